Source: an optimization exercise on an open RTL-to-GDS flow (aim: small area and few clock cycles per item). Production flows keep margins and buffers that such runs may drop.
At most, simulation tests tie the RTL to the original design; equivalence was not proved.
Order is by start time. A run may have started before the one above it ended, and the first run may already hold edits.
Not every run is shown, and edits may drop behaviour that the tests do not exercise.
The RTL of runs 4 and 7 was laid out without a check of its function.
Power is estimated from default activity; no workload was simulated.

<file path="flow/config.mk">
export PLATFORM = sky130hd
export DESIGN_NAME = fp_mult_pipe
export DESIGN_NICKNAME = fp_mult_pipe
export VERILOG_FILES = /design/flow/design.v
export SDC_FILE = /design/flow/constraint.sdc
export NUM_CORES = 4
export LEC_CHECK = 0
export CAP_MARGIN = 20
export CORE_MARGIN = 2
export CORE_UTILIZATION = 40
export SLEW_MARGIN = 20
</file>
<file path="flow/run.sh">
#!/bin/bash
# synth_recipe.tcl (not shown) runs the flow's synth.tcl, then flattens the netlist and writes it again
# the make line also repeats each setting of config.mk as NAME=value (left out here)
make -C /OpenROAD-flow-scripts/flow DESIGN_CONFIG=/design/flow/config.mk WORK_HOME=/design/flow/orfs CLKGATE_MAP_FILE= SYNTH_SCRIPT=/design/flow/synth_recipe.tcl finish
</file>
<file path="flow/constraint.sdc">
create_clock -name core_clock -period 7.5 [get_ports {clk}]
set_input_delay 1.5000 -clock core_clock [delete_from_list [all_inputs] [get_ports {clk}]]
set_output_delay 1.5000 -clock core_clock [all_outputs]
set_load 0.01 [all_outputs]
</file>
<file path="flow/design.v">
module fp_mult_pipe #(
    parameter int EXP_W      = 8,
    parameter int MAN_W      = 23,
    parameter int PIPE_DEPTH = 3,
    parameter int TAG_W      = 4
) (
    input  logic                 clk,
    input  logic                 rst,
    input  logic                 in_valid,
    output logic                 in_ready,
    input  logic [EXP_W+MAN_W:0] a,
    input  logic [EXP_W+MAN_W:0] b,
    input  logic [2:0]           rnd,
    output logic                 out_valid,
    input  logic                 out_ready,
    output logic [EXP_W+MAN_W:0] z,
    output logic [7:0]           status
);
    localparam int W  = EXP_W + MAN_W + 1;
    localparam int PW = 2 * MAN_W + 2;
    localparam int XW = EXP_W + 2;
    localparam logic [XW-1:0]    BIAS      = {3'b000, {(EXP_W-1){1'b1}}};
    localparam logic [XW-1:0]    EXP_LIMIT = {2'b00, {EXP_W{1'b1}}};
    localparam logic [XW-1:0]    EXP_ONE   = {{(XW-1){1'b0}}, 1'b1};
    localparam logic [EXP_W-1:0] EXP_ONES  = {EXP_W{1'b1}};
    localparam logic [EXP_W-1:0] EXP_MAXF  = {{(EXP_W-1){1'b1}}, 1'b0};
    localparam logic [EXP_W-1:0] EXP_MINN  = {{(EXP_W-1){1'b0}}, 1'b1};
    localparam logic [EXP_W-1:0] EXP_ZERO  = {EXP_W{1'b0}};
    localparam logic [MAN_W-1:0] FRAC_ONES = {MAN_W{1'b1}};
    localparam logic [MAN_W-1:0] FRAC_ZERO = {MAN_W{1'b0}};
    localparam logic [W-1:0]     QNAN      = {1'b0, {EXP_W{1'b1}}, 1'b1, {(MAN_W-1){1'b0}}};
    localparam logic [2:0] RND_NEAR    = 3'd0;
    localparam logic [2:0] RND_ZERO    = 3'd1;
    localparam logic [2:0] RND_PINF    = 3'd2;
    localparam logic [2:0] RND_NINF    = 3'd3;
    localparam logic [2:0] RND_NEAR_UP = 3'd4;
    localparam logic [2:0] RND_AWAY    = 3'd5;
    if (EXP_W < 3 || MAN_W < 2 || PIPE_DEPTH < 3 || TAG_W < 1) begin : g_param_check
        $error("fp_mult_pipe: unsupported parameter set");
    end
    typedef struct packed {
        logic           sign;
        logic [XW-1:0]  exp;
        logic [PW-1:0]  prod;
        logic           nan;
        logic           inf;
        logic           zero;
        logic [2:0]     rnd;
    } mid_t;
    function automatic logic round_up(input logic [2:0] mode, input logic sgn,
                                      input logic lsb, input logic g, input logic s);
        logic r;
        case (mode)
            RND_ZERO:    r = 1'b0;
            RND_PINF:    r = !sgn && (g || s);
            RND_NINF:    r = sgn && (g || s);
            RND_NEAR_UP: r = g;
            RND_AWAY:    r = g || s;
            default:     r = g && (s || lsb);    
        endcase
        round_up = r;
    endfunction
    logic [PIPE_DEPTH-1:0] v_r;
    logic [PIPE_DEPTH-1:0] adv_s;
    logic                  chain_s;
    always_comb begin
        chain_s = !v_r[PIPE_DEPTH-1] || out_ready;
        adv_s   = {PIPE_DEPTH{1'b0}};
        adv_s[PIPE_DEPTH-1] = chain_s;
        for (int k = PIPE_DEPTH - 2; k >= 0; k--) begin
            chain_s  = !v_r[k] || chain_s;
            adv_s[k] = chain_s;
        end
    end
    assign in_ready  = adv_s[0] && !rst;
    assign out_valid = v_r[PIPE_DEPTH-1];
    always_ff @(posedge clk) begin
        if (rst) begin
            v_r <= {PIPE_DEPTH{1'b0}};
        end else begin
            if (adv_s[0]) begin
                v_r[0] <= in_valid;
            end
            for (int k = 1; k < PIPE_DEPTH; k++) begin
                if (adv_s[k]) begin
                    v_r[k] <= v_r[k-1];
                end
            end
        end
    end
    logic [EXP_W-1:0] ea_s, eb_s;
    logic [MAN_W-1:0] fa_s, fb_s;
    logic             a_zero_s, a_inf_s, a_nan_s;
    logic             b_zero_s, b_inf_s, b_nan_s;
    logic             nan_s, inf_s, zero_s;
    logic [XW-1:0]    exp_sum_s;
    always_comb begin
        ea_s      = a[W-2:MAN_W];
        eb_s      = b[W-2:MAN_W];
        fa_s      = a[MAN_W-1:0];
        fb_s      = b[MAN_W-1:0];
        a_zero_s  = (ea_s == EXP_ZERO);
        b_zero_s  = (eb_s == EXP_ZERO);
        a_inf_s   = (ea_s == EXP_ONES) && (fa_s == FRAC_ZERO);
        b_inf_s   = (eb_s == EXP_ONES) && (fb_s == FRAC_ZERO);
        a_nan_s   = (ea_s == EXP_ONES) && (fa_s != FRAC_ZERO);
        b_nan_s   = (eb_s == EXP_ONES) && (fb_s != FRAC_ZERO);
        nan_s     = a_nan_s || b_nan_s || (a_inf_s && b_zero_s) || (a_zero_s && b_inf_s);
        inf_s     = !nan_s && (a_inf_s || b_inf_s);
        zero_s    = !nan_s && !inf_s && (a_zero_s || b_zero_s);
        exp_sum_s = {2'b00, ea_s} + {2'b00, eb_s} - BIAS;
    end
    logic             s0_sign_r;
    logic [XW-1:0]    s0_exp_r;
    logic [MAN_W:0]   s0_ma_r, s0_mb_r;
    logic             s0_nan_r, s0_inf_r, s0_zero_r;
    logic [2:0]       s0_rnd_r;
    always_ff @(posedge clk) begin
        if (rst) begin
            s0_sign_r <= 1'b0;
            s0_exp_r  <= {XW{1'b0}};
            s0_ma_r   <= {(MAN_W+1){1'b0}};
            s0_mb_r   <= {(MAN_W+1){1'b0}};
            s0_nan_r  <= 1'b0;
            s0_inf_r  <= 1'b0;
            s0_zero_r <= 1'b0;
            s0_rnd_r  <= 3'd0;
        end else if (adv_s[0]) begin
            s0_sign_r <= a[W-1] ^ b[W-1];
            s0_exp_r  <= exp_sum_s;
            s0_ma_r   <= {1'b1, fa_s};
            s0_mb_r   <= {1'b1, fb_s};
            s0_nan_r  <= nan_s;
            s0_inf_r  <= inf_s;
            s0_zero_r <= zero_s;
            s0_rnd_r  <= rnd;
        end
    end
    mid_t mid_in_s;
    localparam int MID_W = 1 + XW + PW + 3 + 3;
    logic [MID_W-1:0] mid_r [1:PIPE_DEPTH-2];
    always_comb begin
        mid_in_s.sign = s0_sign_r;
        mid_in_s.exp  = s0_exp_r;
        mid_in_s.prod = {{(MAN_W+1){1'b0}}, s0_ma_r} * {{(MAN_W+1){1'b0}}, s0_mb_r};
        mid_in_s.nan  = s0_nan_r;
        mid_in_s.inf  = s0_inf_r;
        mid_in_s.zero = s0_zero_r;
        mid_in_s.rnd  = s0_rnd_r;
    end
    always_ff @(posedge clk) begin
        if (rst) begin
            for (int k = 1; k <= PIPE_DEPTH - 2; k++) begin
                mid_r[k] <= '0;
            end
        end else begin
            if (adv_s[1]) begin
                mid_r[1] <= mid_in_s;
            end
            for (int k = 2; k <= PIPE_DEPTH - 2; k++) begin
                if (adv_s[k]) begin
                    mid_r[k] <= mid_r[k-1];
                end
            end
        end
    end
    mid_t             fin_s;
    logic             msb_s, guard_s, sticky_s, up_s, inexact_s;
    logic [MAN_W:0]   mant_s;
    logic [MAN_W+1:0] man_sum_s;
    logic [MAN_W-1:0] frac_s;
    logic [XW-1:0]    exp_norm_s, exp_rnd_s;
    logic             ovf_s, unf_s, to_inf_s, to_min_s;
    logic [W-1:0]     res_z_s;
    logic [7:0]       res_status_s;
    always_comb begin
        fin_s = mid_r[PIPE_DEPTH-2];
        msb_s = fin_s.prod[PW-1];
        if (msb_s) begin
            mant_s   = fin_s.prod[PW-1:MAN_W+1];
            guard_s  = fin_s.prod[MAN_W];
            sticky_s = |fin_s.prod[MAN_W-1:0];
        end else begin
            mant_s   = fin_s.prod[PW-2:MAN_W];
            guard_s  = fin_s.prod[MAN_W-1];
            sticky_s = |fin_s.prod[MAN_W-2:0];
        end
        exp_norm_s = fin_s.exp + {{(XW-1){1'b0}}, msb_s};
        up_s       = round_up(fin_s.rnd, fin_s.sign, mant_s[0], guard_s, sticky_s);
        man_sum_s  = {1'b0, mant_s} + {{(MAN_W+1){1'b0}}, up_s};
        exp_rnd_s  = exp_norm_s + {{(XW-1){1'b0}}, man_sum_s[MAN_W+1]};
        frac_s     = man_sum_s[MAN_W+1] ? man_sum_s[MAN_W:1] : man_sum_s[MAN_W-1:0];
        inexact_s  = guard_s || sticky_s;
        ovf_s      = $signed(exp_rnd_s) >= $signed(EXP_LIMIT);
        unf_s      = $signed(exp_rnd_s) < $signed(EXP_ONE);
        to_inf_s = 1'b1;
        case (fin_s.rnd)
            RND_ZERO: to_inf_s = 1'b0;
            RND_PINF: to_inf_s = !fin_s.sign;
            RND_NINF: to_inf_s = fin_s.sign;
            default:  to_inf_s = 1'b1;
        endcase
        to_min_s = 1'b0;
        case (fin_s.rnd)
            RND_AWAY: to_min_s = 1'b1;
            RND_PINF: to_min_s = !fin_s.sign;
            RND_NINF: to_min_s = fin_s.sign;
            default:  to_min_s = 1'b0;
        endcase
        res_z_s      = {fin_s.sign, exp_rnd_s[EXP_W-1:0], frac_s};
        res_status_s = {2'b00, inexact_s, 5'b00000};
        if (fin_s.nan) begin
            res_z_s      = QNAN;
            res_status_s = 8'h04;
        end else if (fin_s.inf) begin
            res_z_s      = {fin_s.sign, EXP_ONES, FRAC_ZERO};
            res_status_s = 8'h02;
        end else if (fin_s.zero) begin
            res_z_s      = {fin_s.sign, EXP_ZERO, FRAC_ZERO};
            res_status_s = 8'h01;
        end else if (ovf_s) begin
            if (to_inf_s) begin
                res_z_s      = {fin_s.sign, EXP_ONES, FRAC_ZERO};
                res_status_s = 8'h32;
            end else begin
                res_z_s      = {fin_s.sign, EXP_MAXF, FRAC_ONES};
                res_status_s = 8'h30;
            end
        end else if (unf_s) begin
            if (to_min_s) begin
                res_z_s      = {fin_s.sign, EXP_MINN, FRAC_ZERO};
                res_status_s = 8'h28;
            end else begin
                res_z_s      = {fin_s.sign, EXP_ZERO, FRAC_ZERO};
                res_status_s = 8'h29;
            end
        end else begin
            res_z_s      = {fin_s.sign, exp_rnd_s[EXP_W-1:0], frac_s};
            res_status_s = {2'b00, inexact_s, 5'b00000};
        end
    end
    logic [W-1:0]     z_r;
    logic [7:0]       status_r;
    always_ff @(posedge clk) begin
        if (rst) begin
            z_r       <= {W{1'b0}};
            status_r  <= 8'h00;
        end else if (adv_s[PIPE_DEPTH-1] && v_r[PIPE_DEPTH-2]) begin
            z_r       <= res_z_s;
            status_r  <= res_status_s;
        end
    end
    assign z      = z_r;
    assign status = status_r;
endmodule
</file>
==> results of run 1 <==
## layer usage
layer / track usage / routed length [um] / share of wire
met1: 0.2853 / 31580 / 0.45
met2: 0.3759 / 34910 / 0.49
met3: 0.02610 / 2829 / 0.040
met4: 0.04896 / 1586 / 0.022
met5: 0 / 15 / 0.00021
## layout make-up
cell class | count | area [um^2]
clock buffer | 17 | 425.4
inverter | 573 | 2151
multi-input combinational | 2269 | 20710
timing repair buffer | 215 | 1924
tap | 873 | 1092
sequential | 170 | 3438
fill | 6724 | 36970
clock inverter | 15 | 209.0
## cells in the mapped netlist, types with 13 or more instances
cell / count / area (um^2)
clkbuf_1: 161 / 604.3
nor4_1: 22 / 137.6
dfxtp_1: 170 / 3403
nand2_1: 551 / 2068
nand3_1: 23 / 115.1
a211oi_1: 39 / 292.8
o21bai_1: 14 / 105.1
and2_1: 293 / 1833
ha_1: 194 / 2427
xnor2_1: 47 / 411.6
fa_1: 483 / 9669
inv_1: 572 / 2147
o21ai_0: 60 / 300.3
xor2_1: 14 / 122.6
a21o_1: 27 / 202.7
a21oi_1: 184 / 920.9
nor2_1: 92 / 345.3
nor3_1: 19 / 95.09
mux2i_1: 13 / 130.1
nand4_1: 24 / 150.1
## critical path, stage by stage (launching register included)
cell and delay [ns]:
dfxtp_2 0.50, buf_4 0.31, nand2_1 0.11, fa_1 0.51, fa_1 0.54, inv_1 0.05, fa_1 0.49, fa_1 0.60
fa_1 0.45, fa_1 0.49, inv_1 0.05, fa_1 0.47, inv_1 0.04, ha_1 0.35, o211ai_1 0.15, or2_2 0.33
or3_1 0.34, nor4_1 0.21, nor2_1 0.07, buf_4 0.16, a31o_2 0.27, o21ai_0 0.19, xor2_1 0.09, a22o_1 0.18
## power by group
| part | internal (mW) | leakage [nW] | switching (mW) |
|---|---|---|---|
| Clock | 0.463 | 0.303 | 0.496 |
| Combinational | 1.61 | 12.4 | 2.16 |
| Sequential | 1.03 | 1.41 | 0.164 |
## what timing repair did
action,4_1_cts,5_1_grt
resized for setup,0,32
setup buffers,0,0
setup endpoints to repair,0,19
hold buffers,0,0
## through the flow
stage / instance area (um^2) / power [mW] / utilization / hold WS [ns]
2_1_floorplan: 26930 / 3.857 / - / 0.4315
4_1_cts: 29900 / 5.958 / 0.4468 / 0.4532
6_report: 29960 / 5.928 / 0.4476 / 0.4520
3_3_place_gp: 29270 / 4.962 / 0.4373 / 0.4403
5_1_grt: 29960 / 6.571 / 0.4476 / 0.4677
3_5_place_dp: 29270 / 4.969 / 0.4373 / 0.4437
## worst min-delay path by stage
| stage | from | to | cells past startpoint |
|---|---|---|---|
| after floorplan | mid_r[1][11] | mid_r[1][11] | 2 |
| after global placement | s0_mb_r[19] | s0_mb_r[19] | 2 |
| after detailed placement | s0_exp_r[2] | s0_exp_r[2] | 2 |
| after CTS | s0_exp_r[7] | mid_r[1][61] | 2 |
| after global routing | s0_exp_r[5] | s0_exp_r[5] | 2 |
| final | s0_exp_r[7] | mid_r[1][61] | 2 |
## flip-flops by register name (all words and copies together) (netlist names)
signal	flops
s0_exp_r	10
s0_mb_r	23
mid_r	65
s0_ma_r	24
status_r	6
z_r	32
s0_sign_r	1
s0_nan_r	1
s0_inf_r	1
s0_zero_r	1
v_r	3
s0_rnd_r	3
## logic make-up (layout without fill, tap and decap cells)
logic type                 count (synthesis)  after routing
other                                      1              2
xor gates and xnor gates                  61             61
AOI/OAI and AO/OA                        414            414
muxes                                     17             17
buffers and inverters                    754            820
adders and majority gates                677            677
DFF                                      170            170
and+or+nand+nor                         1098           1098
==> summary.txt, run 1 <==
status complete, no violations; VDD IR-drop max 0.2399 mV; H-tree lvl count 4; Critical Path Sink Type register; Via density 5.114; Worst setup SP type register; max-slew violations 0; register bit total from synthesis 170; DRT iter0 DRCs 1011; Seq/Total Area, Yosys 0.1264; wire length per cell 17.17 um; post-synthesis mux area share 0.006506; Avg Cell Area, Syn 8.435 um^2; P per Cell Area 197.9 nW/um^2; height of the chip 263.4 um; CP Data Required Time 7.84 ns; Max Clk Rate 141.4 MHz; Num CTS Buffers 17; first-pass GRT wire length 119400 um; worst hold path class register to register; nets@finish 3994; DP HPWL 57750 um; Netlist cell types 70; Placed Cells incl. Taps 4100; P&R area growth vs syn 11.26%; Fin. Hold Viols 0; Static Leakage 14.10 nW; post-layout minimum cycle time 7.072 ns; Post-synth EDFFs 0; critical path class register to register; reg2reg start s0_ma_r[15]; max-cap check violation count 0; Total Wirelength 70930 um; final setup TNS 0 ns; vias in the first global route 22380; largest family of logic cells by synthesized area adder cells; core area 66920 um^2; Mapped Area 26920 um^2; Post-Layout Cell Count 4132; largest net degree at the start of global routing 72; # IOs 113; share of synthesized registers carrying an async set or reset 0; Simple-Gate Fraction of Synth Area 0.1955; remaining antenna violation count 0; total grt overflow 0; Mapped Cells 3192; Top FF cell, synth dfxtp_1; die width 263.4 um; commonest non-fill, non-tap cell in the layout inv_1; yosys warns 2; Setup violations, final 0; final worst slack 0.4277 ns; antenna cells 0; period utilization 0.9430; worst reg-to-reg path cell count 23; GRT Total Usage 0.2154; CTS Buffer Depth 2; clk root buf clkbuf_16; Worst Clk Skew 0.02314 ns; CP max FO 15; adder-cell share of the synthesized area 0.4493; R2R setup slack 0.43 ns; Initial Util 0.4023; CTS tree done; pre-CTS WS 0.1501 ns; routability cong. 0.8758; CTS sink cnt 170; Least-Margin Pin Slew 1.023 ns; post-synthesis xor/xnor area fraction 0.01984; Slew headroom 0.3125; Die ar. 69400 um^2; via count 21130; crit path capture mid_r[1][52]; DR pass1 iterations 5; num rows 95; Worst Setup SP s0_ma_r[15]; latest clock arrival within the worst-skew pair 0.46 ns; I/O Buffers 110; Clock Pin Slew Worst Setup and Hold Paths 0.09 ns; most frequent cells in the layout inv_1, nand2_1, fa_1; Reg-to-Reg End mid_r[1][52]; Compound-Gate Fraction of Synth Area 0.09648; share of post-route cells with drive strength above 1 0.06137; DR DRC count 0; Worst EP arrival 7.41 ns; initial antenna violation count 2
Testbench counts, summed over its fixed seeds: cycles 12,024, items 12,000.
==> inputs of run 2 (changes only) <==
==> flow/design.v (replaced) <==
module fp_mult_pipe #(
    parameter int EXP_W = 8,
    parameter int MAN_W = 23
) (
    input  logic                 clk,
    input  logic                 rst,
    input  logic                 in_valid,
    output logic                 in_ready,
    input  logic [EXP_W+MAN_W:0] a,
    input  logic [EXP_W+MAN_W:0] b,
    input  logic [2:0]           rnd,
    output logic                 out_valid,
    input  logic                 out_ready,
    output logic [EXP_W+MAN_W:0] z,
    output logic [7:0]           status
);
    localparam logic [1:0] RC_NE = 2'd0;     
    localparam logic [1:0] RC_NU = 2'd1;     
    localparam logic [1:0] RC_Z  = 2'd2;     
    localparam logic [1:0] RC_A  = 2'd3;     
    localparam logic [1:0] SP_NONE = 2'd0;
    localparam logic [1:0] SP_ZERO = 2'd1;
    localparam logic [1:0] SP_INF  = 2'd2;
    localparam logic [1:0] SP_NAN  = 2'd3;
    logic v_r;
    logic adv_s;
    assign adv_s     = !v_r || out_ready;
    assign in_ready  = adv_s && !rst;
    assign out_valid = v_r;
    always_ff @(posedge clk) begin
        if (rst) begin
            v_r <= 1'b0;
        end else if (adv_s) begin
            v_r <= in_valid;
        end
    end
    logic [7:0]  ea_s, eb_s;
    logic [22:0] fa_s, fb_s;
    logic        a_zero_s, a_inf_s, a_nan_s;
    logic        b_zero_s, b_inf_s, b_nan_s;
    logic        sign_s;
    logic [1:0]  sp_s, rc_s;
    logic [8:0]  esum_s;
    logic [23:0] ma_s, mb_s;
    logic [47:0] mul_r0_s, mul_r1_s, prod_s;
    logic        low_s;
    always_comb begin
        ea_s     = a[30:23];
        eb_s     = b[30:23];
        fa_s     = a[22:0];
        fb_s     = b[22:0];
        sign_s   = a[31] ^ b[31];
        a_zero_s = (ea_s == 8'h00);
        b_zero_s = (eb_s == 8'h00);
        a_inf_s  = (ea_s == 8'hFF) && (fa_s == 23'd0);
        b_inf_s  = (eb_s == 8'hFF) && (fb_s == 23'd0);
        a_nan_s  = (ea_s == 8'hFF) && (fa_s != 23'd0);
        b_nan_s  = (eb_s == 8'hFF) && (fb_s != 23'd0);
        if (a_nan_s || b_nan_s || (a_inf_s && b_zero_s) || (a_zero_s && b_inf_s)) begin
            sp_s = SP_NAN;
        end else if (a_inf_s || b_inf_s) begin
            sp_s = SP_INF;
        end else if (a_zero_s || b_zero_s) begin
            sp_s = SP_ZERO;
        end else begin
            sp_s = SP_NONE;
        end
        case (rnd)
            3'd1:    rc_s = RC_Z;
            3'd2:    rc_s = sign_s ? RC_Z : RC_A;
            3'd3:    rc_s = sign_s ? RC_A : RC_Z;
            3'd4:    rc_s = RC_NU;
            3'd5:    rc_s = RC_A;
            default: rc_s = RC_NE;
        endcase
        esum_s = {1'b0, ea_s} + {1'b0, eb_s};
    end
    assign ma_s = {1'b1, fa_s};
    assign mb_s = {1'b1, fb_s};
    logic bo0_one, bo0_two, bo0_neg;
    assign bo0_one = mb_s[0] ^ 1'b0;
    assign bo0_two = (mb_s[1] & !mb_s[0] & !1'b0) | (!mb_s[1] & mb_s[0] & 1'b0);
    assign bo0_neg = mb_s[1];
    logic [24:0] bo0_pp;
    assign bo0_pp[0] = bo0_neg ^ ((bo0_one & ma_s[0]) | (bo0_two & 1'b0));
    assign bo0_pp[1] = bo0_neg ^ ((bo0_one & ma_s[1]) | (bo0_two & ma_s[0]));
    assign bo0_pp[2] = bo0_neg ^ ((bo0_one & ma_s[2]) | (bo0_two & ma_s[1]));
    assign bo0_pp[3] = bo0_neg ^ ((bo0_one & ma_s[3]) | (bo0_two & ma_s[2]));
    assign bo0_pp[4] = bo0_neg ^ ((bo0_one & ma_s[4]) | (bo0_two & ma_s[3]));
    assign bo0_pp[5] = bo0_neg ^ ((bo0_one & ma_s[5]) | (bo0_two & ma_s[4]));
    assign bo0_pp[6] = bo0_neg ^ ((bo0_one & ma_s[6]) | (bo0_two & ma_s[5]));
    assign bo0_pp[7] = bo0_neg ^ ((bo0_one & ma_s[7]) | (bo0_two & ma_s[6]));
    assign bo0_pp[8] = bo0_neg ^ ((bo0_one & ma_s[8]) | (bo0_two & ma_s[7]));
    assign bo0_pp[9] = bo0_neg ^ ((bo0_one & ma_s[9]) | (bo0_two & ma_s[8]));
    assign bo0_pp[10] = bo0_neg ^ ((bo0_one & ma_s[10]) | (bo0_two & ma_s[9]));
    assign bo0_pp[11] = bo0_neg ^ ((bo0_one & ma_s[11]) | (bo0_two & ma_s[10]));
    assign bo0_pp[12] = bo0_neg ^ ((bo0_one & ma_s[12]) | (bo0_two & ma_s[11]));
    assign bo0_pp[13] = bo0_neg ^ ((bo0_one & ma_s[13]) | (bo0_two & ma_s[12]));
    assign bo0_pp[14] = bo0_neg ^ ((bo0_one & ma_s[14]) | (bo0_two & ma_s[13]));
    assign bo0_pp[15] = bo0_neg ^ ((bo0_one & ma_s[15]) | (bo0_two & ma_s[14]));
    assign bo0_pp[16] = bo0_neg ^ ((bo0_one & ma_s[16]) | (bo0_two & ma_s[15]));
    assign bo0_pp[17] = bo0_neg ^ ((bo0_one & ma_s[17]) | (bo0_two & ma_s[16]));
    assign bo0_pp[18] = bo0_neg ^ ((bo0_one & ma_s[18]) | (bo0_two & ma_s[17]));
    assign bo0_pp[19] = bo0_neg ^ ((bo0_one & ma_s[19]) | (bo0_two & ma_s[18]));
    assign bo0_pp[20] = bo0_neg ^ ((bo0_one & ma_s[20]) | (bo0_two & ma_s[19]));
    assign bo0_pp[21] = bo0_neg ^ ((bo0_one & ma_s[21]) | (bo0_two & ma_s[20]));
    assign bo0_pp[22] = bo0_neg ^ ((bo0_one & ma_s[22]) | (bo0_two & ma_s[21]));
    assign bo0_pp[23] = bo0_neg ^ ((bo0_one & ma_s[23]) | (bo0_two & ma_s[22]));
    assign bo0_pp[24] = bo0_neg ^ ((bo0_one & 1'b0) | (bo0_two & ma_s[23]));
    logic bo1_one, bo1_two, bo1_neg;
    assign bo1_one = mb_s[2] ^ mb_s[1];
    assign bo1_two = (mb_s[3] & !mb_s[2] & !mb_s[1]) | (!mb_s[3] & mb_s[2] & mb_s[1]);
    assign bo1_neg = mb_s[3];
    logic [24:0] bo1_pp;
    assign bo1_pp[0] = bo1_neg ^ ((bo1_one & ma_s[0]) | (bo1_two & 1'b0));
    assign bo1_pp[1] = bo1_neg ^ ((bo1_one & ma_s[1]) | (bo1_two & ma_s[0]));
    assign bo1_pp[2] = bo1_neg ^ ((bo1_one & ma_s[2]) | (bo1_two & ma_s[1]));
    assign bo1_pp[3] = bo1_neg ^ ((bo1_one & ma_s[3]) | (bo1_two & ma_s[2]));
    assign bo1_pp[4] = bo1_neg ^ ((bo1_one & ma_s[4]) | (bo1_two & ma_s[3]));
    assign bo1_pp[5] = bo1_neg ^ ((bo1_one & ma_s[5]) | (bo1_two & ma_s[4]));
    assign bo1_pp[6] = bo1_neg ^ ((bo1_one & ma_s[6]) | (bo1_two & ma_s[5]));
    assign bo1_pp[7] = bo1_neg ^ ((bo1_one & ma_s[7]) | (bo1_two & ma_s[6]));
    assign bo1_pp[8] = bo1_neg ^ ((bo1_one & ma_s[8]) | (bo1_two & ma_s[7]));
    assign bo1_pp[9] = bo1_neg ^ ((bo1_one & ma_s[9]) | (bo1_two & ma_s[8]));
    assign bo1_pp[10] = bo1_neg ^ ((bo1_one & ma_s[10]) | (bo1_two & ma_s[9]));
    assign bo1_pp[11] = bo1_neg ^ ((bo1_one & ma_s[11]) | (bo1_two & ma_s[10]));
    assign bo1_pp[12] = bo1_neg ^ ((bo1_one & ma_s[12]) | (bo1_two & ma_s[11]));
    assign bo1_pp[13] = bo1_neg ^ ((bo1_one & ma_s[13]) | (bo1_two & ma_s[12]));
    assign bo1_pp[14] = bo1_neg ^ ((bo1_one & ma_s[14]) | (bo1_two & ma_s[13]));
    assign bo1_pp[15] = bo1_neg ^ ((bo1_one & ma_s[15]) | (bo1_two & ma_s[14]));
    assign bo1_pp[16] = bo1_neg ^ ((bo1_one & ma_s[16]) | (bo1_two & ma_s[15]));
    assign bo1_pp[17] = bo1_neg ^ ((bo1_one & ma_s[17]) | (bo1_two & ma_s[16]));
    assign bo1_pp[18] = bo1_neg ^ ((bo1_one & ma_s[18]) | (bo1_two & ma_s[17]));
    assign bo1_pp[19] = bo1_neg ^ ((bo1_one & ma_s[19]) | (bo1_two & ma_s[18]));
    assign bo1_pp[20] = bo1_neg ^ ((bo1_one & ma_s[20]) | (bo1_two & ma_s[19]));
    assign bo1_pp[21] = bo1_neg ^ ((bo1_one & ma_s[21]) | (bo1_two & ma_s[20]));
    assign bo1_pp[22] = bo1_neg ^ ((bo1_one & ma_s[22]) | (bo1_two & ma_s[21]));
    assign bo1_pp[23] = bo1_neg ^ ((bo1_one & ma_s[23]) | (bo1_two & ma_s[22]));
    assign bo1_pp[24] = bo1_neg ^ ((bo1_one & 1'b0) | (bo1_two & ma_s[23]));
    logic bo2_one, bo2_two, bo2_neg;
    assign bo2_one = mb_s[4] ^ mb_s[3];
    assign bo2_two = (mb_s[5] & !mb_s[4] & !mb_s[3]) | (!mb_s[5] & mb_s[4] & mb_s[3]);
    assign bo2_neg = mb_s[5];
    logic [24:0] bo2_pp;
    assign bo2_pp[0] = bo2_neg ^ ((bo2_one & ma_s[0]) | (bo2_two & 1'b0));
    assign bo2_pp[1] = bo2_neg ^ ((bo2_one & ma_s[1]) | (bo2_two & ma_s[0]));
    assign bo2_pp[2] = bo2_neg ^ ((bo2_one & ma_s[2]) | (bo2_two & ma_s[1]));
    assign bo2_pp[3] = bo2_neg ^ ((bo2_one & ma_s[3]) | (bo2_two & ma_s[2]));
    assign bo2_pp[4] = bo2_neg ^ ((bo2_one & ma_s[4]) | (bo2_two & ma_s[3]));
    assign bo2_pp[5] = bo2_neg ^ ((bo2_one & ma_s[5]) | (bo2_two & ma_s[4]));
    assign bo2_pp[6] = bo2_neg ^ ((bo2_one & ma_s[6]) | (bo2_two & ma_s[5]));
    assign bo2_pp[7] = bo2_neg ^ ((bo2_one & ma_s[7]) | (bo2_two & ma_s[6]));
    assign bo2_pp[8] = bo2_neg ^ ((bo2_one & ma_s[8]) | (bo2_two & ma_s[7]));
    assign bo2_pp[9] = bo2_neg ^ ((bo2_one & ma_s[9]) | (bo2_two & ma_s[8]));
    assign bo2_pp[10] = bo2_neg ^ ((bo2_one & ma_s[10]) | (bo2_two & ma_s[9]));
    assign bo2_pp[11] = bo2_neg ^ ((bo2_one & ma_s[11]) | (bo2_two & ma_s[10]));
    assign bo2_pp[12] = bo2_neg ^ ((bo2_one & ma_s[12]) | (bo2_two & ma_s[11]));
    assign bo2_pp[13] = bo2_neg ^ ((bo2_one & ma_s[13]) | (bo2_two & ma_s[12]));
    assign bo2_pp[14] = bo2_neg ^ ((bo2_one & ma_s[14]) | (bo2_two & ma_s[13]));
    assign bo2_pp[15] = bo2_neg ^ ((bo2_one & ma_s[15]) | (bo2_two & ma_s[14]));
    assign bo2_pp[16] = bo2_neg ^ ((bo2_one & ma_s[16]) | (bo2_two & ma_s[15]));
    assign bo2_pp[17] = bo2_neg ^ ((bo2_one & ma_s[17]) | (bo2_two & ma_s[16]));
    assign bo2_pp[18] = bo2_neg ^ ((bo2_one & ma_s[18]) | (bo2_two & ma_s[17]));
    assign bo2_pp[19] = bo2_neg ^ ((bo2_one & ma_s[19]) | (bo2_two & ma_s[18]));
    assign bo2_pp[20] = bo2_neg ^ ((bo2_one & ma_s[20]) | (bo2_two & ma_s[19]));
    assign bo2_pp[21] = bo2_neg ^ ((bo2_one & ma_s[21]) | (bo2_two & ma_s[20]));
    assign bo2_pp[22] = bo2_neg ^ ((bo2_one & ma_s[22]) | (bo2_two & ma_s[21]));
    assign bo2_pp[23] = bo2_neg ^ ((bo2_one & ma_s[23]) | (bo2_two & ma_s[22]));
    assign bo2_pp[24] = bo2_neg ^ ((bo2_one & 1'b0) | (bo2_two & ma_s[23]));
    logic bo3_one, bo3_two, bo3_neg;
    assign bo3_one = mb_s[6] ^ mb_s[5];
    assign bo3_two = (mb_s[7] & !mb_s[6] & !mb_s[5]) | (!mb_s[7] & mb_s[6] & mb_s[5]);
    assign bo3_neg = mb_s[7];
    logic [24:0] bo3_pp;
    assign bo3_pp[0] = bo3_neg ^ ((bo3_one & ma_s[0]) | (bo3_two & 1'b0));
    assign bo3_pp[1] = bo3_neg ^ ((bo3_one & ma_s[1]) | (bo3_two & ma_s[0]));
    assign bo3_pp[2] = bo3_neg ^ ((bo3_one & ma_s[2]) | (bo3_two & ma_s[1]));
    assign bo3_pp[3] = bo3_neg ^ ((bo3_one & ma_s[3]) | (bo3_two & ma_s[2]));
    assign bo3_pp[4] = bo3_neg ^ ((bo3_one & ma_s[4]) | (bo3_two & ma_s[3]));
    assign bo3_pp[5] = bo3_neg ^ ((bo3_one & ma_s[5]) | (bo3_two & ma_s[4]));
    assign bo3_pp[6] = bo3_neg ^ ((bo3_one & ma_s[6]) | (bo3_two & ma_s[5]));
    assign bo3_pp[7] = bo3_neg ^ ((bo3_one & ma_s[7]) | (bo3_two & ma_s[6]));
    assign bo3_pp[8] = bo3_neg ^ ((bo3_one & ma_s[8]) | (bo3_two & ma_s[7]));
    assign bo3_pp[9] = bo3_neg ^ ((bo3_one & ma_s[9]) | (bo3_two & ma_s[8]));
    assign bo3_pp[10] = bo3_neg ^ ((bo3_one & ma_s[10]) | (bo3_two & ma_s[9]));
    assign bo3_pp[11] = bo3_neg ^ ((bo3_one & ma_s[11]) | (bo3_two & ma_s[10]));
    assign bo3_pp[12] = bo3_neg ^ ((bo3_one & ma_s[12]) | (bo3_two & ma_s[11]));
    assign bo3_pp[13] = bo3_neg ^ ((bo3_one & ma_s[13]) | (bo3_two & ma_s[12]));
    assign bo3_pp[14] = bo3_neg ^ ((bo3_one & ma_s[14]) | (bo3_two & ma_s[13]));
    assign bo3_pp[15] = bo3_neg ^ ((bo3_one & ma_s[15]) | (bo3_two & ma_s[14]));
    assign bo3_pp[16] = bo3_neg ^ ((bo3_one & ma_s[16]) | (bo3_two & ma_s[15]));
    assign bo3_pp[17] = bo3_neg ^ ((bo3_one & ma_s[17]) | (bo3_two & ma_s[16]));
    assign bo3_pp[18] = bo3_neg ^ ((bo3_one & ma_s[18]) | (bo3_two & ma_s[17]));
    assign bo3_pp[19] = bo3_neg ^ ((bo3_one & ma_s[19]) | (bo3_two & ma_s[18]));
    assign bo3_pp[20] = bo3_neg ^ ((bo3_one & ma_s[20]) | (bo3_two & ma_s[19]));
    assign bo3_pp[21] = bo3_neg ^ ((bo3_one & ma_s[21]) | (bo3_two & ma_s[20]));
    assign bo3_pp[22] = bo3_neg ^ ((bo3_one & ma_s[22]) | (bo3_two & ma_s[21]));
    assign bo3_pp[23] = bo3_neg ^ ((bo3_one & ma_s[23]) | (bo3_two & ma_s[22]));
    assign bo3_pp[24] = bo3_neg ^ ((bo3_one & 1'b0) | (bo3_two & ma_s[23]));
    logic bo4_one, bo4_two, bo4_neg;
    assign bo4_one = mb_s[8] ^ mb_s[7];
    assign bo4_two = (mb_s[9] & !mb_s[8] & !mb_s[7]) | (!mb_s[9] & mb_s[8] & mb_s[7]);
    assign bo4_neg = mb_s[9];
    logic [24:0] bo4_pp;
    assign bo4_pp[0] = bo4_neg ^ ((bo4_one & ma_s[0]) | (bo4_two & 1'b0));
    assign bo4_pp[1] = bo4_neg ^ ((bo4_one & ma_s[1]) | (bo4_two & ma_s[0]));
    assign bo4_pp[2] = bo4_neg ^ ((bo4_one & ma_s[2]) | (bo4_two & ma_s[1]));
    assign bo4_pp[3] = bo4_neg ^ ((bo4_one & ma_s[3]) | (bo4_two & ma_s[2]));
    assign bo4_pp[4] = bo4_neg ^ ((bo4_one & ma_s[4]) | (bo4_two & ma_s[3]));
    assign bo4_pp[5] = bo4_neg ^ ((bo4_one & ma_s[5]) | (bo4_two & ma_s[4]));
    assign bo4_pp[6] = bo4_neg ^ ((bo4_one & ma_s[6]) | (bo4_two & ma_s[5]));
    assign bo4_pp[7] = bo4_neg ^ ((bo4_one & ma_s[7]) | (bo4_two & ma_s[6]));
    assign bo4_pp[8] = bo4_neg ^ ((bo4_one & ma_s[8]) | (bo4_two & ma_s[7]));
    assign bo4_pp[9] = bo4_neg ^ ((bo4_one & ma_s[9]) | (bo4_two & ma_s[8]));
    assign bo4_pp[10] = bo4_neg ^ ((bo4_one & ma_s[10]) | (bo4_two & ma_s[9]));
    assign bo4_pp[11] = bo4_neg ^ ((bo4_one & ma_s[11]) | (bo4_two & ma_s[10]));
    assign bo4_pp[12] = bo4_neg ^ ((bo4_one & ma_s[12]) | (bo4_two & ma_s[11]));
    assign bo4_pp[13] = bo4_neg ^ ((bo4_one & ma_s[13]) | (bo4_two & ma_s[12]));
    assign bo4_pp[14] = bo4_neg ^ ((bo4_one & ma_s[14]) | (bo4_two & ma_s[13]));
    assign bo4_pp[15] = bo4_neg ^ ((bo4_one & ma_s[15]) | (bo4_two & ma_s[14]));
    assign bo4_pp[16] = bo4_neg ^ ((bo4_one & ma_s[16]) | (bo4_two & ma_s[15]));
    assign bo4_pp[17] = bo4_neg ^ ((bo4_one & ma_s[17]) | (bo4_two & ma_s[16]));
    assign bo4_pp[18] = bo4_neg ^ ((bo4_one & ma_s[18]) | (bo4_two & ma_s[17]));
    assign bo4_pp[19] = bo4_neg ^ ((bo4_one & ma_s[19]) | (bo4_two & ma_s[18]));
    assign bo4_pp[20] = bo4_neg ^ ((bo4_one & ma_s[20]) | (bo4_two & ma_s[19]));
    assign bo4_pp[21] = bo4_neg ^ ((bo4_one & ma_s[21]) | (bo4_two & ma_s[20]));
    assign bo4_pp[22] = bo4_neg ^ ((bo4_one & ma_s[22]) | (bo4_two & ma_s[21]));
    assign bo4_pp[23] = bo4_neg ^ ((bo4_one & ma_s[23]) | (bo4_two & ma_s[22]));
    assign bo4_pp[24] = bo4_neg ^ ((bo4_one & 1'b0) | (bo4_two & ma_s[23]));
    logic bo5_one, bo5_two, bo5_neg;
    assign bo5_one = mb_s[10] ^ mb_s[9];
    assign bo5_two = (mb_s[11] & !mb_s[10] & !mb_s[9]) | (!mb_s[11] & mb_s[10] & mb_s[9]);
    assign bo5_neg = mb_s[11];
    logic [24:0] bo5_pp;
    assign bo5_pp[0] = bo5_neg ^ ((bo5_one & ma_s[0]) | (bo5_two & 1'b0));
    assign bo5_pp[1] = bo5_neg ^ ((bo5_one & ma_s[1]) | (bo5_two & ma_s[0]));
    assign bo5_pp[2] = bo5_neg ^ ((bo5_one & ma_s[2]) | (bo5_two & ma_s[1]));
    assign bo5_pp[3] = bo5_neg ^ ((bo5_one & ma_s[3]) | (bo5_two & ma_s[2]));
    assign bo5_pp[4] = bo5_neg ^ ((bo5_one & ma_s[4]) | (bo5_two & ma_s[3]));
    assign bo5_pp[5] = bo5_neg ^ ((bo5_one & ma_s[5]) | (bo5_two & ma_s[4]));
    assign bo5_pp[6] = bo5_neg ^ ((bo5_one & ma_s[6]) | (bo5_two & ma_s[5]));
    assign bo5_pp[7] = bo5_neg ^ ((bo5_one & ma_s[7]) | (bo5_two & ma_s[6]));
    assign bo5_pp[8] = bo5_neg ^ ((bo5_one & ma_s[8]) | (bo5_two & ma_s[7]));
    assign bo5_pp[9] = bo5_neg ^ ((bo5_one & ma_s[9]) | (bo5_two & ma_s[8]));
    assign bo5_pp[10] = bo5_neg ^ ((bo5_one & ma_s[10]) | (bo5_two & ma_s[9]));
    assign bo5_pp[11] = bo5_neg ^ ((bo5_one & ma_s[11]) | (bo5_two & ma_s[10]));
    assign bo5_pp[12] = bo5_neg ^ ((bo5_one & ma_s[12]) | (bo5_two & ma_s[11]));
    assign bo5_pp[13] = bo5_neg ^ ((bo5_one & ma_s[13]) | (bo5_two & ma_s[12]));
    assign bo5_pp[14] = bo5_neg ^ ((bo5_one & ma_s[14]) | (bo5_two & ma_s[13]));
    assign bo5_pp[15] = bo5_neg ^ ((bo5_one & ma_s[15]) | (bo5_two & ma_s[14]));
    assign bo5_pp[16] = bo5_neg ^ ((bo5_one & ma_s[16]) | (bo5_two & ma_s[15]));
    assign bo5_pp[17] = bo5_neg ^ ((bo5_one & ma_s[17]) | (bo5_two & ma_s[16]));
    assign bo5_pp[18] = bo5_neg ^ ((bo5_one & ma_s[18]) | (bo5_two & ma_s[17]));
    assign bo5_pp[19] = bo5_neg ^ ((bo5_one & ma_s[19]) | (bo5_two & ma_s[18]));
    assign bo5_pp[20] = bo5_neg ^ ((bo5_one & ma_s[20]) | (bo5_two & ma_s[19]));
    assign bo5_pp[21] = bo5_neg ^ ((bo5_one & ma_s[21]) | (bo5_two & ma_s[20]));
    assign bo5_pp[22] = bo5_neg ^ ((bo5_one & ma_s[22]) | (bo5_two & ma_s[21]));
    assign bo5_pp[23] = bo5_neg ^ ((bo5_one & ma_s[23]) | (bo5_two & ma_s[22]));
    assign bo5_pp[24] = bo5_neg ^ ((bo5_one & 1'b0) | (bo5_two & ma_s[23]));
    logic bo6_one, bo6_two, bo6_neg;
    assign bo6_one = mb_s[12] ^ mb_s[11];
    assign bo6_two = (mb_s[13] & !mb_s[12] & !mb_s[11]) | (!mb_s[13] & mb_s[12] & mb_s[11]);
    assign bo6_neg = mb_s[13];
    logic [24:0] bo6_pp;
    assign bo6_pp[0] = bo6_neg ^ ((bo6_one & ma_s[0]) | (bo6_two & 1'b0));
    assign bo6_pp[1] = bo6_neg ^ ((bo6_one & ma_s[1]) | (bo6_two & ma_s[0]));
    assign bo6_pp[2] = bo6_neg ^ ((bo6_one & ma_s[2]) | (bo6_two & ma_s[1]));
    assign bo6_pp[3] = bo6_neg ^ ((bo6_one & ma_s[3]) | (bo6_two & ma_s[2]));
    assign bo6_pp[4] = bo6_neg ^ ((bo6_one & ma_s[4]) | (bo6_two & ma_s[3]));
    assign bo6_pp[5] = bo6_neg ^ ((bo6_one & ma_s[5]) | (bo6_two & ma_s[4]));
    assign bo6_pp[6] = bo6_neg ^ ((bo6_one & ma_s[6]) | (bo6_two & ma_s[5]));
    assign bo6_pp[7] = bo6_neg ^ ((bo6_one & ma_s[7]) | (bo6_two & ma_s[6]));
    assign bo6_pp[8] = bo6_neg ^ ((bo6_one & ma_s[8]) | (bo6_two & ma_s[7]));
    assign bo6_pp[9] = bo6_neg ^ ((bo6_one & ma_s[9]) | (bo6_two & ma_s[8]));
    assign bo6_pp[10] = bo6_neg ^ ((bo6_one & ma_s[10]) | (bo6_two & ma_s[9]));
    assign bo6_pp[11] = bo6_neg ^ ((bo6_one & ma_s[11]) | (bo6_two & ma_s[10]));
    assign bo6_pp[12] = bo6_neg ^ ((bo6_one & ma_s[12]) | (bo6_two & ma_s[11]));
    assign bo6_pp[13] = bo6_neg ^ ((bo6_one & ma_s[13]) | (bo6_two & ma_s[12]));
    assign bo6_pp[14] = bo6_neg ^ ((bo6_one & ma_s[14]) | (bo6_two & ma_s[13]));
    assign bo6_pp[15] = bo6_neg ^ ((bo6_one & ma_s[15]) | (bo6_two & ma_s[14]));
    assign bo6_pp[16] = bo6_neg ^ ((bo6_one & ma_s[16]) | (bo6_two & ma_s[15]));
    assign bo6_pp[17] = bo6_neg ^ ((bo6_one & ma_s[17]) | (bo6_two & ma_s[16]));
    assign bo6_pp[18] = bo6_neg ^ ((bo6_one & ma_s[18]) | (bo6_two & ma_s[17]));
    assign bo6_pp[19] = bo6_neg ^ ((bo6_one & ma_s[19]) | (bo6_two & ma_s[18]));
    assign bo6_pp[20] = bo6_neg ^ ((bo6_one & ma_s[20]) | (bo6_two & ma_s[19]));
    assign bo6_pp[21] = bo6_neg ^ ((bo6_one & ma_s[21]) | (bo6_two & ma_s[20]));
    assign bo6_pp[22] = bo6_neg ^ ((bo6_one & ma_s[22]) | (bo6_two & ma_s[21]));
    assign bo6_pp[23] = bo6_neg ^ ((bo6_one & ma_s[23]) | (bo6_two & ma_s[22]));
    assign bo6_pp[24] = bo6_neg ^ ((bo6_one & 1'b0) | (bo6_two & ma_s[23]));
    logic bo7_one, bo7_two, bo7_neg;
    assign bo7_one = mb_s[14] ^ mb_s[13];
    assign bo7_two = (mb_s[15] & !mb_s[14] & !mb_s[13]) | (!mb_s[15] & mb_s[14] & mb_s[13]);
    assign bo7_neg = mb_s[15];
    logic [24:0] bo7_pp;
    assign bo7_pp[0] = bo7_neg ^ ((bo7_one & ma_s[0]) | (bo7_two & 1'b0));
    assign bo7_pp[1] = bo7_neg ^ ((bo7_one & ma_s[1]) | (bo7_two & ma_s[0]));
    assign bo7_pp[2] = bo7_neg ^ ((bo7_one & ma_s[2]) | (bo7_two & ma_s[1]));
    assign bo7_pp[3] = bo7_neg ^ ((bo7_one & ma_s[3]) | (bo7_two & ma_s[2]));
    assign bo7_pp[4] = bo7_neg ^ ((bo7_one & ma_s[4]) | (bo7_two & ma_s[3]));
    assign bo7_pp[5] = bo7_neg ^ ((bo7_one & ma_s[5]) | (bo7_two & ma_s[4]));
    assign bo7_pp[6] = bo7_neg ^ ((bo7_one & ma_s[6]) | (bo7_two & ma_s[5]));
    assign bo7_pp[7] = bo7_neg ^ ((bo7_one & ma_s[7]) | (bo7_two & ma_s[6]));
    assign bo7_pp[8] = bo7_neg ^ ((bo7_one & ma_s[8]) | (bo7_two & ma_s[7]));
    assign bo7_pp[9] = bo7_neg ^ ((bo7_one & ma_s[9]) | (bo7_two & ma_s[8]));
    assign bo7_pp[10] = bo7_neg ^ ((bo7_one & ma_s[10]) | (bo7_two & ma_s[9]));
    assign bo7_pp[11] = bo7_neg ^ ((bo7_one & ma_s[11]) | (bo7_two & ma_s[10]));
    assign bo7_pp[12] = bo7_neg ^ ((bo7_one & ma_s[12]) | (bo7_two & ma_s[11]));
    assign bo7_pp[13] = bo7_neg ^ ((bo7_one & ma_s[13]) | (bo7_two & ma_s[12]));
    assign bo7_pp[14] = bo7_neg ^ ((bo7_one & ma_s[14]) | (bo7_two & ma_s[13]));
    assign bo7_pp[15] = bo7_neg ^ ((bo7_one & ma_s[15]) | (bo7_two & ma_s[14]));
    assign bo7_pp[16] = bo7_neg ^ ((bo7_one & ma_s[16]) | (bo7_two & ma_s[15]));
    assign bo7_pp[17] = bo7_neg ^ ((bo7_one & ma_s[17]) | (bo7_two & ma_s[16]));
    assign bo7_pp[18] = bo7_neg ^ ((bo7_one & ma_s[18]) | (bo7_two & ma_s[17]));
    assign bo7_pp[19] = bo7_neg ^ ((bo7_one & ma_s[19]) | (bo7_two & ma_s[18]));
    assign bo7_pp[20] = bo7_neg ^ ((bo7_one & ma_s[20]) | (bo7_two & ma_s[19]));
    assign bo7_pp[21] = bo7_neg ^ ((bo7_one & ma_s[21]) | (bo7_two & ma_s[20]));
    assign bo7_pp[22] = bo7_neg ^ ((bo7_one & ma_s[22]) | (bo7_two & ma_s[21]));
    assign bo7_pp[23] = bo7_neg ^ ((bo7_one & ma_s[23]) | (bo7_two & ma_s[22]));
    assign bo7_pp[24] = bo7_neg ^ ((bo7_one & 1'b0) | (bo7_two & ma_s[23]));
    logic bo8_one, bo8_two, bo8_neg;
    assign bo8_one = mb_s[16] ^ mb_s[15];
    assign bo8_two = (mb_s[17] & !mb_s[16] & !mb_s[15]) | (!mb_s[17] & mb_s[16] & mb_s[15]);
    assign bo8_neg = mb_s[17];
    logic [24:0] bo8_pp;
    assign bo8_pp[0] = bo8_neg ^ ((bo8_one & ma_s[0]) | (bo8_two & 1'b0));
    assign bo8_pp[1] = bo8_neg ^ ((bo8_one & ma_s[1]) | (bo8_two & ma_s[0]));
    assign bo8_pp[2] = bo8_neg ^ ((bo8_one & ma_s[2]) | (bo8_two & ma_s[1]));
    assign bo8_pp[3] = bo8_neg ^ ((bo8_one & ma_s[3]) | (bo8_two & ma_s[2]));
    assign bo8_pp[4] = bo8_neg ^ ((bo8_one & ma_s[4]) | (bo8_two & ma_s[3]));
    assign bo8_pp[5] = bo8_neg ^ ((bo8_one & ma_s[5]) | (bo8_two & ma_s[4]));
    assign bo8_pp[6] = bo8_neg ^ ((bo8_one & ma_s[6]) | (bo8_two & ma_s[5]));
    assign bo8_pp[7] = bo8_neg ^ ((bo8_one & ma_s[7]) | (bo8_two & ma_s[6]));
    assign bo8_pp[8] = bo8_neg ^ ((bo8_one & ma_s[8]) | (bo8_two & ma_s[7]));
    assign bo8_pp[9] = bo8_neg ^ ((bo8_one & ma_s[9]) | (bo8_two & ma_s[8]));
    assign bo8_pp[10] = bo8_neg ^ ((bo8_one & ma_s[10]) | (bo8_two & ma_s[9]));
    assign bo8_pp[11] = bo8_neg ^ ((bo8_one & ma_s[11]) | (bo8_two & ma_s[10]));
    assign bo8_pp[12] = bo8_neg ^ ((bo8_one & ma_s[12]) | (bo8_two & ma_s[11]));
    assign bo8_pp[13] = bo8_neg ^ ((bo8_one & ma_s[13]) | (bo8_two & ma_s[12]));
    assign bo8_pp[14] = bo8_neg ^ ((bo8_one & ma_s[14]) | (bo8_two & ma_s[13]));
    assign bo8_pp[15] = bo8_neg ^ ((bo8_one & ma_s[15]) | (bo8_two & ma_s[14]));
    assign bo8_pp[16] = bo8_neg ^ ((bo8_one & ma_s[16]) | (bo8_two & ma_s[15]));
    assign bo8_pp[17] = bo8_neg ^ ((bo8_one & ma_s[17]) | (bo8_two & ma_s[16]));
    assign bo8_pp[18] = bo8_neg ^ ((bo8_one & ma_s[18]) | (bo8_two & ma_s[17]));
    assign bo8_pp[19] = bo8_neg ^ ((bo8_one & ma_s[19]) | (bo8_two & ma_s[18]));
    assign bo8_pp[20] = bo8_neg ^ ((bo8_one & ma_s[20]) | (bo8_two & ma_s[19]));
    assign bo8_pp[21] = bo8_neg ^ ((bo8_one & ma_s[21]) | (bo8_two & ma_s[20]));
    assign bo8_pp[22] = bo8_neg ^ ((bo8_one & ma_s[22]) | (bo8_two & ma_s[21]));
    assign bo8_pp[23] = bo8_neg ^ ((bo8_one & ma_s[23]) | (bo8_two & ma_s[22]));
    assign bo8_pp[24] = bo8_neg ^ ((bo8_one & 1'b0) | (bo8_two & ma_s[23]));
    logic bo9_one, bo9_two, bo9_neg;
    assign bo9_one = mb_s[18] ^ mb_s[17];
    assign bo9_two = (mb_s[19] & !mb_s[18] & !mb_s[17]) | (!mb_s[19] & mb_s[18] & mb_s[17]);
    assign bo9_neg = mb_s[19];
    logic [24:0] bo9_pp;
    assign bo9_pp[0] = bo9_neg ^ ((bo9_one & ma_s[0]) | (bo9_two & 1'b0));
    assign bo9_pp[1] = bo9_neg ^ ((bo9_one & ma_s[1]) | (bo9_two & ma_s[0]));
    assign bo9_pp[2] = bo9_neg ^ ((bo9_one & ma_s[2]) | (bo9_two & ma_s[1]));
    assign bo9_pp[3] = bo9_neg ^ ((bo9_one & ma_s[3]) | (bo9_two & ma_s[2]));
    assign bo9_pp[4] = bo9_neg ^ ((bo9_one & ma_s[4]) | (bo9_two & ma_s[3]));
    assign bo9_pp[5] = bo9_neg ^ ((bo9_one & ma_s[5]) | (bo9_two & ma_s[4]));
    assign bo9_pp[6] = bo9_neg ^ ((bo9_one & ma_s[6]) | (bo9_two & ma_s[5]));
    assign bo9_pp[7] = bo9_neg ^ ((bo9_one & ma_s[7]) | (bo9_two & ma_s[6]));
    assign bo9_pp[8] = bo9_neg ^ ((bo9_one & ma_s[8]) | (bo9_two & ma_s[7]));
    assign bo9_pp[9] = bo9_neg ^ ((bo9_one & ma_s[9]) | (bo9_two & ma_s[8]));
    assign bo9_pp[10] = bo9_neg ^ ((bo9_one & ma_s[10]) | (bo9_two & ma_s[9]));
    assign bo9_pp[11] = bo9_neg ^ ((bo9_one & ma_s[11]) | (bo9_two & ma_s[10]));
    assign bo9_pp[12] = bo9_neg ^ ((bo9_one & ma_s[12]) | (bo9_two & ma_s[11]));
    assign bo9_pp[13] = bo9_neg ^ ((bo9_one & ma_s[13]) | (bo9_two & ma_s[12]));
    assign bo9_pp[14] = bo9_neg ^ ((bo9_one & ma_s[14]) | (bo9_two & ma_s[13]));
    assign bo9_pp[15] = bo9_neg ^ ((bo9_one & ma_s[15]) | (bo9_two & ma_s[14]));
    assign bo9_pp[16] = bo9_neg ^ ((bo9_one & ma_s[16]) | (bo9_two & ma_s[15]));
    assign bo9_pp[17] = bo9_neg ^ ((bo9_one & ma_s[17]) | (bo9_two & ma_s[16]));
    assign bo9_pp[18] = bo9_neg ^ ((bo9_one & ma_s[18]) | (bo9_two & ma_s[17]));
    assign bo9_pp[19] = bo9_neg ^ ((bo9_one & ma_s[19]) | (bo9_two & ma_s[18]));
    assign bo9_pp[20] = bo9_neg ^ ((bo9_one & ma_s[20]) | (bo9_two & ma_s[19]));
    assign bo9_pp[21] = bo9_neg ^ ((bo9_one & ma_s[21]) | (bo9_two & ma_s[20]));
    assign bo9_pp[22] = bo9_neg ^ ((bo9_one & ma_s[22]) | (bo9_two & ma_s[21]));
    assign bo9_pp[23] = bo9_neg ^ ((bo9_one & ma_s[23]) | (bo9_two & ma_s[22]));
    assign bo9_pp[24] = bo9_neg ^ ((bo9_one & 1'b0) | (bo9_two & ma_s[23]));
    logic bo10_one, bo10_two, bo10_neg;
    assign bo10_one = mb_s[20] ^ mb_s[19];
    assign bo10_two = (mb_s[21] & !mb_s[20] & !mb_s[19]) | (!mb_s[21] & mb_s[20] & mb_s[19]);
    assign bo10_neg = mb_s[21];
    logic [24:0] bo10_pp;
    assign bo10_pp[0] = bo10_neg ^ ((bo10_one & ma_s[0]) | (bo10_two & 1'b0));
    assign bo10_pp[1] = bo10_neg ^ ((bo10_one & ma_s[1]) | (bo10_two & ma_s[0]));
    assign bo10_pp[2] = bo10_neg ^ ((bo10_one & ma_s[2]) | (bo10_two & ma_s[1]));
    assign bo10_pp[3] = bo10_neg ^ ((bo10_one & ma_s[3]) | (bo10_two & ma_s[2]));
    assign bo10_pp[4] = bo10_neg ^ ((bo10_one & ma_s[4]) | (bo10_two & ma_s[3]));
    assign bo10_pp[5] = bo10_neg ^ ((bo10_one & ma_s[5]) | (bo10_two & ma_s[4]));
    assign bo10_pp[6] = bo10_neg ^ ((bo10_one & ma_s[6]) | (bo10_two & ma_s[5]));
    assign bo10_pp[7] = bo10_neg ^ ((bo10_one & ma_s[7]) | (bo10_two & ma_s[6]));
    assign bo10_pp[8] = bo10_neg ^ ((bo10_one & ma_s[8]) | (bo10_two & ma_s[7]));
    assign bo10_pp[9] = bo10_neg ^ ((bo10_one & ma_s[9]) | (bo10_two & ma_s[8]));
    assign bo10_pp[10] = bo10_neg ^ ((bo10_one & ma_s[10]) | (bo10_two & ma_s[9]));
    assign bo10_pp[11] = bo10_neg ^ ((bo10_one & ma_s[11]) | (bo10_two & ma_s[10]));
    assign bo10_pp[12] = bo10_neg ^ ((bo10_one & ma_s[12]) | (bo10_two & ma_s[11]));
    assign bo10_pp[13] = bo10_neg ^ ((bo10_one & ma_s[13]) | (bo10_two & ma_s[12]));
    assign bo10_pp[14] = bo10_neg ^ ((bo10_one & ma_s[14]) | (bo10_two & ma_s[13]));
    assign bo10_pp[15] = bo10_neg ^ ((bo10_one & ma_s[15]) | (bo10_two & ma_s[14]));
    assign bo10_pp[16] = bo10_neg ^ ((bo10_one & ma_s[16]) | (bo10_two & ma_s[15]));
    assign bo10_pp[17] = bo10_neg ^ ((bo10_one & ma_s[17]) | (bo10_two & ma_s[16]));
    assign bo10_pp[18] = bo10_neg ^ ((bo10_one & ma_s[18]) | (bo10_two & ma_s[17]));
    assign bo10_pp[19] = bo10_neg ^ ((bo10_one & ma_s[19]) | (bo10_two & ma_s[18]));
    assign bo10_pp[20] = bo10_neg ^ ((bo10_one & ma_s[20]) | (bo10_two & ma_s[19]));
    assign bo10_pp[21] = bo10_neg ^ ((bo10_one & ma_s[21]) | (bo10_two & ma_s[20]));
    assign bo10_pp[22] = bo10_neg ^ ((bo10_one & ma_s[22]) | (bo10_two & ma_s[21]));
    assign bo10_pp[23] = bo10_neg ^ ((bo10_one & ma_s[23]) | (bo10_two & ma_s[22]));
    assign bo10_pp[24] = bo10_neg ^ ((bo10_one & 1'b0) | (bo10_two & ma_s[23]));
    logic bo11_one, bo11_two, bo11_neg;
    assign bo11_one = mb_s[22] ^ mb_s[21];
    assign bo11_two = (mb_s[23] & !mb_s[22] & !mb_s[21]) | (!mb_s[23] & mb_s[22] & mb_s[21]);
    assign bo11_neg = 1'b1;
    logic [24:0] bo11_pp;
    assign bo11_pp[0] = !((bo11_one & ma_s[0]) | (bo11_two & 1'b0));
    assign bo11_pp[1] = !((bo11_one & ma_s[1]) | (bo11_two & ma_s[0]));
    assign bo11_pp[2] = !((bo11_one & ma_s[2]) | (bo11_two & ma_s[1]));
    assign bo11_pp[3] = !((bo11_one & ma_s[3]) | (bo11_two & ma_s[2]));
    assign bo11_pp[4] = !((bo11_one & ma_s[4]) | (bo11_two & ma_s[3]));
    assign bo11_pp[5] = !((bo11_one & ma_s[5]) | (bo11_two & ma_s[4]));
    assign bo11_pp[6] = !((bo11_one & ma_s[6]) | (bo11_two & ma_s[5]));
    assign bo11_pp[7] = !((bo11_one & ma_s[7]) | (bo11_two & ma_s[6]));
    assign bo11_pp[8] = !((bo11_one & ma_s[8]) | (bo11_two & ma_s[7]));
    assign bo11_pp[9] = !((bo11_one & ma_s[9]) | (bo11_two & ma_s[8]));
    assign bo11_pp[10] = !((bo11_one & ma_s[10]) | (bo11_two & ma_s[9]));
    assign bo11_pp[11] = !((bo11_one & ma_s[11]) | (bo11_two & ma_s[10]));
    assign bo11_pp[12] = !((bo11_one & ma_s[12]) | (bo11_two & ma_s[11]));
    assign bo11_pp[13] = !((bo11_one & ma_s[13]) | (bo11_two & ma_s[12]));
    assign bo11_pp[14] = !((bo11_one & ma_s[14]) | (bo11_two & ma_s[13]));
    assign bo11_pp[15] = !((bo11_one & ma_s[15]) | (bo11_two & ma_s[14]));
    assign bo11_pp[16] = !((bo11_one & ma_s[16]) | (bo11_two & ma_s[15]));
    assign bo11_pp[17] = !((bo11_one & ma_s[17]) | (bo11_two & ma_s[16]));
    assign bo11_pp[18] = !((bo11_one & ma_s[18]) | (bo11_two & ma_s[17]));
    assign bo11_pp[19] = !((bo11_one & ma_s[19]) | (bo11_two & ma_s[18]));
    assign bo11_pp[20] = !((bo11_one & ma_s[20]) | (bo11_two & ma_s[19]));
    assign bo11_pp[21] = !((bo11_one & ma_s[21]) | (bo11_two & ma_s[20]));
    assign bo11_pp[22] = !((bo11_one & ma_s[22]) | (bo11_two & ma_s[21]));
    assign bo11_pp[23] = !((bo11_one & ma_s[23]) | (bo11_two & ma_s[22]));
    assign bo11_pp[24] = !((bo11_one & 1'b0) | (bo11_two & ma_s[23]));
    logic t0_s, t0_c;
    assign t0_s = !bo0_neg ^ bo1_pp[23];
    assign t0_c = !bo0_neg & bo1_pp[23];
    logic t1_s, t1_c;
    assign t1_s = bo1_pp[24] ^ bo2_pp[22];
    assign t1_c = bo1_pp[24] & bo2_pp[22];
    logic t2_s, t2_c;
    assign t2_s = bo0_pp[16] ^ bo1_pp[14];
    assign t2_c = bo0_pp[16] & bo1_pp[14];
    logic t3_s, t3_c;
    assign t3_s = bo0_pp[17] ^ bo1_pp[15];
    assign t3_c = bo0_pp[17] & bo1_pp[15];
    logic t4_s, t4_c;
    assign {t4_c, t4_s} = {1'b0, bo0_pp[18]} + {1'b0, bo1_pp[16]} + {1'b0, bo2_pp[14]};
    logic t5_s, t5_c;
    assign t5_s = bo3_pp[12] ^ bo4_pp[10];
    assign t5_c = bo3_pp[12] & bo4_pp[10];
    logic t6_s, t6_c;
    assign {t6_c, t6_s} = {1'b0, bo0_pp[19]} + {1'b0, bo1_pp[17]} + {1'b0, bo2_pp[15]};
    logic t7_s, t7_c;
    assign t7_s = bo3_pp[13] ^ bo4_pp[11];
    assign t7_c = bo3_pp[13] & bo4_pp[11];
    logic t8_s, t8_c;
    assign {t8_c, t8_s} = {1'b0, bo0_pp[20]} + {1'b0, bo1_pp[18]} + {1'b0, bo2_pp[16]};
    logic t9_s, t9_c;
    assign {t9_c, t9_s} = {1'b0, bo3_pp[14]} + {1'b0, bo4_pp[12]} + {1'b0, bo5_pp[10]};
    logic t10_s, t10_c;
    assign t10_s = bo6_pp[8] ^ bo7_pp[6];
    assign t10_c = bo6_pp[8] & bo7_pp[6];
    logic t11_s, t11_c;
    assign {t11_c, t11_s} = {1'b0, bo0_pp[21]} + {1'b0, bo1_pp[19]} + {1'b0, bo2_pp[17]};
    logic t12_s, t12_c;
    assign {t12_c, t12_s} = {1'b0, bo3_pp[15]} + {1'b0, bo4_pp[13]} + {1'b0, bo5_pp[11]};
    logic t13_s, t13_c;
    assign t13_s = bo6_pp[9] ^ bo7_pp[7];
    assign t13_c = bo6_pp[9] & bo7_pp[7];
    logic t14_s, t14_c;
    assign {t14_c, t14_s} = {1'b0, bo0_pp[22]} + {1'b0, bo1_pp[20]} + {1'b0, bo2_pp[18]};
    logic t15_s, t15_c;
    assign {t15_c, t15_s} = {1'b0, bo3_pp[16]} + {1'b0, bo4_pp[14]} + {1'b0, bo5_pp[12]};
    logic t16_s, t16_c;
    assign {t16_c, t16_s} = {1'b0, bo6_pp[10]} + {1'b0, bo7_pp[8]} + {1'b0, bo8_pp[6]};
    logic t17_s, t17_c;
    assign t17_s = bo9_pp[4] ^ bo10_pp[2];
    assign t17_c = bo9_pp[4] & bo10_pp[2];
    logic t18_s, t18_c;
    assign {t18_c, t18_s} = {1'b0, bo0_pp[23]} + {1'b0, bo1_pp[21]} + {1'b0, bo2_pp[19]};
    logic t19_s, t19_c;
    assign {t19_c, t19_s} = {1'b0, bo3_pp[17]} + {1'b0, bo4_pp[15]} + {1'b0, bo5_pp[13]};
    logic t20_s, t20_c;
    assign {t20_c, t20_s} = {1'b0, bo6_pp[11]} + {1'b0, bo7_pp[9]} + {1'b0, bo8_pp[7]};
    logic t21_s, t21_c;
    assign t21_s = bo9_pp[5] ^ bo10_pp[3];
    assign t21_c = bo9_pp[5] & bo10_pp[3];
    logic t22_s, t22_c;
    assign {t22_c, t22_s} = {1'b0, bo0_pp[24]} + {1'b0, bo1_pp[22]} + {1'b0, bo2_pp[20]};
    logic t23_s, t23_c;
    assign {t23_c, t23_s} = {1'b0, bo3_pp[18]} + {1'b0, bo4_pp[16]} + {1'b0, bo5_pp[14]};
    logic t24_s, t24_c;
    assign {t24_c, t24_s} = {1'b0, bo6_pp[12]} + {1'b0, bo7_pp[10]} + {1'b0, bo8_pp[8]};
    logic t25_s, t25_c;
    assign {t25_c, t25_s} = {1'b0, bo9_pp[6]} + {1'b0, bo10_pp[4]} + {1'b0, bo11_pp[2]};
    logic t26_s, t26_c;
    assign {t26_c, t26_s} = {1'b0, bo2_pp[21]} + {1'b0, bo3_pp[19]} + {1'b0, bo4_pp[17]};
    logic t27_s, t27_c;
    assign {t27_c, t27_s} = {1'b0, bo5_pp[15]} + {1'b0, bo6_pp[13]} + {1'b0, bo7_pp[11]};
    logic t28_s, t28_c;
    assign {t28_c, t28_s} = {1'b0, bo8_pp[9]} + {1'b0, bo9_pp[7]} + {1'b0, bo10_pp[5]};
    logic t29_s, t29_c;
    assign {t29_c, t29_s} = {1'b0, bo11_pp[3]} + {1'b0, ma_s[1]} + {1'b0, 1'b1};
    logic t30_s, t30_c;
    assign {t30_c, t30_s} = {1'b0, bo3_pp[20]} + {1'b0, bo4_pp[18]} + {1'b0, bo5_pp[16]};
    logic t31_s, t31_c;
    assign {t31_c, t31_s} = {1'b0, bo6_pp[14]} + {1'b0, bo7_pp[12]} + {1'b0, bo8_pp[10]};
    logic t32_s, t32_c;
    assign {t32_c, t32_s} = {1'b0, bo9_pp[8]} + {1'b0, bo10_pp[6]} + {1'b0, bo11_pp[4]};
    logic t33_s, t33_c;
    assign {t33_c, t33_s} = {1'b0, ma_s[2]} + {1'b0, 1'b1} + {1'b0, t0_c};
    logic t34_s, t34_c;
    assign {t34_c, t34_s} = {1'b0, !bo1_neg} + {1'b0, bo2_pp[23]} + {1'b0, bo3_pp[21]};
    logic t35_s, t35_c;
    assign {t35_c, t35_s} = {1'b0, bo4_pp[19]} + {1'b0, bo5_pp[17]} + {1'b0, bo6_pp[15]};
    logic t36_s, t36_c;
    assign {t36_c, t36_s} = {1'b0, bo7_pp[13]} + {1'b0, bo8_pp[11]} + {1'b0, bo9_pp[9]};
    logic t37_s, t37_c;
    assign {t37_c, t37_s} = {1'b0, bo10_pp[7]} + {1'b0, bo11_pp[5]} + {1'b0, ma_s[3]};
    logic t38_s, t38_c;
    assign {t38_c, t38_s} = {1'b0, bo2_pp[24]} + {1'b0, bo3_pp[22]} + {1'b0, bo4_pp[20]};
    logic t39_s, t39_c;
    assign {t39_c, t39_s} = {1'b0, bo5_pp[18]} + {1'b0, bo6_pp[16]} + {1'b0, bo7_pp[14]};
    logic t40_s, t40_c;
    assign {t40_c, t40_s} = {1'b0, bo8_pp[12]} + {1'b0, bo9_pp[10]} + {1'b0, bo10_pp[8]};
    logic t41_s, t41_c;
    assign t41_s = bo11_pp[6] ^ ma_s[4];
    assign t41_c = bo11_pp[6] & ma_s[4];
    logic t42_s, t42_c;
    assign {t42_c, t42_s} = {1'b0, !bo2_neg} + {1'b0, bo3_pp[23]} + {1'b0, bo4_pp[21]};
    logic t43_s, t43_c;
    assign {t43_c, t43_s} = {1'b0, bo5_pp[19]} + {1'b0, bo6_pp[17]} + {1'b0, bo7_pp[15]};
    logic t44_s, t44_c;
    assign {t44_c, t44_s} = {1'b0, bo8_pp[13]} + {1'b0, bo9_pp[11]} + {1'b0, bo10_pp[9]};
    logic t45_s, t45_c;
    assign {t45_c, t45_s} = {1'b0, bo3_pp[24]} + {1'b0, bo4_pp[22]} + {1'b0, bo5_pp[20]};
    logic t46_s, t46_c;
    assign {t46_c, t46_s} = {1'b0, bo6_pp[18]} + {1'b0, bo7_pp[16]} + {1'b0, bo8_pp[14]};
    logic t47_s, t47_c;
    assign t47_s = bo9_pp[12] ^ bo10_pp[10];
    assign t47_c = bo9_pp[12] & bo10_pp[10];
    logic t48_s, t48_c;
    assign {t48_c, t48_s} = {1'b0, !bo3_neg} + {1'b0, bo4_pp[23]} + {1'b0, bo5_pp[21]};
    logic t49_s, t49_c;
    assign {t49_c, t49_s} = {1'b0, bo6_pp[19]} + {1'b0, bo7_pp[17]} + {1'b0, bo8_pp[15]};
    logic t50_s, t50_c;
    assign {t50_c, t50_s} = {1'b0, bo4_pp[24]} + {1'b0, bo5_pp[22]} + {1'b0, bo6_pp[20]};
    logic t51_s, t51_c;
    assign t51_s = bo7_pp[18] ^ bo8_pp[16];
    assign t51_c = bo7_pp[18] & bo8_pp[16];
    logic t52_s, t52_c;
    assign {t52_c, t52_s} = {1'b0, !bo4_neg} + {1'b0, bo5_pp[23]} + {1'b0, bo6_pp[21]};
    logic t53_s, t53_c;
    assign t53_s = bo5_pp[24] ^ bo6_pp[22];
    assign t53_c = bo5_pp[24] & bo6_pp[22];
    logic t54_s, t54_c;
    assign t54_s = bo0_pp[10] ^ bo1_pp[8];
    assign t54_c = bo0_pp[10] & bo1_pp[8];
    logic t55_s, t55_c;
    assign t55_s = bo0_pp[11] ^ bo1_pp[9];
    assign t55_c = bo0_pp[11] & bo1_pp[9];
    logic t56_s, t56_c;
    assign {t56_c, t56_s} = {1'b0, bo0_pp[12]} + {1'b0, bo1_pp[10]} + {1'b0, bo2_pp[8]};
    logic t57_s, t57_c;
    assign t57_s = bo3_pp[6] ^ bo4_pp[4];
    assign t57_c = bo3_pp[6] & bo4_pp[4];
    logic t58_s, t58_c;
    assign {t58_c, t58_s} = {1'b0, bo0_pp[13]} + {1'b0, bo1_pp[11]} + {1'b0, bo2_pp[9]};
    logic t59_s, t59_c;
    assign t59_s = bo3_pp[7] ^ bo4_pp[5];
    assign t59_c = bo3_pp[7] & bo4_pp[5];
    logic t60_s, t60_c;
    assign {t60_c, t60_s} = {1'b0, bo0_pp[14]} + {1'b0, bo1_pp[12]} + {1'b0, bo2_pp[10]};
    logic t61_s, t61_c;
    assign {t61_c, t61_s} = {1'b0, bo3_pp[8]} + {1'b0, bo4_pp[6]} + {1'b0, bo5_pp[4]};
    logic t62_s, t62_c;
    assign t62_s = bo6_pp[2] ^ bo7_pp[0];
    assign t62_c = bo6_pp[2] & bo7_pp[0];
    logic t63_s, t63_c;
    assign {t63_c, t63_s} = {1'b0, bo0_pp[15]} + {1'b0, bo1_pp[13]} + {1'b0, bo2_pp[11]};
    logic t64_s, t64_c;
    assign {t64_c, t64_s} = {1'b0, bo3_pp[9]} + {1'b0, bo4_pp[7]} + {1'b0, bo5_pp[5]};
    logic t65_s, t65_c;
    assign t65_s = bo6_pp[3] ^ bo7_pp[1];
    assign t65_c = bo6_pp[3] & bo7_pp[1];
    logic t66_s, t66_c;
    assign {t66_c, t66_s} = {1'b0, bo2_pp[12]} + {1'b0, bo3_pp[10]} + {1'b0, bo4_pp[8]};
    logic t67_s, t67_c;
    assign {t67_c, t67_s} = {1'b0, bo5_pp[6]} + {1'b0, bo6_pp[4]} + {1'b0, bo7_pp[2]};
    logic t68_s, t68_c;
    assign {t68_c, t68_s} = {1'b0, bo8_pp[0]} + {1'b0, bo8_neg} + {1'b0, t2_s};
    logic t69_s, t69_c;
    assign {t69_c, t69_s} = {1'b0, bo2_pp[13]} + {1'b0, bo3_pp[11]} + {1'b0, bo4_pp[9]};
    logic t70_s, t70_c;
    assign {t70_c, t70_s} = {1'b0, bo5_pp[7]} + {1'b0, bo6_pp[5]} + {1'b0, bo7_pp[3]};
    logic t71_s, t71_c;
    assign {t71_c, t71_s} = {1'b0, bo8_pp[1]} + {1'b0, t2_c} + {1'b0, t3_s};
    logic t72_s, t72_c;
    assign {t72_c, t72_s} = {1'b0, bo5_pp[8]} + {1'b0, bo6_pp[6]} + {1'b0, bo7_pp[4]};
    logic t73_s, t73_c;
    assign {t73_c, t73_s} = {1'b0, bo8_pp[2]} + {1'b0, bo9_pp[0]} + {1'b0, bo9_neg};
    logic t74_s, t74_c;
    assign {t74_c, t74_s} = {1'b0, t3_c} + {1'b0, t4_s} + {1'b0, t5_s};
    logic t75_s, t75_c;
    assign {t75_c, t75_s} = {1'b0, bo5_pp[9]} + {1'b0, bo6_pp[7]} + {1'b0, bo7_pp[5]};
    logic t76_s, t76_c;
    assign {t76_c, t76_s} = {1'b0, bo8_pp[3]} + {1'b0, bo9_pp[1]} + {1'b0, t4_c};
    logic t77_s, t77_c;
    assign {t77_c, t77_s} = {1'b0, t5_c} + {1'b0, t6_s} + {1'b0, t7_s};
    logic t78_s, t78_c;
    assign {t78_c, t78_s} = {1'b0, bo8_pp[4]} + {1'b0, bo9_pp[2]} + {1'b0, bo10_pp[0]};
    logic t79_s, t79_c;
    assign {t79_c, t79_s} = {1'b0, bo10_neg} + {1'b0, t6_c} + {1'b0, t7_c};
    logic t80_s, t80_c;
    assign {t80_c, t80_s} = {1'b0, t8_s} + {1'b0, t9_s} + {1'b0, t10_s};
    logic t81_s, t81_c;
    assign {t81_c, t81_s} = {1'b0, bo8_pp[5]} + {1'b0, bo9_pp[3]} + {1'b0, bo10_pp[1]};
    logic t82_s, t82_c;
    assign {t82_c, t82_s} = {1'b0, t8_c} + {1'b0, t9_c} + {1'b0, t10_c};
    logic t83_s, t83_c;
    assign {t83_c, t83_s} = {1'b0, t11_s} + {1'b0, t12_s} + {1'b0, t13_s};
    logic t84_s, t84_c;
    assign {t84_c, t84_s} = {1'b0, bo11_pp[0]} + {1'b0, 1'b1} + {1'b0, t11_c};
    logic t85_s, t85_c;
    assign {t85_c, t85_s} = {1'b0, t12_c} + {1'b0, t13_c} + {1'b0, t14_s};
    logic t86_s, t86_c;
    assign {t86_c, t86_s} = {1'b0, t15_s} + {1'b0, t16_s} + {1'b0, t17_s};
    logic t87_s, t87_c;
    assign {t87_c, t87_s} = {1'b0, bo11_pp[1]} + {1'b0, t14_c} + {1'b0, t15_c};
    logic t88_s, t88_c;
    assign {t88_c, t88_s} = {1'b0, t16_c} + {1'b0, t17_c} + {1'b0, t18_s};
    logic t89_s, t89_c;
    assign {t89_c, t89_s} = {1'b0, t19_s} + {1'b0, t20_s} + {1'b0, t21_s};
    logic t90_s, t90_c;
    assign {t90_c, t90_s} = {1'b0, ma_s[0]} + {1'b0, t18_c} + {1'b0, t19_c};
    logic t91_s, t91_c;
    assign {t91_c, t91_s} = {1'b0, t20_c} + {1'b0, t21_c} + {1'b0, t22_s};
    logic t92_s, t92_c;
    assign {t92_c, t92_s} = {1'b0, t23_s} + {1'b0, t24_s} + {1'b0, t25_s};
    logic t93_s, t93_c;
    assign {t93_c, t93_s} = {1'b0, t0_s} + {1'b0, t22_c} + {1'b0, t23_c};
    logic t94_s, t94_c;
    assign {t94_c, t94_s} = {1'b0, t24_c} + {1'b0, t25_c} + {1'b0, t26_s};
    logic t95_s, t95_c;
    assign {t95_c, t95_s} = {1'b0, t27_s} + {1'b0, t28_s} + {1'b0, t29_s};
    logic t96_s, t96_c;
    assign {t96_c, t96_s} = {1'b0, t1_s} + {1'b0, t26_c} + {1'b0, t27_c};
    logic t97_s, t97_c;
    assign {t97_c, t97_s} = {1'b0, t28_c} + {1'b0, t29_c} + {1'b0, t30_s};
    logic t98_s, t98_c;
    assign {t98_c, t98_s} = {1'b0, t31_s} + {1'b0, t32_s} + {1'b0, t33_s};
    logic t99_s, t99_c;
    assign {t99_c, t99_s} = {1'b0, t1_c} + {1'b0, t30_c} + {1'b0, t31_c};
    logic t100_s, t100_c;
    assign {t100_c, t100_s} = {1'b0, t32_c} + {1'b0, t33_c} + {1'b0, t34_s};
    logic t101_s, t101_c;
    assign {t101_c, t101_s} = {1'b0, t35_s} + {1'b0, t36_s} + {1'b0, t37_s};
    logic t102_s, t102_c;
    assign {t102_c, t102_s} = {1'b0, 1'b1} + {1'b0, t34_c} + {1'b0, t35_c};
    logic t103_s, t103_c;
    assign {t103_c, t103_s} = {1'b0, t36_c} + {1'b0, t37_c} + {1'b0, t38_s};
    logic t104_s, t104_c;
    assign {t104_c, t104_s} = {1'b0, t39_s} + {1'b0, t40_s} + {1'b0, t41_s};
    logic t105_s, t105_c;
    assign {t105_c, t105_s} = {1'b0, bo11_pp[7]} + {1'b0, ma_s[5]} + {1'b0, t38_c};
    logic t106_s, t106_c;
    assign {t106_c, t106_s} = {1'b0, t39_c} + {1'b0, t40_c} + {1'b0, t41_c};
    logic t107_s, t107_c;
    assign {t107_c, t107_s} = {1'b0, t42_s} + {1'b0, t43_s} + {1'b0, t44_s};
    logic t108_s, t108_c;
    assign {t108_c, t108_s} = {1'b0, bo11_pp[8]} + {1'b0, ma_s[6]} + {1'b0, 1'b1};
    logic t109_s, t109_c;
    assign {t109_c, t109_s} = {1'b0, t42_c} + {1'b0, t43_c} + {1'b0, t44_c};
    logic t110_s, t110_c;
    assign {t110_c, t110_s} = {1'b0, t45_s} + {1'b0, t46_s} + {1'b0, t47_s};
    logic t111_s, t111_c;
    assign {t111_c, t111_s} = {1'b0, bo9_pp[13]} + {1'b0, bo10_pp[11]} + {1'b0, bo11_pp[9]};
    logic t112_s, t112_c;
    assign {t112_c, t112_s} = {1'b0, ma_s[7]} + {1'b0, t45_c} + {1'b0, t46_c};
    logic t113_s, t113_c;
    assign {t113_c, t113_s} = {1'b0, t47_c} + {1'b0, t48_s} + {1'b0, t49_s};
    logic t114_s, t114_c;
    assign {t114_c, t114_s} = {1'b0, bo9_pp[14]} + {1'b0, bo10_pp[12]} + {1'b0, bo11_pp[10]};
    logic t115_s, t115_c;
    assign {t115_c, t115_s} = {1'b0, ma_s[8]} + {1'b0, 1'b1} + {1'b0, t48_c};
    logic t116_s, t116_c;
    assign {t116_c, t116_s} = {1'b0, t49_c} + {1'b0, t50_s} + {1'b0, t51_s};
    logic t117_s, t117_c;
    assign {t117_c, t117_s} = {1'b0, bo7_pp[19]} + {1'b0, bo8_pp[17]} + {1'b0, bo9_pp[15]};
    logic t118_s, t118_c;
    assign {t118_c, t118_s} = {1'b0, bo10_pp[13]} + {1'b0, bo11_pp[11]} + {1'b0, ma_s[9]};
    logic t119_s, t119_c;
    assign {t119_c, t119_s} = {1'b0, t50_c} + {1'b0, t51_c} + {1'b0, t52_s};
    logic t120_s, t120_c;
    assign {t120_c, t120_s} = {1'b0, bo7_pp[20]} + {1'b0, bo8_pp[18]} + {1'b0, bo9_pp[16]};
    logic t121_s, t121_c;
    assign {t121_c, t121_s} = {1'b0, bo10_pp[14]} + {1'b0, bo11_pp[12]} + {1'b0, ma_s[10]};
    logic t122_s, t122_c;
    assign {t122_c, t122_s} = {1'b0, 1'b1} + {1'b0, t52_c} + {1'b0, t53_s};
    logic t123_s, t123_c;
    assign {t123_c, t123_s} = {1'b0, !bo5_neg} + {1'b0, bo6_pp[23]} + {1'b0, bo7_pp[21]};
    logic t124_s, t124_c;
    assign {t124_c, t124_s} = {1'b0, bo8_pp[19]} + {1'b0, bo9_pp[17]} + {1'b0, bo10_pp[15]};
    logic t125_s, t125_c;
    assign {t125_c, t125_s} = {1'b0, bo11_pp[13]} + {1'b0, ma_s[11]} + {1'b0, t53_c};
    logic t126_s, t126_c;
    assign {t126_c, t126_s} = {1'b0, bo6_pp[24]} + {1'b0, bo7_pp[22]} + {1'b0, bo8_pp[20]};
    logic t127_s, t127_c;
    assign {t127_c, t127_s} = {1'b0, bo9_pp[18]} + {1'b0, bo10_pp[16]} + {1'b0, bo11_pp[14]};
    logic t128_s, t128_c;
    assign t128_s = ma_s[12] ^ 1'b1;
    assign t128_c = ma_s[12] & 1'b1;
    logic t129_s, t129_c;
    assign {t129_c, t129_s} = {1'b0, !bo6_neg} + {1'b0, bo7_pp[23]} + {1'b0, bo8_pp[21]};
    logic t130_s, t130_c;
    assign {t130_c, t130_s} = {1'b0, bo9_pp[19]} + {1'b0, bo10_pp[17]} + {1'b0, bo11_pp[15]};
    logic t131_s, t131_c;
    assign {t131_c, t131_s} = {1'b0, bo7_pp[24]} + {1'b0, bo8_pp[22]} + {1'b0, bo9_pp[20]};
    logic t132_s, t132_c;
    assign t132_s = bo10_pp[18] ^ bo11_pp[16];
    assign t132_c = bo10_pp[18] & bo11_pp[16];
    logic t133_s, t133_c;
    assign {t133_c, t133_s} = {1'b0, !bo7_neg} + {1'b0, bo8_pp[23]} + {1'b0, bo9_pp[21]};
    logic t134_s, t134_c;
    assign t134_s = bo8_pp[24] ^ bo9_pp[22];
    assign t134_c = bo8_pp[24] & bo9_pp[22];
    logic t135_s, t135_c;
    assign t135_s = bo0_pp[6] ^ bo1_pp[4];
    assign t135_c = bo0_pp[6] & bo1_pp[4];
    logic t136_s, t136_c;
    assign t136_s = bo0_pp[7] ^ bo1_pp[5];
    assign t136_c = bo0_pp[7] & bo1_pp[5];
    logic t137_s, t137_c;
    assign {t137_c, t137_s} = {1'b0, bo0_pp[8]} + {1'b0, bo1_pp[6]} + {1'b0, bo2_pp[4]};
    logic t138_s, t138_c;
    assign t138_s = bo3_pp[2] ^ bo4_pp[0];
    assign t138_c = bo3_pp[2] & bo4_pp[0];
    logic t139_s, t139_c;
    assign {t139_c, t139_s} = {1'b0, bo0_pp[9]} + {1'b0, bo1_pp[7]} + {1'b0, bo2_pp[5]};
    logic t140_s, t140_c;
    assign t140_s = bo3_pp[3] ^ bo4_pp[1];
    assign t140_c = bo3_pp[3] & bo4_pp[1];
    logic t141_s, t141_c;
    assign {t141_c, t141_s} = {1'b0, bo2_pp[6]} + {1'b0, bo3_pp[4]} + {1'b0, bo4_pp[2]};
    logic t142_s, t142_c;
    assign {t142_c, t142_s} = {1'b0, bo5_pp[0]} + {1'b0, bo5_neg} + {1'b0, t54_s};
    logic t143_s, t143_c;
    assign {t143_c, t143_s} = {1'b0, bo2_pp[7]} + {1'b0, bo3_pp[5]} + {1'b0, bo4_pp[3]};
    logic t144_s, t144_c;
    assign {t144_c, t144_s} = {1'b0, bo5_pp[1]} + {1'b0, t54_c} + {1'b0, t55_s};
    logic t145_s, t145_c;
    assign {t145_c, t145_s} = {1'b0, bo5_pp[2]} + {1'b0, bo6_pp[0]} + {1'b0, bo6_neg};
    logic t146_s, t146_c;
    assign {t146_c, t146_s} = {1'b0, t55_c} + {1'b0, t56_s} + {1'b0, t57_s};
    logic t147_s, t147_c;
    assign {t147_c, t147_s} = {1'b0, bo5_pp[3]} + {1'b0, bo6_pp[1]} + {1'b0, t56_c};
    logic t148_s, t148_c;
    assign {t148_c, t148_s} = {1'b0, t57_c} + {1'b0, t58_s} + {1'b0, t59_s};
    logic t149_s, t149_c;
    assign {t149_c, t149_s} = {1'b0, bo7_neg} + {1'b0, t58_c} + {1'b0, t59_c};
    logic t150_s, t150_c;
    assign {t150_c, t150_s} = {1'b0, t60_s} + {1'b0, t61_s} + {1'b0, t62_s};
    logic t151_s, t151_c;
    assign {t151_c, t151_s} = {1'b0, t60_c} + {1'b0, t61_c} + {1'b0, t62_c};
    logic t152_s, t152_c;
    assign {t152_c, t152_s} = {1'b0, t63_s} + {1'b0, t64_s} + {1'b0, t65_s};
    logic t153_s, t153_c;
    assign {t153_c, t153_s} = {1'b0, t63_c} + {1'b0, t64_c} + {1'b0, t65_c};
    logic t154_s, t154_c;
    assign {t154_c, t154_s} = {1'b0, t66_s} + {1'b0, t67_s} + {1'b0, t68_s};
    logic t155_s, t155_c;
    assign {t155_c, t155_s} = {1'b0, t66_c} + {1'b0, t67_c} + {1'b0, t68_c};
    logic t156_s, t156_c;
    assign {t156_c, t156_s} = {1'b0, t69_s} + {1'b0, t70_s} + {1'b0, t71_s};
    logic t157_s, t157_c;
    assign {t157_c, t157_s} = {1'b0, t69_c} + {1'b0, t70_c} + {1'b0, t71_c};
    logic t158_s, t158_c;
    assign {t158_c, t158_s} = {1'b0, t72_s} + {1'b0, t73_s} + {1'b0, t74_s};
    logic t159_s, t159_c;
    assign {t159_c, t159_s} = {1'b0, t72_c} + {1'b0, t73_c} + {1'b0, t74_c};
    logic t160_s, t160_c;
    assign {t160_c, t160_s} = {1'b0, t75_s} + {1'b0, t76_s} + {1'b0, t77_s};
    logic t161_s, t161_c;
    assign {t161_c, t161_s} = {1'b0, t75_c} + {1'b0, t76_c} + {1'b0, t77_c};
    logic t162_s, t162_c;
    assign {t162_c, t162_s} = {1'b0, t78_s} + {1'b0, t79_s} + {1'b0, t80_s};
    logic t163_s, t163_c;
    assign {t163_c, t163_s} = {1'b0, t78_c} + {1'b0, t79_c} + {1'b0, t80_c};
    logic t164_s, t164_c;
    assign {t164_c, t164_s} = {1'b0, t81_s} + {1'b0, t82_s} + {1'b0, t83_s};
    logic t165_s, t165_c;
    assign {t165_c, t165_s} = {1'b0, t81_c} + {1'b0, t82_c} + {1'b0, t83_c};
    logic t166_s, t166_c;
    assign {t166_c, t166_s} = {1'b0, t84_s} + {1'b0, t85_s} + {1'b0, t86_s};
    logic t167_s, t167_c;
    assign {t167_c, t167_s} = {1'b0, t84_c} + {1'b0, t85_c} + {1'b0, t86_c};
    logic t168_s, t168_c;
    assign {t168_c, t168_s} = {1'b0, t87_s} + {1'b0, t88_s} + {1'b0, t89_s};
    logic t169_s, t169_c;
    assign {t169_c, t169_s} = {1'b0, t87_c} + {1'b0, t88_c} + {1'b0, t89_c};
    logic t170_s, t170_c;
    assign {t170_c, t170_s} = {1'b0, t90_s} + {1'b0, t91_s} + {1'b0, t92_s};
    logic t171_s, t171_c;
    assign {t171_c, t171_s} = {1'b0, t90_c} + {1'b0, t91_c} + {1'b0, t92_c};
    logic t172_s, t172_c;
    assign {t172_c, t172_s} = {1'b0, t93_s} + {1'b0, t94_s} + {1'b0, t95_s};
    logic t173_s, t173_c;
    assign {t173_c, t173_s} = {1'b0, t93_c} + {1'b0, t94_c} + {1'b0, t95_c};
    logic t174_s, t174_c;
    assign {t174_c, t174_s} = {1'b0, t96_s} + {1'b0, t97_s} + {1'b0, t98_s};
    logic t175_s, t175_c;
    assign {t175_c, t175_s} = {1'b0, t96_c} + {1'b0, t97_c} + {1'b0, t98_c};
    logic t176_s, t176_c;
    assign {t176_c, t176_s} = {1'b0, t99_s} + {1'b0, t100_s} + {1'b0, t101_s};
    logic t177_s, t177_c;
    assign {t177_c, t177_s} = {1'b0, t99_c} + {1'b0, t100_c} + {1'b0, t101_c};
    logic t178_s, t178_c;
    assign {t178_c, t178_s} = {1'b0, t102_s} + {1'b0, t103_s} + {1'b0, t104_s};
    logic t179_s, t179_c;
    assign {t179_c, t179_s} = {1'b0, t102_c} + {1'b0, t103_c} + {1'b0, t104_c};
    logic t180_s, t180_c;
    assign {t180_c, t180_s} = {1'b0, t105_s} + {1'b0, t106_s} + {1'b0, t107_s};
    logic t181_s, t181_c;
    assign {t181_c, t181_s} = {1'b0, t105_c} + {1'b0, t106_c} + {1'b0, t107_c};
    logic t182_s, t182_c;
    assign {t182_c, t182_s} = {1'b0, t108_s} + {1'b0, t109_s} + {1'b0, t110_s};
    logic t183_s, t183_c;
    assign {t183_c, t183_s} = {1'b0, t108_c} + {1'b0, t109_c} + {1'b0, t110_c};
    logic t184_s, t184_c;
    assign {t184_c, t184_s} = {1'b0, t111_s} + {1'b0, t112_s} + {1'b0, t113_s};
    logic t185_s, t185_c;
    assign {t185_c, t185_s} = {1'b0, t111_c} + {1'b0, t112_c} + {1'b0, t113_c};
    logic t186_s, t186_c;
    assign {t186_c, t186_s} = {1'b0, t114_s} + {1'b0, t115_s} + {1'b0, t116_s};
    logic t187_s, t187_c;
    assign {t187_c, t187_s} = {1'b0, t114_c} + {1'b0, t115_c} + {1'b0, t116_c};
    logic t188_s, t188_c;
    assign {t188_c, t188_s} = {1'b0, t117_s} + {1'b0, t118_s} + {1'b0, t119_s};
    logic t189_s, t189_c;
    assign {t189_c, t189_s} = {1'b0, t117_c} + {1'b0, t118_c} + {1'b0, t119_c};
    logic t190_s, t190_c;
    assign {t190_c, t190_s} = {1'b0, t120_s} + {1'b0, t121_s} + {1'b0, t122_s};
    logic t191_s, t191_c;
    assign {t191_c, t191_s} = {1'b0, t120_c} + {1'b0, t121_c} + {1'b0, t122_c};
    logic t192_s, t192_c;
    assign {t192_c, t192_s} = {1'b0, t123_s} + {1'b0, t124_s} + {1'b0, t125_s};
    logic t193_s, t193_c;
    assign {t193_c, t193_s} = {1'b0, t123_c} + {1'b0, t124_c} + {1'b0, t125_c};
    logic t194_s, t194_c;
    assign {t194_c, t194_s} = {1'b0, t126_s} + {1'b0, t127_s} + {1'b0, t128_s};
    logic t195_s, t195_c;
    assign {t195_c, t195_s} = {1'b0, ma_s[13]} + {1'b0, t126_c} + {1'b0, t127_c};
    logic t196_s, t196_c;
    assign {t196_c, t196_s} = {1'b0, t128_c} + {1'b0, t129_s} + {1'b0, t130_s};
    logic t197_s, t197_c;
    assign {t197_c, t197_s} = {1'b0, ma_s[14]} + {1'b0, 1'b1} + {1'b0, t129_c};
    logic t198_s, t198_c;
    assign {t198_c, t198_s} = {1'b0, t130_c} + {1'b0, t131_s} + {1'b0, t132_s};
    logic t199_s, t199_c;
    assign {t199_c, t199_s} = {1'b0, bo10_pp[19]} + {1'b0, bo11_pp[17]} + {1'b0, ma_s[15]};
    logic t200_s, t200_c;
    assign {t200_c, t200_s} = {1'b0, t131_c} + {1'b0, t132_c} + {1'b0, t133_s};
    logic t201_s, t201_c;
    assign {t201_c, t201_s} = {1'b0, bo10_pp[20]} + {1'b0, bo11_pp[18]} + {1'b0, ma_s[16]};
    logic t202_s, t202_c;
    assign {t202_c, t202_s} = {1'b0, 1'b1} + {1'b0, t133_c} + {1'b0, t134_s};
    logic t203_s, t203_c;
    assign {t203_c, t203_s} = {1'b0, !bo8_neg} + {1'b0, bo9_pp[23]} + {1'b0, bo10_pp[21]};
    logic t204_s, t204_c;
    assign {t204_c, t204_s} = {1'b0, bo11_pp[19]} + {1'b0, ma_s[17]} + {1'b0, t134_c};
    logic t205_s, t205_c;
    assign {t205_c, t205_s} = {1'b0, bo9_pp[24]} + {1'b0, bo10_pp[22]} + {1'b0, bo11_pp[20]};
    logic t206_s, t206_c;
    assign t206_s = ma_s[18] ^ 1'b1;
    assign t206_c = ma_s[18] & 1'b1;
    logic t207_s, t207_c;
    assign {t207_c, t207_s} = {1'b0, !bo9_neg} + {1'b0, bo10_pp[23]} + {1'b0, bo11_pp[21]};
    logic t208_s, t208_c;
    assign t208_s = bo10_pp[24] ^ bo11_pp[22];
    assign t208_c = bo10_pp[24] & bo11_pp[22];
    logic t209_s, t209_c;
    assign t209_s = bo0_pp[4] ^ bo1_pp[2];
    assign t209_c = bo0_pp[4] & bo1_pp[2];
    logic t210_s, t210_c;
    assign t210_s = bo0_pp[5] ^ bo1_pp[3];
    assign t210_c = bo0_pp[5] & bo1_pp[3];
    logic t211_s, t211_c;
    assign {t211_c, t211_s} = {1'b0, bo2_pp[2]} + {1'b0, bo3_pp[0]} + {1'b0, bo3_neg};
    logic t212_s, t212_c;
    assign {t212_c, t212_s} = {1'b0, bo2_pp[3]} + {1'b0, bo3_pp[1]} + {1'b0, t135_c};
    logic t213_s, t213_c;
    assign {t213_c, t213_s} = {1'b0, bo4_neg} + {1'b0, t136_c} + {1'b0, t137_s};
    logic t214_s, t214_c;
    assign {t214_c, t214_s} = {1'b0, t137_c} + {1'b0, t138_c} + {1'b0, t139_s};
    logic t215_s, t215_c;
    assign {t215_c, t215_s} = {1'b0, t139_c} + {1'b0, t140_c} + {1'b0, t141_s};
    logic t216_s, t216_c;
    assign {t216_c, t216_s} = {1'b0, t141_c} + {1'b0, t142_c} + {1'b0, t143_s};
    logic t217_s, t217_c;
    assign {t217_c, t217_s} = {1'b0, t143_c} + {1'b0, t144_c} + {1'b0, t145_s};
    logic t218_s, t218_c;
    assign {t218_c, t218_s} = {1'b0, t145_c} + {1'b0, t146_c} + {1'b0, t147_s};
    logic t219_s, t219_c;
    assign {t219_c, t219_s} = {1'b0, t147_c} + {1'b0, t148_c} + {1'b0, t149_s};
    logic t220_s, t220_c;
    assign {t220_c, t220_s} = {1'b0, t149_c} + {1'b0, t150_c} + {1'b0, t151_s};
    logic t221_s, t221_c;
    assign {t221_c, t221_s} = {1'b0, t151_c} + {1'b0, t152_c} + {1'b0, t153_s};
    logic t222_s, t222_c;
    assign {t222_c, t222_s} = {1'b0, t153_c} + {1'b0, t154_c} + {1'b0, t155_s};
    logic t223_s, t223_c;
    assign {t223_c, t223_s} = {1'b0, t155_c} + {1'b0, t156_c} + {1'b0, t157_s};
    logic t224_s, t224_c;
    assign {t224_c, t224_s} = {1'b0, t157_c} + {1'b0, t158_c} + {1'b0, t159_s};
    logic t225_s, t225_c;
    assign {t225_c, t225_s} = {1'b0, t159_c} + {1'b0, t160_c} + {1'b0, t161_s};
    logic t226_s, t226_c;
    assign {t226_c, t226_s} = {1'b0, t161_c} + {1'b0, t162_c} + {1'b0, t163_s};
    logic t227_s, t227_c;
    assign {t227_c, t227_s} = {1'b0, t163_c} + {1'b0, t164_c} + {1'b0, t165_s};
    logic t228_s, t228_c;
    assign {t228_c, t228_s} = {1'b0, t165_c} + {1'b0, t166_c} + {1'b0, t167_s};
    logic t229_s, t229_c;
    assign {t229_c, t229_s} = {1'b0, t167_c} + {1'b0, t168_c} + {1'b0, t169_s};
    logic t230_s, t230_c;
    assign {t230_c, t230_s} = {1'b0, t169_c} + {1'b0, t170_c} + {1'b0, t171_s};
    logic t231_s, t231_c;
    assign {t231_c, t231_s} = {1'b0, t171_c} + {1'b0, t172_c} + {1'b0, t173_s};
    logic t232_s, t232_c;
    assign {t232_c, t232_s} = {1'b0, t173_c} + {1'b0, t174_c} + {1'b0, t175_s};
    logic t233_s, t233_c;
    assign {t233_c, t233_s} = {1'b0, t175_c} + {1'b0, t176_c} + {1'b0, t177_s};
    logic t234_s, t234_c;
    assign {t234_c, t234_s} = {1'b0, t177_c} + {1'b0, t178_c} + {1'b0, t179_s};
    logic t235_s, t235_c;
    assign {t235_c, t235_s} = {1'b0, t179_c} + {1'b0, t180_c} + {1'b0, t181_s};
    logic t236_s, t236_c;
    assign {t236_c, t236_s} = {1'b0, t181_c} + {1'b0, t182_c} + {1'b0, t183_s};
    logic t237_s, t237_c;
    assign {t237_c, t237_s} = {1'b0, t183_c} + {1'b0, t184_c} + {1'b0, t185_s};
    logic t238_s, t238_c;
    assign {t238_c, t238_s} = {1'b0, t185_c} + {1'b0, t186_c} + {1'b0, t187_s};
    logic t239_s, t239_c;
    assign {t239_c, t239_s} = {1'b0, t187_c} + {1'b0, t188_c} + {1'b0, t189_s};
    logic t240_s, t240_c;
    assign {t240_c, t240_s} = {1'b0, t189_c} + {1'b0, t190_c} + {1'b0, t191_s};
    logic t241_s, t241_c;
    assign {t241_c, t241_s} = {1'b0, t191_c} + {1'b0, t192_c} + {1'b0, t193_s};
    logic t242_s, t242_c;
    assign {t242_c, t242_s} = {1'b0, t193_c} + {1'b0, t194_c} + {1'b0, t195_s};
    logic t243_s, t243_c;
    assign {t243_c, t243_s} = {1'b0, t195_c} + {1'b0, t196_c} + {1'b0, t197_s};
    logic t244_s, t244_c;
    assign {t244_c, t244_s} = {1'b0, t197_c} + {1'b0, t198_c} + {1'b0, t199_s};
    logic t245_s, t245_c;
    assign {t245_c, t245_s} = {1'b0, t199_c} + {1'b0, t200_c} + {1'b0, t201_s};
    logic t246_s, t246_c;
    assign {t246_c, t246_s} = {1'b0, t201_c} + {1'b0, t202_c} + {1'b0, t203_s};
    logic t247_s, t247_c;
    assign {t247_c, t247_s} = {1'b0, t203_c} + {1'b0, t204_c} + {1'b0, t205_s};
    logic t248_s, t248_c;
    assign {t248_c, t248_s} = {1'b0, ma_s[19]} + {1'b0, t205_c} + {1'b0, t206_c};
    logic t249_s, t249_c;
    assign {t249_c, t249_s} = {1'b0, ma_s[20]} + {1'b0, 1'b1} + {1'b0, t207_c};
    logic t250_s, t250_c;
    assign {t250_c, t250_s} = {1'b0, !bo10_neg} + {1'b0, bo11_pp[23]} + {1'b0, ma_s[21]};
    logic t251_s, t251_c;
    assign t251_s = bo11_pp[24] ^ ma_s[22];
    assign t251_c = bo11_pp[24] & ma_s[22];
    logic t252_s, t252_c;
    assign t252_s = bo0_pp[2] ^ bo1_pp[0];
    assign t252_c = bo0_pp[2] & bo1_pp[0];
    logic t253_s, t253_c;
    assign t253_s = bo0_pp[3] ^ bo1_pp[1];
    assign t253_c = bo0_pp[3] & bo1_pp[1];
    logic t254_s, t254_c;
    assign {t254_c, t254_s} = {1'b0, bo2_pp[0]} + {1'b0, bo2_neg} + {1'b0, t209_s};
    logic t255_s, t255_c;
    assign {t255_c, t255_s} = {1'b0, bo2_pp[1]} + {1'b0, t209_c} + {1'b0, t210_s};
    logic t256_s, t256_c;
    assign {t256_c, t256_s} = {1'b0, t135_s} + {1'b0, t210_c} + {1'b0, t211_s};
    logic t257_s, t257_c;
    assign {t257_c, t257_s} = {1'b0, t136_s} + {1'b0, t211_c} + {1'b0, t212_s};
    logic t258_s, t258_c;
    assign {t258_c, t258_s} = {1'b0, t138_s} + {1'b0, t212_c} + {1'b0, t213_s};
    logic t259_s, t259_c;
    assign {t259_c, t259_s} = {1'b0, t140_s} + {1'b0, t213_c} + {1'b0, t214_s};
    logic t260_s, t260_c;
    assign {t260_c, t260_s} = {1'b0, t142_s} + {1'b0, t214_c} + {1'b0, t215_s};
    logic t261_s, t261_c;
    assign {t261_c, t261_s} = {1'b0, t144_s} + {1'b0, t215_c} + {1'b0, t216_s};
    logic t262_s, t262_c;
    assign {t262_c, t262_s} = {1'b0, t146_s} + {1'b0, t216_c} + {1'b0, t217_s};
    logic t263_s, t263_c;
    assign {t263_c, t263_s} = {1'b0, t148_s} + {1'b0, t217_c} + {1'b0, t218_s};
    logic t264_s, t264_c;
    assign {t264_c, t264_s} = {1'b0, t150_s} + {1'b0, t218_c} + {1'b0, t219_s};
    logic t265_s, t265_c;
    assign {t265_c, t265_s} = {1'b0, t152_s} + {1'b0, t219_c} + {1'b0, t220_s};
    logic t266_s, t266_c;
    assign {t266_c, t266_s} = {1'b0, t154_s} + {1'b0, t220_c} + {1'b0, t221_s};
    logic t267_s, t267_c;
    assign {t267_c, t267_s} = {1'b0, t156_s} + {1'b0, t221_c} + {1'b0, t222_s};
    logic t268_s, t268_c;
    assign {t268_c, t268_s} = {1'b0, t158_s} + {1'b0, t222_c} + {1'b0, t223_s};
    logic t269_s, t269_c;
    assign {t269_c, t269_s} = {1'b0, t160_s} + {1'b0, t223_c} + {1'b0, t224_s};
    logic t270_s, t270_c;
    assign {t270_c, t270_s} = {1'b0, t162_s} + {1'b0, t224_c} + {1'b0, t225_s};
    logic t271_s, t271_c;
    assign {t271_c, t271_s} = {1'b0, t164_s} + {1'b0, t225_c} + {1'b0, t226_s};
    logic t272_s, t272_c;
    assign {t272_c, t272_s} = {1'b0, t166_s} + {1'b0, t226_c} + {1'b0, t227_s};
    logic t273_s, t273_c;
    assign {t273_c, t273_s} = {1'b0, t168_s} + {1'b0, t227_c} + {1'b0, t228_s};
    logic t274_s, t274_c;
    assign {t274_c, t274_s} = {1'b0, t170_s} + {1'b0, t228_c} + {1'b0, t229_s};
    logic t275_s, t275_c;
    assign {t275_c, t275_s} = {1'b0, t172_s} + {1'b0, t229_c} + {1'b0, t230_s};
    logic t276_s, t276_c;
    assign {t276_c, t276_s} = {1'b0, t174_s} + {1'b0, t230_c} + {1'b0, t231_s};
    logic t277_s, t277_c;
    assign {t277_c, t277_s} = {1'b0, t176_s} + {1'b0, t231_c} + {1'b0, t232_s};
    logic t278_s, t278_c;
    assign {t278_c, t278_s} = {1'b0, t178_s} + {1'b0, t232_c} + {1'b0, t233_s};
    logic t279_s, t279_c;
    assign {t279_c, t279_s} = {1'b0, t180_s} + {1'b0, t233_c} + {1'b0, t234_s};
    logic t280_s, t280_c;
    assign {t280_c, t280_s} = {1'b0, t182_s} + {1'b0, t234_c} + {1'b0, t235_s};
    logic t281_s, t281_c;
    assign {t281_c, t281_s} = {1'b0, t184_s} + {1'b0, t235_c} + {1'b0, t236_s};
    logic t282_s, t282_c;
    assign {t282_c, t282_s} = {1'b0, t186_s} + {1'b0, t236_c} + {1'b0, t237_s};
    logic t283_s, t283_c;
    assign {t283_c, t283_s} = {1'b0, t188_s} + {1'b0, t237_c} + {1'b0, t238_s};
    logic t284_s, t284_c;
    assign {t284_c, t284_s} = {1'b0, t190_s} + {1'b0, t238_c} + {1'b0, t239_s};
    logic t285_s, t285_c;
    assign {t285_c, t285_s} = {1'b0, t192_s} + {1'b0, t239_c} + {1'b0, t240_s};
    logic t286_s, t286_c;
    assign {t286_c, t286_s} = {1'b0, t194_s} + {1'b0, t240_c} + {1'b0, t241_s};
    logic t287_s, t287_c;
    assign {t287_c, t287_s} = {1'b0, t196_s} + {1'b0, t241_c} + {1'b0, t242_s};
    logic t288_s, t288_c;
    assign {t288_c, t288_s} = {1'b0, t198_s} + {1'b0, t242_c} + {1'b0, t243_s};
    logic t289_s, t289_c;
    assign {t289_c, t289_s} = {1'b0, t200_s} + {1'b0, t243_c} + {1'b0, t244_s};
    logic t290_s, t290_c;
    assign {t290_c, t290_s} = {1'b0, t202_s} + {1'b0, t244_c} + {1'b0, t245_s};
    logic t291_s, t291_c;
    assign {t291_c, t291_s} = {1'b0, t204_s} + {1'b0, t245_c} + {1'b0, t246_s};
    logic t292_s, t292_c;
    assign {t292_c, t292_s} = {1'b0, t206_s} + {1'b0, t246_c} + {1'b0, t247_s};
    logic t293_s, t293_c;
    assign {t293_c, t293_s} = {1'b0, t207_s} + {1'b0, t247_c} + {1'b0, t248_s};
    logic t294_s, t294_c;
    assign {t294_c, t294_s} = {1'b0, t208_s} + {1'b0, t248_c} + {1'b0, t249_s};
    logic t295_s, t295_c;
    assign {t295_c, t295_s} = {1'b0, t208_c} + {1'b0, t249_c} + {1'b0, t250_s};
    logic t296_s, t296_c;
    assign {t296_c, t296_s} = {1'b0, 1'b1} + {1'b0, t250_c} + {1'b0, t251_s};
    logic t297_s, t297_c;
    assign t297_s = 1'b1 ^ t251_c;
    assign t297_c = 1'b1 & t251_c;
    assign mul_r0_s = {t296_c, t295_c, t294_c, t293_c, t292_c, t291_c, t290_c, t289_c, t288_c, t287_c, t286_c, t285_c, t284_c, t283_c, t282_c, t281_c, t280_c, t279_c, t278_c, t277_c, t276_c, t275_c, t274_c, t273_c, t272_c, t271_c, t270_c, t269_c, t268_c, t267_c, t266_c, t265_c, t264_c, t263_c, t262_c, t261_c, t260_c, t259_c, t258_c, t257_c, t256_c, t255_c, t254_c, t253_c, t252_c, bo1_neg, bo0_pp[1], bo0_pp[0]};
    assign mul_r1_s = {t297_s, t296_s, t295_s, t294_s, t293_s, t292_s, t291_s, t290_s, t289_s, t288_s, t287_s, t286_s, t285_s, t284_s, t283_s, t282_s, t281_s, t280_s, t279_s, t278_s, t277_s, t276_s, t275_s, t274_s, t273_s, t272_s, t271_s, t270_s, t269_s, t268_s, t267_s, t266_s, t265_s, t264_s, t263_s, t262_s, t261_s, t260_s, t259_s, t258_s, t257_s, t256_s, t255_s, t254_s, t253_s, t252_s, 1'b0, bo0_neg};
    assign prod_s = mul_r0_s + mul_r1_s;
    assign low_s  = |prod_s[21:0];
    logic        sign_r;
    logic [1:0]  sp_r, rc_r;
    logic [8:0]  esum_r;
    logic [25:0] prod_r;         
    logic        low_r;          
    always_ff @(posedge clk) begin
        if (adv_s) begin
            sign_r <= sign_s;
            sp_r   <= sp_s;
            rc_r   <= rc_s;
            esum_r <= esum_s;
            prod_r <= prod_s[47:22];
            low_r  <= low_s;
        end
    end
    logic        msb_s, guard_s, sticky_s, up_s, carry_s;
    logic [23:0] mant_s;
    logic [24:0] man_sum_s;
    logic [9:0]  exp_s;
    logic        ovf_s, unf_s;
    logic [31:0] res_z_s;
    logic [5:0]  res_st_s;
    always_comb begin
        msb_s = prod_r[25];
        if (msb_s) begin
            mant_s   = prod_r[25:2];
            guard_s  = prod_r[1];
            sticky_s = prod_r[0] || low_r;
        end else begin
            mant_s   = prod_r[24:1];
            guard_s  = prod_r[0];
            sticky_s = low_r;
        end
        case (rc_r)
            RC_Z:    up_s = 1'b0;
            RC_A:    up_s = guard_s || sticky_s;
            RC_NU:   up_s = guard_s;
            default: up_s = guard_s && (sticky_s || mant_s[0]);
        endcase
        man_sum_s = {1'b0, mant_s} + {24'd0, up_s};
        carry_s   = man_sum_s[24];
        exp_s = {1'b0, esum_r} - 10'd127 + {9'd0, msb_s} + {9'd0, carry_s};
        ovf_s = !exp_s[9] && (exp_s[8:0] >= 9'd255);
        unf_s = exp_s[9] || (exp_s == 10'd0);
        if (sp_r == SP_NAN) begin
            res_z_s  = 32'h7FC00000;
            res_st_s = 6'h04;
        end else if (sp_r == SP_INF) begin
            res_z_s  = {sign_r, 8'hFF, 23'd0};
            res_st_s = 6'h02;
        end else if (sp_r == SP_ZERO) begin
            res_z_s  = {sign_r, 8'h00, 23'd0};
            res_st_s = 6'h01;
        end else if (ovf_s) begin
            if (rc_r != RC_Z) begin
                res_z_s  = {sign_r, 8'hFF, 23'd0};
                res_st_s = 6'h32;
            end else begin
                res_z_s  = {sign_r, 8'hFE, 23'h7FFFFF};
                res_st_s = 6'h30;
            end
        end else if (unf_s) begin
            if (rc_r == RC_A) begin
                res_z_s  = {sign_r, 8'h01, 23'd0};
                res_st_s = 6'h28;
            end else begin
                res_z_s  = {sign_r, 8'h00, 23'd0};
                res_st_s = 6'h29;
            end
        end else begin
            res_z_s  = {sign_r, exp_s[7:0], man_sum_s[22:0]};
            res_st_s = {guard_s || sticky_s, 5'b00000};
        end
    end
    assign z      = res_z_s;
    assign status = {2'b00, res_st_s};
endmodule
--- a/flow/config.mk
+++ b/flow/config.mk
@@ -5,6 +5,7 @@
 export SDC_FILE = /design/flow/constraint.sdc
 export NUM_CORES = 4
 export LEC_CHECK = 0
+export ABC_AREA = 1
 export CAP_MARGIN = 20
 export CORE_MARGIN = 2
 export CORE_UTILIZATION = 40
==> summary.txt, run 2 <==
hold path startpoint v_r; Clock Pin Slew Worst Setup and Hold Paths 0.06 ns (-0.03 ns); worst path cell trace clkdlybuf4s50_1, clkinv_1, o21ai_1, buf_12, o22ai_1, xor2_1, fa_1, inv_1, fa_1, fa_1, fa_1, fa_1, inv_1, ha_1, nand2_1, o21ai_0, a21oi_1, o21ai_0, a21oi_1, o21ai_1, xor2_1; top cells by area, synth fa_1, xor2_1, o22ai_1; Worst Clk Skew 0.006668 ns (-0.01648 ns); Synth top cells by count inv_1, nand2_1, xor2_1; status complete, no violations; total grt overflow 0 (unchanged); Final Util 0.4676 (+0.01997); DR pass1 iterations 5 (unchanged); Least-Margin Pin Slew 1.138 ns (+0.1153 ns); yosys warns 1 (-1); GRT Total Usage 0.2658 (+0.05033); Initial Util 0.4029 (+0.0006120); remaining antenna violation count 0 (unchanged); Worst path max stage delay 0.61 ns (about the same); DRT iter0 DRCs 1625 (+61%); Worst Setup SP b[15]; max-cap check violation count 0 (unchanged); antenna cells 0 (unchanged); register bit total from synthesis 42 (-75%); Netlist cell types 50 (-29%); core area 45090 um^2 (-33%); H-tree lvl count 2 (-2); CP Data Required Time 7.61 ns (-0.23 ns); Worst EP arrival 7.38 ns (-0.03 ns); CTS sink cnt 42 (-75%); Avg Cell Area, Syn 7.579 um^2 (-10%); largest net degree at the start of global routing 43 (-40%); clk root buf clkbuf_16; Mapped Cells 2397 (-25%); share of synthesized registers carrying an async set or reset 0 (unchanged); I/O Buffers 110 (unchanged); Largest register FFs 26 (-60%); Num CTS Buffers 5 (-12); via count 17250 (-18%); Reg with most FFs prod_r; height of the chip 217.1 um (-18%); # IOs 113 (unchanged); Post-Layout Cell Count 3148 (-24%); share of post-route cells with drive strength above 1 0.1016 (+0.04028); P&R area growth vs syn 16.05%; Mapped Area 18170 um^2 (-33%); most frequent cells in the layout inv_1, nand2_1, xor2_1; Setup violations, final 0 (unchanged); Total Wirelength 63550 um (-10%); DR DRC count 0 (unchanged); Post-synth EDFFs 41 (+41); CP max stage cell clkdlybuf4s50_1; Die ar. 47140 um^2 (-32%); cell with the most instances after synthesis inv_1; period utilization 0.9692 (+0.02627); CTS Hold Buffers Added 0 (unchanged); post-synth top area share 0.2733 (-0.08586); final worst slack 0.2306 ns (-0.1971 ns); Critical Path Sink Type register; die width 217.1 um (-18%); initial antenna violation count 2 (unchanged); Fin. Hold Viols 0 (unchanged); final setup TNS 0 ns (unchanged); WP buf/inv 5 (unchanged); wire length per cell 20.19 um (+18%); R2R setup slack 6.06 ns (+5.63 ns); commonest non-fill, non-tap cell in the layout inv_1; CP max FO 23 (+8); cell mode on critical path fa_1; first-pass GRT wire length 97860 um (-18%); latest clock arrival within the worst-skew pair 0.29 ns (-0.17 ns); Via density 5.481 (+7.2%); reg2reg start v_r; worst hold path class register to register; post-layout minimum cycle time 7.269 ns (+0.1970 ns); nets@finish 2975 (-26%); critical path class input port to register; Yosys top cell by area fa_1; Crit path max-delay family adder cells; Seq/Total Area, Yosys 0.06887 (-0.05754); Worst setup SP type input port; num rows 78 (-18%); Slew headroom 0.2343 (-0.07818); Max Clk Rate 137.6 MHz (-2.7%); vias in the first global route 17180 (-23%); DP HPWL 52110 um (-9.8%); routability cong. 1.016 (+16%); Placed Cells incl. Taps 3138 (-23%); max-slew violations 0 (unchanged); pre-CTS WS -0.4107 ns (-0.5608 ns); CTS tree done; CTS Buffer Depth 2 (unchanged); Top FF cell, synth edfxtp_1; biggest regs prod_r: 26 flops, esum_r: 9 flops
run 2: cell types whose count changed in the layout (fill, tap and decap cells not counted), moves of 206 or more:
| cell | change |
|---|---|
| and2_1 | -291 |
| fa_1 | -237 |
| xor2_1 | +278 |
| nand2_1 | -208 |
| o22ai_1 | +262 |
| inv_1 | -206 |
run 2: cell type report:
class / count / area, um^2
clock buffers: 6 / 128.9
clock inverters: 2 / 8.758
fillers: 4613 / 24010
inverters: 390 / 1466
multi-input cells: 1827 / 14930
flip-flops and latches: 42 / 1251
well taps: 600 / 750.7
repair buffers: 281 / 2544
run 2: cells by family after synthesis:
kind of cell	Yosys count	synth area share
other	1	0.0002064
flip-flops	42	0.06887
XOR/XNOR	314	0.1514
adder cells (fa/ha/maj)	357	0.3483
AO/OA/AOI/OAI	504	0.1648
multiplexers	1	0.0005510
buffers and inverters	529	0.1140
AND/OR/NAND/NOR	649	0.1518
run 2: path summary, 6_finish.rpt:
kind,to,cells after the start
max reg2reg,prod_r[6],1
max,prod_r[20],21
min,v_r,2
min reg2reg,v_r,2
run 2: metal layers:
metal  track usage  vias to the layer above  part of all wire  wire length [um]
met2        0.4403                      803              0.45             28710
li1              -                     8107                 -                 -
met1        0.3664                     8221              0.44             27820
met3       0.03256                      120             0.081              5125
met4       0.07192                        2             0.030              1882
met5             0                        -           0.00020                13
run 2: worst min-delay path, delay by kind of cell, from the launching register on:
kind	cells	cell delay (ns)
simple gates	1	0.70
flops	1	0.33
compound gates	1	0.13
run 2: repair_timing:
action	CTS	global route
endpoints found under the setup margin	25	47
resized for setup	4	36
pin swaps	0	1
setup buffers	0	2
run 2: stage by stage:
stage / hold slack [ns] / area (um^2)
2_1_floorplan: 1.413 / 18170
3_3_place_gp: 1.220 / 20810
3_5_place_dp: 1.257 / 20810
4_1_cts: 1.265 / 20960
5_1_grt: 1.313 / 21080
6_report: 1.195 / 21080
Testbench counts for the RTL of run 2, summed over its fixed seeds: cycles 12,008, items 12,000.
Power of run 2 is not shown: default switching activity piles up to over one toggle a cycle in this logic, so the estimate is an artifact.
==> inputs of run 3 (changes only) <==
--- a/flow/design.v
+++ b/flow/design.v
@@ -42,8 +42,8 @@
     logic [1:0]  sp_s, rc_s;
     logic [8:0]  esum_s;
     logic [23:0] ma_s, mb_s;
-    logic [47:0] mul_r0_s, mul_r1_s, prod_s;
-    logic        low_s;
+    logic [25:0] prod_hi_s;      
+    logic        low_s;          
     always_comb begin
         ea_s     = a[30:23];
         eb_s     = b[30:23];
@@ -1068,10 +1068,587 @@
     logic t297_s, t297_c;
     assign t297_s = 1'b1 ^ t251_c;
     assign t297_c = 1'b1 & t251_c;
-    assign mul_r0_s = {t296_c, t295_c, t294_c, t293_c, t292_c, t291_c, t290_c, t289_c, t288_c, t287_c, t286_c, t285_c, t284_c, t283_c, t282_c, t281_c, t280_c, t279_c, t278_c, t277_c, t276_c, t275_c, t274_c, t273_c, t272_c, t271_c, t270_c, t269_c, t268_c, t267_c, t266_c, t265_c, t264_c, t263_c, t262_c, t261_c, t260_c, t259_c, t258_c, t257_c, t256_c, t255_c, t254_c, t253_c, t252_c, bo1_neg, bo0_pp[1], bo0_pp[0]};
-    assign mul_r1_s = {t297_s, t296_s, t295_s, t294_s, t293_s, t292_s, t291_s, t290_s, t289_s, t288_s, t287_s, t286_s, t285_s, t284_s, t283_s, t282_s, t281_s, t280_s, t279_s, t278_s, t277_s, t276_s, t275_s, t274_s, t273_s, t272_s, t271_s, t270_s, t269_s, t268_s, t267_s, t266_s, t265_s, t264_s, t263_s, t262_s, t261_s, t260_s, t259_s, t258_s, t257_s, t256_s, t255_s, t254_s, t253_s, t252_s, 1'b0, bo0_neg};
-    assign prod_s = mul_r0_s + mul_r1_s;
-    assign low_s  = |prod_s[21:0];
+    logic ad_g0;
+    logic ad_p0;
+    logic ad_t0;
+    assign ad_g0 = bo0_pp[0] & bo0_neg;
+    assign ad_p0 = bo0_pp[0] ^ bo0_neg;
+    assign ad_t0 = bo0_pp[0] | bo0_neg;
+    logic ad_g2;
+    logic ad_p2;
+    logic ad_t2;
+    assign ad_g2 = bo1_neg & t252_s;
+    assign ad_p2 = bo1_neg ^ t252_s;
+    assign ad_t2 = bo1_neg | t252_s;
+    logic ad_g3;
+    logic ad_p3;
+    logic ad_t3;
+    assign ad_g3 = t252_c & t253_s;
+    assign ad_p3 = t252_c ^ t253_s;
+    assign ad_t3 = t252_c | t253_s;
+    logic ad_g4;
+    logic ad_p4;
+    logic ad_t4;
+    assign ad_g4 = t253_c & t254_s;
+    assign ad_p4 = t253_c ^ t254_s;
+    assign ad_t4 = t253_c | t254_s;
+    logic ad_g5;
+    logic ad_p5;
+    logic ad_t5;
+    assign ad_g5 = t254_c & t255_s;
+    assign ad_p5 = t254_c ^ t255_s;
+    assign ad_t5 = t254_c | t255_s;
+    logic ad_g6;
+    logic ad_p6;
+    logic ad_t6;
+    assign ad_g6 = t255_c & t256_s;
+    assign ad_p6 = t255_c ^ t256_s;
+    assign ad_t6 = t255_c | t256_s;
+    logic ad_g7;
+    logic ad_p7;
+    logic ad_t7;
+    assign ad_g7 = t256_c & t257_s;
+    assign ad_p7 = t256_c ^ t257_s;
+    assign ad_t7 = t256_c | t257_s;
+    logic ad_g8;
+    logic ad_p8;
+    logic ad_t8;
+    assign ad_g8 = t257_c & t258_s;
+    assign ad_p8 = t257_c ^ t258_s;
+    assign ad_t8 = t257_c | t258_s;
+    logic ad_g9;
+    logic ad_p9;
+    logic ad_t9;
+    assign ad_g9 = t258_c & t259_s;
+    assign ad_p9 = t258_c ^ t259_s;
+    assign ad_t9 = t258_c | t259_s;
+    logic ad_g10;
+    logic ad_p10;
+    logic ad_t10;
+    assign ad_g10 = t259_c & t260_s;
+    assign ad_p10 = t259_c ^ t260_s;
+    assign ad_t10 = t259_c | t260_s;
+    logic ad_g11;
+    logic ad_p11;
+    logic ad_t11;
+    assign ad_g11 = t260_c & t261_s;
+    assign ad_p11 = t260_c ^ t261_s;
+    assign ad_t11 = t260_c | t261_s;
+    logic ad_g12;
+    logic ad_p12;
+    logic ad_t12;
+    assign ad_g12 = t261_c & t262_s;
+    assign ad_p12 = t261_c ^ t262_s;
+    assign ad_t12 = t261_c | t262_s;
+    logic ad_g13;
+    logic ad_p13;
+    logic ad_t13;
+    assign ad_g13 = t262_c & t263_s;
+    assign ad_p13 = t262_c ^ t263_s;
+    assign ad_t13 = t262_c | t263_s;
+    logic ad_g14;
+    logic ad_p14;
+    logic ad_t14;
+    assign ad_g14 = t263_c & t264_s;
+    assign ad_p14 = t263_c ^ t264_s;
+    assign ad_t14 = t263_c | t264_s;
+    logic ad_g15;
+    logic ad_p15;
+    logic ad_t15;
+    assign ad_g15 = t264_c & t265_s;
+    assign ad_p15 = t264_c ^ t265_s;
+    assign ad_t15 = t264_c | t265_s;
+    logic ad_g16;
+    logic ad_p16;
+    logic ad_t16;
+    assign ad_g16 = t265_c & t266_s;
+    assign ad_p16 = t265_c ^ t266_s;
+    assign ad_t16 = t265_c | t266_s;
+    logic ad_g17;
+    logic ad_p17;
+    logic ad_t17;
+    assign ad_g17 = t266_c & t267_s;
+    assign ad_p17 = t266_c ^ t267_s;
+    assign ad_t17 = t266_c | t267_s;
+    logic ad_g18;
+    logic ad_p18;
+    logic ad_t18;
+    assign ad_g18 = t267_c & t268_s;
+    assign ad_p18 = t267_c ^ t268_s;
+    assign ad_t18 = t267_c | t268_s;
+    logic ad_g19;
+    logic ad_p19;
+    logic ad_t19;
+    assign ad_g19 = t268_c & t269_s;
+    assign ad_p19 = t268_c ^ t269_s;
+    assign ad_t19 = t268_c | t269_s;
+    logic ad_g20;
+    logic ad_p20;
+    logic ad_t20;
+    assign ad_g20 = t269_c & t270_s;
+    assign ad_p20 = t269_c ^ t270_s;
+    assign ad_t20 = t269_c | t270_s;
+    logic ad_g21;
+    logic ad_p21;
+    logic ad_t21;
+    assign ad_g21 = t270_c & t271_s;
+    assign ad_p21 = t270_c ^ t271_s;
+    assign ad_t21 = t270_c | t271_s;
+    logic ad_g22;
+    logic ad_p22;
+    logic ad_t22;
+    assign ad_g22 = t271_c & t272_s;
+    assign ad_p22 = t271_c ^ t272_s;
+    assign ad_t22 = t271_c | t272_s;
+    logic ad_g23;
+    logic ad_p23;
+    logic ad_t23;
+    assign ad_g23 = t272_c & t273_s;
+    assign ad_p23 = t272_c ^ t273_s;
+    assign ad_t23 = t272_c | t273_s;
+    logic ad_g24;
+    logic ad_p24;
+    logic ad_t24;
+    assign ad_g24 = t273_c & t274_s;
+    assign ad_p24 = t273_c ^ t274_s;
+    assign ad_t24 = t273_c | t274_s;
+    logic ad_g25;
+    logic ad_p25;
+    logic ad_t25;
+    assign ad_g25 = t274_c & t275_s;
+    assign ad_p25 = t274_c ^ t275_s;
+    assign ad_t25 = t274_c | t275_s;
+    logic ad_g26;
+    logic ad_p26;
+    logic ad_t26;
+    assign ad_g26 = t275_c & t276_s;
+    assign ad_p26 = t275_c ^ t276_s;
+    assign ad_t26 = t275_c | t276_s;
+    logic ad_g27;
+    logic ad_p27;
+    logic ad_t27;
+    assign ad_g27 = t276_c & t277_s;
+    assign ad_p27 = t276_c ^ t277_s;
+    assign ad_t27 = t276_c | t277_s;
+    logic ad_g28;
+    logic ad_p28;
+    logic ad_t28;
+    assign ad_g28 = t277_c & t278_s;
+    assign ad_p28 = t277_c ^ t278_s;
+    assign ad_t28 = t277_c | t278_s;
+    logic ad_g29;
+    logic ad_p29;
+    logic ad_t29;
+    assign ad_g29 = t278_c & t279_s;
+    assign ad_p29 = t278_c ^ t279_s;
+    assign ad_t29 = t278_c | t279_s;
+    logic ad_g30;
+    logic ad_p30;
+    logic ad_t30;
+    assign ad_g30 = t279_c & t280_s;
+    assign ad_p30 = t279_c ^ t280_s;
+    assign ad_t30 = t279_c | t280_s;
+    logic ad_g31;
+    logic ad_p31;
+    logic ad_t31;
+    assign ad_g31 = t280_c & t281_s;
+    assign ad_p31 = t280_c ^ t281_s;
+    assign ad_t31 = t280_c | t281_s;
+    logic ad_g32;
+    logic ad_p32;
+    logic ad_t32;
+    assign ad_g32 = t281_c & t282_s;
+    assign ad_p32 = t281_c ^ t282_s;
+    assign ad_t32 = t281_c | t282_s;
+    logic ad_g33;
+    logic ad_p33;
+    logic ad_t33;
+    assign ad_g33 = t282_c & t283_s;
+    assign ad_p33 = t282_c ^ t283_s;
+    assign ad_t33 = t282_c | t283_s;
+    logic ad_g34;
+    logic ad_p34;
+    logic ad_t34;
+    assign ad_g34 = t283_c & t284_s;
+    assign ad_p34 = t283_c ^ t284_s;
+    assign ad_t34 = t283_c | t284_s;
+    logic ad_g35;
+    logic ad_p35;
+    logic ad_t35;
+    assign ad_g35 = t284_c & t285_s;
+    assign ad_p35 = t284_c ^ t285_s;
+    assign ad_t35 = t284_c | t285_s;
+    logic ad_g36;
+    logic ad_p36;
+    logic ad_t36;
+    assign ad_g36 = t285_c & t286_s;
+    assign ad_p36 = t285_c ^ t286_s;
+    assign ad_t36 = t285_c | t286_s;
+    logic ad_g37;
+    logic ad_p37;
+    logic ad_t37;
+    assign ad_g37 = t286_c & t287_s;
+    assign ad_p37 = t286_c ^ t287_s;
+    assign ad_t37 = t286_c | t287_s;
+    logic ad_g38;
+    logic ad_p38;
+    logic ad_t38;
+    assign ad_g38 = t287_c & t288_s;
+    assign ad_p38 = t287_c ^ t288_s;
+    assign ad_t38 = t287_c | t288_s;
+    logic ad_g39;
+    logic ad_p39;
+    logic ad_t39;
+    assign ad_g39 = t288_c & t289_s;
+    assign ad_p39 = t288_c ^ t289_s;
+    assign ad_t39 = t288_c | t289_s;
+    logic ad_g40;
+    logic ad_p40;
+    logic ad_t40;
+    assign ad_g40 = t289_c & t290_s;
+    assign ad_p40 = t289_c ^ t290_s;
+    assign ad_t40 = t289_c | t290_s;
+    logic ad_g41;
+    logic ad_p41;
+    logic ad_t41;
+    assign ad_g41 = t290_c & t291_s;
+    assign ad_p41 = t290_c ^ t291_s;
+    assign ad_t41 = t290_c | t291_s;
+    logic ad_g42;
+    logic ad_p42;
+    logic ad_t42;
+    assign ad_g42 = t291_c & t292_s;
+    assign ad_p42 = t291_c ^ t292_s;
+    assign ad_t42 = t291_c | t292_s;
+    logic ad_g43;
+    logic ad_p43;
+    logic ad_t43;
+    assign ad_g43 = t292_c & t293_s;
+    assign ad_p43 = t292_c ^ t293_s;
+    assign ad_t43 = t292_c | t293_s;
+    logic ad_g44;
+    logic ad_p44;
+    logic ad_t44;
+    assign ad_g44 = t293_c & t294_s;
+    assign ad_p44 = t293_c ^ t294_s;
+    assign ad_t44 = t293_c | t294_s;
+    logic ad_g45;
+    logic ad_p45;
+    logic ad_t45;
+    assign ad_g45 = t294_c & t295_s;
+    assign ad_p45 = t294_c ^ t295_s;
+    assign ad_t45 = t294_c | t295_s;
+    logic ad_g46;
+    logic ad_p46;
+    logic ad_t46;
+    assign ad_g46 = t295_c & t296_s;
+    assign ad_p46 = t295_c ^ t296_s;
+    assign ad_t46 = t295_c | t296_s;
+    logic ad_g47;
+    logic ad_p47;
+    logic ad_t47;
+    assign ad_g47 = t296_c & t297_s;
+    assign ad_p47 = t296_c ^ t297_s;
+    assign ad_t47 = t296_c | t297_s;
+    assign low_s = (ad_p0 ^ 1'b0) | (bo0_pp[1] ^ ad_t0) | (ad_p2 ^ bo0_pp[1]) | (ad_p3 ^ ad_t2) | (ad_p4 ^ ad_t3) | (ad_p5 ^ ad_t4) | (ad_p6 ^ ad_t5) | (ad_p7 ^ ad_t6) | (ad_p8 ^ ad_t7) | (ad_p9 ^ ad_t8) | (ad_p10 ^ ad_t9) | (ad_p11 ^ ad_t10) | (ad_p12 ^ ad_t11) | (ad_p13 ^ ad_t12) | (ad_p14 ^ ad_t13) | (ad_p15 ^ ad_t14) | (ad_p16 ^ ad_t15) | (ad_p17 ^ ad_t16) | (ad_p18 ^ ad_t17) | (ad_p19 ^ ad_t18) | (ad_p20 ^ ad_t19) | (ad_p21 ^ ad_t20);
+    logic ad_G1;
+    assign ad_G1 = 1'b0 | (bo0_pp[1] & ad_g0);
+    logic ad_P1;
+    assign ad_P1 = bo0_pp[1] & ad_p0;
+    logic ad_G2;
+    assign ad_G2 = ad_g3 | (ad_p3 & ad_g2);
+    logic ad_P2;
+    assign ad_P2 = ad_p3 & ad_p2;
+    logic ad_G3;
+    assign ad_G3 = ad_g5 | (ad_p5 & ad_g4);
+    logic ad_P3;
+    assign ad_P3 = ad_p5 & ad_p4;
+    logic ad_G4;
+    assign ad_G4 = ad_g7 | (ad_p7 & ad_g6);
+    logic ad_P4;
+    assign ad_P4 = ad_p7 & ad_p6;
+    logic ad_G5;
+    assign ad_G5 = ad_g9 | (ad_p9 & ad_g8);
+    logic ad_P5;
+    assign ad_P5 = ad_p9 & ad_p8;
+    logic ad_G6;
+    assign ad_G6 = ad_g11 | (ad_p11 & ad_g10);
+    logic ad_P6;
+    assign ad_P6 = ad_p11 & ad_p10;
+    logic ad_G7;
+    assign ad_G7 = ad_g13 | (ad_p13 & ad_g12);
+    logic ad_P7;
+    assign ad_P7 = ad_p13 & ad_p12;
+    logic ad_G8;
+    assign ad_G8 = ad_g15 | (ad_p15 & ad_g14);
+    logic ad_P8;
+    assign ad_P8 = ad_p15 & ad_p14;
+    logic ad_G9;
+    assign ad_G9 = ad_g17 | (ad_p17 & ad_g16);
+    logic ad_P9;
+    assign ad_P9 = ad_p17 & ad_p16;
+    logic ad_G10;
+    assign ad_G10 = ad_g19 | (ad_p19 & ad_g18);
+    logic ad_P10;
+    assign ad_P10 = ad_p19 & ad_p18;
+    logic ad_G11;
+    assign ad_G11 = ad_g21 | (ad_p21 & ad_g20);
+    logic ad_P11;
+    assign ad_P11 = ad_p21 & ad_p20;
+    logic ad_G12;
+    assign ad_G12 = ad_G2 | (ad_P2 & ad_G1);
+    logic ad_P12;
+    assign ad_P12 = ad_P2 & ad_P1;
+    logic ad_G13;
+    assign ad_G13 = ad_G4 | (ad_P4 & ad_G3);
+    logic ad_P13;
+    assign ad_P13 = ad_P4 & ad_P3;
+    logic ad_G14;
+    assign ad_G14 = ad_G6 | (ad_P6 & ad_G5);
+    logic ad_P14;
+    assign ad_P14 = ad_P6 & ad_P5;
+    logic ad_G15;
+    assign ad_G15 = ad_G8 | (ad_P8 & ad_G7);
+    logic ad_P15;
+    assign ad_P15 = ad_P8 & ad_P7;
+    logic ad_G16;
+    assign ad_G16 = ad_G10 | (ad_P10 & ad_G9);
+    logic ad_P16;
+    assign ad_P16 = ad_P10 & ad_P9;
+    logic ad_G17;
+    assign ad_G17 = ad_G13 | (ad_P13 & ad_G12);
+    logic ad_P17;
+    assign ad_P17 = ad_P13 & ad_P12;
+    logic ad_G18;
+    assign ad_G18 = ad_G15 | (ad_P15 & ad_G14);
+    logic ad_P18;
+    assign ad_P18 = ad_P15 & ad_P14;
+    logic ad_G19;
+    assign ad_G19 = ad_G11 | (ad_P11 & ad_G16);
+    logic ad_P19;
+    assign ad_P19 = ad_P11 & ad_P16;
+    logic ad_G20;
+    assign ad_G20 = ad_G18 | (ad_P18 & ad_G17);
+    logic ad_P20;
+    assign ad_P20 = ad_P18 & ad_P17;
+    logic ad_G21;
+    assign ad_G21 = ad_G19 | (ad_P19 & ad_G20);
+    logic ad_P21;
+    assign ad_P21 = ad_P19 & ad_P20;
+    logic ad_G22;
+    assign ad_G22 = ad_g22 | (ad_p22 & ad_G21);
+    logic ad_G23;
+    assign ad_G23 = ad_g24 | (ad_p24 & ad_g23);
+    logic ad_P23;
+    assign ad_P23 = ad_p24 & ad_p23;
+    logic ad_G24;
+    assign ad_G24 = ad_g26 | (ad_p26 & ad_g25);
+    logic ad_P24;
+    assign ad_P24 = ad_p26 & ad_p25;
+    logic ad_G25;
+    assign ad_G25 = ad_g28 | (ad_p28 & ad_g27);
+    logic ad_P25;
+    assign ad_P25 = ad_p28 & ad_p27;
+    logic ad_G26;
+    assign ad_G26 = ad_g30 | (ad_p30 & ad_g29);
+    logic ad_P26;
+    assign ad_P26 = ad_p30 & ad_p29;
+    logic ad_G27;
+    assign ad_G27 = ad_g32 | (ad_p32 & ad_g31);
+    logic ad_P27;
+    assign ad_P27 = ad_p32 & ad_p31;
+    logic ad_G28;
+    assign ad_G28 = ad_g34 | (ad_p34 & ad_g33);
+    logic ad_P28;
+    assign ad_P28 = ad_p34 & ad_p33;
+    logic ad_G29;
+    assign ad_G29 = ad_g36 | (ad_p36 & ad_g35);
+    logic ad_P29;
+    assign ad_P29 = ad_p36 & ad_p35;
+    logic ad_G30;
+    assign ad_G30 = ad_g38 | (ad_p38 & ad_g37);
+    logic ad_P30;
+    assign ad_P30 = ad_p38 & ad_p37;
+    logic ad_G31;
+    assign ad_G31 = ad_g40 | (ad_p40 & ad_g39);
+    logic ad_P31;
+    assign ad_P31 = ad_p40 & ad_p39;
+    logic ad_G32;
+    assign ad_G32 = ad_g42 | (ad_p42 & ad_g41);
+    logic ad_P32;
+    assign ad_P32 = ad_p42 & ad_p41;
+    logic ad_G33;
+    assign ad_G33 = ad_g44 | (ad_p44 & ad_g43);
+    logic ad_P33;
+    assign ad_P33 = ad_p44 & ad_p43;
+    logic ad_G34;
+    assign ad_G34 = ad_g46 | (ad_p46 & ad_g45);
+    logic ad_P34;
+    assign ad_P34 = ad_p46 & ad_p45;
+    logic ad_G35;
+    assign ad_G35 = ad_g23 | (ad_p23 & ad_G22);
+    logic ad_G36;
+    assign ad_G36 = ad_G23 | (ad_P23 & ad_G22);
+    logic ad_G37;
+    assign ad_G37 = ad_g27 | (ad_p27 & ad_G24);
+    logic ad_P37;
+    assign ad_P37 = ad_p27 & ad_P24;
+    logic ad_G38;
+    assign ad_G38 = ad_G25 | (ad_P25 & ad_G24);
+    logic ad_P38;
+    assign ad_P38 = ad_P25 & ad_P24;
+    logic ad_G39;
+    assign ad_G39 = ad_g31 | (ad_p31 & ad_G26);
+    logic ad_P39;
+    assign ad_P39 = ad_p31 & ad_P26;
+    logic ad_G40;
+    assign ad_G40 = ad_G27 | (ad_P27 & ad_G26);
+    logic ad_P40;
+    assign ad_P40 = ad_P27 & ad_P26;
+    logic ad_G41;
+    assign ad_G41 = ad_g35 | (ad_p35 & ad_G28);
+    logic ad_P41;
+    assign ad_P41 = ad_p35 & ad_P28;
+    logic ad_G42;
+    assign ad_G42 = ad_G29 | (ad_P29 & ad_G28);
+    logic ad_P42;
+    assign ad_P42 = ad_P29 & ad_P28;
+    logic ad_G43;
+    assign ad_G43 = ad_g39 | (ad_p39 & ad_G30);
+    logic ad_P43;
+    assign ad_P43 = ad_p39 & ad_P30;
+    logic ad_G44;
+    assign ad_G44 = ad_G31 | (ad_P31 & ad_G30);
+    logic ad_P44;
+    assign ad_P44 = ad_P31 & ad_P30;
+    logic ad_G45;
+    assign ad_G45 = ad_g43 | (ad_p43 & ad_G32);
+    logic ad_P45;
+    assign ad_P45 = ad_p43 & ad_P32;
+    logic ad_G46;
+    assign ad_G46 = ad_G33 | (ad_P33 & ad_G32);
+    logic ad_P46;
+    assign ad_P46 = ad_P33 & ad_P32;
+    logic ad_G47;
+    assign ad_G47 = ad_g47 | (ad_p47 & ad_G34);
+    logic ad_P47;
+    assign ad_P47 = ad_p47 & ad_P34;
+    logic ad_G48;
+    assign ad_G48 = ad_g25 | (ad_p25 & ad_G36);
+    logic ad_G49;
+    assign ad_G49 = ad_G24 | (ad_P24 & ad_G36);
+    logic ad_G50;
+    assign ad_G50 = ad_G37 | (ad_P37 & ad_G36);
+    logic ad_G51;
+    assign ad_G51 = ad_G38 | (ad_P38 & ad_G36);
+    logic ad_G52;
+    assign ad_G52 = ad_g33 | (ad_p33 & ad_G40);
+    logic ad_P52;
+    assign ad_P52 = ad_p33 & ad_P40;
+    logic ad_G53;
+    assign ad_G53 = ad_G28 | (ad_P28 & ad_G40);
+    logic ad_P53;
+    assign ad_P53 = ad_P28 & ad_P40;
+    logic ad_G54;
+    assign ad_G54 = ad_G41 | (ad_P41 & ad_G40);
+    logic ad_P54;
+    assign ad_P54 = ad_P41 & ad_P40;
+    logic ad_G55;
+    assign ad_G55 = ad_G42 | (ad_P42 & ad_G40);
+    logic ad_P55;
+    assign ad_P55 = ad_P42 & ad_P40;
+    logic ad_G56;
+    assign ad_G56 = ad_g41 | (ad_p41 & ad_G44);
+    logic ad_P56;
+    assign ad_P56 = ad_p41 & ad_P44;
+    logic ad_G57;
+    assign ad_G57 = ad_G32 | (ad_P32 & ad_G44);
+    logic ad_P57;
+    assign ad_P57 = ad_P32 & ad_P44;
+    logic ad_G58;
+    assign ad_G58 = ad_G45 | (ad_P45 & ad_G44);
+    logic ad_P58;
+    assign ad_P58 = ad_P45 & ad_P44;
+    logic ad_G59;
+    assign ad_G59 = ad_G46 | (ad_P46 & ad_G44);
+    logic ad_P59;
+    assign ad_P59 = ad_P46 & ad_P44;
+    logic ad_G60;
+    assign ad_G60 = ad_g29 | (ad_p29 & ad_G51);
+    logic ad_G61;
+    assign ad_G61 = ad_G26 | (ad_P26 & ad_G51);
+    logic ad_G62;
+    assign ad_G62 = ad_G39 | (ad_P39 & ad_G51);
+    logic ad_G63;
+    assign ad_G63 = ad_G40 | (ad_P40 & ad_G51);
+    logic ad_G64;
+    assign ad_G64 = ad_G52 | (ad_P52 & ad_G51);
+    logic ad_G65;
+    assign ad_G65 = ad_G53 | (ad_P53 & ad_G51);
+    logic ad_G66;
+    assign ad_G66 = ad_G54 | (ad_P54 & ad_G51);
+    logic ad_G67;
+    assign ad_G67 = ad_G55 | (ad_P55 & ad_G51);
+    logic ad_G68;
+    assign ad_G68 = ad_g45 | (ad_p45 & ad_G59);
+    logic ad_P68;
+    assign ad_P68 = ad_p45 & ad_P59;
+    logic ad_G69;
+    assign ad_G69 = ad_G34 | (ad_P34 & ad_G59);
+    logic ad_P69;
+    assign ad_P69 = ad_P34 & ad_P59;
+    logic ad_G70;
+    assign ad_G70 = ad_G47 | (ad_P47 & ad_G59);
+    logic ad_P70;
+    assign ad_P70 = ad_P47 & ad_P59;
+    logic ad_G71;
+    assign ad_G71 = ad_g37 | (ad_p37 & ad_G67);
+    logic ad_G72;
+    assign ad_G72 = ad_G30 | (ad_P30 & ad_G67);
+    logic ad_G73;
+    assign ad_G73 = ad_G43 | (ad_P43 & ad_G67);
+    logic ad_G74;
+    assign ad_G74 = ad_G44 | (ad_P44 & ad_G67);
+    logic ad_G75;
+    assign ad_G75 = ad_G56 | (ad_P56 & ad_G67);
+    logic ad_G76;
+    assign ad_G76 = ad_G57 | (ad_P57 & ad_G67);
+    logic ad_G77;
+    assign ad_G77 = ad_G58 | (ad_P58 & ad_G67);
+    logic ad_G78;
+    assign ad_G78 = ad_G59 | (ad_P59 & ad_G67);
+    logic ad_G79;
+    assign ad_G79 = ad_G68 | (ad_P68 & ad_G67);
+    logic ad_G80;
+    assign ad_G80 = ad_G69 | (ad_P69 & ad_G67);
+    logic ad_G81;
+    assign ad_G81 = ad_G70 | (ad_P70 & ad_G67);
+    assign prod_hi_s[0] = ad_p22 ^ ad_G21;
+    assign prod_hi_s[1] = ad_p23 ^ ad_G22;
+    assign prod_hi_s[2] = ad_p24 ^ ad_G35;
+    assign prod_hi_s[3] = ad_p25 ^ ad_G36;
+    assign prod_hi_s[4] = ad_p26 ^ ad_G48;
+    assign prod_hi_s[5] = ad_p27 ^ ad_G49;
+    assign prod_hi_s[6] = ad_p28 ^ ad_G50;
+    assign prod_hi_s[7] = ad_p29 ^ ad_G51;
+    assign prod_hi_s[8] = ad_p30 ^ ad_G60;
+    assign prod_hi_s[9] = ad_p31 ^ ad_G61;
+    assign prod_hi_s[10] = ad_p32 ^ ad_G62;
+    assign prod_hi_s[11] = ad_p33 ^ ad_G63;
+    assign prod_hi_s[12] = ad_p34 ^ ad_G64;
+    assign prod_hi_s[13] = ad_p35 ^ ad_G65;
+    assign prod_hi_s[14] = ad_p36 ^ ad_G66;
+    assign prod_hi_s[15] = ad_p37 ^ ad_G67;
+    assign prod_hi_s[16] = ad_p38 ^ ad_G71;
+    assign prod_hi_s[17] = ad_p39 ^ ad_G72;
+    assign prod_hi_s[18] = ad_p40 ^ ad_G73;
+    assign prod_hi_s[19] = ad_p41 ^ ad_G74;
+    assign prod_hi_s[20] = ad_p42 ^ ad_G75;
+    assign prod_hi_s[21] = ad_p43 ^ ad_G76;
+    assign prod_hi_s[22] = ad_p44 ^ ad_G77;
+    assign prod_hi_s[23] = ad_p45 ^ ad_G78;
+    assign prod_hi_s[24] = ad_p46 ^ ad_G79;
+    assign prod_hi_s[25] = ad_p47 ^ ad_G80;
     logic        sign_r;
     logic [1:0]  sp_r, rc_r;
     logic [8:0]  esum_r;
@@ -1083,7 +1660,7 @@
             sp_r   <= sp_s;
             rc_r   <= rc_s;
             esum_r <= esum_s;
-            prod_r <= prod_s[47:22];
+            prod_r <= prod_hi_s;
             low_r  <= low_s;
         end
     end
==> flow/flow/run.sh (new file) <==
#!/bin/bash
# The standard layout (standard.sh: the standard flow's synthesis and ORFS flow), with every
# input and output port buffered by a plain buf_1 instead of the default port
# buffer cell. The make output is kept in flow_make.log; each ORFS step writes
# its own log under orfs/logs/.
set -euo pipefail
export BUFFER_PORTS_ARGS="-buffer_cell sky130_fd_sc_hd__buf_1"
bash standard.sh finish > flow_make.log 2>&1
==> flow/standard.sh (new file) <==
#!/bin/bash
# synth_recipe.tcl (not shown) runs the flow's synth.tcl, then flattens the netlist and writes it again
# the make line also repeats each setting of config.mk as NAME=value (left out here)
make -C /OpenROAD-flow-scripts/flow DESIGN_CONFIG=/design/flow/config.mk WORK_HOME=/design/flow/orfs CLKGATE_MAP_FILE= SYNTH_SCRIPT=/design/flow/synth_recipe.tcl "${@:-finish}"
removed: flow/run.sh
==> summary.txt, run 3 <==
Slew headroom 0.3438 (+0.1094); CP max FO 9 (-61%); # IOs 113 (unchanged); Num CTS Buffers 5 (unchanged); most frequent cells in the layout inv_1, xor2_1, o22ai_1; Top FF cell, synth edfxtp_1; CTS Buffer Depth 2 (unchanged); Fin. Hold Viols 0 (unchanged); GRT Total Usage 0.2522 (-0.01351); share of post-route cells with drive strength above 1 0.1290 (+0.02733); height of the chip 213.6 um (-1.6%); Largest register FFs 26 (unchanged); Worst path max stage delay 0.59 ns (-0.02 ns); critical path class input port to register; initial antenna violation count 3 (+1); yosys warns 1 (unchanged); Max Clk Rate 137.8 MHz (+0.20%); DR pass1 iterations 5 (unchanged); CP max stage cell fa_1; CTS Hold Buffers Added 0 (unchanged); Final Util 0.4557 (-0.01190); cell mode on critical path nand2_1; vias in the first global route 15710 (-8.6%); DR DRC count 0 (unchanged); largest net degree at the start of global routing 43 (unchanged); Seq/Total Area, Yosys 0.07122 (+0.002349); biggest regs prod_r: 26 flops, esum_r: 9 flops; Clock Pin Slew Worst Setup and Hold Paths 0.06 ns (about the same); Via density 5.326 (-2.8%); period utilization 0.9674 (-0.001898); Synth top cells by count inv_1, xor2_1, o22ai_1; register bit total from synthesis 42 (unchanged); Worst Clk Skew 0.009502 ns (+0.002834 ns); remaining antenna violation count 0 (unchanged); post-synth top area share 0.2883 (+0.01502); I/O Buffers 110 (unchanged); total grt overflow 0 (unchanged); cell with the most instances after synthesis inv_1; Reg with most FFs prod_r; Initial Util 0.4069 (+0.004008); fillcell total 4340 (-5.9%); worst hold path class register to register; Post-Layout Inst Area 19670 um^2 (-6.7%); WP buf/inv 5 (unchanged); max-slew violations 0 (unchanged); Worst Hold Depth 2 (unchanged); H-tree lvl count 2 (unchanged); footprint of the multi-input gates 14180 um^2 (-5.0%); status complete, no violations; worst reg-to-reg path cell count 1 (unchanged); Worst setup SP type input port; Post-synth EDFFs 41 (unchanged); Mapped Area 17570 um^2 (-3.3%); Crit path depth 29 (+38%); Critical Path Sink Type register; DP HPWL 47290 um (-9.3%); P&R area growth vs syn 11.98%; Mapped Cells 2177 (-9.2%); Yosys top cell by area fa_1; Least-Margin Pin Slew 0.9809 ns (-0.1571 ns); top cells by area, synth fa_1, xor2_1, o22ai_1; first-pass GRT wire length 88220 um (-9.8%); nets@finish 2773 (-6.8%); Avg Cell Area, Syn 8.070 um^2 (+6.5%); Crit path max-delay family adder cells; die width 213.6 um (-1.6%); Setup violations, final 0 (unchanged); CTS sink cnt 42 (unchanged); Total Wirelength 56490 um (-11%); routability cong. 0.9564 (-5.9%); CP Data Required Time 7.54 ns (-0.07 ns); Worst EP arrival 7.30 ns (-0.08 ns); latest clock arrival within the worst-skew pair 0.29 ns (about the same); DRT iter0 DRCs 1272 (-22%); Placed Area 19380 um^2 (-6.9%); FF+latch area 1251 um^2 (unchanged); wire length per cell 19.39 um (-3.9%); clk root buf clkbuf_16; num rows 76 (-2.6%); CTS tree done; max-cap check violation count 0 (unchanged); via count 15510 (-10%); share of synthesized registers carrying an async set or reset 0 (unchanged); Die ar. 45610 um^2 (-3.2%); post-layout minimum cycle time 7.255 ns (-0.01424 ns); commonest non-fill, non-tap cell in the layout inv_1; Netlist cell types 52 (+4.0%); core area 43170 um^2 (-4.3%)
-- run 3: tightest hold or removal path, stage by stage, from the launching register on --
cell and delay (ns):
dfxtp_1 0.33, nand2_2 0.70, a21oi_1 0.13
-- run 3: path summary, 6_finish.rpt --
path         start         end  slack, ns
max reg2reg    v_r  prod_r[13]       6.05
max           b[5]  prod_r[18]       0.24
min reg2reg    v_r         v_r       1.20
min            v_r         v_r       1.20
-- run 3: logic make-up (layout without fill, tap and decap cells) --
kind of cell / after synthesis / count (layout) / share of synthesized area
other cells: 1 / 4 / 0.0002135
fa+ha+maj: 377 / 377 / 0.3766
buf+inv: 558 / 706 / 0.1273
xor+xnor: 297 / 297 / 0.1496
mux: 2 / 2 / 0.001140
compound gates: 422 / 422 / 0.1503
flops: 42 / 42 / 0.07122
simple gates: 478 / 478 / 0.1236
-- run 3: routing by layer --
layer | wire length, um | track usage | up-vias
met2 | 25610 | 0.4145 | 618
met3 | 4295 | 0.03500 | 102
met1 | 24350 | 0.3401 | 7482
met4 | 2220 | 0.09052 | 2
li1 | - | - | 7310
met5 | 13 | 0 | -
-- run 3: what timing repair did --
action | CTS | global route
setup buffers | 0 | 2
pin swaps | 0 | 9
setup endpoints to repair | 13 | 51
endpoints found under the hold margin | 0 | 0
resized for setup | 2 | 30
-- run 3: cell type report --
type	instances	share of cell area
well taps	585	0.03721
multi-input cells	1578	0.7210
clock inverters	2	0.001908
clock buffers	6	0.006551
diodes	2	0.0002544
repair buffers	278	0.08898
flip-flops and latches	42	0.06360
inverters	420	0.08046
-- run 3: stage by stage --
stage	std cells	TNS [ns]	hold WS (ns)	setup WS (ns)
floorplan	2178	0	1.413	0.02988
global placement	2901	-3.117	1.223	-0.2471
detailed placement	2901	-7.140	1.235	-0.4459
CTS	2909	0	1.254	0.007931
global route	2912	-0.03261	1.327	-0.01876
finish	2913	0	1.202	0.2449
Testbench counts for the RTL of run 3, summed over its fixed seeds: cycles 12,008, items 12,000.
Power of run 3 is left out for the same reason.
==> inputs of run 4 (changes only) <==
--- a/flow/design.v
+++ b/flow/design.v
@@ -1486,169 +1486,109 @@
     logic ad_P34;
     assign ad_P34 = ad_p46 & ad_p45;
     logic ad_G35;
-    assign ad_G35 = ad_g23 | (ad_p23 & ad_G22);
+    assign ad_G35 = ad_G23 | (ad_P23 & ad_G22);
     logic ad_G36;
-    assign ad_G36 = ad_G23 | (ad_P23 & ad_G22);
+    assign ad_G36 = ad_G25 | (ad_P25 & ad_G24);
+    logic ad_P36;
+    assign ad_P36 = ad_P25 & ad_P24;
     logic ad_G37;
-    assign ad_G37 = ad_g27 | (ad_p27 & ad_G24);
+    assign ad_G37 = ad_G27 | (ad_P27 & ad_G26);
     logic ad_P37;
-    assign ad_P37 = ad_p27 & ad_P24;
+    assign ad_P37 = ad_P27 & ad_P26;
     logic ad_G38;
-    assign ad_G38 = ad_G25 | (ad_P25 & ad_G24);
+    assign ad_G38 = ad_G29 | (ad_P29 & ad_G28);
     logic ad_P38;
-    assign ad_P38 = ad_P25 & ad_P24;
+    assign ad_P38 = ad_P29 & ad_P28;
     logic ad_G39;
-    assign ad_G39 = ad_g31 | (ad_p31 & ad_G26);
+    assign ad_G39 = ad_G31 | (ad_P31 & ad_G30);
     logic ad_P39;
-    assign ad_P39 = ad_p31 & ad_P26;
+    assign ad_P39 = ad_P31 & ad_P30;
     logic ad_G40;
-    assign ad_G40 = ad_G27 | (ad_P27 & ad_G26);
+    assign ad_G40 = ad_G33 | (ad_P33 & ad_G32);
     logic ad_P40;
-    assign ad_P40 = ad_P27 & ad_P26;
+    assign ad_P40 = ad_P33 & ad_P32;
     logic ad_G41;
-    assign ad_G41 = ad_g35 | (ad_p35 & ad_G28);
-    logic ad_P41;
-    assign ad_P41 = ad_p35 & ad_P28;
+    assign ad_G41 = ad_G36 | (ad_P36 & ad_G35);
     logic ad_G42;
-    assign ad_G42 = ad_G29 | (ad_P29 & ad_G28);
+    assign ad_G42 = ad_G38 | (ad_P38 & ad_G37);
     logic ad_P42;
-    assign ad_P42 = ad_P29 & ad_P28;
+    assign ad_P42 = ad_P38 & ad_P37;
     logic ad_G43;
-    assign ad_G43 = ad_g39 | (ad_p39 & ad_G30);
+    assign ad_G43 = ad_G40 | (ad_P40 & ad_G39);
     logic ad_P43;
-    assign ad_P43 = ad_p39 & ad_P30;
+    assign ad_P43 = ad_P40 & ad_P39;
     logic ad_G44;
-    assign ad_G44 = ad_G31 | (ad_P31 & ad_G30);
-    logic ad_P44;
-    assign ad_P44 = ad_P31 & ad_P30;
+    assign ad_G44 = ad_G42 | (ad_P42 & ad_G41);
     logic ad_G45;
-    assign ad_G45 = ad_g43 | (ad_p43 & ad_G32);
-    logic ad_P45;
-    assign ad_P45 = ad_p43 & ad_P32;
+    assign ad_G45 = ad_G43 | (ad_P43 & ad_G44);
     logic ad_G46;
-    assign ad_G46 = ad_G33 | (ad_P33 & ad_G32);
-    logic ad_P46;
-    assign ad_P46 = ad_P33 & ad_P32;
+    assign ad_G46 = ad_G37 | (ad_P37 & ad_G41);
     logic ad_G47;
-    assign ad_G47 = ad_g47 | (ad_p47 & ad_G34);
-    logic ad_P47;
-    assign ad_P47 = ad_p47 & ad_P34;
+    assign ad_G47 = ad_G39 | (ad_P39 & ad_G44);
     logic ad_G48;
-    assign ad_G48 = ad_g25 | (ad_p25 & ad_G36);
+    assign ad_G48 = ad_G24 | (ad_P24 & ad_G35);
     logic ad_G49;
-    assign ad_G49 = ad_G24 | (ad_P24 & ad_G36);
+    assign ad_G49 = ad_G26 | (ad_P26 & ad_G41);
     logic ad_G50;
-    assign ad_G50 = ad_G37 | (ad_P37 & ad_G36);
+    assign ad_G50 = ad_G28 | (ad_P28 & ad_G46);
     logic ad_G51;
-    assign ad_G51 = ad_G38 | (ad_P38 & ad_G36);
+    assign ad_G51 = ad_G30 | (ad_P30 & ad_G44);
     logic ad_G52;
-    assign ad_G52 = ad_g33 | (ad_p33 & ad_G40);
-    logic ad_P52;
-    assign ad_P52 = ad_p33 & ad_P40;
+    assign ad_G52 = ad_G32 | (ad_P32 & ad_G47);
     logic ad_G53;
-    assign ad_G53 = ad_G28 | (ad_P28 & ad_G40);
-    logic ad_P53;
-    assign ad_P53 = ad_P28 & ad_P40;
+    assign ad_G53 = ad_G34 | (ad_P34 & ad_G45);
     logic ad_G54;
-    assign ad_G54 = ad_G41 | (ad_P41 & ad_G40);
-    logic ad_P54;
-    assign ad_P54 = ad_P41 & ad_P40;
+    assign ad_G54 = ad_g23 | (ad_p23 & ad_G22);
     logic ad_G55;
-    assign ad_G55 = ad_G42 | (ad_P42 & ad_G40);
-    logic ad_P55;
-    assign ad_P55 = ad_P42 & ad_P40;
+    assign ad_G55 = ad_g25 | (ad_p25 & ad_G35);
     logic ad_G56;
-    assign ad_G56 = ad_g41 | (ad_p41 & ad_G44);
-    logic ad_P56;
-    assign ad_P56 = ad_p41 & ad_P44;
+    assign ad_G56 = ad_g27 | (ad_p27 & ad_G48);
     logic ad_G57;
-    assign ad_G57 = ad_G32 | (ad_P32 & ad_G44);
-    logic ad_P57;
-    assign ad_P57 = ad_P32 & ad_P44;
+    assign ad_G57 = ad_g29 | (ad_p29 & ad_G41);
     logic ad_G58;
-    assign ad_G58 = ad_G45 | (ad_P45 & ad_G44);
-    logic ad_P58;
-    assign ad_P58 = ad_P45 & ad_P44;
+    assign ad_G58 = ad_g31 | (ad_p31 & ad_G49);
     logic ad_G59;
-    assign ad_G59 = ad_G46 | (ad_P46 & ad_G44);
-    logic ad_P59;
-    assign ad_P59 = ad_P46 & ad_P44;
+    assign ad_G59 = ad_g33 | (ad_p33 & ad_G46);
     logic ad_G60;
-    assign ad_G60 = ad_g29 | (ad_p29 & ad_G51);
+    assign ad_G60 = ad_g35 | (ad_p35 & ad_G50);
     logic ad_G61;
-    assign ad_G61 = ad_G26 | (ad_P26 & ad_G51);
+    assign ad_G61 = ad_g37 | (ad_p37 & ad_G44);
     logic ad_G62;
-    assign ad_G62 = ad_G39 | (ad_P39 & ad_G51);
+    assign ad_G62 = ad_g39 | (ad_p39 & ad_G51);
     logic ad_G63;
-    assign ad_G63 = ad_G40 | (ad_P40 & ad_G51);
+    assign ad_G63 = ad_g41 | (ad_p41 & ad_G47);
     logic ad_G64;
-    assign ad_G64 = ad_G52 | (ad_P52 & ad_G51);
+    assign ad_G64 = ad_g43 | (ad_p43 & ad_G52);
     logic ad_G65;
-    assign ad_G65 = ad_G53 | (ad_P53 & ad_G51);
+    assign ad_G65 = ad_g45 | (ad_p45 & ad_G45);
     logic ad_G66;
-    assign ad_G66 = ad_G54 | (ad_P54 & ad_G51);
-    logic ad_G67;
-    assign ad_G67 = ad_G55 | (ad_P55 & ad_G51);
-    logic ad_G68;
-    assign ad_G68 = ad_g45 | (ad_p45 & ad_G59);
-    logic ad_P68;
-    assign ad_P68 = ad_p45 & ad_P59;
-    logic ad_G69;
-    assign ad_G69 = ad_G34 | (ad_P34 & ad_G59);
-    logic ad_P69;
-    assign ad_P69 = ad_P34 & ad_P59;
-    logic ad_G70;
-    assign ad_G70 = ad_G47 | (ad_P47 & ad_G59);
-    logic ad_P70;
-    assign ad_P70 = ad_P47 & ad_P59;
-    logic ad_G71;
-    assign ad_G71 = ad_g37 | (ad_p37 & ad_G67);
-    logic ad_G72;
-    assign ad_G72 = ad_G30 | (ad_P30 & ad_G67);
-    logic ad_G73;
-    assign ad_G73 = ad_G43 | (ad_P43 & ad_G67);
-    logic ad_G74;
-    assign ad_G74 = ad_G44 | (ad_P44 & ad_G67);
-    logic ad_G75;
-    assign ad_G75 = ad_G56 | (ad_P56 & ad_G67);
-    logic ad_G76;
-    assign ad_G76 = ad_G57 | (ad_P57 & ad_G67);
-    logic ad_G77;
-    assign ad_G77 = ad_G58 | (ad_P58 & ad_G67);
-    logic ad_G78;
-    assign ad_G78 = ad_G59 | (ad_P59 & ad_G67);
-    logic ad_G79;
-    assign ad_G79 = ad_G68 | (ad_P68 & ad_G67);
-    logic ad_G80;
-    assign ad_G80 = ad_G69 | (ad_P69 & ad_G67);
-    logic ad_G81;
-    assign ad_G81 = ad_G70 | (ad_P70 & ad_G67);
+    assign ad_G66 = ad_g47 | (ad_p47 & ad_G53);
     assign prod_hi_s[0] = ad_p22 ^ ad_G21;
     assign prod_hi_s[1] = ad_p23 ^ ad_G22;
-    assign prod_hi_s[2] = ad_p24 ^ ad_G35;
-    assign prod_hi_s[3] = ad_p25 ^ ad_G36;
-    assign prod_hi_s[4] = ad_p26 ^ ad_G48;
-    assign prod_hi_s[5] = ad_p27 ^ ad_G49;
-    assign prod_hi_s[6] = ad_p28 ^ ad_G50;
-    assign prod_hi_s[7] = ad_p29 ^ ad_G51;
-    assign prod_hi_s[8] = ad_p30 ^ ad_G60;
-    assign prod_hi_s[9] = ad_p31 ^ ad_G61;
-    assign prod_hi_s[10] = ad_p32 ^ ad_G62;
-    assign prod_hi_s[11] = ad_p33 ^ ad_G63;
-    assign prod_hi_s[12] = ad_p34 ^ ad_G64;
-    assign prod_hi_s[13] = ad_p35 ^ ad_G65;
-    assign prod_hi_s[14] = ad_p36 ^ ad_G66;
-    assign prod_hi_s[15] = ad_p37 ^ ad_G67;
-    assign prod_hi_s[16] = ad_p38 ^ ad_G71;
-    assign prod_hi_s[17] = ad_p39 ^ ad_G72;
-    assign prod_hi_s[18] = ad_p40 ^ ad_G73;
-    assign prod_hi_s[19] = ad_p41 ^ ad_G74;
-    assign prod_hi_s[20] = ad_p42 ^ ad_G75;
-    assign prod_hi_s[21] = ad_p43 ^ ad_G76;
-    assign prod_hi_s[22] = ad_p44 ^ ad_G77;
-    assign prod_hi_s[23] = ad_p45 ^ ad_G78;
-    assign prod_hi_s[24] = ad_p46 ^ ad_G79;
-    assign prod_hi_s[25] = ad_p47 ^ ad_G80;
+    assign prod_hi_s[2] = ad_p24 ^ ad_G54;
+    assign prod_hi_s[3] = ad_p25 ^ ad_G35;
+    assign prod_hi_s[4] = ad_p26 ^ ad_G55;
+    assign prod_hi_s[5] = ad_p27 ^ ad_G48;
+    assign prod_hi_s[6] = ad_p28 ^ ad_G56;
+    assign prod_hi_s[7] = ad_p29 ^ ad_G41;
+    assign prod_hi_s[8] = ad_p30 ^ ad_G57;
+    assign prod_hi_s[9] = ad_p31 ^ ad_G49;
+    assign prod_hi_s[10] = ad_p32 ^ ad_G58;
+    assign prod_hi_s[11] = ad_p33 ^ ad_G46;
+    assign prod_hi_s[12] = ad_p34 ^ ad_G59;
+    assign prod_hi_s[13] = ad_p35 ^ ad_G50;
+    assign prod_hi_s[14] = ad_p36 ^ ad_G60;
+    assign prod_hi_s[15] = ad_p37 ^ ad_G44;
+    assign prod_hi_s[16] = ad_p38 ^ ad_G61;
+    assign prod_hi_s[17] = ad_p39 ^ ad_G51;
+    assign prod_hi_s[18] = ad_p40 ^ ad_G62;
+    assign prod_hi_s[19] = ad_p41 ^ ad_G47;
+    assign prod_hi_s[20] = ad_p42 ^ ad_G63;
+    assign prod_hi_s[21] = ad_p43 ^ ad_G52;
+    assign prod_hi_s[22] = ad_p44 ^ ad_G64;
+    assign prod_hi_s[23] = ad_p45 ^ ad_G45;
+    assign prod_hi_s[24] = ad_p46 ^ ad_G65;
+    assign prod_hi_s[25] = ad_p47 ^ ad_G53;
     logic        sign_r;
     logic [1:0]  sp_r, rc_r;
     logic [8:0]  esum_r;
==> summary.txt, run 4 <==
status complete, no violations; Least-Margin Pin Slew 0.9821 ns (+0.001264 ns); core area 42040 um^2 (-2.6%); share of post-route cells with drive strength above 1 0.1461 (+0.01709); num rows 75 (-1.3%); Num CTS Buffers 5 (unchanged); final setup TNS 0 ns (unchanged); Netlist cell types 48 (-7.7%); Post-Layout Inst Area 19750 um^2 (+0.37%); Mapped Area 17070 um^2 (-2.8%); Total Wirelength 56550 um (+0.10%); DR DRC count 0 (unchanged); commonest non-fill, non-tap cell in the layout inv_1; hold path startpoint v_r; WP buf/inv 5 (unchanged); die width 210.6 um (-1.4%); CTS tree done; CP max stage cell fa_2; Post-Layout Cell Count 2853 (-2.1%); Slew headroom 0.3429 (-0.0008460); fillcell total 4180 (-3.7%); GRT Total Usage 0.2555 (+0.003250); Seq/Total Area, Yosys 0.07329 (+0.002072); post-layout minimum cycle time 7.278 ns (+0.02265 ns); vias in the first global route 15420 (-1.8%); DRT iter0 DRCs 1406 (+11%); total grt overflow 0 (unchanged); Yosys top cell by area fa_1; Placed Area 19320 um^2 (-0.31%); antenna cells 0 (-2); final worst slack 0.2222 ns (-0.02265 ns); Worst EP arrival 7.31 ns (about the same); post-synth top area share 0.3061 (+0.01777); H-tree lvl count 2 (unchanged); # IOs 113 (unchanged); first-pass GRT wire length 87910 um (-0.35%); initial antenna violation count 0 (-3); RSZ-0062 raised after global routing true; critical path class input port to register; Placed Cells incl. Taps 2839 (-2.1%); Worst Clk Skew 0.006337 ns (-0.003165 ns); Avg Cell Area, Syn 8.121 um^2 (+0.64%); most frequent cells in the layout inv_1, xor2_1, o22ai_1; Initial Util 0.4061 (-0.0008669); Worst setup SP type input port; Clock Pin Slew Worst Setup and Hold Paths 0.06 ns (about the same); cell with the most instances after synthesis inv_1; Worst Setup SP b[9]; FF+latch area 1251 um^2 (unchanged); largest net degree at the start of global routing 43 (unchanged); via count 15650 (+0.86%); CP max FO 4 (-5); Reg with most FFs prod_r; Max Clk Rate 137.4 MHz (-0.31%); max-slew violations 0 (unchanged); latest clock arrival within the worst-skew pair 0.29 ns (about the same); Worst path max stage delay 0.59 ns (about the same); footprint of the multi-input gates 13980 um^2 (-1.5%); P&R area growth vs syn 15.66%; Die ar. 44350 um^2 (-2.8%); Top FF cell, synth edfxtp_1; max-cap check violation count 0 (unchanged); Synth top cells by count inv_1, xor2_1, o22ai_1; yosys warns 1 (unchanged); Crit path max-delay family adder cells; remaining antenna violation count 0 (unchanged); Fin. Hold Viols 0 (unchanged); pre-CTS WS -0.3617 ns (+0.08418 ns); Mapped Cells 2102 (-3.4%); worst hold path class register to register; CP Data Required Time 7.54 ns (about the same); Via density 5.485 (+3.0%); CTS Hold Buffers Added 0 (unchanged); nets@finish 2769 (-0.14%); Setup violations, final 0 (unchanged); Critical Path Sink Type register; DP HPWL 47050 um (-0.51%); reg2reg start v_r; period utilization 0.9704 (+0.003020); Largest register FFs 26 (unchanged); biggest regs prod_r: 26 flops, esum_r: 9 flops; Post-synth EDFFs 41 (unchanged); clk root buf clkbuf_16; register bit total from synthesis 42 (unchanged); height of the chip 210.6 um (-1.4%); top cells by area, synth fa_1, xor2_1, o22ai_1; wire length per cell 19.82 um (+2.2%); CTS sink cnt 42 (unchanged); routability cong. 0.9527 (-0.39%); I/O Buffers 110 (unchanged); share of synthesized registers carrying an async set or reset 0 (unchanged); CTS Buffer Depth 2 (unchanged); DR pass1 iterations 5 (unchanged)
run 4: stage by stage:
step                        util  hold WS (ns)
final                     0.4697         1.232
after global routing      0.4697         1.347
after detailed placement  0.4596         1.254
after CTS                 0.4641         1.265
after floorplan                -         1.413
after global placement    0.4596         1.202
run 4: path summary, 6_finish.rpt:
check | slack, ns | endpoint | cells past startpoint
worst min-delay path | 1.23 | v_r | 2
worst max register to register | 6.06 | prod_r[17] | 1
worst max-delay path | 0.22 | prod_r[22] | 30
worst min register to register | 1.23 | v_r | 2
run 4: what timing repair did:
action,CTS,global route
pin swaps,1,21
setup endpoints to repair,1,49
setup buffers,0,6
resized for setup,7,50
run 4: cells by family after synthesis:
family | synth area share
compound gates | 0.1460
xor+xnor | 0.1519
fa+ha+maj | 0.3970
buf+inv | 0.1210
flops | 0.07329
mux | 0.001173
other cells | 0.0002197
simple gates | 0.1094
run 4: layer usage:
layer,track usage,vias to the layer above,part of all wire
li1,-,7205,-
met1,0.3651,7601,0.44
met2,0.4012,746,0.44
met3,0.03427,96,0.085
met4,0.08135,0,0.032
met5,0,-,0
run 4: final cells by class:
type | count | share of cell area
Tap cell | 539 | 0.03415
Clock buffer | 6 | 0.006527
Timing Repair Buffer | 341 | 0.1117
Clock inverter | 2 | 0.001901
Multi-Input combinational cell | 1533 | 0.7078
Inverter | 390 | 0.07452
Sequential cell | 42 | 0.06337
run 4: worst min-delay path: cells and delay by family (launching register included):
family / cells / cell delay, ns
compound gates: 1 / 0.14
flops: 1 / 0.33
simple gates: 1 / 0.72
Power of run 4 is left out for the same reason.
==> run 5: too many edits to list; what changed since run 4 <==
flow/design.v: 1668 -> 1722 lines; modules unchanged: 0
  fp_mult_pipe: edited, 1668 -> 1722 lines, shown in part
==> module fp_mult_pipe, changes in run 5, first 38 of 1615 lines <==
@@ -438,636 +438,630 @@
     assign bo11_pp[23] = !((bo11_one & ma_s[23]) | (bo11_two & ma_s[22]));
     assign bo11_pp[24] = !((bo11_one & 1'b0) | (bo11_two & ma_s[23]));
     logic t0_s, t0_c;
-    assign t0_s = !bo0_neg ^ bo1_pp[23];
-    assign t0_c = !bo0_neg & bo1_pp[23];
+    assign t0_s = bo0_pp[16] ^ bo1_pp[14];
+    assign t0_c = bo0_pp[16] & bo1_pp[14];
     logic t1_s, t1_c;
-    assign t1_s = bo1_pp[24] ^ bo2_pp[22];
-    assign t1_c = bo1_pp[24] & bo2_pp[22];
+    assign t1_s = bo0_pp[17] ^ bo1_pp[15];
+    assign t1_c = bo0_pp[17] & bo1_pp[15];
     logic t2_s, t2_c;
-    assign t2_s = bo0_pp[16] ^ bo1_pp[14];
-    assign t2_c = bo0_pp[16] & bo1_pp[14];
+    assign {t2_c, t2_s} = {1'b0, bo0_pp[18]} + {1'b0, bo1_pp[16]} + {1'b0, bo2_pp[14]};
     logic t3_s, t3_c;
-    assign t3_s = bo0_pp[17] ^ bo1_pp[15];
-    assign t3_c = bo0_pp[17] & bo1_pp[15];
+    assign t3_s = bo3_pp[12] ^ bo4_pp[10];
+    assign t3_c = bo3_pp[12] & bo4_pp[10];
     logic t4_s, t4_c;
-    assign {t4_c, t4_s} = {1'b0, bo0_pp[18]} + {1'b0, bo1_pp[16]} + {1'b0, bo2_pp[14]};
+    assign {t4_c, t4_s} = {1'b0, bo0_pp[19]} + {1'b0, bo1_pp[17]} + {1'b0, bo2_pp[15]};
     logic t5_s, t5_c;
-    assign t5_s = bo3_pp[12] ^ bo4_pp[10];
-    assign t5_c = bo3_pp[12] & bo4_pp[10];
+    assign t5_s = bo3_pp[13] ^ bo4_pp[11];
+    assign t5_c = bo3_pp[13] & bo4_pp[11];
     logic t6_s, t6_c;
-    assign {t6_c, t6_s} = {1'b0, bo0_pp[19]} + {1'b0, bo1_pp[17]} + {1'b0, bo2_pp[15]};
+    assign {t6_c, t6_s} = {1'b0, bo0_pp[20]} + {1'b0, bo1_pp[18]} + {1'b0, bo2_pp[16]};
     logic t7_s, t7_c;
-    assign t7_s = bo3_pp[13] ^ bo4_pp[11];
-    assign t7_c = bo3_pp[13] & bo4_pp[11];
+    assign {t7_c, t7_s} = {1'b0, bo3_pp[14]} + {1'b0, bo4_pp[12]} + {1'b0, bo5_pp[10]};
     logic t8_s, t8_c;
==> summary.txt, run 5 <==
via count 15570 (-0.50%); worst reg-to-reg path cell count 1 (unchanged); Fin. Hold Viols 0 (unchanged); Simple-Gate Fraction of Synth Area 0.1294 (+0.01997); Worst Clk Skew 0.008859 ns (+0.002522 ns); most frequent cells in the layout inv_1, xor2_1, nand2_1; Endpoint, Worst Hold v_r; Largest register FFs 26 (unchanged); initial antenna violation count 0 (unchanged); post-synthesis xor/xnor area fraction 0.1486 (-0.003320); routability cong. 0.9667 (+1.5%); met2 global-route usage 0.4015 (about the same); Avg Cell Area, Syn 7.902 um^2 (-2.7%); wire length per cell 18.73 um (-5.5%); GR Util met3 0.03560 (+0.001331); remaining antenna violation count 0 (unchanged); Reg with most FFs prod_r; cell with the most instances after synthesis inv_1; Max Clk Rate 141.1 MHz (+2.7%); core area 42980 um^2 (+2.2%); Setup violations, final 0 (unchanged); CP max stage cell fa_1; Least-Margin Pin Slew 1.083 ns (+0.1012 ns); max-slew violations 0 (unchanged); height of the chip 212.5 um (+0.90%); Critical Path Sink Type register; largest family of logic cells by synthesized area adder cells; share of post-route cells with drive strength above 1 0.1264 (-0.01963); CP max FO 7 (+3); antenna cells 0 (unchanged); biggest regs prod_r: 26 flops, esum_r: 9 flops; commonest non-fill, non-tap cell in the layout inv_1; Post-synth EDFFs 41 (unchanged); Total Wirelength 54960 um (-2.8%); Via density 5.306 (-3.3%); met1 GRT Util 0.3387 (-0.02648); die width 212.5 um (+0.90%); I/O Buffers 110 (unchanged); RSZ-0062 raised after global routing true; DR DRC count 0 (unchanged); GRT Total Usage 0.2459 (-0.009597); DRT iter0 DRCs 1284 (-8.7%); DR pass1 iterations 5 (unchanged); nets@finish 2796 (+0.98%); H-tree lvl count 2 (unchanged); latest clock arrival within the worst-skew pair 0.29 ns (about the same); Clock Pin Slew Worst Setup and Hold Paths 0.06 ns (about the same); post-synth top area share 0.2936 (-0.01244); Reg-to-Reg End prod_r[11]; hold path startpoint v_r; CP Data Required Time 7.66 ns (+0.12 ns); Netlist cell types 48 (unchanged); Mapped Area 17390 um^2 (+1.8%); first-pass GRT wire length 86080 um (-2.1%); # IOs 113 (unchanged); Slew headroom 0.2711 (-0.07179); Mapped Cells 2200 (+4.7%); post-layout minimum cycle time 7.090 ns (-0.1881 ns); top cells by area, synth fa_1, xor2_1, o22ai_1; Worst setup SP type input port; max-cap check violation count 0 (unchanged); largest net degree at the start of global routing 43 (unchanged); R2R setup slack 6.08 ns (+0.02 ns); register bit total from synthesis 42 (unchanged); Compound-Gate Fraction of Synth Area 0.1414 (-0.004580); post-synthesis mux area share 0.001151 (-0.00002118); Hold WS 1.198 ns (-0.03391 ns); CTS sink cnt 42 (unchanged); period utilization 0.9453 (-0.02508); Initial Util 0.4045 (-0.001583); Seq/Total Area, Yosys 0.07197 (-0.001324); clk root buf clkbuf_16; Top FF cell, synth edfxtp_1; total grt overflow 0 (unchanged); DP HPWL 46160 um (-1.9%); worst hold path class register to register; share of synthesized registers carrying an async set or reset 0 (unchanged); yosys warns 1 (unchanged); num rows 76 (+1.3%); Worst path max stage delay 0.53 ns (-0.06 ns); Worst EP arrival 7.25 ns (-0.06 ns); CTS Buffer Depth 2 (unchanged); adder-cell share of the synthesized area 0.3814 (-0.01552); vias in the first global route 15510 (+0.62%); critical path class input port to register; reg2reg start v_r; Synth top cells by count inv_1, xor2_1, nand2_1; CTS tree done; P&R area growth vs syn 12.65%; grt peak-use layer met2; Worst Hold Depth 2 (unchanged); Yosys top cell by area fa_1; Die ar. 45150 um^2 (+1.8%); Num CTS Buffers 5 (unchanged); status complete, no violations
## run 5: cell types whose count changed in the layout (fill, tap and decap cells not counted), moves of 8 or more
cell / delta
nand3_1: +12
buf_4: -61
nand2_1: +47
inv_1: +34
inv_2: +10
o21ai_0: -10
o21ai_2: +8
## run 5: layout make-up
cell class | count | area (um^2)
inverters | 425 | 1595
well taps | 585 | 732.0
clock inverters | 3 | 21.27
multi-input cells | 1598 | 14180
flip-flops and latches | 42 | 1251
repair buffers | 276 | 1678
fillers | 4361 | 23400
clock buffers | 5 | 125.1
## run 5: kinds of logic (layout without fill, tap and decap cells)
family	count (synthesis)	count (layout)
DFF	42	42
xor gates and xnor gates	295	295
buffers and inverters	561	709
and+or+nand+nor	517	517
adders and majority gates	377	377
AOI/OAI and AO/OA	405	405
muxes	2	2
other	1	2
## run 5: through the flow
stage	std cells	instance area [um^2]	setup TNS, ns	utilization	setup WS (ns)
final	2934	19590	0	0.4557	0.4103
after global placement	2925	19200	-1.302	0.4466	-0.1308
after floorplan	2201	17390	0	-	0.004054
after detailed placement	2925	19200	-4.238	0.4466	-0.2963
after global routing	2934	19590	-0.03701	0.4557	-0.02895
after CTS	2933	19340	0	0.4500	0.01280
## run 5: metal layers
metal,vias to the layer above,part of all wire
li1,7370,-
met1,7463,0.44
met2,652,0.45
met3,84,0.082
met4,0,0.030
met5,-,0
## run 5: worst max-delay path by stage
| stage | start | to | slack, ns |
|---|---|---|---|
| floorplan | b[1] | prod_r[15] | 0.004 |
| global placement | b[3] | prod_r[15] | -0.13 |
| detailed placement | b[1] | prod_r[20] | -0.30 |
| CTS | b[1] | prod_r[17] | 0.01 |
| global route | b[1] | prod_r[17] | -0.03 |
| finish | b[1] | prod_r[15] | 0.41 |
## run 5: critical path, delay by kind of cell
kind | cells | cell delay, ns
simple gates | 10 | 0.97
xor+xnor | 1 | 0.20
buf+inv | 8 | 0.76
compound gates | 4 | 0.63
fa+ha+maj | 8 | 3.18
## run 5: what timing repair did
item | in CTS | in global routing
setup endpoints to repair | 0 | 34
setup buffers | 0 | 1
hold buffers | 0 | 0
gates resized for setup | 0 | 51
Testbench counts for the RTL of run 5, summed over its fixed seeds: cycles 12,008, items 12,000.
Power of run 5 is left out for the same reason.
==> inputs of run 6 (changes only) <==
==> flow/design.v: back to that of run 3 <==
--- a/flow/config.mk
+++ b/flow/config.mk
@@ -8,5 +8,6 @@
 export ABC_AREA = 1
 export CAP_MARGIN = 20
 export CORE_MARGIN = 2
-export CORE_UTILIZATION = 40
+export CORE_UTILIZATION = 60
+export CTS_BUF_LIST = sky130_fd_sc_hd__clkbuf_4 sky130_fd_sc_hd__clkbuf_8
 export SLEW_MARGIN = 20
==> summary.txt, run 6 <==
max-cap check violation count 0 (unchanged); Netlist cell types 52 (+8.3%); Setup violations, final 0 (unchanged); footprint of the multi-input gates 14240 um^2 (+0.43%); Worst Clk Skew 0.007482 ns (-0.001378 ns); Worst EP arrival 7.44 ns (+0.19 ns); Worst Hold Depth 2 (unchanged); post-synth top area share 0.2883 (-0.005332); Avg Cell Area, Syn 8.070 um^2 (+2.1%); Clock Pin Slew Worst Setup and Hold Paths 0.09 ns (+0.03 ns); total grt overflow 0 (unchanged); final worst slack 0.2447 ns (-0.1656 ns); Worst Setup SP b[3]; Slew headroom 0.2233 (-0.04781); reg2reg start v_r; commonest non-fill, non-tap cell in the layout inv_1; pre-CTS WS -0.2250 ns (+0.07131 ns); largest net degree at the start of global routing 43 (unchanged); CTS tree done; Top FF cell, synth edfxtp_1; CP max FO 6 (-1); latest clock arrival within the worst-skew pair 0.32 ns (+0.03 ns); initial antenna violation count 1 (+1); Mapped Area 17570 um^2 (+1.1%); status complete, no violations; clk root buf clkbuf_8; wire length per cell 20.35 um (+8.6%); cell mode on critical path fa_1; Placed Cells incl. Taps 2685 (-8.2%); share of post-route cells with drive strength above 1 0.1240 (-0.002409); routability cong. 0.9864 (+2.0%); die width 175.1 um (-18%); Via density 5.835 (+10%); share of synthesized registers carrying an async set or reset 0 (unchanged); max-slew violations 0 (unchanged); critical path class input port to register; Least-Margin Pin Slew 1.154 ns (+0.07106 ns); Worst setup SP type input port; Hold WS 1.215 ns (+0.01697 ns); DR pass1 iterations 6 (+1); register bit total from synthesis 42 (unchanged); remaining antenna violation count 0 (unchanged); GRT Total Usage 0.3593 (+0.1134); P&R area growth vs syn 9.714%; CTS Buffer Depth 2 (unchanged); Num CTS Buffers 5 (unchanged); fillcell total 2507 (-43%); post-layout minimum cycle time 7.255 ns (+0.1656 ns); Mapped Cells 2177 (-1.0%); worst hold path class register to register; Critical Path Sink Type register; cell with the most instances after synthesis inv_1; Worst path max stage delay 0.55 ns (+0.02 ns); # IOs 113 (unchanged); worst reg-to-reg path cell count 1 (unchanged); yosys warns 1 (unchanged); Post-Layout Inst Area 19270 um^2 (-1.6%); Reg with most FFs prod_r; top cells by area, synth fa_1, xor2_1, o22ai_1; nets@finish 2761 (-1.3%); CTS sink cnt 42 (unchanged); core area 28780 um^2 (-33%); DP HPWL 45260 um (-2.0%); Placed Area 18980 um^2 (-1.1%); Total Wirelength 54930 um (about the same); CP max stage cell fa_1; I/O Buffers 110 (unchanged); height of the chip 175.1 um (-18%); first-pass GRT wire length 85430 um (-0.76%); most frequent cells in the layout inv_1, xor2_1, o22ai_1; Die ar. 30670 um^2 (-32%); num rows 62 (-18%); Seq/Total Area, Yosys 0.07122 (-0.0007483); Fin. Hold Viols 0 (unchanged); Max Clk Rate 137.8 MHz (-2.3%); period utilization 0.9674 (+0.02208); H-tree lvl count 2 (unchanged); DRT iter0 DRCs 1535 (+20%); vias in the first global route 15500 (-0.090%); biggest regs prod_r: 26 flops, esum_r: 9 flops; hold path startpoint v_r; CP Data Required Time 7.69 ns (+0.03 ns); DR DRC count 0 (unchanged); FF+latch area 1251 um^2 (unchanged); Largest register FFs 26 (unchanged); CTS Hold Buffers Added 0 (unchanged); Yosys top cell by area fa_1; Post-Layout Cell Count 2699 (-8.0%); Synth top cells by count inv_1, xor2_1, o22ai_1; Initial Util 0.6104 (+0.2059); Post-synth EDFFs 41 (unchanged); via count 15750 (+1.2%)
run 6: cell types whose count changed in the layout (fill, tap and decap cells not counted), sizes merged, moves of 6 or more:
cell,previous run,this run
nand2,285,253
inv,422,401
clkinv,5,21
buf,274,260
o21ai,61,69
or2,14,8
run 6: final cells by class:
type / count / share of cell area
multi-input combinational: 1580 / 0.7390
inverter: 420 / 0.08238
antenna: 1 / 0.0001298
clock buffer: 5 / 0.003570
clock inverter: 3 / 0.0008439
sequential: 42 / 0.06491
tap: 384 / 0.02493
timing repair buffer: 264 / 0.08426
run 6: kinds of logic after synthesis:
family / Yosys count / synth area share
AO/OA/AOI/OAI: 422 / 0.1503
XOR/XNOR: 297 / 0.1496
adder cells (fa/ha/maj): 377 / 0.3766
buffers and inverters: 558 / 0.1273
flip-flops: 42 / 0.07122
multiplexers: 2 / 0.001140
other: 1 / 0.0002135
AND/OR/NAND/NOR: 478 / 0.1236
run 6: final timing paths:
path           endpoint  slack, ns
min reg2reg         v_r       1.22
min                 v_r       1.22
max          prod_r[15]       0.24
max reg2reg  prod_r[19]       6.04
run 6: worst max-delay path, delay by kind of cell:
family	cells	cell delay, ns
AO/OA/AOI/OAI	5	0.91
buffers and inverters	6	0.48
adder cells (fa/ha/maj)	8	3.53
XOR/XNOR	1	0.18
AND/OR/NAND/NOR	8	0.85
run 6: what timing repair did:
item	in CTS	in global routing
endpoints found under the hold margin	0	0
setup buffers	0	3
endpoints found under the setup margin	7	53
gates resized for setup	1	36
pin swaps	0	12
cloned	0	2
run 6: metal layers:
metal / wire length, um / vias to the layer above / share of wire / GRT usage
li1: - / 7292 / - / -
met4: 1619 / 0 / 0.029 / 0.1066
met2: 25420 / 772 / 0.46 / 0.5851
met1: 22650 / 7600 / 0.41 / 0.4920
met3: 5241 / 86 / 0.095 / 0.06310
met5: 0 / - / 0 / 0
run 6: stage by stage:
| stage | TNS, ns | util |
|---|---|---|
| final | 0 | 0.6697 |
| after global routing | -0.01229 | 0.6697 |
| after CTS | 0 | 0.6628 |
| after detailed placement | -2.632 | 0.6596 |
| after global placement | -0.01089 | 0.6596 |
| after floorplan | 0 | - |
Testbench counts for the RTL of run 6, summed over its fixed seeds: cycles 12,008, items 12,000.
Power of run 6 is left out for the same reason.
--- run 7: outline of the changes from run 6 ---
flow/design.v: 1728 -> 1662 lines; modules unchanged: 0
  fp_mult_pipe: edited, 1728 -> 1662 lines, shown in part
==> module fp_mult_pipe, changes in run 7, first 38 of 1615 lines <==
@@ -438,636 +438,630 @@
     assign bo11_pp[23] = !((bo11_one & ma_s[23]) | (bo11_two & ma_s[22]));
     assign bo11_pp[24] = !((bo11_one & 1'b0) | (bo11_two & ma_s[23]));
     logic t0_s, t0_c;
-    assign t0_s = !bo0_neg ^ bo1_pp[23];
-    assign t0_c = !bo0_neg & bo1_pp[23];
+    assign t0_s = bo0_pp[16] ^ bo1_pp[14];
+    assign t0_c = bo0_pp[16] & bo1_pp[14];
     logic t1_s, t1_c;
-    assign t1_s = bo1_pp[24] ^ bo2_pp[22];
-    assign t1_c = bo1_pp[24] & bo2_pp[22];
+    assign t1_s = bo0_pp[17] ^ bo1_pp[15];
+    assign t1_c = bo0_pp[17] & bo1_pp[15];
     logic t2_s, t2_c;
-    assign t2_s = bo0_pp[16] ^ bo1_pp[14];
-    assign t2_c = bo0_pp[16] & bo1_pp[14];
+    assign {t2_c, t2_s} = {1'b0, bo0_pp[18]} + {1'b0, bo1_pp[16]} + {1'b0, bo2_pp[14]};
     logic t3_s, t3_c;
-    assign t3_s = bo0_pp[17] ^ bo1_pp[15];
-    assign t3_c = bo0_pp[17] & bo1_pp[15];
+    assign t3_s = bo3_pp[12] ^ bo4_pp[10];
+    assign t3_c = bo3_pp[12] & bo4_pp[10];
     logic t4_s, t4_c;
-    assign {t4_c, t4_s} = {1'b0, bo0_pp[18]} + {1'b0, bo1_pp[16]} + {1'b0, bo2_pp[14]};
+    assign {t4_c, t4_s} = {1'b0, bo0_pp[19]} + {1'b0, bo1_pp[17]} + {1'b0, bo2_pp[15]};
     logic t5_s, t5_c;
-    assign t5_s = bo3_pp[12] ^ bo4_pp[10];
-    assign t5_c = bo3_pp[12] & bo4_pp[10];
+    assign t5_s = bo3_pp[13] ^ bo4_pp[11];
+    assign t5_c = bo3_pp[13] & bo4_pp[11];
     logic t6_s, t6_c;
-    assign {t6_c, t6_s} = {1'b0, bo0_pp[19]} + {1'b0, bo1_pp[17]} + {1'b0, bo2_pp[15]};
+    assign {t6_c, t6_s} = {1'b0, bo0_pp[20]} + {1'b0, bo1_pp[18]} + {1'b0, bo2_pp[16]};
     logic t7_s, t7_c;
-    assign t7_s = bo3_pp[13] ^ bo4_pp[11];
-    assign t7_c = bo3_pp[13] & bo4_pp[11];
+    assign {t7_c, t7_s} = {1'b0, bo3_pp[14]} + {1'b0, bo4_pp[12]} + {1'b0, bo5_pp[10]};
     logic t8_s, t8_c;
--- a/flow/config.mk
+++ b/flow/config.mk
@@ -8,6 +8,5 @@
 export ABC_AREA = 1
 export CAP_MARGIN = 20
 export CORE_MARGIN = 2
-export CORE_UTILIZATION = 60
-export CTS_BUF_LIST = sky130_fd_sc_hd__clkbuf_4 sky130_fd_sc_hd__clkbuf_8
+export CORE_UTILIZATION = 40
 export SLEW_MARGIN = 20
==> summary.txt, run 7 <==
Avg Cell Area, Syn 8.115 um^2 (+0.56%); most frequent cells in the layout inv_1, xor2_1, o22ai_1; status complete, no violations; WP buf/inv 5 (-1); Num CTS Buffers 5 (unchanged); clk root buf clkbuf_16; H-tree lvl count 2 (unchanged); core area 42230 um^2 (+47%); Via density 5.404 (-7.4%); Seq/Total Area, Yosys 0.07270 (+0.001476); top cells by area, synth fa_1, xor2_1, o22ai_1; first-pass GRT wire length 88150 um (+3.2%); Worst Hold Depth 2 (unchanged); cell with the most instances after synthesis inv_1; reg2reg start v_r; Least-Margin Pin Slew 1.007 ns (-0.1474 ns); Endpoint, Worst Hold v_r; period utilization 0.9749 (+0.007558); share of synthesized registers carrying an async set or reset 0 (unchanged); Initial Util 0.4076 (-0.2028); worst hold path class register to register; DR pass1 iterations 6 (unchanged); CTS Buffer Depth 2 (unchanged); routed wl met2 25320 um (-0.39%); Die ar. 44700 um^2 (+46%); cell mode on critical path nand2_2; CTS tree done; Top FF cell, synth edfxtp_1; Fin. Hold Viols 0 (unchanged); vias in the first global route 15690 (+1.3%); biggest regs prod_r: 26 flops, esum_r: 9 flops; Largest register FFs 26 (unchanged); remaining antenna violation count 0 (unchanged); Metal-1 WL 24350 um (+7.5%); CTS Hold Buffers Added 0 (unchanged); P&R area growth vs syn 18.04%; hold path startpoint v_r; die width 211.4 um (+21%); share of post-route cells with drive strength above 1 0.1705 (+0.04645); CP Data Required Time 7.54 ns (-0.15 ns); GRT Total Usage 0.2550 (-0.1044); Reg with most FFs prod_r; top layer in use met4; wire length per cell 19.58 um (-3.8%); Worst setup SP type input port; register bit total from synthesis 42 (unchanged); DR DRC count 0 (unchanged); R2R setup slack 6.06 ns (+0.02 ns); DP HPWL 47610 um (+5.2%); Max Clk Rate 136.8 MHz (-0.78%); critical path class input port to register; Mapped Cells 2121 (-2.6%); Post-synth EDFFs 41 (unchanged); CP max stage cell fa_1; Slew headroom 0.3225 (+0.09921); CP max FO 4 (-2); Worst path max stage delay 0.58 ns (+0.03 ns); DRT iter0 DRCs 1363 (-11%); Mapped Area 17210 um^2 (-2.0%); max-slew violations 0 (unchanged); final worst slack 0.1880 ns (-0.05669 ns); Worst EP arrival 7.35 ns (-0.09 ns); largest net degree at the start of global routing 43 (unchanged); via count 15690 (-0.36%); total grt overflow 0 (unchanged); Reg-to-Reg End prod_r[12]; height of the chip 211.4 um (+21%); Crit path max-delay family adder cells; pre-CTS WS -0.3950 ns (-0.1700 ns); Yosys top cell by area fa_1; post-synth top area share 0.3059 (+0.01760); worst reg-to-reg path cell count 1 (unchanged); latest clock arrival within the worst-skew pair 0.29 ns (-0.03 ns); met3 WL 4822 um (-8.0%); Total Wirelength 56850 um (+3.5%); Critical Path Sink Type register; initial antenna violation count 2 (+1); Synth top cells by count inv_1, xor2_1, o22ai_1; # IOs 113 (unchanged); post-layout minimum cycle time 7.312 ns (+0.05669 ns); routability cong. 0.9922 (+0.59%); commonest non-fill, non-tap cell in the layout inv_1; Worst Clk Skew 0.008747 ns (+0.001265 ns); Clock Pin Slew Worst Setup and Hold Paths 0.07 ns (-0.02 ns); Setup violations, final 0 (unchanged); I/O Buffers 110 (unchanged); Final Util 0.4811 (-0.1886); max-cap check violation count 0 (unchanged); Netlist cell types 50 (-3.8%); CTS sink cnt 42 (unchanged); num rows 75 (+21%); nets@finish 2817 (+2.0%); yosys warns 1 (unchanged)
## run 7: changes by cell type after synthesis, moves of 5 or more
cell	delta
a21oi_2	-20
inv_1	-13
nand2_2	-13
buf_1	+11
xor2_1	+11
fa_1	+10
nand3_2	-10
buf_2	-7
o21ai_1	-7
nor3_1	+6
o21ai_2	-6
o211ai_1	+5
o21ai_0	-5
## run 7: cells by family (layout without fill, tap and decap cells)
| kind of cell | Yosys count | after routing | synth area share |
|---|---|---|---|
| buf+inv | 535 | 777 | 0.1212 |
| simple gates | 465 | 465 | 0.1178 |
| compound gates | 390 | 390 | 0.1385 |
| fa+ha+maj | 383 | 383 | 0.3931 |
| xor+xnor | 303 | 303 | 0.1553 |
| flops | 42 | 42 | 0.07270 |
| mux | 2 | 2 | 0.001163 |
| other cells | 1 | 3 | 0.0002179 |
## run 7: worst max path at each step
stage               start         end  slack, ns  cells after the start
finish               b[5]  prod_r[22]       0.19                     32
CTS                  b[2]  prod_r[20]      0.008                     30
global placement     b[5]  prod_r[22]      -0.32                     33
global route         b[5]  prod_r[22]      -0.08                     32
floorplan            b[9]  prod_r[22]      0.002                     31
detailed placement   b[1]  prod_r[22]      -0.40                     31
## run 7: what timing repair did
| item | 4_1_cts | 5_1_grt |
|---|---|---|
| gates resized for setup | 17 | 84 |
| pin swaps | 16 | 47 |
| setup buffers | 2 | 15 |
| cloned | 0 | 0 |
| endpoints found under the setup margin | 5 | 52 |
## run 7: routing by layer
metal / GRT usage / vias up
met1: 0.3513 / 7474
met3: 0.03605 / 123
met4: 0.09713 / 0
met5: 0 / -
li1: - / 7319
met2: 0.4069 / 778
## run 7: layout make-up
cell class | instances | area, um^2
clock inverter | 2 | 37.54
multi-input combinational | 1545 | 14260
fill | 4125 | 21910
clock buffer | 6 | 128.9
antenna | 1 | 2.502
timing repair buffer | 367 | 2439
tap | 539 | 674.4
inverter | 402 | 1521
sequential | 42 | 1251
## run 7: metrics by stage
stage	TNS (ns)	hold WS, ns	cells	cell area [um^2]
floorplan	0	1.413	2122	17290
global placement	-2.542	1.215	2878	19620
detailed placement	-3.823	1.241	2878	19620
CTS	0	1.248	2888	19870
global route	-0.3390	1.332	2903	20310
finish	0	1.200	2904	20320
## run 7: worst min-delay path, stage by stage (launching register included)
cell	delay (ns)
dfxtp_1	0.33
nand2_2	0.70
a21oi_1	0.12
Power of run 7 is not shown: the default activity estimate is doubtful for this run.
==> inputs of run 8 (changes only) <==
==> flow/design.v: back to that of run 5 <==
--- a/flow/flow/run.sh
+++ b/flow/flow/run.sh
@@ -5,4 +5,5 @@
 # its own log under orfs/logs/.
 set -euo pipefail
 export BUFFER_PORTS_ARGS="-buffer_cell sky130_fd_sc_hd__buf_1"
+export GPL_KEEP_OVERFLOW=0
 bash standard.sh finish > flow_make.log 2>&1
--- a/flow/config.mk
+++ b/flow/config.mk
@@ -8,5 +8,6 @@
 export ABC_AREA = 1
 export CAP_MARGIN = 20
 export CORE_MARGIN = 2
-export CORE_UTILIZATION = 40
+export CORE_UTILIZATION = 60
+export CTS_BUF_LIST = sky130_fd_sc_hd__clkbuf_4 sky130_fd_sc_hd__clkbuf_8
 export SLEW_MARGIN = 20
==> summary.txt, run 8 <==
status complete, no violations; most frequent cells in the layout inv_1, xor2_1, o22ai_1; top layer in use met4; Die ar. 30350 um^2 (-32%); max-cap check violation count 0 (unchanged); Initial Util 0.6074 (+0.1998); P&R area growth vs syn 8.420%; Reg with most FFs prod_r; post-synthesis xor/xnor area fraction 0.1486 (-0.006663); Worst setup SP type input port; Via density 6.000 (+11%); footprint of the multi-input gates 14400 um^2 (+0.99%); Mapped Cells 2200 (+3.7%); top cells by area, synth fa_1, xor2_1, o22ai_1; Simple-Gate Fraction of Synth Area 0.1294 (+0.01156); Worst path max stage delay 0.55 ns (-0.03 ns); largest net degree at the start of global routing 32 (-26%); reg2reg start v_r; # IOs 113 (unchanged); FF+latch area 1251 um^2 (unchanged); routed wl met2 24400 um (-3.6%); worst reg-to-reg path cell count 2 (+1); cell mode on critical path fa_1; commonest non-fill, non-tap cell in the layout inv_1; R2R setup slack 6.32 ns (+0.26 ns); Max Clk Rate 136.7 MHz (about the same); wire length per cell 20.77 um (+6.1%); biggest regs prod_r: 26 flops, esum_r: 9 flops; CP max stage cell fa_1; die width 174.2 um (-18%); Reg-to-Reg End prod_r[24]; post-synth top area share 0.2936 (-0.01227); hold path startpoint v_r; DP HPWL 39490 um (-17%); Metal-1 WL 21490 um (-12%); Worst Clk Skew 0.008393 ns (-0.0003538 ns); Worst Hold Depth 2 (unchanged); via count 15710 (+0.13%); post-layout minimum cycle time 7.317 ns (+0.005420 ns); Slew headroom 0.2601 (-0.06246); Num CTS Buffers 5 (unchanged); num rows 62 (-17%); CTS tree done; clk root buf clkbuf_8; Largest register FFs 26 (unchanged); post-synthesis mux area share 0.001151 (-0.00001164); largest family of logic cells by synthesized area adder cells; core area 28630 um^2 (-32%); remaining antenna violation count 0 (unchanged); adder-cell share of the synthesized area 0.3814 (-0.01171); I/O Buffers 110 (unchanged); routability cong. 0.9566 (-3.6%); Placed Area 17830 um^2 (-9.1%); vias in the first global route 15530 (-1.0%); Top FF cell, synth edfxtp_1; Mapped Area 17390 um^2 (+1.0%); DRT iter0 DRCs 1698 (+25%); CP Data Required Time 7.56 ns (+0.02 ns); CTS Hold Buffers Added 0 (unchanged); register bit total from synthesis 42 (unchanged); total grt overflow 0 (unchanged); Fin. Hold Viols 0 (unchanged); fillcell total 2573 (-38%); share of synthesized registers carrying an async set or reset 0 (unchanged); RSZ-0062 raised after global routing true; first-pass GRT wire length 84150 um (-4.5%); period utilization 0.9757 (about the same); CP max FO 24 (+20); Total Wirelength 54400 um (-4.3%); Synth top cells by count inv_1, xor2_1, nand2_1; WP buf/inv 3 (-2); share of post-route cells with drive strength above 1 0.1002 (-0.07025); antenna cells 0 (-1); height of the chip 174.2 um (-18%); GRT Total Usage 0.3552 (+0.1002); critical path class input port to register; max-slew violations 0 (unchanged); Compound-Gate Fraction of Synth Area 0.1414 (+0.002933); Post-Layout Inst Area 18850 um^2 (-7.2%); Avg Cell Area, Syn 7.902 um^2 (-2.6%); final setup TNS 0 ns (unchanged); H-tree lvl count 2 (unchanged); Post-synth EDFFs 41 (unchanged); nets@finish 2682 (-4.8%); CTS sink cnt 42 (unchanged); Yosys top cell by area fa_1; Seq/Total Area, Yosys 0.07197 (-0.0007272); cell with the most instances after synthesis inv_1; Clock Pin Slew Worst Setup and Hold Paths 0.08 ns (about the same); Endpoint, Worst Hold v_r; initial antenna violation count 1 (-1); latest clock arrival within the worst-skew pair 0.31 ns (+0.02 ns); Worst EP arrival 7.38 ns (+0.03 ns); DR DRC count 0 (unchanged); yosys warns 1 (unchanged); Crit path max-delay family adder cells; Least-Margin Pin Slew 1.100 ns (+0.09284 ns); Critical Path Sink Type register; Setup violations, final 0 (unchanged); CTS Buffer Depth 2 (unchanged); met3 WL 6246 um (+30%); DR pass1 iterations 6 (unchanged); Netlist cell types 48 (-4.0%); worst hold path class register to register
## run 8: cell types whose count changed after synthesis, sizes merged, moves of 10 or more
cell	change
inv	+37
o21ai	+10
a21oi	+14
nand3	+13
xor2	-16
nor3	-10
clkinv	-14
nand2	+46
## run 8: cells by family after synthesis
| family | after synthesis |
|---|---|
| AO/OA/AOI/OAI | 405 |
| other | 1 |
| flip-flops | 42 |
| AND/OR/NAND/NOR | 517 |
| buffers and inverters | 561 |
| adder cells (fa/ha/maj) | 377 |
| XOR/XNOR | 295 |
| multiplexers | 2 |
## run 8: how the worst max path moves through the flow
| stage | start | slack, ns | cells after the start | end |
|---|---|---|---|---|
| after global routing | b[5] | -0.02 | 26 | prod_r[16] |
| after floorplan | b[1] | 0.004 | 29 | prod_r[15] |
| final | b[5] | 0.18 | 26 | prod_r[16] |
| after CTS | b[5] | 0.005 | 27 | prod_r[16] |
| after detailed placement | b[9] | -2.05 | 27 | prod_r[15] |
| after global placement | b[21] | -2.72 | 24 | prod_r[15] |
## run 8: repair_timing
action	CTS	global route
setup buffers	15	15
cloned	7	8
pin swaps	3	12
setup endpoints to repair	27	52
gates resized for setup	95	84
## run 8: stage by stage
stage          setup slack [ns]  hold WS [ns]    util  std cells
2_1_floorplan          0.004054         1.413       -       2201
3_3_place_gp             -2.716         1.686  0.6180       2559
3_5_place_dp             -2.050        0.7534  0.6230       2566
4_1_cts                0.004828        0.7626  0.6405       2596
5_1_grt                -0.01946        0.8078  0.6585       2619
6_report                 0.1826        0.7525  0.6585       2619
## run 8: area by class of cell
cell class / instances / share of cell area
multi-input cells: 1601 / 0.7642
inverters: 425 / 0.08988
flip-flops and latches: 42 / 0.06638
repair buffers: 148 / 0.04540
well taps: 384 / 0.02549
clock buffers: 5 / 0.003651
repair inverters: 11 / 0.002921
clock inverters: 3 / 0.002124
## run 8: worst register-to-register path, delay by kind of cell (launching register included)
kind	cells	cell delay [ns]
buffers and inverters	1	0.25
and+or+nand+nor	1	0.27
DFF	1	0.34
## run 8: metal layers
metal  global-route usage  up-vias
li1                     -     7147
met1               0.4646     7467
met2               0.5637      932
met3              0.08421      168
met4               0.1565        0
met5                    0        -
Testbench counts for the RTL of run 8, summed over its fixed seeds: cycles 12,008, items 12,000.
Power of run 8 is left out: the tool's default activity adds up to more than one toggle a clock period on the data nets, which glitch-free logic cannot reach.
==> inputs of run 9 (changes only) <==
==> flow/flow/run.sh (replaced) <==
#!/bin/bash
# The standard layout (standard.sh: the standard flow's synthesis and ORFS flow), with every
# input and output port buffered by a plain buf_1 instead of the default port
# buffer cell, and the timing-driven global placement's resizer changes not
# kept (GPL_KEEP_OVERFLOW=0): repair_timing after CTS fixes what is needed.
# its own log under orfs/logs/.
set -euo pipefail
export BUFFER_PORTS_ARGS="-buffer_cell sky130_fd_sc_hd__buf_1"
export GPL_KEEP_OVERFLOW=0
bash standard.sh finish > flow_make.log 2>&1
==> summary.txt, run 9 <==
CTS Buffer Depth 2 (unchanged); DR pass1 iterations 6 (unchanged); max-cap check violation count 0 (unchanged); CP Data Required Time 7.56 ns (about the same); Avg Cell Area, Syn 7.902 um^2 (unchanged); largest family of logic cells by synthesized area adder cells; most frequent cells in the layout inv_1, xor2_1, o22ai_1; Max Clk Rate 136.7 MHz (unchanged); CP max stage cell fa_1; final worst slack 0.1826 ns (unchanged); Slew headroom 0.2601 (unchanged); Largest register FFs 26 (unchanged); Netlist cell types 48 (unchanged); top cells by area, synth fa_1, xor2_1, o22ai_1; P&R area growth vs syn 8.420% (unchanged); clk root buf clkbuf_8; DP HPWL 39490 um (unchanged); reg2reg start v_r; I/O Buffers 110 (unchanged); critical path class input port to register; remaining antenna violation count 0 (unchanged); Worst path max stage delay 0.55 ns (about the same); cell mode on critical path fa_1; latest clock arrival within the worst-skew pair 0.31 ns (about the same); CTS Hold Buffers Added 0 (unchanged); post-layout minimum cycle time 7.317 ns (unchanged); largest net degree at the start of global routing 32 (unchanged); Worst EP arrival 7.38 ns (about the same); Worst Clk Skew 0.008393 ns (unchanged); Seq/Total Area, Yosys 0.07197 (unchanged); num rows 62 (unchanged); post-synthesis mux area share 0.001151 (unchanged); via count 15710 (unchanged); Least-Margin Pin Slew 1.100 ns (unchanged); status complete, no violations; register bit total from synthesis 42 (unchanged); Yosys top cell by area fa_1; Reg with most FFs prod_r; Final Util 0.6585 (unchanged); routability cong. 0.9566 (unchanged); commonest non-fill, non-tap cell in the layout inv_1; vias in the first global route 15530 (unchanged); wire length per cell 20.77 um (unchanged); period utilization 0.9757 (unchanged); Via density 6.000 (unchanged); share of synthesized registers carrying an async set or reset 0 (unchanged); Post-synth EDFFs 41 (unchanged); DRT iter0 DRCs 1698 (unchanged); nets@finish 2682 (unchanged); Num CTS Buffers 5 (unchanged); core area 28630 um^2 (unchanged); biggest regs prod_r: 26 flops, esum_r: 9 flops; initial antenna violation count 1 (unchanged); Clock Pin Slew Worst Setup and Hold Paths 0.08 ns (about the same); CP max FO 24 (unchanged); fillcell total 2573 (unchanged); R2R setup slack 6.32 ns (about the same); Total Wirelength 54400 um (unchanged); Mapped Area 17390 um^2 (unchanged); Synth top cells by count inv_1, xor2_1, nand2_1; antenna cells 0 (unchanged); worst hold path class register to register; DR DRC count 0 (unchanged); Worst setup SP type input port; cell with the most instances after synthesis inv_1; first-pass GRT wire length 84150 um (unchanged); max-slew violations 0 (unchanged); height of the chip 174.2 um (unchanged); # IOs 113 (unchanged); GRT Total Usage 0.3552 (unchanged); hold path startpoint v_r; Compound-Gate Fraction of Synth Area 0.1414 (unchanged); Post-Layout Inst Area 18850 um^2 (unchanged); post-synthesis xor/xnor area fraction 0.1486 (unchanged); Fin. Hold Viols 0 (unchanged); Die ar. 30350 um^2 (unchanged); adder-cell share of the synthesized area 0.3814 (unchanged); yosys warns 1 (unchanged); Setup violations, final 0 (unchanged); Simple-Gate Fraction of Synth Area 0.1294 (unchanged); die width 174.2 um (unchanged); pre-CTS WS -2.050 ns (unchanged); share of post-route cells with drive strength above 1 0.1002 (unchanged); FF+latch area 1251 um^2 (unchanged); H-tree lvl count 2 (unchanged); footprint of the multi-input gates 14400 um^2 (unchanged); total grt overflow 0 (unchanged); Worst Setup SP b[5]; CTS sink cnt 42 (unchanged); Mapped Cells 2200 (unchanged); Placed Area 17830 um^2 (unchanged); Critical Path Sink Type register; CTS tree done; RSZ-0062 raised after global routing true; post-synth top area share 0.2936 (unchanged); Initial Util 0.6074 (unchanged); Top FF cell, synth edfxtp_1
run 9: cell counts after synthesis:
No cell type changed its count.
run 9: logic make-up (layout without fill, tap and decap cells):
| family | count (synthesis) | count (layout) |
|---|---|---|
| AO/OA/AOI/OAI | 405 | 406 |
| XOR/XNOR | 295 | 295 |
| adder cells (fa/ha/maj) | 377 | 377 |
| buffers and inverters | 561 | 592 |
| flip-flops | 42 | 42 |
| multiplexers | 2 | 2 |
| other | 1 | 2 |
| AND/OR/NAND/NOR | 517 | 519 |
run 9: path summary, 6_finish.rpt:
kind,to,cells past startpoint
worst max-delay path,prod_r[16],26
worst min-delay path,v_r,2
worst max register to register,prod_r[24],2
worst min register to register,v_r,2
run 9: final cells by class:
class	count	share of cell area
Tap cell	384	0.02549
Sequential cell	42	0.06638
Timing Repair Buffer	148	0.04540
Clock inverter	3	0.002124
Multi-Input combinational cell	1601	0.7642
Inverter	425	0.08988
Clock buffer	5	0.003651
Timing Repair inverter	11	0.002921
run 9: per-stage QoR:
step / instances / hold WS (ns) / setup TNS, ns
after floorplan: 2201 / 1.413 / 0
after global placement: 2559 / 1.686 / -67.49
after detailed placement: 2566 / 0.7534 / -44.11
after CTS: 2596 / 0.7626 / 0
after global routing: 2619 / 0.8078 / -0.01946
final: 2619 / 0.7525 / 0
run 9: timing repair:
action                                  4_1_cts  5_1_grt
gates cloned                                  7        8
pin swaps                                     3       12
endpoints found under the setup margin       27       52
resized for setup                            95       84
setup buffers                                15       15
run 9: critical path: cells and delay by family:
family,cells,cell delay (ns)
and+or+nand+nor,12,1.75
buffers and inverters,3,0.24
adders and majority gates,8,3.38
AOI/OAI and AO/OA,1,0.15
xor gates and xnor gates,2,0.33
run 9: metal layers:
metal  global-route usage  share of wire  routed length, um
met5                    0              0                  0
met4               0.1565          0.042               2274
met3              0.08421           0.11               6246
met2               0.5637           0.45              24400
met1               0.4646           0.39              21490
Power of run 9 is left out for the same reason.
==> inputs of run 10 (changes only) <==
--- a/flow/flow/run.sh
+++ b/flow/flow/run.sh
@@ -3,7 +3,8 @@
 # input and output port buffered by a plain buf_1 instead of the default port
 # buffer cell, and the timing-driven global placement's resizer changes not
 # kept (GPL_KEEP_OVERFLOW=0): repair_timing after CTS fixes what is needed.
-# its own log under orfs/logs/.
+# The make output is kept in flow_make.log; each ORFS step writes its own log
+# under orfs/logs/.
 set -euo pipefail
 export BUFFER_PORTS_ARGS="-buffer_cell sky130_fd_sc_hd__buf_1"
 export GPL_KEEP_OVERFLOW=0
--- a/flow/config.mk
+++ b/flow/config.mk
@@ -8,6 +8,6 @@
 export ABC_AREA = 1
 export CAP_MARGIN = 20
 export CORE_MARGIN = 2
-export CORE_UTILIZATION = 60
+export CORE_UTILIZATION = 70
 export CTS_BUF_LIST = sky130_fd_sc_hd__clkbuf_4 sky130_fd_sc_hd__clkbuf_8
 export SLEW_MARGIN = 20
==> summary.txt, run 10 <==
Critical Path Sink Type register; Num CTS Buffers 5 (unchanged); Top FF cell, synth edfxtp_1; register bit total from synthesis 42 (unchanged); max-slew violations 0 (unchanged); yosys warns 1 (unchanged); Yosys top cell by area fa_1; total grt overflow 0 (unchanged); height of the chip 161.6 um (-7.2%); Crit path max-delay family adder cells; Die ar. 26110 um^2 (-14%); Largest register FFs 26 (unchanged); Crit path depth 25 (-3.8%); H-tree lvl count 2 (unchanged); Netlist cell types 48 (unchanged); reg2reg start v_r; Reg with most FFs prod_r; GRT Total Usage 0.4158 (+0.06061); CP max FO 12 (-50%); cell with the most instances after synthesis inv_1; CTS tree done; Reg-to-Reg End prod_r[9]; max-cap check violation count 0 (unchanged); post-layout minimum cycle time 7.366 ns (+0.04856 ns); Mapped Area 17390 um^2 (unchanged); Placed Cells incl. Taps 2507 (-2.3%); most frequent cells in the layout inv_1, xor2_1, o22ai_1; wire length per cell 21.67 um (+4.3%); die width 161.6 um (-7.2%); vias in the first global route 16280 (+4.8%); commonest non-fill, non-tap cell in the layout inv_1; Clock Pin Slew Worst Setup and Hold Paths 0.09 ns (about the same); R2R setup slack 6.35 ns (+0.03 ns); Synth top cells by count inv_1, xor2_1, nand2_1; nets@finish 2672 (-0.37%); CTS Buffer Depth 2 (unchanged); num rows 57 (-8.1%); period utilization 0.9821 (+0.006475); antenna cells 0 (unchanged); post-synth top area share 0.2936 (unchanged); share of synthesized registers carrying an async set or reset 0 (unchanged); status complete, no violations; clk root buf clkbuf_8; Worst setup SP type input port; Avg Cell Area, Syn 7.902 um^2 (unchanged); remaining antenna violation count 0 (unchanged); Final Util 0.7707 (+0.1122); Worst path max stage delay 0.53 ns (-0.02 ns); Initial Util 0.7149 (+0.1075); worst hold path class register to register; largest net degree at the start of global routing 34 (+6.3%); Least-Margin Pin Slew 1.070 ns (-0.02990 ns); latest clock arrival within the worst-skew pair 0.31 ns (about the same); crit path capture prod_r[16]; RSZ-0062 raised after global routing true; Mapped Cells 2200 (unchanged); # IOs 113 (unchanged); Via density 6.373 (+6.2%); Worst Setup SP a[4]; Fin. Hold Viols 0 (unchanged); via count 16250 (+3.4%); Post-synth EDFFs 41 (unchanged); Seq/Total Area, Yosys 0.07197 (unchanged); worst reg-to-reg path cell count 2 (unchanged); first-pass GRT wire length 84690 um (+0.65%); DRT iter0 DRCs 2161 (+27%); P&R area growth vs syn 7.809%; core area 24320 um^2 (-15%); Worst Clk Skew 0.01049 ns (+0.002101 ns); WP buf/inv 4 (+1); Setup violations, final 0 (unchanged); Worst EP arrival 7.44 ns (+0.06 ns); I/O Buffers 110 (unchanged); DR pass1 iterations 9 (+3); CP max stage cell fa_1; DR DRC count 0 (unchanged); CTS sink cnt 42 (unchanged); Max Clk Rate 135.8 MHz (-0.66%); DP HPWL 39380 um (-0.26%); initial antenna violation count 1 (unchanged); routability cong. 0.9665 (+1.0%); Total Wirelength 55230 um (+1.5%); Slew headroom 0.2802 (+0.02012); biggest regs prod_r: 26 flops, esum_r: 9 flops; Post-Layout Cell Count 2549 (-2.7%); top cells by area, synth fa_1, xor2_1, o22ai_1; final setup TNS 0 ns (unchanged); CP Data Required Time 7.57 ns (about the same); cell mode on critical path fa_1; share of post-route cells with drive strength above 1 0.09663 (-0.003595); critical path class input port to register
run 10: cell count changes in the layout (fill, tap and decap cells not counted), moves of 2 or more:
cell      before  now
inv_8          5    1
inv_2         25   27
nand2_4       13    9
buf_8          7    4
nand2_2       20   24
o21ai_0       37   39
clkinv_8       0    2
buf_4         31   21
clkinv_2       3    0
buf_12         1    6
o21ai_1        9    7
run 10: tightest hold or removal path: cells and delay by family (launching register included):
| kind | cells | cell delay (ns) |
|---|---|---|
| AND/OR/NAND/NOR | 1 | 0.23 |
| AO/OA/AOI/OAI | 1 | 0.10 |
| flip-flops | 1 | 0.34 |
run 10: area by class of cell:
| class | count | area, um^2 |
|---|---|---|
| multi-input combinational | 1599 | 14380 |
| fill | 1801 | 5577 |
| inverter | 425 | 1695 |
| sequential | 42 | 1251 |
| timing repair buffer | 139 | 837.1 |
| tap | 324 | 405.4 |
| clock buffer | 6 | 76.32 |
| timing repair inverter | 12 | 63.81 |
| clock inverter | 2 | 37.54 |
run 10: repair_timing:
| action | CTS | global route |
|---|---|---|
| resized for setup | 99 | 77 |
| setup endpoints to repair | 27 | 52 |
| hold endpoints to repair | 0 | 0 |
| hold buffers | 0 | 0 |
| pin swaps | 4 | 12 |
| setup buffers | 13 | 8 |
| cloned | 7 | 6 |
run 10: metal layers:
metal / track usage / routed length (um) / vias to the layer above / share of wire
met5: 0 / 8 / - / 0.00014
li1: - / - / 7124 / -
met4: 0.2070 / 3144 / 2 / 0.057
met1: 0.5272 / 19930 / 7581 / 0.36
met3: 0.1017 / 7493 / 292 / 0.14
met2: 0.6684 / 24650 / 1246 / 0.45
run 10: logic make-up after synthesis:
logic type	after synthesis	share of synthesized area
fa+ha+maj	377	0.3814
compound gates	405	0.1414
xor+xnor	295	0.1486
simple gates	517	0.1294
other cells	1	0.0002157
mux	2	0.001152
buf+inv	561	0.1258
flops	42	0.07197
run 10: stage by stage:
step / setup WS, ns / hold WS, ns / instance area, um^2
floorplan: 0.004054 / 1.413 / 17390
global placement: -2.641 / 1.686 / 17620
detailed placement: -1.997 / 0.7050 / 17780
CTS: 0.04182 / 0.7127 / 18340
global route: -0.04872 / 0.7660 / 18740
finish: 0.1341 / 0.7199 / 18740
run 10: worst min-delay path by stage:
stage | startpoint | endpoint | depth (start not counted)
global route | v_r | v_r | 2
finish | v_r | v_r | 2
floorplan | v_r | v_r | 2
CTS | v_r | v_r | 2
global placement | rst | v_r | 2
detailed placement | v_r | v_r | 2
Power of run 10 is left out for the same reason.
==> inputs of run 11 (changes only) <==
==> flow/flow/run.sh (replaced) <==
#!/bin/bash
# The standard layout (standard.sh: the standard flow's synthesis and ORFS flow) with three
# changes:
#  - after the standard synthesis, polfix.py picks for each full-adder cell
#    whether to feed it the complements of its inputs (a full adder is
#    self-dual: FA(~a,~b,~c) = (~sum,~cout)) so as to need the fewest
#    inverters, turns a half adder whose two inputs both come complemented
#    into xor2 + nor2 on the uncomplemented inputs, and rewrites the
#    netlist; registers are left untouched;
#  - every input and output port is buffered by a plain buf_1 instead of the
#    default port buffer cell;
#  - the timing-driven global placement's resizer changes are not kept
#    (GPL_KEEP_OVERFLOW=0): repair_timing after CTS fixes what is needed.
# Logs: flow_synth.log, flow_polfix.log, flow_make.log here; each ORFS step
# writes its own log under orfs/logs/.
set -euo pipefail
export BUFFER_PORTS_ARGS="-buffer_cell sky130_fd_sc_hd__buf_1"
export GPL_KEEP_OVERFLOW=0
res=$PWD/orfs/results/${FLOW_PLATFORM}/fp_mult_pipe/base
bash standard.sh "$res/1_2_yosys.v" > flow_synth.log 2>&1
cp "$res/1_2_yosys.v" synth_standard.v
python3 flow/polfix.py synth_standard.v "$res/1_2_yosys.v" > flow_polfix.log 2>&1
bash standard.sh finish > flow_make.log 2>&1
==> flow/flow/polfix.py (new file) <==
#!/usr/bin/env python3
"""Remove inverters around full adders by choosing each full adder's polarity.

A full adder is self-dual: FA(~a, ~b, ~c) = (~sum, ~cout). So any full adder
may be fed the complements of its inputs, and then yields the complements of
its outputs. This picks, for each fa cell, whether to do so, to minimise the
number of nets that need an inverted copy, and rewrites the netlist with one
inv_1 per such net. Usage: polfix.py in.v out.v
"""
import re, sys, random, collections

src = open(sys.argv[1]).read()
OUTPINS = {"X", "Y", "Q", "Q_N", "SUM", "COUT", "HI", "LO"}
cell_re = re.compile(r'^(\s*)(sky130_fd_sc_hd__\w+)\s+(\S+)\s*\((.*?)\);\n', re.S | re.M)
pin_re = re.compile(r'\.(\w+)\(([^()]*)\)')

cells = []
for m in cell_re.finditer(src):
    pins = [(p, n.strip()) for p, n in pin_re.findall(m.group(4))]
    cells.append(dict(span=m.span(), type=m.group(2), name=m.group(3), pins=pins))

def is_inv(c): return re.search(r'__(clk)?inv_\d+$', c['type']) is not None
def is_fa(c): return re.search(r'__fa_\d+$', c['type']) is not None
def is_ha(c): return re.search(r'__ha_\d+$', c['type']) is not None

# nets named in assigns or as ports are "special": their value must not change
special = set()
for m in re.finditer(r'^\s*assign\s+(.*?);', src, re.M):
    for tok in re.findall(r'\\\S+|[A-Za-z_][\w$]*(?:\[\d+\])?', m.group(1)):
        special.add(tok)
ports = set()
for m in re.finditer(r'^\s*(input|output)\s+(?:\[(\d+):(\d+)\]\s+)?(\S+);', src, re.M):
    name = m.group(4)
    if m.group(2):
        for i in range(int(m.group(3)), int(m.group(2)) + 1):
            ports.add(f"{name}[{i}]")
    ports.add(name)
special |= ports

driver = {}
for ci, c in enumerate(cells):
    for p, n in c['pins']:
        if p in OUTPINS:
            driver[n] = (ci, p)

removable = set()
for ci, c in enumerate(cells):
    if is_inv(c):
        y = dict(c['pins'])['Y']
        if y not in special:
            removable.add(ci)

def root(n):
    par = 0
    seen = 0
    while n in driver and driver[n][0] in removable:
        ci = driver[n][0]
        n = dict(cells[ci]['pins'])['A']
        par ^= 1
        seen += 1
        if seen > 100: raise SystemExit("loop")
    return n, par

fas = [ci for ci, c in enumerate(cells) if is_fa(c)]
fixed = set()
for ci in fas:
    for p, n in cells[ci]['pins']:
        if p in OUTPINS and n in special:
            fixed.add(ci)

# consumers: (cell index, pin, root, parity)
cons = []
for ci, c in enumerate(cells):
    if ci in removable: continue
    for p, n in c['pins']:
        if p in OUTPINS: continue
        r, par = root(n)
        cons.append((ci, p, r, par))
byroot = collections.defaultdict(list)
for k, (ci, p, r, par) in enumerate(cons):
    byroot[r].append(k)
pi = collections.defaultdict(int)

def rdrv(r):
    d = driver.get(r)
    return d[0] if d else None

hapins = {}   # ha cell -> {pin: consumer index}
for k, (ci, p, r, par) in enumerate(cons):
    if is_ha(cells[ci]):
        hapins.setdefault(ci, {})[p] = k

def q(k):
    ci, p, r, par = cons[k]
    d = rdrv(r)
    pd = pi[d] if d is not None else 0
    return par ^ pd ^ pi[ci]

def ha_split(ci):
    """An HA whose two inputs both want complements becomes xor2 + nor2 on
    the uncomplemented inputs: ~a ^ ~b = a ^ b and ~a & ~b = ~(a | b)."""
    ks = hapins.get(ci)
    return ks is not None and len(ks) == 2 and all(q(k) for k in ks.values())

def need_inv(r):
    for k in byroot[r]:
        if q(k) and not ha_split(cons[k][0]):
            return 1
    return 0

touch = collections.defaultdict(set)
for ci in fas:
    for p, n in cells[ci]['pins']:
        if p in OUTPINS:
            touch[ci].add(n)
        else:
            touch[ci].add(root(n)[0])

partners = collections.defaultdict(set)
for ci, ks in hapins.items():
    rs = [cons[k][2] for k in ks.values()]
    for r in rs:
        partners[r] |= set(rs)
for ci in fas:
    extra = set()
    for r in touch[ci]:
        extra |= partners[r]
    touch[ci] |= extra
before = sum(need_inv(r) for r in byroot)
random.seed(1)
order = [ci for ci in fas if ci not in fixed]
improved = True
while improved:
    improved = False
    random.shuffle(order)
    for ci in order:
        rs = touch[ci]
        old = sum(need_inv(r) for r in rs)
        pi[ci] ^= 1
        new = sum(need_inv(r) for r in rs)
        if new < old:
            improved = True
        elif new > old:
            pi[ci] ^= 1
        # ties: keep flipped state randomly to escape plateaus
        elif random.random() < 0.5:
            pi[ci] ^= 1
after = sum(need_inv(r) for r in byroot)
print(f"polfix: {sum(1 for ci in hapins if ha_split(ci))} half adders split, {len(removable)} inverters removed, {after} added "
      f"({before} before optimising), {sum(pi[c] for c in fas)} of {len(fas)} adders flipped",
      file=sys.stderr)

# rewrite
def esc(n): return n + " " if n.startswith("\\") else n
newpins = {}
invs = []
invname = {}
for r in byroot:
    d = rdrv(r)
    pd = pi[d] if d is not None else 0
    for k in byroot[r]:
        ci, p, _, par = cons[k]
        if (par ^ pd ^ pi[ci]) and not ha_split(ci):
            if r not in invname:
                nm = f"polinv_{len(invname)}_n"
                invname[r] = nm
                invs.append((r, nm))
            newpins[(ci, p)] = invname[r]
        else:
            newpins[(ci, p)] = r

out = []
pos = 0
for ci, c in enumerate(cells):
    a, b = c['span']
    out.append(src[pos:a])
    pos = b
    if ci in removable:
        continue
    text = src[a:b]
    if is_ha(c) and ha_split(ci):
        pins = dict(c['pins'])
        ia, ib = esc(newpins[(ci, 'A')]), esc(newpins[(ci, 'B')])
        out.append(f"  sky130_fd_sc_hd__xor2_1 {c['name']}_x (\n    .A({ia}),\n    .B({ib}),\n    .X({esc(pins['SUM'])})\n  );\n")
        out.append(f"  sky130_fd_sc_hd__nor2_1 {c['name']}_c (\n    .A({ia}),\n    .B({ib}),\n    .Y({esc(pins['COUT'])})\n  );\n")
        continue
    body = ",\n".join(f"    .{p}({esc(newpins.get((ci, p), n) if p not in OUTPINS else n)})" for p, n in c['pins'])
    out.append(f"  {c['type']} {c['name']} (\n{body}\n  );\n")
tail = src[pos:]
decl = "".join(f"  wire {nm};\n" for r, nm in invs)
cellt = "".join(f"  sky130_fd_sc_hd__inv_1 {nm}_inv (\n    .A({r + ' ' if r.startswith(chr(92)) else r}),\n    .Y({nm})\n  );\n" for r, nm in invs)
tail = tail.replace("endmodule", cellt + "endmodule", 1)
text = "".join(out) + tail
first = cells[0]['span'][0]
text = text[:first] + decl + text[first:]
open(sys.argv[2], "w").write(text)
--- a/flow/config.mk
+++ b/flow/config.mk
@@ -8,6 +8,6 @@
 export ABC_AREA = 1
 export CAP_MARGIN = 20
 export CORE_MARGIN = 2
-export CORE_UTILIZATION = 70
+export CORE_UTILIZATION = 60
 export CTS_BUF_LIST = sky130_fd_sc_hd__clkbuf_4 sky130_fd_sc_hd__clkbuf_8
 export SLEW_MARGIN = 20
==> summary.txt, run 11 <==
CP max stage cell fa_1; Metal-1 WL 21540 um (+8.1%); RSZ-0062 raised after global routing true; num rows 61 (+7.0%); Initial Util 0.6071 (-0.1078); latest clock arrival within the worst-skew pair 0.31 ns (about the same); initial antenna violation count 0 (-1); status complete, no violations; Mapped Cells 2084 (-5.3%); H-tree lvl count 2 (unchanged); DR pass1 iterations 6 (-3); Final Util 0.6722 (-0.09852); worst hold path class register to register; CP Data Required Time 7.54 ns (-0.03 ns); WP buf/inv 5 (+1); Placed Cells incl. Taps 2444 (-2.5%); Worst path max stage delay 0.58 ns (+0.05 ns); clk root buf clkbuf_8; # IOs 113 (unchanged); I/O Buffers 110 (unchanged); Setup violations, final 0 (unchanged); largest net degree at the start of global routing 34 (unchanged); DP HPWL 38650 um (-1.9%); post-layout minimum cycle time 7.342 ns (-0.02349 ns); routed wl met2 24860 um (+0.88%); Critical Path Sink Type register; Avg Cell Area, Syn 8.048 um^2 (+1.8%); Post-Layout Cell Count 2548 (-0.039%); die width 171.2 um (+5.9%); DRT iter0 DRCs 1995 (-7.7%); nets@finish 2574 (-3.7%); Largest register FFs 26 (unchanged); routability cong. 0.9313 (-3.6%); first-pass GRT wire length 83940 um (-0.89%); max-cap check violation count 0 (unchanged); cell mode on critical path fa_1; CP max FO 26 (+14); Num CTS Buffers 5 (unchanged); CTS Hold Buffers Added 0 (unchanged); most frequent cells in the layout xor2_1, o22ai_1, fa_1; Clock Pin Slew Worst Setup and Hold Paths 0.08 ns (about the same); Die ar. 29310 um^2 (+12%); yosys warns 1 (unchanged); share of post-route cells with drive strength above 1 0.1189 (+0.02232); Worst setup SP type input port; Worst Clk Skew 0.005022 ns (-0.005472 ns); CTS Buffer Depth 2 (unchanged); core area 27630 um^2 (+14%); met3 WL 6497 um (-13%); DR DRC count 0 (unchanged); height of the chip 171.2 um (+5.9%); via count 15790 (-2.8%); vias in the first global route 14880 (-8.6%); Fin. Hold Viols 0 (unchanged); CTS tree done; wire length per cell 21.96 um (+1.3%); critical path class input port to register; commonest non-fill, non-tap cell in the layout xor2_1; biggest regs prod_r: 26 flops, esum_r: 9 flops; CTS sink cnt 42 (unchanged); Total Wirelength 55950 um (+1.3%); Slew headroom 0.1307 (-0.1495); P&R area growth vs syn 10.73%; final setup TNS 0 ns (unchanged); period utilization 0.9790 (-0.003132); Least-Margin Pin Slew 1.292 ns (+0.2222 ns); total grt overflow 0 (unchanged); Via density 6.197 (-2.8%); Mapped Area 16770 um^2 (-3.5%); GRT Total Usage 0.3780 (-0.03778); Crit path max-delay family adder cells; Worst EP arrival 7.38 ns (-0.06 ns); top layer in use met4; Max Clk Rate 136.2 MHz (+0.32%); max-slew violations 0 (unchanged); remaining antenna violation count 0 (unchanged); Reg with most FFs prod_r
[run 11: what timing repair did]
action                                  in CTS  in global routing
resized for setup                          107                 60
pin swaps                                    5                 16
endpoints found under the setup margin      27                 51
setup buffers                               32                 38
gates cloned                                17                  8
[run 11: worst paths after layout]
check | startpoint | to | slack, ns | depth (start not counted)
max | b[11] | prod_r[16] | 0.16 | 28
min | v_r | v_r | 0.73 | 2
max reg2reg | v_r | prod_r[23] | 6.35 | 2
min reg2reg | v_r | v_r | 0.73 | 2
[run 11: metal layers]
| metal | GRT usage | up-vias |
|---|---|---|
| li1 | - | 7009 |
| met1 | 0.5029 | 7489 |
| met2 | 0.5985 | 1066 |
| met3 | 0.08283 | 227 |
| met4 | 0.1625 | 0 |
| met5 | 0 | - |
[run 11: area by class of cell]
class,count,area [um^2]
Antenna cell,1,2.502
Tap cell,378,473.0
Sequential cell,42,1251
Multi-Input combinational cell,1638,14300
Clock inverter,2,37.54
Inverter,271,1141
Timing Repair inverter,23,122.6
Fill cell,2406,9057
Clock buffer,6,76.32
Timing Repair Buffer,187,1165
[run 11: per-stage QoR]
step | instance area, um^2 | hold WS (ns) | setup slack, ns
5_1_grt | 18570 | 0.7841 | -0.04888
3_5_place_dp | 17220 | 0.7146 | -2.254
6_report | 18570 | 0.7251 | 0.1576
3_3_place_gp | 17070 | 1.689 | -2.670
4_1_cts | 17980 | 0.7245 | 0.008691
2_1_floorplan | 16780 | 1.413 | 0.03076
[run 11: worst min-delay path, cell delays in order (launching register included)]
cell and delay, ns:
dfxtp_1 0.34, nand2_2 0.24, a21oi_1 0.10
Power of run 11 is left out for the same reason.
==> inputs of run 12 (changes only) <==
--- a/flow/flow/run.sh
+++ b/flow/flow/run.sh
@@ -4,7 +4,7 @@
 #  - after the standard synthesis, polfix.py picks for each full-adder cell
 #    whether to feed it the complements of its inputs (a full adder is
 #    self-dual: FA(~a,~b,~c) = (~sum,~cout)) so as to need the fewest
-#    inverters, turns a half adder whose two inputs both come complemented
+#    inverters (and likewise swaps xor2 and xnor2 gates), turns a half adder whose two inputs both come complemented
 #    into xor2 + nor2 on the uncomplemented inputs, and rewrites the
 #    netlist; registers are left untouched;
 #  - every input and output port is buffered by a plain buf_1 instead of the
--- a/flow/flow/polfix.py
+++ b/flow/flow/polfix.py
@@ -21,6 +21,7 @@
 
 def is_inv(c): return re.search(r'__(clk)?inv_\d+$', c['type']) is not None
 def is_fa(c): return re.search(r'__fa_\d+$', c['type']) is not None
+def is_xor(c): return re.search(r'__x(n)?or2_\d+$', c['type']) is not None
 def is_ha(c): return re.search(r'__ha_\d+$', c['type']) is not None
 
 # nets named in assigns or as ports are "special": their value must not change
@@ -62,8 +63,10 @@
     return n, par
 
 fas = [ci for ci, c in enumerate(cells) if is_fa(c)]
+faset = set(fas)
+xors = [ci for ci, c in enumerate(cells) if is_xor(c)]
 fixed = set()
-for ci in fas:
+for ci in fas + xors:
     for p, n in cells[ci]['pins']:
         if p in OUTPINS and n in special:
             fixed.add(ci)
@@ -94,7 +97,7 @@
     ci, p, r, par = cons[k]
     d = rdrv(r)
     pd = pi[d] if d is not None else 0
-    return par ^ pd ^ pi[ci]
+    return par ^ pd ^ (pi[ci] if ci in faset else 0)
 
 def ha_split(ci):
     """An HA whose two inputs both want complements becomes xor2 + nor2 on
@@ -115,20 +118,24 @@
             touch[ci].add(n)
         else:
             touch[ci].add(root(n)[0])
+for ci in xors:
+    for p, n in cells[ci]['pins']:
+        if p in OUTPINS:
+            touch[ci].add(n)
 
 partners = collections.defaultdict(set)
 for ci, ks in hapins.items():
     rs = [cons[k][2] for k in ks.values()]
     for r in rs:
         partners[r] |= set(rs)
-for ci in fas:
+for ci in fas + xors:
     extra = set()
     for r in touch[ci]:
         extra |= partners[r]
     touch[ci] |= extra
 before = sum(need_inv(r) for r in byroot)
 random.seed(1)
-order = [ci for ci in fas if ci not in fixed]
+order = [ci for ci in fas + xors if ci not in fixed]
 improved = True
 while improved:
     improved = False
@@ -147,7 +154,7 @@
             pi[ci] ^= 1
 after = sum(need_inv(r) for r in byroot)
 print(f"polfix: {sum(1 for ci in hapins if ha_split(ci))} half adders split, {len(removable)} inverters removed, {after} added "
-      f"({before} before optimising), {sum(pi[c] for c in fas)} of {len(fas)} adders flipped",
+      f"({before} before optimising), {sum(pi[c] for c in fas)} of {len(fas)} adders and {sum(pi[c] for c in xors)} of {len(xors)} xor gates flipped",
       file=sys.stderr)
 
 # rewrite
@@ -160,7 +167,7 @@
     pd = pi[d] if d is not None else 0
     for k in byroot[r]:
         ci, p, _, par = cons[k]
-        if (par ^ pd ^ pi[ci]) and not ha_split(ci):
+        if q(k) and not ha_split(ci):
             if r not in invname:
                 nm = f"polinv_{len(invname)}_n"
                 invname[r] = nm
@@ -184,6 +191,15 @@
         out.append(f"  sky130_fd_sc_hd__xor2_1 {c['name']}_x (\n    .A({ia}),\n    .B({ib}),\n    .X({esc(pins['SUM'])})\n  );\n")
         out.append(f"  sky130_fd_sc_hd__nor2_1 {c['name']}_c (\n    .A({ia}),\n    .B({ib}),\n    .Y({esc(pins['COUT'])})\n  );\n")
         continue
+    if ci in xors and pi[ci]:
+        typ = c['type']
+        if '__xor2_' in typ:
+            typ = typ.replace('__xor2_', '__xnor2_'); outp = ('X', 'Y')
+        else:
+            typ = typ.replace('__xnor2_', '__xor2_'); outp = ('Y', 'X')
+        c = dict(c, type=typ, pins=[(outp[1] if p == outp[0] else p, n) for p, n in c['pins']])
+        for p in ('A', 'B'):
+            pass
     body = ",\n".join(f"    .{p}({esc(newpins.get((ci, p), n) if p not in OUTPINS else n)})" for p, n in c['pins'])
     out.append(f"  {c['type']} {c['name']} (\n{body}\n  );\n")
 tail = src[pos:]
==> summary.txt, run 12 <==
vias in the first global route 14920 (+0.22%); Worst path max stage delay 0.59 ns (about the same); Num CTS Buffers 5 (unchanged); CTS Buffer Depth 2 (unchanged); Final Util 0.6606 (-0.01153); max-cap check violation count 0 (unchanged); period utilization 0.9759 (-0.003140); CP Data Required Time 7.54 ns (about the same); FF+latch area 1251 um^2 (unchanged); Placed Cells incl. Taps 2420 (-0.98%); largest net degree at the start of global routing 34 (unchanged); DR DRC count 0 (unchanged); Worst Hold Depth 2 (unchanged); height of the chip 170.7 um (-0.26%); die width 170.7 um (-0.26%); clk root buf clkbuf_8; worst reg-to-reg path cell count 2 (unchanged); Total Wirelength 54130 um (-3.2%); # IOs 113 (unchanged); RSZ-0062 raised after global routing true; Mapped Cells 2061 (-1.1%); Clock Pin Slew Worst Setup and Hold Paths 0.09 ns (about the same); GRT Total Usage 0.3669 (-0.01112); Worst Clk Skew 0.01300 ns (+0.007973 ns); critical path class input port to register; CP max stage cell fa_1; H-tree lvl count 2 (unchanged); Via density 6.121 (-1.2%); Mapped Area 16680 um^2 (-0.54%); DRT iter0 DRCs 1649 (-17%); Fin. Hold Viols 0 (unchanged); CP max FO 13 (-50%); R2R setup slack 6.35 ns (about the same); latest clock arrival within the worst-skew pair 0.31 ns (about the same); initial antenna violation count 1 (+1); most frequent cells in the layout xor2_1, o22ai_1, fa_1; routability cong. 0.9409 (+1.0%); Reg with most FFs prod_r; commonest non-fill, non-tap cell in the layout xor2_1; nets@finish 2522 (-2.0%); num rows 61 (unchanged); CTS sink cnt 42 (unchanged); Worst EP arrival 7.36 ns (-0.02 ns); Worst Setup SP a[9]; wire length per cell 21.69 um (-1.2%); Critical Path Sink Type register; Endpoint, Worst Hold v_r; Avg Cell Area, Syn 8.094 um^2 (+0.57%); remaining antenna violation count 0 (unchanged); DP HPWL 38220 um (-1.1%); Least-Margin Pin Slew 1.237 ns (-0.05477 ns); core area 27550 um^2 (-0.28%); post-layout minimum cycle time 7.319 ns (-0.02355 ns); Reg-to-Reg End prod_r[17]; I/O Buffers 110 (unchanged); yosys warns 1 (unchanged); footprint of the multi-input gates 14220 um^2 (-0.57%); status complete, no violations; antenna cells 0 (-1); max-slew violations 0 (unchanged); biggest regs prod_r: 26 flops, esum_r: 9 flops; Worst setup SP type input port; cell mode on critical path fa_1; worst hold path class register to register; DR pass1 iterations 8 (+2); Max Clk Rate 136.6 MHz (+0.32%); CTS tree done; Die ar. 29150 um^2 (-0.52%); first-pass GRT wire length 82060 um (-2.2%); reg2reg start v_r; hold path startpoint v_r; share of post-route cells with drive strength above 1 0.1034 (-0.01555); P&R area growth vs syn 9.113%; fillcell total 2393 (-0.54%); Initial Util 0.6055 (-0.001588); Setup violations, final 0 (unchanged); Largest register FFs 26 (unchanged); via count 15280 (-3.2%); Post-Layout Cell Count 2496 (-2.0%); total grt overflow 0 (unchanged); Slew headroom 0.1675 (+0.03685)
[run 12: metrics by stage]
step | setup slack (ns) | hold WS, ns | instance area (um^2) | TNS, ns
floorplan | 0.03076 | 1.413 | 16690 | 0
global placement | -2.757 | 1.687 | 16980 | -68.66
detailed placement | -2.291 | 0.7049 | 17110 | -47.67
CTS | 0.03531 | 0.7182 | 17650 | 0
global route | -0.03060 | 0.7526 | 18200 | -0.04339
finish | 0.1811 | 0.7165 | 18200 | 0
[run 12: worst max-delay path: cells and delay by family]
kind	cells	cell delay, ns
fa+ha+maj	6	2.60
simple gates	12	1.35
buf+inv	3	0.92
xor+xnor	3	0.70
compound gates	1	0.27
[run 12: area by class of cell]
cell class | count | area share
Inverter | 247 | 0.05691
Timing Repair inverter | 17 | 0.004812
Tap cell | 378 | 0.02598
Multi-Input combinational cell | 1639 | 0.7813
Clock inverter | 2 | 0.0004812
Timing Repair Buffer | 165 | 0.05760
Sequential cell | 42 | 0.06874
Clock buffer | 6 | 0.004193
[run 12: repair_timing]
action                                  in CTS  in global routing
setup buffers                               16                 31
pin swaps                                    6                  6
resized for setup                          102                 38
hold endpoints to repair                     0                  0
gates cloned                                 9                 10
hold buffers                                 0                  0
endpoints found under the setup margin      46                 52
[run 12: layer usage]
metal / wire length [um] / global-route usage
met1: 20980 / 0.4868
met2: 24700 / 0.6018
met3: 5730 / 0.05945
met4: 2704 / 0.1483
met5: 13 / 0
[run 12: worst max path at each step]
stage,to,cells after the start,slack [ns]
5_1_grt,prod_r[16],24,-0.03
4_1_cts,prod_r[16],27,0.04
2_1_floorplan,prod_r[16],28,0.03
6_report,prod_r[16],25,0.18
3_5_place_dp,prod_r[16],26,-2.29
3_3_place_gp,prod_r[16],26,-2.76
Power of run 12 is left out for the same reason.
==> inputs of run 13 (changes only) <==
--- a/flow/flow/run.sh
+++ b/flow/flow/run.sh
@@ -1,12 +1,14 @@
 #!/bin/bash
 # The standard layout (standard.sh: the standard flow's synthesis and ORFS flow) with three
 # changes:
-#  - after the standard synthesis, polfix.py picks for each full-adder cell
-#    whether to feed it the complements of its inputs (a full adder is
-#    self-dual: FA(~a,~b,~c) = (~sum,~cout)) so as to need the fewest
-#    inverters (and likewise swaps xor2 and xnor2 gates), turns a half adder whose two inputs both come complemented
-#    into xor2 + nor2 on the uncomplemented inputs, and rewrites the
-#    netlist; registers are left untouched;
+#  - after the standard synthesis, polfix.py removes inverters: it picks for
+#    each full adder whether to feed it the complements of its inputs (a full
+#    adder is self-dual: FA(~a,~b,~c) = (~sum,~cout)), for each xor2/xnor2
+#    and half adder whether its outputs come complemented (xor2 <-> xnor2;
+#    half adder -> xnor2 + nand2), lets xor gates absorb complemented inputs,
+#    and turns a half adder whose two inputs both come complemented into
+#    xor2 + nor2 on the uncomplemented inputs, so as to need the fewest
+#    inverters; registers are left untouched;
 #  - every input and output port is buffered by a plain buf_1 instead of the
 #    default port buffer cell;
 #  - the timing-driven global placement's resizer changes are not kept
--- a/flow/flow/polfix.py
+++ b/flow/flow/polfix.py
@@ -65,8 +65,9 @@
 fas = [ci for ci, c in enumerate(cells) if is_fa(c)]
 faset = set(fas)
 xors = [ci for ci, c in enumerate(cells) if is_xor(c)]
+has = [ci for ci, c in enumerate(cells) if is_ha(c)]
 fixed = set()
-for ci in fas + xors:
+for ci in fas + xors + has:
     for p, n in cells[ci]['pins']:
         if p in OUTPINS and n in special:
             fixed.add(ci)
@@ -88,6 +89,7 @@
     d = driver.get(r)
     return d[0] if d else None
 
+kof = {(ci, p): k for k, (ci, p, r, par) in enumerate(cons)}
 hapins = {}   # ha cell -> {pin: consumer index}
 for k, (ci, p, r, par) in enumerate(cons):
     if is_ha(cells[ci]):
@@ -105,8 +107,13 @@
     ks = hapins.get(ci)
     return ks is not None and len(ks) == 2 and all(q(k) for k in ks.values())
 
+xorset = set(xors)
+
 def need_inv(r):
     for k in byroot[r]:
+        # an xor gate absorbs a complemented input by becoming xnor
+        if cons[k][0] in xorset:
+            continue
         if q(k) and not ha_split(cons[k][0]):
             return 1
     return 0
@@ -118,7 +125,7 @@
             touch[ci].add(n)
         else:
             touch[ci].add(root(n)[0])
-for ci in xors:
+for ci in xors + has:
     for p, n in cells[ci]['pins']:
         if p in OUTPINS:
             touch[ci].add(n)
@@ -128,14 +135,14 @@
     rs = [cons[k][2] for k in ks.values()]
     for r in rs:
         partners[r] |= set(rs)
-for ci in fas + xors:
+for ci in fas + xors + has:
     extra = set()
     for r in touch[ci]:
         extra |= partners[r]
     touch[ci] |= extra
 before = sum(need_inv(r) for r in byroot)
 random.seed(1)
-order = [ci for ci in fas + xors if ci not in fixed]
+order = [ci for ci in fas + xors + has if ci not in fixed]
 improved = True
 while improved:
     improved = False
@@ -154,7 +161,7 @@
             pi[ci] ^= 1
 after = sum(need_inv(r) for r in byroot)
 print(f"polfix: {sum(1 for ci in hapins if ha_split(ci))} half adders split, {len(removable)} inverters removed, {after} added "
-      f"({before} before optimising), {sum(pi[c] for c in fas)} of {len(fas)} adders and {sum(pi[c] for c in xors)} of {len(xors)} xor gates flipped",
+      f"({before} before optimising), {sum(pi[c] for c in fas)} of {len(fas)} adders and {sum(pi[c] for c in xors)} of {len(xors)} xor gates and {sum(pi[c] for c in has)} half adders' outputs flipped",
       file=sys.stderr)
 
 # rewrite
@@ -167,7 +174,7 @@
     pd = pi[d] if d is not None else 0
     for k in byroot[r]:
         ci, p, _, par = cons[k]
-        if q(k) and not ha_split(ci):
+        if q(k) and not ha_split(ci) and ci not in xorset:
             if r not in invname:
                 nm = f"polinv_{len(invname)}_n"
                 invname[r] = nm
@@ -185,21 +192,35 @@
     if ci in removable:
         continue
     text = src[a:b]
-    if is_ha(c) and ha_split(ci):
+    if is_ha(c) and (ha_split(ci) or pi[ci]):
+        # split: inputs taken uncomplemented (~a^~b = a^b, ~a&~b = ~(a|b));
+        # pi: both outputs complemented
         pins = dict(c['pins'])
         ia, ib = esc(newpins[(ci, 'A')]), esc(newpins[(ci, 'B')])
-        out.append(f"  sky130_fd_sc_hd__xor2_1 {c['name']}_x (\n    .A({ia}),\n    .B({ib}),\n    .X({esc(pins['SUM'])})\n  );\n")
-        out.append(f"  sky130_fd_sc_hd__nor2_1 {c['name']}_c (\n    .A({ia}),\n    .B({ib}),\n    .Y({esc(pins['COUT'])})\n  );\n")
+        sp = ha_split(ci)
+        xt = "xnor2_1" if pi[ci] else "xor2_1"
+        xo = "Y" if pi[ci] else "X"
+        if sp and pi[ci]:
+            ct, co = "or2_1", "X"
+        elif sp:
+            ct, co = "nor2_1", "Y"
+        else:
+            ct, co = "nand2_1", "Y"
+        out.append(f"  sky130_fd_sc_hd__{xt} {c['name']}_x (\n    .A({ia}),\n    .B({ib}),\n    .{xo}({esc(pins['SUM'])})\n  );\n")
+        out.append(f"  sky130_fd_sc_hd__{ct} {c['name']}_c (\n    .A({ia}),\n    .B({ib}),\n    .{co}({esc(pins['COUT'])})\n  );\n")
         continue
-    if ci in xors and pi[ci]:
+    if ci in xorset:
+        inv = pi[ci]
         typ = c['type']
-        if '__xor2_' in typ:
-            typ = typ.replace('__xor2_', '__xnor2_'); outp = ('X', 'Y')
-        else:
-            typ = typ.replace('__xnor2_', '__xor2_'); outp = ('Y', 'X')
-        c = dict(c, type=typ, pins=[(outp[1] if p == outp[0] else p, n) for p, n in c['pins']])
-        for p in ('A', 'B'):
-            pass
+        for p, n in c['pins']:
+            if p not in OUTPINS:
+                inv ^= q(kof[(ci, p)])
+        if inv:
+            if '__xor2_' in typ:
+                typ = typ.replace('__xor2_', '__xnor2_'); outp = ('X', 'Y')
+            else:
+                typ = typ.replace('__xnor2_', '__xor2_'); outp = ('Y', 'X')
+            c = dict(c, type=typ, pins=[(outp[1] if p == outp[0] else p, n) for p, n in c['pins']])
     body = ",\n".join(f"    .{p}({esc(newpins.get((ci, p), n) if p not in OUTPINS else n)})" for p, n in c['pins'])
     out.append(f"  {c['type']} {c['name']} (\n{body}\n  );\n")
 tail = src[pos:]
==> summary.txt, run 13 <==
largest net degree at the start of global routing 34 (unchanged); DRT iter0 DRCs 1672 (+1.4%); max-slew violations 0 (unchanged); Slew headroom 0.2092 (+0.04164); H-tree lvl count 2 (unchanged); GR Util met3 0.08792 (+0.02847); Setup violations, final 0 (unchanged); Initial Util 0.6120 (+0.006557); latest clock arrival within the worst-skew pair 0.30 ns (about the same); CTS sink cnt 42 (unchanged); Die ar. 28830 um^2 (-1.1%); core area 26950 um^2 (-2.2%); wire length per cell 21.57 um (-0.54%); Avg Cell Area, Syn 8.066 um^2 (-0.35%); period utilization 0.9667 (-0.009163); Clock Pin Slew Worst Setup and Hold Paths 0.08 ns (about the same); # IOs 113 (unchanged); CTS Hold Buffers Added 0 (unchanged); post-layout minimum cycle time 7.250 ns (-0.06872 ns); final worst slack 0.2498 ns (+0.06872 ns); Least-Margin Pin Slew 1.175 ns (-0.06189 ns); biggest regs prod_r: 26 flops, esum_r: 9 flops; Largest register FFs 26 (unchanged); critical path class input port to register; most frequent cells in the layout nand2_1, xor2_1, o22ai_1; Via density 6.187 (+1.1%); routability cong. 0.9182 (-2.4%); worst reg-to-reg path cell count 2 (unchanged); Mapped Cells 2045 (-0.78%); vias in the first global route 15000 (+0.58%); met2 global-route usage 0.5858 (-0.01603); Num CTS Buffers 5 (unchanged); via count 15210 (-0.43%); worst hold path class register to register; Max Clk Rate 137.9 MHz (+0.95%); max-cap check violation count 0 (unchanged); GRT Total Usage 0.3656 (-0.001333); yosys warns 1 (unchanged); Fin. Hold Viols 0 (unchanged); Worst Hold Depth 2 (unchanged); P&R area growth vs syn 9.611%; commonest non-fill, non-tap cell in the layout nand2_1; share of post-route cells with drive strength above 1 0.1100 (+0.006610); status complete, no violations; CP max FO 10 (-3); met1 GRT Util 0.4854 (-0.001357); antenna cells 0 (unchanged); pre-CTS WS -1.800 ns (+0.4912 ns); grt peak-use layer met2; Worst EP arrival 7.29 ns (-0.07 ns); remaining antenna violation count 0 (unchanged); height of the chip 169.8 um (-0.55%); clk root buf clkbuf_8; Worst Clk Skew 0.008517 ns (-0.004479 ns); die width 169.8 um (-0.55%); nets@finish 2490 (-1.3%); Critical Path Sink Type register; DR DRC count 0 (unchanged); total grt overflow 0 (unchanged); initial antenna violation count 0 (-1); CTS Buffer Depth 2 (unchanged); Mapped Area 16490 um^2 (-1.1%); I/O Buffers 110 (unchanged); CP Data Required Time 7.54 ns (about the same); num rows 60 (-1.6%); Total Wirelength 53050 um (-2.0%); DP HPWL 37420 um (-2.1%); first-pass GRT wire length 81540 um (-0.63%); Reg with most FFs prod_r; CTS tree done; DR pass1 iterations 6 (-2); Worst setup SP type input port
## run 13: per-stage QoR
step                      utilization  TNS [ns]  cell area, um^2  cells  hold WS [ns]
final                          0.6708         0            18080   2459        0.7140
after global routing           0.6708  -0.01392            18080   2459        0.7724
after CTS                      0.6497         0            17510   2408        0.7230
after detailed placement       0.6269    -34.75            16900   2368        0.7135
after global placement         0.6214    -59.48            16750   2361         1.687
after floorplan                     -         0            16500   2046         1.413
## run 13: worst max-delay path: stages
cell and delay [ns]:
buf_1 0.26, clkinvlp_4 0.35, o22ai_2 0.26, xor2_1 0.23, fa_1 0.49, fa_2 0.37, fa_1 0.53, fa_1 0.45
fa_2 0.64, xor2_4 0.21, nand2_1 0.10, o21bai_1 0.17, a21oi_1 0.15, a211oi_1 0.07, nand2_2 0.11, fa_2 0.21
nand3_1 0.09, nand3_2 0.11, nand4_1 0.10, nand3_2 0.12, nand3_1 0.11, nand2_4 0.10, inv_1 0.05, fa_1 0.37
xnor2_1 0.13
## run 13: layout make-up
| cell class | count | area (um^2) |
|---|---|---|
| clock buffer | 6 | 76.32 |
| clock inverter | 2 | 37.54 |
| fill | 2382 | 8871 |
| inverter | 202 | 865.8 |
| multi-input combinational | 1667 | 14220 |
| sequential | 42 | 1251 |
| tap | 341 | 426.7 |
| timing repair buffer | 178 | 1097 |
| timing repair inverter | 21 | 107.6 |
## run 13: final timing paths
path / start / endpoint / slack, ns
max: a[16] / prod_r[16] / 0.25
min reg2reg: v_r / v_r / 0.71
min: v_r / v_r / 0.71
max reg2reg: v_r / prod_r[18] / 6.37
## run 13: what timing repair did
action	CTS	global route
endpoints found under the hold margin	0	0
endpoints found under the setup margin	27	49
pin swaps	4	9
resized for setup	86	45
cloned	13	9
setup buffers	19	39
## run 13: metal layers
metal	up-vias	wire length [um]
li1	6894	-
met1	7226	20760
met5	-	0
met4	0	2294
met3	155	6382
met2	938	23610
Power of run 13 is left out for the same reason.
==> inputs of run 14 (changes only) <==
--- a/flow/flow/polfix.py
+++ b/flow/flow/polfix.py
@@ -1,11 +1,16 @@
 #!/usr/bin/env python3
-"""Remove inverters around full adders by choosing each full adder's polarity.
-
-A full adder is self-dual: FA(~a, ~b, ~c) = (~sum, ~cout). So any full adder
-may be fed the complements of its inputs, and then yields the complements of
-its outputs. This picks, for each fa cell, whether to do so, to minimise the
-number of nets that need an inverted copy, and rewrites the netlist with one
-inv_1 per such net. Usage: polfix.py in.v out.v
+"""Remove inverters from a mapped sky130 netlist by choosing cell polarities.
+
+A full adder is self-dual: FA(~a, ~b, ~c) = (~sum, ~cout), so any fa cell
+may be fed the complements of its inputs and then yields the complements of
+its outputs. An xor2/xnor2 gate may swap type to complement its output or to
+absorb a complemented input. A half adder may give complemented outputs as
+xnor2 + nand2, and one whose two inputs both come complemented becomes xor2 +
+nor2 on the uncomplemented inputs (~a ^ ~b = a ^ b, ~a & ~b = ~(a | b)).
+A local search picks these choices to minimise the nets that need an
+inverted copy; the netlist is rewritten with one inv_1 per such net.
+Registers and all other cells are left as they are.
+Usage: polfix.py in.v out.v
 """
 import re, sys, random, collections
 
==> summary.txt, run 14 <==
Worst EP arrival 7.29 ns (about the same); DRT iter0 DRCs 1672 (unchanged); I/O Buffers 110 (unchanged); Total Wirelength 53050 um (unchanged); CTS Buffer Depth 2 (unchanged); commonest non-fill, non-tap cell in the layout nand2_1; GR Util met3 0.08792 (unchanged); max-cap check violation count 0 (unchanged); num rows 60 (unchanged); wire length per cell 21.57 um (unchanged); max-slew violations 0 (unchanged); routability cong. 0.9182 (unchanged); Worst setup SP type input port; Crit path depth 25 (unchanged); Worst path max stage delay 0.64 ns (about the same); remaining antenna violation count 0 (unchanged); Largest register FFs 26 (unchanged); biggest regs prod_r: 26 flops, esum_r: 9 flops; GRT Total Usage 0.3656 (unchanged); Die ar. 28830 um^2 (unchanged); Worst Hold Depth 2 (unchanged); Hold WS 0.7140 ns (unchanged); post-layout minimum cycle time 7.250 ns (unchanged); met1 GRT Util 0.4854 (unchanged); DP HPWL 37420 um (unchanged); clk root buf clkbuf_8; Final Util 0.6708 (unchanged); Initial Util 0.6120 (unchanged); DR DRC count 0 (unchanged); Mapped Area 16490 um^2 (unchanged); CP max FO 10 (unchanged); Least-Margin Pin Slew 1.175 ns (unchanged); fillcell total 2382 (unchanged); Crit path max-delay family adder cells; WP buf/inv 3 (unchanged); met2 global-route usage 0.5858 (unchanged); Num CTS Buffers 5 (unchanged); Reg with most FFs prod_r; Critical Path Sink Type register; Slew headroom 0.2092 (unchanged); Mapped Cells 2045 (unchanged); yosys warns 1 (unchanged); core area 26950 um^2 (unchanged); antenna cells 0 (unchanged); Avg Cell Area, Syn 8.066 um^2 (unchanged); Clock Pin Slew Worst Setup and Hold Paths 0.08 ns (about the same); vias in the first global route 15000 (unchanged); cell mode on critical path fa_1; worst hold path class register to register; P&R area growth vs syn 9.611% (unchanged); height of the chip 169.8 um (unchanged); largest net degree at the start of global routing 34 (unchanged); share of post-route cells with drive strength above 1 0.1100 (unchanged); CP Data Required Time 7.54 ns (about the same); status complete, no violations; Worst Clk Skew 0.008517 ns (unchanged); nets@finish 2490 (unchanged); Setup violations, final 0 (unchanged); Max Clk Rate 137.9 MHz (unchanged); Post-Layout Inst Area 18080 um^2 (unchanged); latest clock arrival within the worst-skew pair 0.30 ns (about the same); total grt overflow 0 (unchanged); grt peak-use layer met2; via count 15210 (unchanged); Via density 6.187 (unchanged); worst reg-to-reg path cell count 2 (unchanged); CP max stage cell fa_2; Placed Area 16900 um^2 (unchanged); H-tree lvl count 2 (unchanged); critical path class input port to register; # IOs 113 (unchanged); first-pass GRT wire length 81540 um (unchanged); most frequent cells in the layout nand2_1, xor2_1, o22ai_1; die width 169.8 um (unchanged); period utilization 0.9667 (unchanged); CTS tree done; initial antenna violation count 0 (unchanged); CTS sink cnt 42 (unchanged); DR pass1 iterations 6 (unchanged); Fin. Hold Viols 0 (unchanged)
run 14: layout make-up:
type | instances | area, um^2 | share of cell area
sequential | 42 | 1251 | 0.06920
clock inverter | 2 | 37.54 | 0.002076
timing repair inverter | 21 | 107.6 | 0.005952
clock buffer | 6 | 76.32 | 0.004221
inverter | 202 | 865.8 | 0.04789
multi-input combinational | 1667 | 14220 | 0.7864
timing repair buffer | 178 | 1097 | 0.06069
tap | 341 | 426.7 | 0.02360
run 14: final timing paths:
check	from	end	slack [ns]
setup reg to reg	v_r	prod_r[18]	6.37
hold reg to reg	v_r	v_r	0.71
setup / recovery	a[16]	prod_r[16]	0.25
hold / removal	v_r	v_r	0.71
run 14: worst reg2reg max path: stages (launching register included):
cell     delay, ns
dfxtp_1       0.33
nand2_2       0.24
buf_12        0.25
run 14: through the flow:
stage | setup TNS [ns] | std cells | setup slack [ns]
2_1_floorplan | 0 | 2046 | 0.03117
3_3_place_gp | -59.48 | 2361 | -2.463
3_5_place_dp | -34.75 | 2368 | -1.800
4_1_cts | 0 | 2408 | 0.0003881
5_1_grt | -0.01392 | 2459 | -0.01392
6_report | 0 | 2459 | 0.2498
run 14: per-layer routing:
metal,part of all wire,up-vias
met5,0,-
met4,0.043,0
met3,0.12,155
met2,0.45,938
met1,0.39,7226
li1,-,6894
run 14: repair_timing:
action,in CTS,in global routing
resized for setup,86,45
hold buffers,0,0
pin swaps,4,9
setup endpoints to repair,27,49
setup buffers,19,39
cloned,13,9
Power of run 14 is left out for the same reason.

-- what the ideal ports hide --
In the flow no input, the clock included, has a driving cell. The finished layouts below were timed again as built, in two steps.
Step 1 (the two cells are an assumption about what drives the block):
set clk [get_ports {clk}]
set_driving_cell -lib_cell sky130_fd_sc_hd__clkbuf_16 $clk
set_driving_cell -lib_cell sky130_fd_sc_hd__buf_2 [delete_from_list [all_inputs] $clk]
Step 2, shift: input delay + t, output delay - t, t = (earliest + latest rising clock arrival at the registers) / 2. This alone moves slack from input paths to output paths.
a / b / c = no drivers / after step 1 / after step 2; a / b = the first two.
| run | t (ns) | setup slack, ns | worst setup path at the end | clock arrival spread, ns | worst data-port slew with drivers (ns) |
|---|---|---|---|---|---|
| run 1 | 0.504 | 0.428 / 0.428 / 0.428 | register to register | 0.024 / 0.025 | 0.05 |
| run 2 | 0.325 | 0.231 / 0.229 / -0.095 | input to register | 0.007 / 0.007 | 0.06 |
| run 3 | 0.325 | 0.245 / 0.213 / -0.112 | input to register | 0.010 / 0.010 | 0.10 |
| run 4 | 0.326 | 0.222 / 0.236 / -0.090 | input to register | 0.006 / 0.007 | 0.07 |
| run 5 | 0.324 | 0.410 / 0.419 / 0.096 | input to register | 0.009 / 0.009 | 0.08 |
| run 6 | 0.355 | 0.245 / 0.242 / -0.113 | input to register | 0.008 / 0.008 | 0.10 |
| run 7 | 0.325 | 0.188 / 0.208 / -0.117 | input to register | 0.011 / 0.011 | 0.10 |
| run 8 | 0.349 | 0.183 / 0.178 / -0.171 | input to register | 0.010 / 0.010 | 0.06 |
| run 9 | 0.349 | 0.183 / 0.178 / -0.171 | input to register | 0.010 / 0.010 | 0.06 |
| run 10 | 0.346 | 0.134 / 0.148 / -0.197 | input to register | 0.015 / 0.015 | 0.08 |
| run 11 | 0.342 | 0.158 / 0.172 / -0.170 | input to register | 0.008 / 0.008 | 0.08 |
| run 12 | 0.343 | 0.181 / 0.198 / -0.144 | input to register | 0.013 / 0.013 | 0.05 |
| run 13 | 0.335 | 0.250 / 0.261 / -0.074 | input to register | 0.009 / 0.009 | 0.09 |
| run 14 | 0.335 | 0.250 / 0.261 / -0.074 | input to register | 0.009 / 0.009 | 0.09 |
With both steps, setup timing fails in 12 of these runs, where it was met with ideal ports. The setup slack of run 6, which loses most, moves by -0.003 ns with the drivers and by -0.358 ns with both steps.
